Background: an optimization exercise with open tools, aiming at small area and a short achievable clock period. Do not read the settings as production practice.
At most, simulation tests tie the RTL to the original design; equivalence was not proved.
The runs stand in the order in which they began. Some may have run side by side, so a run need not build on the results above it, and the first need not be the original design.
Some runs may be left out. An edit can pass the tests and still lose a function that they never use.
The RTL of runs 2 to 8, 11 and 14 was laid out without a check of its function.
Power is estimated from default activity; no workload was simulated.

==> flow/design.v <==
`timescale 1ns/1ps
package sync_pkg;
	typedef logic [64-1:0]  data_word_t;
	typedef logic [8-1:0]  ctrl_byte_t;
	typedef logic [64-1:0]  time_t;
	typedef logic [4-1:0] port_mask_t;  
	typedef enum logic [8-1:0] {
		CTRL_SOF  = 8'hFF,
		CTRL_BODY = 8'h00,
		CTRL_EOF  = 8'h01
	} ctrl_code_t;
	typedef enum logic [1:0] {
		RX_IDLE,
		RX_WAIT_SOF,
		RX_BODY,
		RX_DONE
	} rx_state_t;
	typedef enum logic {
		TX_IDLE,
		TX_SEND
	} tx_state_t;
endpackage
`timescale 1ns/1ps
module sync_event_ctrl (
	input  logic                                  clk,
	input  logic                                  rst,
	input  logic                                  master_mode,
	input  logic                                  slave_mode,
	input  logic [4-1:0]               sync_rx_valid,
	input  logic [16-1:0]       sync_interval,
	input  logic [16-1:0]        sync_timeout,
	input  logic [32-1:0]          link_delay,
	input  logic [64-1:0]                sync_data,
	input  logic [8-1:0]                sync_ctrl,
	input  logic [4-1:0]               sync_wr,
	input  logic [4-1:0]               udp_rdy,
	output wire  [4*64-1:0]   udp_data,
	output wire  [4*8-1:0]   udp_ctrl,
	output wire  [4-1:0]               udp_wr,
	output logic [4-1:0]               sync_rdy,
	output logic [64-1:0]                local_clk_counter,
	output logic [64-1:0]                global_time,
	output logic                                  sync_state
);
	localparam logic [79:0] PORT_ID = 80'h0000_FF05_2345_6789_ABCD;
	localparam logic [47:0] MAC_DST = 48'h011B_1900_0000;
	localparam logic [47:0] MAC_SRC = 48'h3C97_0E0F_6857;
	logic        m;
	assign m = master_mode;
	logic [6:0]                      us_cnt;
	logic                            us_wrap;
	logic [16-1:0] interval_cnt;
	logic [16-1:0]  timeout_cnt;
	logic                            sync_tick;
	logic                            rx_done;
	assign us_wrap = (us_cnt == 7'(125 - 1));
	always_ff @(posedge clk or posedge rst) begin
		if (rst) begin
			us_cnt       <= '0;
			interval_cnt <= '0;
			sync_tick    <= 1'b0;
		end else begin
			us_cnt <= us_wrap ? '0 : us_cnt + 1'b1;
			if (interval_cnt == sync_interval) begin
				interval_cnt <= '0;
				sync_tick    <= 1'b1;
			end else begin
				sync_tick <= 1'b0;
				if (us_wrap)
					interval_cnt <= interval_cnt + 1'b1;
			end
		end
	end
	always_ff @(posedge clk or posedge rst) begin
		if (rst)
			timeout_cnt <= '0;
		else if (rx_done || m)
			timeout_cnt <= '0;
		else if (slave_mode && sync_tick && timeout_cnt != sync_timeout)
			timeout_cnt <= timeout_cnt + 1'b1;
	end
	always_ff @(posedge clk or posedge rst) begin
		if (rst)
			sync_state <= 1'b0;
		else
			sync_state <= m || (slave_mode && (timeout_cnt < sync_timeout));
	end
	logic [4-1:0] ingress_port;
	logic [4-1:0] lowest_valid;
	logic                    grant_ok;
	logic                    rs_wait;    
	logic [8:1]              rs_body;    
	logic                    rs_done;
	logic                    rs_idle;
	logic                    rx_busy;
	logic                    word_valid;
	logic                    sof_hit;
	logic                    last_word;
	logic                    corr_add;   
	logic [8:0]              tx_pos;     
	logic                    tx_busy;
	assign word_valid = |sync_wr;
	assign rx_busy    = (|rs_body) || rs_done;
	assign rs_idle    = !rs_wait && !rx_busy;
	assign sof_hit    = rs_wait && word_valid && (sync_ctrl == 8'hFF);
	assign last_word  = rs_body[8] && word_valid;
	assign rx_done    = rs_done;
	assign lowest_valid = sync_rx_valid & (~sync_rx_valid + 1'b1);
	assign grant_ok = slave_mode && !m && !rx_busy && !tx_busy &&
		(sync_rdy == '0) && (sync_rx_valid != '0);
	always_ff @(posedge clk or posedge rst) begin
		if (rst) begin
			sync_rdy     <= '0;
			ingress_port <= '0;
		end else if (grant_ok) begin
			sync_rdy     <= lowest_valid;
			ingress_port <= lowest_valid;
		end else if (last_word) begin
			sync_rdy <= '0;
		end
	end
	always_ff @(posedge clk or posedge rst) begin
		if (rst) begin
			rs_wait  <= 1'b0;
			rs_body  <= '0;
			rs_done  <= 1'b0;
			corr_add <= 1'b0;
		end else begin
			rs_wait    <= !m && (rs_idle || (rs_wait && !sof_hit));
			rs_body[1] <= !m && (sof_hit || (rs_body[1] && !word_valid));
			for (int k = 2; k <= 8; k++)
				rs_body[k] <= !m && (word_valid ? rs_body[k-1] : rs_body[k]);
			rs_done    <= !m && last_word;
			corr_add   <= rs_body[4] && word_valid;
		end
	end
	logic [63:0] hdr;
	logic [47:0] mac_dst;
	logic [47:0] mac_src;
	logic [63:0] corr;       
	logic [79:0] origin;
	logic [47:0] trailer;
	logic        m_start;
	assign m_start = sync_tick && m && !tx_busy;
	always_ff @(posedge clk) begin
		if (m ? m_start : sof_hit)
			hdr <= m ? local_clk_counter : sync_data;
		if (rs_body[1] && word_valid) begin
			mac_dst         <= sync_data[63:16];
			mac_src[47:32]  <= sync_data[15:0];
		end
		if (rs_body[2] && word_valid)
			mac_src[31:0] <= sync_data[63:32];
		if (rs_body[3] && word_valid)
			corr[63:48] <= sync_data[15:0];
		if (rs_body[4] && word_valid)
			corr[47:0] <= sync_data[63:16];
		if (corr_add)
			corr <= corr + 64'(link_delay);
		if (rs_body[7] && word_valid)
			origin[79:16] <= sync_data;
		if (rs_body[8] && word_valid) begin
			origin[15:0] <= sync_data[63:48];
			trailer      <= sync_data[47:0];
		end
	end
	logic [63:0] rx_time;
	assign rx_time = origin[63:0] + corr + 64'd5536;
	always_ff @(posedge clk or posedge rst) begin
		if (rst)
			local_clk_counter <= '0;
		else
			local_clk_counter <= local_clk_counter + 1'b1;
	end
	always_ff @(posedge clk or posedge rst) begin
		if (rst)
			global_time <= '0;
		else if (rx_done)
			global_time <= rx_time;
		else
			global_time[63:3] <= global_time[63:3] + 1'b1;
	end
	logic        start;
	logic [63:0] w [0:8];
	logic [63:0] tx_data;
	logic [63:0] od;
	logic        oc_sof;
	logic        oc_end;
	logic [4-1:0] ow;
	assign start   = rx_done || m_start;
	assign tx_busy = |tx_pos;
	always_ff @(posedge clk or posedge rst) begin
		if (rst)
			tx_pos <= '0;
		else
			tx_pos <= {tx_pos[7:0], start};
	end
	assign w[0] = hdr;
	assign w[1] = m ? {MAC_DST, MAC_SRC[47:32]} : {mac_dst, mac_src[47:32]};
	assign w[2] = {m ? MAC_SRC[31:0] : mac_src[31:0], 16'h88F7, 12'h000, 4'h2};
	assign w[3] = {16'h002C, 8'h00, 8'h00, 16'h0000, m ? 16'h0 : corr[63:48]};
	assign w[4] = {m ? 48'h0 : corr[47:0], 16'h0000};
	assign w[5] = {16'h0000, PORT_ID[79:32]};
	assign w[6] = {PORT_ID[31:0], 16'h0000, 8'h00, 8'h7F};
	assign w[7] = m ? {16'h0, hdr[60:13]} : origin[79:16];
	assign w[8] = m ? {hdr[12:0], 3'b000, 48'h0} : {origin[15:0], trailer};
	always_comb begin
		tx_data = '0;
		for (int k = 0; k <= 8; k++)
			tx_data = tx_data | ({64{tx_pos[k]}} & w[k]);
	end
	always_ff @(posedge clk) begin
		od     <= tx_data;
		oc_sof <= tx_pos[0];
		oc_end <= tx_pos[0] || tx_pos[8];
	end
	always_ff @(posedge clk or posedge rst) begin
		if (rst)
			ow <= '0;
		else
			for (int p = 0; p < 4; p++)
				ow[p] <= tx_busy && udp_rdy[p] && (m || (slave_mode && !ingress_port[p]));
	end
	for (genvar p = 0; p < 4; p++) begin : g_port
		assign udp_data[p*64 +: 64] = od;
		assign udp_ctrl[p*8 +: 8] = {{7{oc_sof}}, oc_end};
		assign udp_wr[p] = ow[p];
	end
endmodule
==> flow/run.sh <==
#!/bin/bash
# synth_recipe.tcl (not shown) runs the flow's synth.tcl, then flattens the netlist and writes it again
# the make line also repeats each setting of config.mk as NAME=value (left out here)
make -C /OpenROAD-flow-scripts/flow DESIGN_CONFIG=/design/flow/config.mk WORK_HOME=/design/flow/orfs CLKGATE_MAP_FILE= SYNTH_SCRIPT=/design/flow/synth_recipe.tcl finish
==> flow/config.mk <==
export PLATFORM = sky130hd
export DESIGN_NAME = sync_event_ctrl
export DESIGN_NICKNAME = sync_event_ctrl
export VERILOG_FILES = /design/flow/design.v
export SDC_FILE = /design/flow/constraint.sdc
export NUM_CORES = 4
export LEC_CHECK = 0
export CAP_MARGIN = 20
export CORE_MARGIN = 2
export CORE_UTILIZATION = 40
export SLEW_MARGIN = 20
==> flow/constraint.sdc <==
create_clock -name core_clock -period 5.5 [get_ports {clk}]
set_input_delay 1.1000 -clock core_clock [delete_from_list [all_inputs] [get_ports {clk}]]
set_output_delay 1.1000 -clock core_clock [all_outputs]
set_load 0.01 [all_outputs]
==> qor.yml, run 1 <==
cells_and_area:
  final_cell_area_mm2: 0.0420
  layout_commonest_cell: "clkdlybuf4s50_1"
  nets: 3864
  n_fill_cell: 7916
  multiInputGateArea_mm2: 0.0150
  layout.cells.non_filler: 4732
  seqCellArea_mm2: 0.0169
  diodes: 0
  drive_above_1_share: 0.0797
  layout_common_cells: "575 x clkdlybuf4s50_1, 352 x edfxtp_1, 234 x nand2_1"
  syn_to_final_growth_pct: 21.7
timing:
  hold_slack_ns: 0.489
  fmax_ghz: 0.240
  fin_crit_sh: 0.756
  worst_slack_ns: 1.34
  clock_skew_ns: 0.0330
  drv_slew: 0
  relSlewSlack: 0.307
  rsz0062_at_grt: "no"
  fin_tns_setup_ns: 0
  tightest_slew_ns: 1.04
  finalSetupViolCount: 0
  period_minus_slack_ns: 4.16
  hold_viol_final: 0
place:
  place_inst: 4603
  port_buffers: 576
  postPlaceCellArea_mm2: 0.0398
  gp_congestion: 0.959
  place_ws_ns: 0.726
  hpwl_um: 93900
min_path:
  hold_path.class: "register to register"
  min_to: "local_clk_counter[63]"
  hold_depth: 1
  hp-start: "local_clk_counter[63]"
synthesis:
  netlist_area_mm2: 0.0345
  async_flop_share: 0.325
  syn-num-nets: 3553
  muxShareOfSynthArea: 0.0373
  synth_edf_count: 352
  synthXorXnorAreaFrac: 0.0691
  yosys_register_bits: 619
  syn_area_per_cell_um2: 10.7
  synth-seq-area-share: 0.490
  synth.distinct_cells: 91
  synthFlopType: "edfxtp_1"
  synthSimpleGateAreaFrac: 0.120
  ys_warn_count: 2
  synth_compound_area_frac: 0.143
  synth_comb_area_leader: "compound AO/OA/AOI/OAI gates"
  synthAdderAreaFrac: 0.0661
  syn_inst: 3220
cts:
  cts_inserted_buffers: 70
  h-tree-depth: 3
  cts_resized: 0
  clkTransAtPathRegs_ns: 0.06
  clk_latency_ns: 0.64
  clock_sinks: 619
  cts-root-buf: "clkbuf_16"
  cts_buffer_depth: 3
  cts_setup_buffers: 0
  cts_tree: "done"
  cts-hold-fix-buffers: 0
global_routing:
  grt_antenna_before_repair: 3
  grt_max_degree: 100
  grt_pass1_vias: 25900
  grt_first_pass_wirelength_um: 177000
  gr-total-overflow: 0
  track_usage: 0.268
floorplan:
  die_area_mm2: 0.0886
  start_util: 0.405
  die_x_um: 298
  ios: 577
  coreArea_mm2: 0.0853
  die_h_um: 298
  core.rowCount: 107
detailed_routing:
  wl_per_cell_um: 25.9
  antenna_left: 0
  drt_iter0_markers: 2884
  drtPass1Iterations: 7
  vias_per_cell: 5.70
  drcViolationCount: 0
  routed_wl_um: 123000
  vias: 27000
worst_setup_path:
  r2r-start: "corr[1]"
  critPathKind: "primary input to register"
  crit_fanout: 15
  reg2reg_slack_ns: 1.36
  endpoint_kind: "register"
  ff2ff_path_depth: 12
  r2r-end: "global_time[59]"
  cp-start-kind: "primary input"
  cp.arrival_ns: 4.50
  required_ns: 5.84
power:
  p_leak_nw: 16.0
  peakVddDrop_uv: 212
  p_per_area_mw_per_mm2: 242
run:
  cap_violations: 0
run_status:
  status: "no timing/DRC/antenna violations"
## worst max path at each step
stage | slack [ns] | from | depth (start not counted) | to
3_5_place_dp | 0.73 | link_delay[0] | 13 | corr[36]
5_1_grt | 1.15 | link_delay[0] | 13 | corr[50]
3_3_place_gp | 0.77 | link_delay[0] | 13 | corr[52]
6_report | 1.34 | link_delay[0] | 13 | corr[50]
4_1_cts | 1.35 | link_delay[0] | 13 | corr[50]
2_1_floorplan | 0.36 | sync_wr[1] | 3 | hdr[0]
## routing by layer
metal  vias up  GRT usage  share of wire
li1      12300          -              -
met4         4      0.101          0.041
met1     13400      0.362           0.42
met3       216     0.0388          0.068
met2      1088      0.437           0.47
met5         -          0        0.00018
## flip-flops by register name (all words and copies together), names as in the netlist, 4 cells and up
signal,count
origin,80
corr,64
global_time,64
hdr,64
local_clk_counter,64
od,64
mac_dst,48
mac_src,48
trailer,48
interval_cnt,16
timeout_cnt,16
tx_pos,9
rs_body,8
us_cnt,7
ingress_port,4
ow,4
sync_rdy,4
## cell type report
class | count | share of cell area
Clock buffer | 99 | 0.0474
Clock inverter | 30 | 0.00602
Inverter | 90 | 0.00813
Multi-Input combinational cell | 2148 | 0.358
Sequential cell | 619 | 0.403
Tap cell | 1144 | 0.0341
Timing Repair Buffer | 602 | 0.143
## cell usage after synthesis (4+ instances only)
cell type	number	area (um2)
a22o_1	35	307
a21oi_1	230	1150
and3_1	47	294
clkbuf_1	101	379
a21o_1	50	375
nand4_1	64	400
buf_2	12	60.1
a221oi_1	71	622
nor4_1	16	100
ha_1	179	2240
xor2_1	100	876
a222oi_1	19	190
mux2_2	101	1140
mux2i_1	15	150
and4_1	18	158
nor2b_1	23	144
a211oi_1	16	120
nand2_1	234	878
a31oi_1	16	100
nand3_1	99	495
o21ai_0	145	726
o2111ai_1	4	35.0
nand2b_1	14	87.6
a221o_1	21	210
dfxtp_1	66	1320
nor3_1	42	210
edfxtp_1	352	10600
o211ai_1	12	90.1
nor3b_1	7	52.6
o21a_1	17	128
a22oi_1	32	240
buf_4	224	1680
or2_2	8	50.1
and2_1	15	93.8
or3_1	24	150
o21bai_1	13	97.6
or4_1	7	52.6
dfrtp_1	201	5030
inv_1	89	334
o31ai_1	10	75.1
buf_1	24	90.1
xnor2_1	172	1510
nor2_1	201	754
a311oi_1	4	35.0
## worst max-delay path: stages
cell and delay (ns):
clkdlybuf4s50_1 0.41, ha_1 0.28, fa_1 0.44, a211oi_1 0.32, o211ai_1 0.19, a32o_1 0.31
a211oi_2 0.34, o21a_1 0.32, a2bb2oi_2 0.18, buf_4 0.27, nor4_1 0.10, xnor2_1 0.16
a21oi_1 0.08
## report_power, final
group          internal [mW]  switching (mW)  total, mW
clock network           2.57            2.02       4.59
logic                  0.284           0.317      0.601
registers               4.94          0.0290       4.97
## metrics by stage
| stage | power (mW) | utilization |
|---|---|---|
| detailed placement | 5.67 | 0.466 |
| CTS | 10.2 | 0.492 |
| global route | 10.4 | 0.492 |
| global placement | 5.67 | 0.466 |
| floorplan | 5.35 | - |
| finish | 10.2 | 0.492 |
## cells by family (layout without fill, tap and decap cells)
group / count (synthesis) / count (layout)
AO/OA/AOI/OAI: 738 / 738
adder cells (fa/ha/maj): 181 / 181
XOR/XNOR: 272 / 272
multiplexers: 116 / 116
flip-flops: 619 / 619
buffers and inverters: 453 / 821
AND/OR/NAND/NOR: 841 / 841
==> run 2: changes to the inputs <==
--- a/flow/design.v
+++ b/flow/design.v
@@ -97,6 +97,7 @@
 	logic                    sof_hit;
 	logic                    last_word;
 	logic                    corr_add;   
+	logic                    corr_fix;   
 	logic [8:0]              tx_pos;     
 	logic                    tx_busy;
 	assign word_valid = |sync_wr;
@@ -155,8 +156,8 @@
 			corr[63:48] <= sync_data[15:0];
 		if (rs_body[4] && word_valid)
 			corr[47:0] <= sync_data[63:16];
-		if (corr_add)
-			corr <= corr + 64'(link_delay);
+		if (corr_add || corr_fix)
+			corr <= sum;
 		if (rs_body[7] && word_valid)
 			origin[79:16] <= sync_data;
 		if (rs_body[8] && word_valid) begin
@@ -164,21 +165,73 @@
 			trailer      <= sync_data[47:0];
 		end
 	end
-	logic [63:0] rx_time;
-	assign rx_time = origin[63:0] + corr + 64'd5536;
+	logic [32:0] ld_k;
+	always_ff @(posedge clk)
+		ld_k <= 33'(link_delay) + 33'(64'd5536);
+	localparam logic [63:0] NEG_K = 64'd0 - 64'd5536;
+	logic [63:0] add_b;
+	logic [63:0] sum;
+	logic [63:0] pg_p, pg_g, pp, gg;
+	assign add_b = ({64{corr_add}} & 64'(ld_k)) | ({64{rx_done}} & origin[63:0]) |
+		({64{corr_fix}} & NEG_K);
+	always_comb begin
+		pg_p = corr ^ add_b;
+		pg_g = corr & add_b;
+		pp = pg_p;
+		gg = pg_g;
+		for (int d = 1; d < 64; d = d * 2)
+			for (int i = 2*d-1; i < 64; i = i + 2*d) begin
+				gg[i] = gg[i] | (pp[i] & gg[i-d]);
+				pp[i] = pp[i] & pp[i-d];
+			end
+		for (int d = 16; d >= 1; d = d / 2)
+			for (int i = 3*d-1; i < 64; i = i + 2*d) begin
+				gg[i] = gg[i] | (pp[i] & gg[i-d]);
+				pp[i] = pp[i] & pp[i-d];
+			end
+		sum[0] = pg_p[0];
+		for (int i = 1; i < 64; i++)
+			sum[i] = pg_p[i] ^ gg[i-1];
+	end
+	logic [63:0] cnt_inc;
+	logic [60:0] gt_inc;
+	logic [63:0] ca;
+	logic [60:0] ta;
+	always_comb begin
+		ca = local_clk_counter;
+		for (int d = 1; d < 64; d = d * 2)
+			for (int i = 2*d-1; i < 64; i = i + 2*d)
+				ca[i] = ca[i] & ca[i-d];
+		for (int d = 16; d >= 1; d = d / 2)
+			for (int i = 3*d-1; i < 64; i = i + 2*d)
+				ca[i] = ca[i] & ca[i-d];
+		cnt_inc[0] = !local_clk_counter[0];
+		for (int i = 1; i < 64; i++)
+			cnt_inc[i] = local_clk_counter[i] ^ ca[i-1];
+		ta = global_time[63:3];
+		for (int d = 1; d < 61; d = d * 2)
+			for (int i = 2*d-1; i < 61; i = i + 2*d)
+				ta[i] = ta[i] & ta[i-d];
+		for (int d = 16; d >= 1; d = d / 2)
+			for (int i = 3*d-1; i < 61; i = i + 2*d)
+				ta[i] = ta[i] & ta[i-d];
+		gt_inc[0] = !global_time[3];
+		for (int i = 1; i < 61; i++)
+			gt_inc[i] = global_time[i+3] ^ ta[i-1];
+	end
 	always_ff @(posedge clk or posedge rst) begin
 		if (rst)
 			local_clk_counter <= '0;
 		else
-			local_clk_counter <= local_clk_counter + 1'b1;
+			local_clk_counter <= cnt_inc;
 	end
 	always_ff @(posedge clk or posedge rst) begin
 		if (rst)
 			global_time <= '0;
 		else if (rx_done)
-			global_time <= rx_time;
-		else
-			global_time[63:3] <= global_time[63:3] + 1'b1;
+			global_time <= sum;
+		else
+			global_time[63:3] <= gt_inc;
 	end
 	logic        start;
 	logic [63:0] w [0:8];
@@ -188,6 +241,7 @@
 	logic        oc_end;
 	logic [4-1:0] ow;
 	assign start   = rx_done || m_start;
+	assign corr_fix = tx_pos[0];
 	assign tx_busy = |tx_pos;
 	always_ff @(posedge clk or posedge rst) begin
 		if (rst)
--- a/flow/config.mk
+++ b/flow/config.mk
@@ -8,4 +8,5 @@
 export CAP_MARGIN = 20
 export CORE_MARGIN = 2
 export CORE_UTILIZATION = 40
+export SETUP_SLACK_MARGIN = 2.0
 export SLEW_MARGIN = 20
==> run 2 against run 1 <==
  * Non-clock buffer count increased by 69
  * Power increased by 3.6%
  * Fmax fell by 1.5%
  * Hold slack worse by 0.014 ns
  * Clock skew decreased by 0.0081 ns
==> qor.yml, run 2 <==
synthesis:
  yosys.area.top_type: "edfxtp_1"
  yosys_register_bits: 652  # +5.3%
  synth_top_area_frac: 0.336  # +0.0291
  synth_common_cells: "352 x edfxtp_1, 224 x buf_4, 219 x nand2_1"
  synthFlopType: "edfxtp_1"
  netlist_area_mm2: 0.0315  # -8.7%
  synth-seq-area-share: 0.558  # +0.0676
  syn-num-nets: 2968  # -16%
  async_flop_share: 0.308  # -0.0164
  ys_warn_count: 2  # unchanged
  syn_area_per_cell_um2: 11.9  # +11%
  synth.area.top_cells: "edfxtp_1 34%, dfrtp_1 16%, dfxtp_1 6.3%, ha_1 5.7%, buf_4 5.3%"
  synth_edf_count: 352  # unchanged
  synth.distinct_cells: 59  # -35%
  synth_most_common_cell: "edfxtp_1"
  syn_inst: 2640  # -18%
cells_and_area:
  n_fill_cell: 6714  # -15%
  largest_reg_flops: 80  # unchanged
  layout_commonest_cell: "clkdlybuf4s50_1"
  layout_common_cells: "575 x clkdlybuf4s50_1, 352 x edfxtp_1, 211 x nand2_1"
  layout.cells.non_filler: 4142  # -12%
  registers.top_by_ff_count: "origin"
  drive_above_1_share: 0.136  # +0.0559
  syn_to_final_growth_pct: 28.3
  nets: 3366  # -13%
detailed_routing:
  wl_per_cell_um: 28.1  # +8.4%
  drtPass1Iterations: 9  # +2
  drt_iter0_markers: 2716  # -5.8%
  routed_wl_um: 116000  # -5.1%
  antenna_left: 0  # unchanged
  vias_per_cell: 5.68  # -0.38%
  drcViolationCount: 0  # unchanged
  vias: 23500  # -13%
cts:
  cts-root-buf: "clkbuf_16"
  cts_buffer_depth: 3  # unchanged
  clock_sinks: 652  # +5.3%
  clkTransAtPathRegs_ns: 0.06  # about the same
  cts-hold-fix-buffers: 0  # unchanged
  cts_inserted_buffers: 73  # +4.3%
  cts_tree: "done"
  h-tree-depth: 3  # unchanged
  clk_latency_ns: 0.63  # about the same
place:
  place_inst: 3939  # -14%
  port_buffers: 576  # unchanged
  gp_congestion: 0.927  # -3.3%
  hpwl_um: 85600  # -8.8%
global_routing:
  track_usage: 0.278  # +0.00969
  grt_antenna_before_repair: 13  # +10
  grt_first_pass_wirelength_um: 164000  # -7.8%
  grt_pass1_vias: 23000  # -11%
  grt_max_degree: 119  # +19%
  gr-total-overflow: 0  # unchanged
worst_setup_path:
  max_stage_delay_ns: 0.52  # +0.08 ns
  crit_fanout: 10  # -5
  cp.arrival_ns: 4.59  # +0.09 ns
  cp_top_family: "compound AO/OA/AOI/OAI gates"
  critPathKind: "register to register"
  cp_cell_sequence: "buf_12 > a221o_1 > ha_4 > and4_1 > nor2b_1 > o211ai_1 > a211oi_2 > o211ai_1 > buf_4 > a311oi_4 > nand4_1 > nand3_2 > o41ai_4 > fa_2 > xnor2_1 > xnor2_1 > nand2_1 > nand2_1"
  path_buf_inv: 2  # unchanged
  required_ns: 5.86  # +0.02 ns
  endpoint_kind: "register"
  critical_path.slowest_cell: "dfrtp_4"
  cp-start-kind: "register"
timing:
  drv_slew: 0  # unchanged
  fin_tns_setup_ns: 0  # unchanged
  tightest_slew_ns: 1.08  # +0.0424 ns
  clock_skew_ns: 0.0250  # -0.00807 ns
  fin_crit_sh: 0.768  # +0.0116
  period_minus_slack_ns: 4.22  # +0.0636 ns
  hold_viol_final: 0  # unchanged
  finalSetupViolCount: 0  # unchanged
  fmax_ghz: 0.237  # -1.5%
  relSlewSlack: 0.279  # -0.0283
  rsz0062_at_grt: "yes"
power:
  internal_power_mw: 8.15  # +4.6%
  p_comb_frac: 0.051  # -0.008
  p_per_area_mw_per_mm2: 260  # +7.6%
  sequentialPowerShare: 0.498  # +0.009
  p_leak_nw: 16.4  # +2.5%
  peakVddDrop_uv: 208  # -1.9%
  swShare: 0.226  # -0.00724
  p_clk_frac: 0.451  # about the same
  switchingPower_mw: 2.38  # +0.36%
floorplan:
  die_x_um: 285  # -4.4%
  die_h_um: 285  # -4.4%
  core.rowCount: 102  # -4.7%
  die_area_mm2: 0.0810  # -8.6%
  coreArea_mm2: 0.0777  # -8.9%
  ios: 577  # unchanged
  start_util: 0.405  # +0.000817
run_status:
  status: "no timing/DRC/antenna violations"
min_path:
  hold_path.class: "register to register"
run:
  cap_violations: 0  # unchanged
## run 2: cell count changes after synthesis, moves of 35 or more
| cell | previous run | this run |
|---|---|---|
| xnor2_1 | 172 | 76 |
| o21ai_0 | 145 | 95 |
| nand3_1 | 99 | 32 |
| a21oi_1 | 230 | 147 |
| ha_1 | 179 | 144 |
| nor2_1 | 201 | 140 |
## run 2: power by group through the flow
stage	registers [mW]	logic (mW)	clock network, mW
6_report	5.24	0.539	4.74
5_1_grt	5.24	0.573	5.00
4_1_cts	5.24	0.539	4.82
3_5_place_dp	5.34	0.536	0
3_3_place_gp	5.34	0.531	0
2_1_floorplan	5.33	0.210	0
## run 2: area by class of cell
cell class | instances | area, um2 | area share
clock buffer | 98 | 2020 | 0.0500
antenna | 4 | 10.0 | 0.000248
inverter | 100 | 379 | 0.00938
clock inverter | 37 | 274 | 0.00678
sequential | 652 | 17600 | 0.435
tap | 1040 | 1300 | 0.0322
timing repair buffer | 671 | 6720 | 0.166
multi-input combinational | 1540 | 12100 | 0.300
## run 2: cell families (layout without fill, tap and decap cells)
family	count (synthesis)	after routing	synth area share
flip-flops	652	652	0.558
other	0	4	0
AND/OR/NAND/NOR	573	573	0.0882
multiplexers	92	92	0.0321
buffers and inverters	448	906	0.0801
adder cells (fa/ha/maj)	176	176	0.0775
XOR/XNOR	167	167	0.0464
AO/OA/AOI/OAI	532	532	0.118
## run 2: timing repair
| item | in CTS | in global routing |
|---|---|---|
| setup buffers | 36 | 24 |
| cloned | 3 | 1 |
| endpoints found under the setup margin | 166 | 160 |
| pin swaps | 26 | 39 |
| resized for setup | 67 | 66 |
## run 2: worst paths after layout
check | from | end | slack, ns | cells past startpoint
worst max-delay path | corr_add | corr[63] | 1.28 | 18
worst min-delay path | trailer[2] | od[2] | 0.47 | 2
worst max register to register | corr_add | corr[63] | 1.28 | 18
worst min register to register | trailer[2] | od[2] | 0.47 | 2
max in group asynchronous | rst | corr_add | 3.52 | 3
min in group asynchronous | rst | us_cnt[0] | 0.88 | 2
## run 2: stage by stage
step,hold WS (ns),util,setup slack [ns],power [mW],area (um2)
CTS,0.475,0.513,1.22,10.6,39900
floorplan,0.352,-,1.72,5.54,31700
finish,0.475,0.520,1.28,10.5,40400
detailed placement,0.464,0.474,0.744,5.88,36900
global placement,0.456,0.474,0.769,5.87,36900
global route,0.495,0.520,1.11,10.8,40400
## run 2: layer usage
layer | vias up | wire, um | track usage
met5 | - | 27 | 0
met4 | 4 | 3560 | 0.0807
li1 | 10200 | - | -
met3 | 175 | 10900 | 0.0532
met1 | 11900 | 47500 | 0.384
met2 | 1263 | 54400 | 0.445
## run 2: worst min-delay path: cells and delay by family (launching register included)
family | cells | cell delay (ns)
simple gates | 2 | 0.13
flops | 1 | 0.32
==> run 3: changes to the inputs <==
==> flow/flow/run.sh (new file) <==
#!/bin/bash
# Standard ORFS layout, with the smallest buffer on every port instead of
# the one buffer_ports picks by itself.
set -euo pipefail
export BUFFER_PORTS_ARGS="-buffer_cell sky130_fd_sc_hd__buf_1"
bash standard.sh > standard.log 2>&1
==> flow/standard.sh (new file) <==
#!/bin/bash
# synth_recipe.tcl (not shown) runs the flow's synth.tcl, then flattens the netlist and writes it again
# the make line also repeats each setting of config.mk as NAME=value (left out here)
make -C /OpenROAD-flow-scripts/flow DESIGN_CONFIG=/design/flow/config.mk WORK_HOME=/design/flow/orfs CLKGATE_MAP_FILE= SYNTH_SCRIPT=/design/flow/synth_recipe.tcl "${@:-finish}"
removed: flow/run.sh
==> run 3 against run 2 <==
  * Clock-buffer cell count up 10
  * Via count shrank 0.69%
  * Critical path depth fell by 2
  * Critical path type unchanged
  * Largest cell class unchanged
==> qor.yml, run 3 <==
worst_setup_path:
  r2r-end: "corr[51]"
  ff2ff_path_depth: 16  # -2
  cp.arrival_ns: 4.56  # -0.03 ns
  r2r-start: "rs_done"
  reg2reg_slack_ns: 1.29  # about the same
  endpoint_kind: "register"
  crit_fanout: 10  # unchanged
  critPathKind: "register to register"
  required_ns: 5.85  # about the same
  cp-start-kind: "register"
global_routing:
  gr-total-overflow: 0  # unchanged
  grt_first_pass_wirelength_um: 160000  # -2.4%
  grt_max_degree: 114  # -4.2%
  grt_pass1_vias: 22600  # -1.9%
  track_usage: 0.271  # -0.00729
  grt_antenna_before_repair: 7  # -6
synthesis:
  synth_most_common_cell: "edfxtp_1"
  syn_inst: 2640  # unchanged
  synth.distinct_cells: 59  # unchanged
  async_flop_share: 0.308  # unchanged
  syn_area_per_cell_um2: 11.9  # unchanged
  netlist_area_mm2: 0.0315  # unchanged
  synth-seq-area-share: 0.558  # unchanged
  synth_common_cells: "352 x edfxtp_1, 224 x buf_4, 219 x nand2_1"
  yosys_register_bits: 652  # unchanged
  synth.area.top_cells: "edfxtp_1 34%, dfrtp_1 16%, dfxtp_1 6.3%, ha_1 5.7%, buf_4 5.3%"
  synthFlopType: "edfxtp_1"
  yosys.area.top_type: "edfxtp_1"
  ys_warn_count: 2  # unchanged
  syn-num-nets: 2968  # unchanged
  synth_top_area_frac: 0.336  # unchanged
  synth_edf_count: 352  # unchanged
timing:
  finalSetupViolCount: 0  # unchanged
  clock_skew_ns: 0.0264  # +0.00144 ns
  fin_tns_setup_ns: 0  # unchanged
  rsz0062_at_grt: "yes"
  relSlewSlack: 0.245  # -0.0345
  worst_slack_ns: 1.29  # +0.0139 ns
  period_minus_slack_ns: 4.21  # -0.0139 ns
  fmax_ghz: 0.238  # +0.33%
  fin_crit_sh: 0.765  # -0.00253
  tightest_slew_ns: 1.13  # +0.0518 ns
  hold_viol_final: 0  # unchanged
  drv_slew: 0  # unchanged
cells_and_area:
  largest_reg_flops: 80  # unchanged
  n_fill_cell: 7080  # +5.5%
  layout_commonest_cell: "buf_1"
  registers.top_by_ff_count: "origin"
  layout_common_cells: "575 x buf_1, 352 x edfxtp_1, 211 x nand2_1"
  syn_to_final_growth_pct: 16.5
  final_cell_area_mm2: 0.0367  # -9.2%
  drive_above_1_share: 0.131  # -0.00442
  nets: 3355  # -0.33%
detailed_routing:
  vias: 23300  # -0.69%
  wl_per_cell_um: 27.4  # -2.6%
  dr_wl_met3_um: 11100  # +2.2%
  drtPass1Iterations: 8  # -1
  drcViolationCount: 0  # unchanged
  antenna_left: 0  # unchanged
  dr_wl_met2_um: 52000  # -4.4%
  dr.max_layer_used: "met5"
  m1WireLength_um: 45700  # -3.7%
  drt_iter0_markers: 2361  # -13%
  routed_wl_um: 113000  # -2.9%
  vias_per_cell: 5.65  # -0.43%
floorplan:
  start_util: 0.405  # unchanged
  die_area_mm2: 0.0810  # unchanged
  die_h_um: 285  # unchanged
  die_x_um: 285  # unchanged
  ios: 577  # unchanged
  coreArea_mm2: 0.0777  # unchanged
  core.rowCount: 102  # unchanged
cts:
  cts_tree: "done"
  clk_latency_ns: 0.63  # about the same
  cts-hold-fix-buffers: 0  # unchanged
  clock_sinks: 652  # unchanged
  clkTransAtPathRegs_ns: 0.06  # about the same
  cts_inserted_buffers: 74  # +1.4%
  h-tree-depth: 3  # unchanged
  cts_buffer_depth: 3  # unchanged
  cts-root-buf: "clkbuf_16"
power:
  peakVddDrop_uv: 201  # -3.5%
  internal_power_mw: 8.31  # +2.0%
  p_leak_nw: 15.0  # -8.4%
  p_per_area_mw_per_mm2: 293  # +12%
  p_comb_frac: 0.038  # -0.013
  swShare: 0.226  # +0.000486
  p_total_mw: 10.7  # +2.1%
  switchingPower_mw: 2.43  # +2.3%
  sequentialPowerShare: 0.488  # -0.010
  p_clk_frac: 0.474  # +0.023
place:
  port_buffers: 576  # unchanged
  gp_congestion: 0.913  # -1.5%
  place_ws_ns: 0.908  # +0.164 ns
  postPlaceCellArea_mm2: 0.0333  # -9.8%
  hpwl_um: 83500  # -2.4%
min_path:
  hold_path.class: "primary input to asynchronous set/reset pin"
run:
  cap_violations: 0  # unchanged
run_status:
  status: "no timing/DRC/antenna violations"
-- run 3: cell count changes in the layout (fill, tap and decap cells not counted), moves of 4 or more --
cell	change
clkinv_2	-5
buf_1	+575
clkdlybuf4s50_1	-575
fa_2	-5
ha_2	-5
clkbuf_8	+8
ha_1	+7
clkbuf_1	-4
buf_4	-6
clkinv_1	-5
fa_1	+5
clkbuf_16	+5
-- run 3: worst max-delay path, cell delays in order (launching register included) --
cell	delay [ns]
dfrtp_4	0.50
buf_12	0.16
a221o_1	0.31
ha_1	0.30
and4_1	0.23
nor2b_2	0.15
o211ai_1	0.08
buf_4	0.16
a211oi_4	0.31
buf_4	0.17
o2111ai_2	0.21
o31a_1	0.37
o21bai_1	0.17
a21oi_1	0.12
fa_1	0.44
xor2_2	0.16
o21ai_0	0.08
-- run 3: cell type report --
cell class                 count  area (um2)  area share
tap                         1040        1300      0.0354
clock inverter                29         245     0.00668
antenna                        3        7.51    0.000204
multi-input combinational   1540       12000       0.327
sequential                   652       17600       0.479
timing repair buffer         659        2900      0.0790
clock buffer                 108        2270      0.0618
inverter                     100         379      0.0103
-- run 3: repair_timing --
item	in CTS	in global routing
endpoints found under the setup margin	172	158
setup buffers	35	17
resized for setup	73	36
pin swaps	23	18
-- run 3: power groups by stage --
stage | sequential [mW] | clock, mW | combinational (mW)
floorplan | 5.33 | 0 | 0.210
global placement | 5.34 | 0 | 0.400
detailed placement | 5.34 | 0 | 0.405
CTS | 5.24 | 5.16 | 0.410
global route | 5.24 | 5.34 | 0.446
finish | 5.24 | 5.09 | 0.413
-- run 3: kinds of logic after synthesis --
logic type / count (synthesis) / share of synthesized area
AND/OR/NAND/NOR: 573 / 0.0882
buffers and inverters: 448 / 0.0801
multiplexers: 92 / 0.0321
AO/OA/AOI/OAI: 532 / 0.118
XOR/XNOR: 167 / 0.0464
flip-flops: 652 / 0.558
adder cells (fa/ha/maj): 176 / 0.0775
-- run 3: worst max path at each step --
stage | startpoint | end | slack [ns] | cells past startpoint
2_1_floorplan | rs_done | corr[63] | 1.72 | 19
3_3_place_gp | rs_done | corr[63] | 1.00 | 17
3_5_place_dp | rs_done | corr[63] | 0.91 | 17
4_1_cts | rs_done | corr[63] | 1.35 | 19
5_1_grt | rs_done | corr[63] | 1.06 | 19
6_report | rs_done | corr[51] | 1.29 | 16
-- run 3: metrics by stage --
step                      hold slack [ns]  utilization  cells
final                               0.375        0.472   4131
after global routing                0.374        0.472   4128
after CTS                           0.351        0.469   4111
after detailed placement            0.456        0.428   3939
after global placement              0.460        0.428   3939
after floorplan                     0.352            -   2640
-- run 3: per-layer routing --
layer  track usage  vias to the layer above
li1              -                    10200
met1         0.366                    11700
met2         0.425                     1245
met3        0.0590                      195
met4         0.102                        6
met5             0                        -
==> run 4: changes to the inputs <==
--- a/flow/design.v
+++ b/flow/design.v
@@ -45,8 +45,17 @@
 	localparam logic [79:0] PORT_ID = 80'h0000_FF05_2345_6789_ABCD;
 	localparam logic [47:0] MAC_DST = 48'h011B_1900_0000;
 	localparam logic [47:0] MAC_SRC = 48'h3C97_0E0F_6857;
+	localparam logic [63:0] NEG_K   = 64'd0 - 64'd5536;
 	logic        m;
 	assign m = master_mode;
+	logic        m_q;
+	logic        s_q;
+	logic [32:0] ld_k;   
+	always_ff @(posedge clk) begin
+		m_q  <= master_mode;
+		s_q  <= slave_mode;
+		ld_k <= 33'(link_delay) + 33'(64'd5536);
+	end
 	logic [6:0]                      us_cnt;
 	logic                            us_wrap;
 	logic [16-1:0] interval_cnt;
@@ -96,8 +105,7 @@
 	logic                    word_valid;
 	logic                    sof_hit;
 	logic                    last_word;
-	logic                    corr_add;   
-	logic                    corr_fix;   
+	logic [3:1]              fwd;        
 	logic [8:0]              tx_pos;     
 	logic                    tx_busy;
 	assign word_valid = |sync_wr;
@@ -122,30 +130,44 @@
 	end
 	always_ff @(posedge clk or posedge rst) begin
 		if (rst) begin
-			rs_wait  <= 1'b0;
-			rs_body  <= '0;
-			rs_done  <= 1'b0;
-			corr_add <= 1'b0;
+			rs_wait <= 1'b0;
+			rs_body <= '0;
+			rs_done <= 1'b0;
+			fwd     <= '0;
 		end else begin
 			rs_wait    <= !m && (rs_idle || (rs_wait && !sof_hit));
 			rs_body[1] <= !m && (sof_hit || (rs_body[1] && !word_valid));
 			for (int k = 2; k <= 8; k++)
 				rs_body[k] <= !m && (word_valid ? rs_body[k-1] : rs_body[k]);
 			rs_done    <= !m && last_word;
-			corr_add   <= rs_body[4] && word_valid;
-		end
+			fwd        <= {fwd[2:1], rs_body[4] && word_valid};
+		end
+	end
+	logic [63:0] corr;
+	logic [3:1]  rev;        
+	logic [16:0] sum1;       
+	logic [17:0] sum2;       
+	logic [30:0] sum3;       
+	logic        cy16;
+	logic        cy33;
+	assign rev  = tx_pos[2:0];
+	assign sum1 = 17'(corr[15:0]) + 17'(rev[1] ? NEG_K[15:0] : ld_k[15:0]);
+	assign sum2 = 18'(corr[32:16]) + 18'(rev[2] ? NEG_K[32:16] : ld_k[32:16]) + 18'(cy16);
+	assign sum3 = corr[63:33] + (rev[3] ? NEG_K[63:33] : 31'd0) + 31'(cy33);
+	always_ff @(posedge clk) begin
+		cy16 <= sum1[16];
+		cy33 <= sum2[17];
 	end
 	logic [63:0] hdr;
 	logic [47:0] mac_dst;
 	logic [47:0] mac_src;
-	logic [63:0] corr;       
 	logic [79:0] origin;
 	logic [47:0] trailer;
 	logic        m_start;
 	assign m_start = sync_tick && m && !tx_busy;
 	always_ff @(posedge clk) begin
-		if (m ? m_start : sof_hit)
-			hdr <= m ? local_clk_counter : sync_data;
+		if (m_q ? m_start : sof_hit)
+			hdr <= m_q ? local_clk_counter : sync_data;
 		if (rs_body[1] && word_valid) begin
 			mac_dst         <= sync_data[63:16];
 			mac_src[47:32]  <= sync_data[15:0];
@@ -156,8 +178,12 @@
 			corr[63:48] <= sync_data[15:0];
 		if (rs_body[4] && word_valid)
 			corr[47:0] <= sync_data[63:16];
-		if (corr_add || corr_fix)
-			corr <= sum;
+		if (fwd[1] || rev[1])
+			corr[15:0] <= sum1[15:0];
+		if (fwd[2] || rev[2])
+			corr[32:16] <= sum2[16:0];
+		if (fwd[3] || rev[3])
+			corr[63:33] <= sum3;
 		if (rs_body[7] && word_valid)
 			origin[79:16] <= sync_data;
 		if (rs_body[8] && word_valid) begin
@@ -165,39 +191,27 @@
 			trailer      <= sync_data[47:0];
 		end
 	end
-	logic [32:0] ld_k;
-	always_ff @(posedge clk)
-		ld_k <= 33'(link_delay) + 33'(64'd5536);
-	localparam logic [63:0] NEG_K = 64'd0 - 64'd5536;
-	logic [63:0] add_b;
-	logic [63:0] sum;
-	logic [63:0] pg_p, pg_g, pp, gg;
-	assign add_b = ({64{corr_add}} & 64'(ld_k)) | ({64{rx_done}} & origin[63:0]) |
-		({64{corr_fix}} & NEG_K);
+	logic [63:0] rx_time;
+	logic [63:0] cnt_inc;
+	logic [60:0] gt_inc;
 	always_comb begin
-		pg_p = corr ^ add_b;
-		pg_g = corr & add_b;
-		pp = pg_p;
-		gg = pg_g;
+		logic [63:0] p, g, pp, gg;
+		p  = origin[63:0] ^ corr;
+		g  = origin[63:0] & corr;
+		pp = p;
+		gg = g;
 		for (int d = 1; d < 64; d = d * 2)
-			for (int i = 2*d-1; i < 64; i = i + 2*d) begin
+			for (int i = 63; i >= d; i--) begin
 				gg[i] = gg[i] | (pp[i] & gg[i-d]);
 				pp[i] = pp[i] & pp[i-d];
 			end
-		for (int d = 16; d >= 1; d = d / 2)
-			for (int i = 3*d-1; i < 64; i = i + 2*d) begin
-				gg[i] = gg[i] | (pp[i] & gg[i-d]);
-				pp[i] = pp[i] & pp[i-d];
-			end
-		sum[0] = pg_p[0];
+		rx_time[0] = p[0];
 		for (int i = 1; i < 64; i++)
-			sum[i] = pg_p[i] ^ gg[i-1];
-	end
-	logic [63:0] cnt_inc;
-	logic [60:0] gt_inc;
-	logic [63:0] ca;
-	logic [60:0] ta;
+			rx_time[i] = p[i] ^ gg[i-1];
+	end
 	always_comb begin
+		logic [63:0] ca;
+		logic [60:0] ta;
 		ca = local_clk_counter;
 		for (int d = 1; d < 64; d = d * 2)
 			for (int i = 2*d-1; i < 64; i = i + 2*d)
@@ -229,7 +243,7 @@
 		if (rst)
 			global_time <= '0;
 		else if (rx_done)
-			global_time <= sum;
+			global_time <= rx_time;
 		else
 			global_time[63:3] <= gt_inc;
 	end
@@ -237,11 +251,10 @@
 	logic [63:0] w [0:8];
 	logic [63:0] tx_data;
 	logic [63:0] od;
-	logic        oc_sof;
-	logic        oc_end;
+	logic [4-1:0] oc_sof;
+	logic [4-1:0] oc_end;
 	logic [4-1:0] ow;
 	assign start   = rx_done || m_start;
-	assign corr_fix = tx_pos[0];
 	assign tx_busy = |tx_pos;
 	always_ff @(posedge clk or posedge rst) begin
 		if (rst)
@@ -250,14 +263,14 @@
 			tx_pos <= {tx_pos[7:0], start};
 	end
 	assign w[0] = hdr;
-	assign w[1] = m ? {MAC_DST, MAC_SRC[47:32]} : {mac_dst, mac_src[47:32]};
-	assign w[2] = {m ? MAC_SRC[31:0] : mac_src[31:0], 16'h88F7, 12'h000, 4'h2};
-	assign w[3] = {16'h002C, 8'h00, 8'h00, 16'h0000, m ? 16'h0 : corr[63:48]};
-	assign w[4] = {m ? 48'h0 : corr[47:0], 16'h0000};
+	assign w[1] = m_q ? {MAC_DST, MAC_SRC[47:32]} : {mac_dst, mac_src[47:32]};
+	assign w[2] = {m_q ? MAC_SRC[31:0] : mac_src[31:0], 16'h88F7, 12'h000, 4'h2};
+	assign w[3] = {16'h002C, 8'h00, 8'h00, 16'h0000, m_q ? 16'h0 : corr[63:48]};
+	assign w[4] = {m_q ? 48'h0 : corr[47:0], 16'h0000};
 	assign w[5] = {16'h0000, PORT_ID[79:32]};
 	assign w[6] = {PORT_ID[31:0], 16'h0000, 8'h00, 8'h7F};
-	assign w[7] = m ? {16'h0, hdr[60:13]} : origin[79:16];
-	assign w[8] = m ? {hdr[12:0], 3'b000, 48'h0} : {origin[15:0], trailer};
+	assign w[7] = m_q ? {16'h0, hdr[60:13]} : origin[79:16];
+	assign w[8] = m_q ? {hdr[12:0], 3'b000, 48'h0} : {origin[15:0], trailer};
 	always_comb begin
 		tx_data = '0;
 		for (int k = 0; k <= 8; k++)
@@ -265,19 +278,19 @@
 	end
 	always_ff @(posedge clk) begin
 		od     <= tx_data;
-		oc_sof <= tx_pos[0];
-		oc_end <= tx_pos[0] || tx_pos[8];
+		oc_sof <= {4{tx_pos[0]}} & udp_rdy;
+		oc_end <= {4{tx_pos[0] || tx_pos[8]}} & udp_rdy;
 	end
 	always_ff @(posedge clk or posedge rst) begin
 		if (rst)
 			ow <= '0;
 		else
 			for (int p = 0; p < 4; p++)
-				ow[p] <= tx_busy && udp_rdy[p] && (m || (slave_mode && !ingress_port[p]));
+				ow[p] <= tx_busy && udp_rdy[p] && (m_q || (s_q && !ingress_port[p]));
 	end
 	for (genvar p = 0; p < 4; p++) begin : g_port
 		assign udp_data[p*64 +: 64] = od;
-		assign udp_ctrl[p*8 +: 8] = {{7{oc_sof}}, oc_end};
+		assign udp_ctrl[p*8 +: 8] = {{7{oc_sof[p]}}, oc_end[p]};
 		assign udp_wr[p] = ow[p];
 	end
 endmodule
==> run 4 against run 3 <==
  * Via count increased by 15%
  * Clock power increased by 2%
  * Die area increased by 11%
  * Wire length increased by 7.1%
  * Utilization shrank 0.22 points
  * Register-to-register slack improved by 0.76 ns
  * Hold slack improved by 0.014 ns
  * Critical path depth down 4
  * Non-clock buffer count is 19 higher
  * Still clean
  * Synthesized area grew 12%
  * Sequential power is 1% higher
==> qor.yml, run 4 <==
worst_setup_path:
  reg2reg_slack_ns: 2.05  # +0.76 ns
  cp_cell_sequence: "ha_1 > fa_1 > a21oi_2 > o21ai_2 > a311o_1 > a22oi_2 > nand2_2 > a21oi_4 > o211ai_1 > a311oi_2 > nor3b_1 > a311oi_1"
  critical_path.slowest_cell: "a311o_1"
  crit_fanout: 3  # -7
  endpoint_kind: "register"
  critPathKind: "register to register"
  startpoint: "corr[0]"
  cp-start-kind: "register"
  r2r-end: "global_time[62]"
  r2r-start: "corr[0]"
  cp.arrival_ns: 3.98  # -0.58 ns
  required_ns: 6.04  # +0.19 ns
  critPathCapture: "global_time[62]"
  ff2ff_path_depth: 12  # -4
  max_stage_delay_ns: 0.45  # -0.05 ns
min_path:
  hold_path.class: "register to register"
cts:
  h-tree-depth: 3  # unchanged
  cts-hold-fix-buffers: 0  # unchanged
  cts_tree: "done"
  clk_latency_ns: 0.65  # +0.02 ns
  cts_inserted_buffers: 76  # +2.7%
  clock_sinks: 664  # +1.8%
  clkTransAtPathRegs_ns: 0.06  # about the same
  cts-root-buf: "clkbuf_16"
  cts_buffer_depth: 3  # unchanged
power:
  p_comb_frac: 0.044  # +0.006
  internal_power_mw: 8.49  # +2.2%
  swShare: 0.227  # +0.000704
  p_per_area_mw_per_mm2: 269  # -8.1%
  p_clk_frac: 0.472  # -0.002
  switchingPower_mw: 2.49  # +2.6%
  sequentialPowerShare: 0.484  # -0.004
  p_total_mw: 11.0  # +2.2%
  p_leak_nw: 16.4  # +9.3%
  peakVddDrop_uv: 268  # +33%
place:
  gp_congestion: 0.984  # +7.7%
  hpwl_um: 90200  # +8.1%
  port_buffers: 576  # unchanged
synthesis:
  synth.distinct_cells: 75  # +27%
  synth-seq-area-share: 0.507  # -0.0509
  synthFlopType: "edfxtp_1"
  synth_common_cells: "352 x edfxtp_1, 217 x nand2_1, 216 x buf_4"
  async_flop_share: 0.306  # -0.00256
  synth.area.top_cells: "edfxtp_1 30%, dfrtp_1 14%, ha_1 7.4%, dfxtp_1 6.2%, buf_4 4.6%"
  synth_top_area_frac: 0.301  # -0.0349
  netlist_area_mm2: 0.0352  # +12%
  ys_warn_count: 2  # unchanged
  synth_edf_count: 352  # unchanged
  synth_most_common_cell: "edfxtp_1"
  syn_inst: 3155  # +20%
  yosys.area.top_type: "edfxtp_1"
  yosys_register_bits: 664  # +1.8%
  syn_area_per_cell_um2: 11.1  # -6.6%
  syn-num-nets: 3520  # +19%
detailed_routing:
  vias_per_cell: 5.63  # -0.36%
  drtPass1Iterations: 6  # -2
  routed_wl_um: 121000  # +7.1%
  antenna_left: 0  # unchanged
  drt_iter0_markers: 2827  # +20%
  vias: 26900  # +15%
  wl_per_cell_um: 25.3  # -7.5%
  drcViolationCount: 0  # unchanged
global_routing:
  grt_max_degree: 110  # -3.5%
  gr-total-overflow: 0  # unchanged
  grt_first_pass_wirelength_um: 172000  # +7.5%
  grt_antenna_before_repair: 7  # unchanged
  track_usage: 0.259  # -0.0120
  grt_pass1_vias: 24800  # +9.7%
cells_and_area:
  seqCellArea_mm2: 0.0179  # +1.5%
  nets: 3925  # +17%
  drive_above_1_share: 0.146  # +0.0146
  layout_commonest_cell: "buf_1"
  largest_reg_flops: 80  # unchanged
  syn_to_final_growth_pct: 16.2
  registers.top_by_ff_count: "origin"
  layout_common_cells: "576 x buf_1, 352 x edfxtp_1, 216 x nand2_1"
  multiInputGateArea_mm2: 0.0156  # +30%
  n_fill_cell: 8058  # +14%
timing:
  hold_viol_final: 0  # unchanged
  fin_crit_sh: 0.627  # -0.138
  rsz0062_at_grt: "yes"
  tightest_slew_ns: 1.10  # -0.0320 ns
  relSlewSlack: 0.266  # +0.0214
  fmax_ghz: 0.290  # +22%
  clock_skew_ns: 0.0395  # +0.0131 ns
  finalSetupViolCount: 0  # unchanged
  period_minus_slack_ns: 3.45  # -0.761 ns
  fin_tns_setup_ns: 0  # unchanged
  drv_slew: 0  # unchanged
run_status:
  status: "no timing/DRC/antenna violations"
floorplan:
  ios: 577  # unchanged
  start_util: 0.405  # -0.000656
  core.rowCount: 108  # +5.9%
  coreArea_mm2: 0.0869  # +12%
  die_h_um: 300  # +5.6%
  die_x_um: 300  # +5.6%
  die_area_mm2: 0.0903  # +11%
run:
  cap_violations: 0  # unchanged
[run 4: cell types whose count changed after synthesis, sizes merged, moves of 25 or more]
| cell | before | now |
|---|---|---|
| or2 | 10 | 35 |
| ha | 144 | 207 |
| o21bai | 2 | 27 |
| a221o | 42 | 5 |
| a21oi | 147 | 175 |
| fa | 32 | 6 |
| nor2 | 140 | 165 |
| xor2 | 91 | 136 |
| nand4 | 41 | 67 |
| mux2 | 71 | 143 |
| o21ai | 96 | 188 |
[run 4: metal layers]
| metal | up-vias | global-route usage | routed length [um] |
|---|---|---|---|
| li1 | 12200 | - | - |
| met1 | 13200 | 0.346 | 49300 |
| met5 | - | 0 | 46 |
| met4 | 8 | 0.126 | 6340 |
| met3 | 219 | 0.0517 | 10200 |
| met2 | 1243 | 0.401 | 55100 |
[run 4: final cells by class]
class,count,area share
flip-flops and latches,664,0.437
multi-input cells,2062,0.383
repair buffers,678,0.0740
clock buffers,114,0.0544
well taps,1155,0.0354
clock inverters,27,0.00898
inverters,78,0.00738
diodes,2,0.000123
[run 4: cells by family (layout without fill, tap and decap cells)]
| group | count (synthesis) | in the layout | synth area share |
|---|---|---|---|
| AOI/OAI and AO/OA | 722 | 722 | 0.135 |
| xor gates and xnor gates | 233 | 233 | 0.0580 |
| adders and majority gates | 213 | 213 | 0.0771 |
| buffers and inverters | 429 | 897 | 0.0689 |
| DFF | 664 | 664 | 0.507 |
| muxes | 147 | 147 | 0.0469 |
| other | 0 | 2 | 0 |
| and+or+nand+nor | 747 | 747 | 0.106 |
[run 4: stage by stage]
stage | std cells | utilization | area, um2 | worst slack, ns | hold WS (ns)
2_1_floorplan | 3155 | - | 35300 | 1.55 | 0.352
3_3_place_gp | 4564 | 0.426 | 37000 | 1.49 | 0.373
3_5_place_dp | 4564 | 0.426 | 37000 | 1.37 | 0.376
4_1_cts | 4736 | 0.462 | 40100 | 1.92 | 0.387
5_1_grt | 4778 | 0.470 | 40800 | 1.90 | 0.402
6_report | 4780 | 0.470 | 40800 | 2.05 | 0.389
[run 4: critical path, delay by kind of cell, from the launching register on]
kind	cells	cell delay [ns]
AOI/OAI and AO/OA	8	1.99
adders and majority gates	2	0.69
and+or+nand+nor	2	0.23
DFF	1	0.42
[run 4: timing repair]
item,CTS,global route
pin swaps,17,39
setup endpoints to repair,50,43
gates resized for setup,59,74
setup buffers,31,41
gates cloned,0,0
[run 4: power groups by stage]
stage	combinational [mW]	sequential [mW]	clock [mW]
3_5_place_dp	0.477	5.41	0
5_1_grt	0.533	5.31	5.47
4_1_cts	0.481	5.31	5.28
2_1_floorplan	0.277	5.41	0
3_3_place_gp	0.473	5.41	0
6_report	0.483	5.31	5.19
[run 4: worst min-delay path by stage]
stage                endpoint  startpoint  depth (start not counted)
floorplan           tx_pos[4]   tx_pos[3]                          0
global placement       fwd[2]      fwd[1]                          0
detailed placement     fwd[2]      fwd[1]                          0
CTS                    fwd[2]      fwd[1]                          0
global route           fwd[2]      fwd[1]                          0
finish                 fwd[2]      fwd[1]                          0
==> run 5: changes to the inputs <==
--- a/flow/config.mk
+++ b/flow/config.mk
@@ -8,5 +8,5 @@
 export CAP_MARGIN = 20
 export CORE_MARGIN = 2
 export CORE_UTILIZATION = 40
-export SETUP_SLACK_MARGIN = 2.0
+export SETUP_SLACK_MARGIN = 2.8
 export SLEW_MARGIN = 20
==> run 5 against run 4 <==
  * Combinational power increased by 13%
  * Die area unchanged
  * Sequential cell count is the same
  * Wire length is 3.5% higher
  * Sequential power barely moved
  * Clock skew down 0.0033 ns
  * Synthesized area unchanged
  * Setup slack better by 0.086 ns
  * Synthesized cell count unchanged
  * Clock power fell by 2%
  * Final area rose by 8.6%
  * Register-to-register slack better by 0.09 ns
  * Highest routed layer unchanged
==> qor.yml, run 5 <==
synthesis:
  synth_edf_count: 352  # unchanged
  synthFlopType: "edfxtp_1"
  ys_warn_count: 2  # unchanged
  async_flop_share: 0.306  # unchanged
  netlist_area_mm2: 0.0352  # unchanged
  synth_top_area_frac: 0.301  # unchanged
  yosys_register_bits: 664  # unchanged
  synth.area.top_cells: "edfxtp_1 30%, dfrtp_1 14%, ha_1 7.4%, dfxtp_1 6.2%, buf_4 4.6%"
  synth.distinct_cells: 75  # unchanged
  synth-seq-area-share: 0.507  # unchanged
  syn_inst: 3155  # unchanged
  yosys.area.top_type: "edfxtp_1"
  syn_area_per_cell_um2: 11.1  # unchanged
  synth_most_common_cell: "edfxtp_1"
  synth_common_cells: "352 x edfxtp_1, 217 x nand2_1, 216 x buf_4"
  syn-num-nets: 3520  # unchanged
cts:
  clock_sinks: 664  # unchanged
  cts_tree: "done"
  cts_inserted_buffers: 74  # -2.6%
  clk_latency_ns: 0.65  # about the same
  cts_buffer_depth: 3  # unchanged
  h-tree-depth: 3  # unchanged
  cts-root-buf: "clkbuf_16"
  clkTransAtPathRegs_ns: 0.06  # about the same
timing:
  finalSetupViolCount: 0  # unchanged
  hold_viol_final: 0  # unchanged
  rsz0062_at_grt: "yes"
  fmax_ghz: 0.297  # +2.5%
  hold_slack_ns: 0.390  # +0.000545 ns
  fin_tns_setup_ns: 0  # unchanged
  clock_skew_ns: 0.0362  # -0.00330 ns
  period_minus_slack_ns: 3.36  # -0.0856 ns
  drv_slew: 0  # unchanged
  relSlewSlack: 0.245  # -0.0206
  fin_crit_sh: 0.611  # -0.0156
  tightest_slew_ns: 1.13  # +0.0310 ns
floorplan:
  ios: 577  # unchanged
  die_area_mm2: 0.0903  # unchanged
  core.rowCount: 108  # unchanged
  start_util: 0.405  # unchanged
  die_h_um: 300  # unchanged
  coreArea_mm2: 0.0869  # unchanged
  die_x_um: 300  # unchanged
cells_and_area:
  multiInputGateArea_mm2: 0.0175  # +12%
  layout_common_cells: "575 x buf_1, 352 x edfxtp_1, 212 x buf_4"
  nets: 4100  # +4.5%
  layout_commonest_cell: "buf_1"
  largest_reg_flops: 80  # unchanged
  n_fill_cell: 7687  # -4.6%
  syn_to_final_growth_pct: 26.2
  registers.top_by_ff_count: "origin"
  seqCellArea_mm2: 0.0179  # about the same
  drive_above_1_share: 0.243  # +0.0974
place:
  port_buffers: 576  # unchanged
  hpwl_um: 89700  # -0.62%
  gp_congestion: 1.04  # +5.5%
power:
  p_leak_nw: 17.7  # +8.3%
  p_per_area_mw_per_mm2: 247  # -8.1%
  p_total_mw: 11.0  # -0.18%
  peakVddDrop_uv: 206  # -23%
global_routing:
  gr-total-overflow: 0  # unchanged
  grt_max_degree: 114  # +3.6%
  grt_antenna_before_repair: 16  # +9
  track_usage: 0.266  # +0.00749
  grt_first_pass_wirelength_um: 178000  # +3.5%
  grt_pass1_vias: 26300  # +6.2%
min_path:
  hold_path.class: "register to register"
  hold_depth: 0  # unchanged
  hp-start: "fwd[1]"
worst_setup_path:
  reg2reg_slack_ns: 2.14  # +0.09 ns
  r2r-end: "local_clk_counter[63]"
  critPathCapture: "local_clk_counter[63]"
  crit_fanout: 2  # -1
  critPathKind: "register to register"
  startpoint: "local_clk_counter[12]"
  r2r-start: "local_clk_counter[12]"
  endpoint_kind: "register"
  required_ns: 6.05  # about the same
  ff2ff_path_depth: 13  # +1
  cp-start-kind: "register"
  cp.arrival_ns: 3.91  # -0.07 ns
detailed_routing:
  wl_per_cell_um: 25.3  # -0.24%
  routed_wl_um: 125000  # +3.5%
  drt_iter0_markers: 2817  # -0.35%
  antenna_left: 0  # unchanged
  vias: 28000  # +4.0%
  drcViolationCount: 0  # unchanged
  drtPass1Iterations: 9  # +3
  vias_per_cell: 5.64  # +0.20%
run_status:
  status: "no timing/DRC/antenna violations"
run:
  cap_violations: 0  # unchanged
==> run 5: cell counts after synthesis <==
No cell type changed its count.
==> run 5: what timing repair did <==
action	CTS	global route
gates resized for setup	319	152
hold buffers	0	0
pin swaps	162	129
gates cloned	5	0
setup buffers	190	54
endpoints found under the hold margin	0	0
endpoints found under the setup margin	226	209
==> run 5: layout make-up <==
cell class	instances	share of cell area
flip-flops and latches	664	0.402
multi-input cells	2062	0.395
diodes	7	0.000395
clock inverters	37	0.00919
clock buffers	101	0.0471
well taps	1155	0.0326
repair buffers	855	0.107
inverters	78	0.00688
==> run 5: worst min path at each step <==
stage                      to  slack [ns]
floorplan           tx_pos[4]        0.35
global placement       fwd[2]        0.37
detailed placement     fwd[2]        0.38
CTS                    fwd[2]        0.39
global route           fwd[2]        0.39
finish                 fwd[2]        0.39
==> run 5: layer usage <==
metal	track usage	vias to the layer above	wire, um
met3	0.0548	254	10300
li1	-	12600	-
met5	0	-	138
met2	0.428	1229	58400
met4	0.114	16	5650
met1	0.348	13900	50700
==> run 5: kinds of logic (layout without fill, tap and decap cells) <==
| family | after synthesis | count (layout) | synth area share |
|---|---|---|---|
| buffers and inverters | 429 | 1071 | 0.0689 |
| other | 0 | 7 | 0 |
| adders and majority gates | 213 | 213 | 0.0771 |
| xor gates and xnor gates | 233 | 233 | 0.0580 |
| and+or+nand+nor | 747 | 747 | 0.106 |
| muxes | 147 | 147 | 0.0469 |
| DFF | 664 | 664 | 0.507 |
| AOI/OAI and AO/OA | 722 | 722 | 0.135 |
==> run 5: metrics by stage <==
step / cells / setup WS [ns] / util / instance area, um2
global route: 4955 / 2.06 / 0.510 / 44400
detailed placement: 4565 / 1.66 / 0.430 / 37300
global placement: 4565 / 1.73 / 0.430 / 37300
finish: 4959 / 2.14 / 0.511 / 44400
CTS: 4898 / 1.99 / 0.497 / 43200
floorplan: 3155 / 1.55 / - / 35700
==> run 5: worst max-delay path, cell delays in order (launching register included) <==
cell and delay (ns):
dfrtp_1 0.40, nand4_4 0.15, or3_4 0.37, or4_4 0.58, nor4_4 0.14, buf_4 0.18
and3_4 0.19, and4_4 0.22, and4_4 0.23, and3_4 0.19, and3_4 0.19, and3_4 0.19
ha_4 0.12, xor2_1 0.13
==> run 5: power by group <==
| group | internal (mW) | leakage, nW | switching [mW] |
|---|---|---|---|
| sequential | 5.28 | 6.75 | 0.0292 |
| combinational | 0.221 | 9.77 | 0.323 |
| clock | 2.94 | 1.23 | 2.17 |
| total | 8.44 | 17.7 | 2.52 |
==> run 6: changes to the inputs <==
--- a/flow/design.v
+++ b/flow/design.v
@@ -50,11 +50,9 @@
 	assign m = master_mode;
 	logic        m_q;
 	logic        s_q;
-	logic [32:0] ld_k;   
-	always_ff @(posedge clk) begin
-		m_q  <= master_mode;
-		s_q  <= slave_mode;
-		ld_k <= 33'(link_delay) + 33'(64'd5536);
+	always_ff @(posedge clk) begin
+		m_q <= master_mode;
+		s_q <= slave_mode;
 	end
 	logic [6:0]                      us_cnt;
 	logic                            us_wrap;
@@ -145,17 +143,18 @@
 	end
 	logic [63:0] corr;
 	logic [3:1]  rev;        
-	logic [16:0] sum1;       
+	logic [17:0] sum1;       
 	logic [17:0] sum2;       
 	logic [30:0] sum3;       
-	logic        cy16;
+	logic [1:0]  cy16;
 	logic        cy33;
 	assign rev  = tx_pos[2:0];
-	assign sum1 = 17'(corr[15:0]) + 17'(rev[1] ? NEG_K[15:0] : ld_k[15:0]);
-	assign sum2 = 18'(corr[32:16]) + 18'(rev[2] ? NEG_K[32:16] : ld_k[32:16]) + 18'(cy16);
+	assign sum1 = 18'(corr[15:0]) + 18'(rev[1] ? NEG_K[15:0] : link_delay[15:0]) +
+		18'(rev[1] ? 16'd0 : 16'(64'd5536));
+	assign sum2 = 18'(corr[32:16]) + 18'(rev[2] ? NEG_K[32:16] : 17'(link_delay[31:16])) + 18'(cy16);
 	assign sum3 = corr[63:33] + (rev[3] ? NEG_K[63:33] : 31'd0) + 31'(cy33);
 	always_ff @(posedge clk) begin
-		cy16 <= sum1[16];
+		cy16 <= sum1[17:16];
 		cy33 <= sum2[17];
 	end
 	logic [63:0] hdr;
@@ -194,50 +193,40 @@
 	logic [63:0] rx_time;
 	logic [63:0] cnt_inc;
 	logic [60:0] gt_inc;
+	logic [7:1]  cnt_ones;   
+	logic [7:0]  cnt_up;     
+	assign rx_time = origin[63:0] + corr;
+	assign cnt_up = {cnt_ones, 1'b1};
 	always_comb begin
-		logic [63:0] p, g, pp, gg;
-		p  = origin[63:0] ^ corr;
-		g  = origin[63:0] & corr;
-		pp = p;
-		gg = g;
-		for (int d = 1; d < 64; d = d * 2)
-			for (int i = 63; i >= d; i--) begin
-				gg[i] = gg[i] | (pp[i] & gg[i-d]);
-				pp[i] = pp[i] & pp[i-d];
-			end
-		rx_time[0] = p[0];
-		for (int i = 1; i < 64; i++)
-			rx_time[i] = p[i] ^ gg[i-1];
+		for (int k = 0; k < 8; k++)
+			for (int i = 0; i < 8; i++)
+				cnt_inc[8*k+i] = local_clk_counter[8*k+i] ^
+					(cnt_up[k] && (i == 0 || &(local_clk_counter[8*k +: 8] | ~(8'hFF >> (8-i)))));
+	end
+	always_ff @(posedge clk or posedge rst) begin
+		if (rst) begin
+			local_clk_counter <= '0;
+			cnt_ones          <= '0;
+		end else begin
+			local_clk_counter <= cnt_inc;
+			for (int k = 1; k < 8; k++)
+				cnt_ones[k] <= &((local_clk_counter ^ 64'd1) | ~((64'd1 << (8*k)) - 64'd1));
+		end
 	end
 	always_comb begin
-		logic [63:0] ca;
-		logic [60:0] ta;
-		ca = local_clk_counter;
-		for (int d = 1; d < 64; d = d * 2)
-			for (int i = 2*d-1; i < 64; i = i + 2*d)
-				ca[i] = ca[i] & ca[i-d];
-		for (int d = 16; d >= 1; d = d / 2)
-			for (int i = 3*d-1; i < 64; i = i + 2*d)
-				ca[i] = ca[i] & ca[i-d];
-		cnt_inc[0] = !local_clk_counter[0];
-		for (int i = 1; i < 64; i++)
-			cnt_inc[i] = local_clk_counter[i] ^ ca[i-1];
-		ta = global_time[63:3];
-		for (int d = 1; d < 61; d = d * 2)
-			for (int i = 2*d-1; i < 61; i = i + 2*d)
-				ta[i] = ta[i] & ta[i-d];
-		for (int d = 16; d >= 1; d = d / 2)
-			for (int i = 3*d-1; i < 61; i = i + 2*d)
-				ta[i] = ta[i] & ta[i-d];
-		gt_inc[0] = !global_time[3];
-		for (int i = 1; i < 61; i++)
-			gt_inc[i] = global_time[i+3] ^ ta[i-1];
-	end
-	always_ff @(posedge clk or posedge rst) begin
-		if (rst)
-			local_clk_counter <= '0;
-		else
-			local_clk_counter <= cnt_inc;
+		logic [7:0] grp;
+		logic [7:0] up;
+		logic [63:0] t;
+		t = {3'b000, global_time[63:3]};
+		for (int k = 0; k < 8; k++)
+			grp[k] = &t[8*k +: 8];
+		for (int k = 0; k < 8; k++)
+			up[k] = &(grp | ~((8'd1 << k) - 8'd1));
+		for (int k = 0; k < 8; k++)
+			for (int i = 0; i < 8; i++)
+				if (8*k+i < 61)
+					gt_inc[8*k+i] = t[8*k+i] ^
+						(up[k] && (i == 0 || &(t[8*k +: 8] | ~(8'hFF >> (8-i)))));
 	end
 	always_ff @(posedge clk or posedge rst) begin
 		if (rst)
--- a/flow/config.mk
+++ b/flow/config.mk
@@ -8,5 +8,5 @@
 export CAP_MARGIN = 20
 export CORE_MARGIN = 2
 export CORE_UTILIZATION = 40
-export SETUP_SLACK_MARGIN = 2.8
+export SETUP_SLACK_MARGIN = 2.5
 export SLEW_MARGIN = 20
==> run 6 against run 5 <==
  * Via count fell by 2.0%
  * Largest power group unchanged
  * Sequential power fell by 4%
  * Sequential share of layout area rose by 0.60 points
  * Non-clock buffer count fell by 67
  * Clock-buffer cell count rose by 7
  * Clock power barely moved
  * Synthesized area fell by 1.2%
  * Setup slack got worse by 0.18 ns
  * Synthesized cell count rose by 0.89%
  * Hold slack improved by 0.089 ns
  * Combinational power fell by 6.1%
  * First-iteration DRC count fell by 5.8%
==> qor.yml, run 6 <==
worst_setup_path:
  crit_fanout: 3  # +1
  r2r-start: "tx_pos[1]"
  ff2ff_path_depth: 16  # +3
  cp_cell_sequence: "buf_1 > or2_4 > fa_2 > ha_4 > inv_2 > fa_2 > nor2b_1 > o21ai_1 > a21boi_1 > o21ai_2 > a21oi_2 > o21ai_2 > a21oi_2 > nor2b_1 > nor2_1 > xnor2_1 > o21ai_1"
  reg2reg_slack_ns: 2.01  # -0.13 ns
  endpoint_kind: "register"
  required_ns: 5.88  # -0.17 ns
  max_stage_delay_ns: 0.60  # +0.02 ns
  r2r-end: "corr[29]"
  cp.arrival_ns: 3.92  # about the same
  critPathKind: "primary input to register"
  cp-start-kind: "primary input"
  critical_path.slowest_cell: "fa_2"
floorplan:
  coreArea_mm2: 0.0863  # -0.62%
  ios: 577  # unchanged
  core.rowCount: 108  # unchanged
  die_area_mm2: 0.0892  # -1.2%
  die_h_um: 299  # -0.61%
  die_x_um: 299  # -0.61%
  start_util: 0.402  # -0.00248
power:
  p_per_area_mw_per_mm2: 251  # +1.8%
  sequentialPowerShare: 0.478  # -0.006
  p_clk_frac: 0.474  # +0.008
  peakVddDrop_uv: 199  # -3.2%
  internal_power_mw: 8.25  # -2.2%
  p_leak_nw: 16.7  # -6.0%
  swShare: 0.229  # -0.000751
  p_comb_frac: 0.048  # -0.002
  switchingPower_mw: 2.46  # -2.6%
run_status:
  status: "no timing/DRC/antenna violations"
synthesis:
  ys_warn_count: 2  # unchanged
  synth_top_area_frac: 0.304  # +0.00375
  syn_area_per_cell_um2: 10.9  # -2.1%
  synth-seq-area-share: 0.500  # -0.00708
  netlist_area_mm2: 0.0347  # -1.2%
  synthFlopType: "edfxtp_1"
  synth_most_common_cell: "edfxtp_1"
  syn-num-nets: 3536  # +0.45%
  synth_edf_count: 352  # unchanged
  yosys_register_bits: 639  # -3.8%
  synth.area.top_cells: "edfxtp_1 30%, dfrtp_1 15%, ha_1 6.8%, buf_4 4.7%, dfxtp_1 4.4%"
  async_flop_share: 0.329  # +0.0229
  yosys.area.top_type: "edfxtp_1"
  syn_inst: 3183  # +0.89%
  synth.distinct_cells: 78  # +4.0%
  synth_common_cells: "352 x edfxtp_1, 262 x nand2_1, 217 x buf_4"
timing:
  period_minus_slack_ns: 3.54  # +0.178 ns
  relSlewSlack: 0.258  # +0.0132
  fmax_ghz: 0.282  # -5.0%
  clock_skew_ns: 0.0295  # -0.00668 ns
  fin_crit_sh: 0.644  # +0.0324
  rsz0062_at_grt: "yes"
  finalSetupViolCount: 0  # unchanged
  tightest_slew_ns: 1.11  # -0.0197 ns
  fin_tns_setup_ns: 0  # unchanged
  hold_viol_final: 0  # unchanged
  drv_slew: 0  # unchanged
cts:
  clock_sinks: 639  # -3.8%
  cts-root-buf: "clkbuf_16"
  cts_inserted_buffers: 74  # unchanged
  clk_latency_ns: 0.65  # about the same
  clkTransAtPathRegs_ns: 0.06  # about the same
  cts_tree: "done"
  h-tree-depth: 3  # unchanged
  cts_buffer_depth: 3  # unchanged
detailed_routing:
  vias: 27400  # -2.0%
  drcViolationCount: 0  # unchanged
  wl_per_cell_um: 24.7  # -2.1%
  drtPass1Iterations: 6  # -3
  routed_wl_um: 122000  # -2.8%
  vias_per_cell: 5.57  # -1.2%
  antenna_left: 0  # unchanged
  drt_iter0_markers: 2654  # -5.8%
cells_and_area:
  syn_to_final_growth_pct: 22.6
  largest_reg_flops: 80  # unchanged
  nets: 4057  # -1.0%
  drive_above_1_share: 0.204  # -0.0392
  registers.top_by_ff_count: "origin"
  layout.cells.non_filler: 4922  # -0.75%
  layout_common_cells: "576 x buf_1, 352 x edfxtp_1, 251 x nand2_1"
  final_cell_area_mm2: 0.0426  # -4.0%
  layout_commonest_cell: "buf_1"
  seqCellArea_mm2: 0.0174  # -2.6%
  multiInputGateArea_mm2: 0.0168  # -4.0%
  n_fill_cell: 7796  # +1.4%
place:
  hpwl_um: 87900  # -2.0%
  place_inst: 4599  # +0.74%
  port_buffers: 576  # unchanged
  gp_congestion: 0.977  # -5.9%
  postPlaceCellArea_mm2: 0.0368  # -1.5%
global_routing:
  gr-total-overflow: 0  # unchanged
  grt_antenna_before_repair: 10  # -6
  grt_max_degree: 134  # +18%
  track_usage: 0.263  # -0.00365
  grt_first_pass_wirelength_um: 174000  # -2.0%
  grt_pass1_vias: 25700  # -2.5%
min_path:
  hold_depth: 2  # +2
  hp-start: "mac_src[2]"
  hold_path.class: "register to register"
  min_to: "od[34]"
run:
  cap_violations: 0  # unchanged
-- run 6: cell types whose count changed after synthesis, sizes merged, moves of 13 or more --
cell / delta
nand2: +45
xnor2: +39
dfxtp: -32
nand3: +31
o21ai: +28
ha: -18
a21oi: +17
a221oi: -15
a22oi: +15
mux2: -15
and3: -14
xor2: -14
inv: +13
-- run 6: logic make-up (layout without fill, tap and decap cells) --
family,Yosys count,count (layout),synth area share
and+or+nand+nor,777,777,0.107
AOI/OAI and AO/OA,738,738,0.139
DFF,639,639,0.500
buffers and inverters,434,1017,0.0704
xor gates and xnor gates,258,258,0.0651
adders and majority gates,201,201,0.0750
muxes,136,136,0.0438
other,0,1,0
-- run 6: worst max-delay path: cells and delay by family --
kind                       cells  cell delay (ns)
xor gates and xnor gates       1             0.13
adders and majority gates      3             1.08
buffers and inverters          2             0.10
AOI/OAI and AO/OA              7             0.99
and+or+nand+nor                4             0.54
-- run 6: through the flow --
stage	power, mW	setup slack, ns	util	hold slack [ns]
after detailed placement	5.69	1.24	0.426	0.466
after global routing	11.0	1.82	0.493	0.494
final	10.7	1.96	0.493	0.479
after global placement	5.69	1.23	0.426	0.450
after CTS	10.8	2.07	0.479	0.473
after floorplan	5.50	1.44	-	0.372
-- run 6: final cells by class --
class	count	share of cell area
tap	1155	0.0339
clock buffer	108	0.0500
sequential	639	0.408
timing repair buffer	788	0.0953
inverter	91	0.00835
clock inverter	30	0.00885
multi-input combinational	2110	0.395
antenna	1	0.0000588
-- run 6: worst max-delay path by stage --
stage                      endpoint  slack, ns  cells after the start      startpoint
after floorplan           tx_pos[2]       1.44                      1             rst
after global placement     corr[29]       1.23                     17  link_delay[17]
after detailed placement   corr[29]       1.24                     17  link_delay[17]
after CTS                  corr[29]       2.07                     17  link_delay[17]
after global routing       corr[29]       1.82                     17  link_delay[17]
final                      corr[29]       1.96                     17  link_delay[17]
-- run 6: metal layers --
metal  wire length (um)  vias up  global-route usage
met5                 23        -                   0
met3               9460      212              0.0404
met4               4980        4               0.107
met1              50200    13500               0.359
li1                   -    12500                   -
met2              57000     1213               0.418
-- run 6: timing repair --
action,in CTS,in global routing
setup buffers,124,58
endpoints found under the setup margin,145,136
pin swaps,73,154
hold buffers,0,0
gates cloned,1,1
gates resized for setup,205,158
-- run 6: power groups by stage --
stage                     sequential, mW  clock, mW  combinational [mW]
after floorplan                     5.21          0               0.289
after global placement              5.22          0               0.471
after detailed placement            5.22          0               0.475
after CTS                           5.12       5.15               0.497
after global routing                5.12       5.35               0.559
final                               5.12       5.08               0.511
==> run 7: changes to the inputs <==
--- a/flow/design.v
+++ b/flow/design.v
@@ -50,9 +50,11 @@
 	assign m = master_mode;
 	logic        m_q;
 	logic        s_q;
+	logic [32:0] ld_k;   
 	always_ff @(posedge clk) begin
-		m_q <= master_mode;
-		s_q <= slave_mode;
+		m_q  <= master_mode;
+		s_q  <= slave_mode;
+		ld_k <= 33'(link_delay) + 33'(64'd5536);
 	end
 	logic [6:0]                      us_cnt;
 	logic                            us_wrap;
@@ -143,18 +145,40 @@
 	end
 	logic [63:0] corr;
 	logic [3:1]  rev;        
-	logic [17:0] sum1;       
+	logic [16:0] sum1;       
 	logic [17:0] sum2;       
 	logic [30:0] sum3;       
-	logic [1:0]  cy16;
+	logic        cy16;
 	logic        cy33;
 	assign rev  = tx_pos[2:0];
-	assign sum1 = 18'(corr[15:0]) + 18'(rev[1] ? NEG_K[15:0] : link_delay[15:0]) +
-		18'(rev[1] ? 16'd0 : 16'(64'd5536));
-	assign sum2 = 18'(corr[32:16]) + 18'(rev[2] ? NEG_K[32:16] : 17'(link_delay[31:16])) + 18'(cy16);
-	assign sum3 = corr[63:33] + (rev[3] ? NEG_K[63:33] : 31'd0) + 31'(cy33);
+	assign sum1 = 17'(corr[15:0]) + 17'(rev[1] ? NEG_K[15:0] : ld_k[15:0]);
+	assign sum2 = 18'(corr[32:16]) + 18'(rev[2] ? NEG_K[32:16] : ld_k[32:16]) + 18'(cy16);
+	always_comb begin
+		logic        inc, dec;
+		logic [31:0] x;
+		logic [3:0]  g1, g0, u1, u0;
+		logic        t1, t0;
+		inc = !rev[3] && cy33;
+		dec = rev[3] && !cy33;
+		x = {1'b0, corr[63:33]};
+		for (int k = 0; k < 4; k++) begin
+			g1[k] = &x[8*k +: 8];
+			g0[k] = ~|x[8*k +: 8];
+		end
+		for (int k = 0; k < 4; k++) begin
+			u1[k] = inc && &(g1 | ~((4'd1 << k) - 4'd1));
+			u0[k] = dec && &(g0 | ~((4'd1 << k) - 4'd1));
+		end
+		for (int k = 0; k < 4; k++)
+			for (int i = 0; i < 8; i++)
+				if (8*k+i < 31) begin
+					t1 = u1[k] && (i == 0 || &(x[8*k +: 8] | ~(8'hFF >> (8-i))));
+					t0 = u0[k] && (i == 0 || ~|(x[8*k +: 8] & (8'hFF >> (8-i))));
+					sum3[8*k+i] = x[8*k+i] ^ (t1 || t0);
+				end
+	end
 	always_ff @(posedge clk) begin
-		cy16 <= sum1[17:16];
+		cy16 <= sum1[16];
 		cy33 <= sum2[17];
 	end
 	logic [63:0] hdr;
==> run 7 against run 6 <==
  * Sequential share of layout area increased by 2.1 points
  * Wire length increased by 5.2%
  * Hold slack got worse by 0.075 ns
  * Power increased by 4.8%
  * Sequential power increased by 4.9%
  * Still clean
  * Clock skew increased by 0.0064 ns
  * Sequential cell count increased by 32
  * Register-to-register slack improved by 0.04 ns
  * Non-clock buffer count decreased by 39
  * Global-route usage increased by 1.2 points
==> qor.yml, run 7 <==
power:
  p_total_mw: 11.2  # +4.8%
  p_per_area_mw_per_mm2: 267  # +6.1%
  peakVddDrop_uv: 210  # +5.7%
  p_leak_nw: 16.0  # -4.3%
worst_setup_path:
  cp-start-kind: "register"
  crit_fanout: 4  # +1
  startpoint: "tx_pos[1]"
  reg2reg_slack_ns: 2.05  # +0.04 ns
  endpoint_kind: "register"
  cp_top_family: "compound AO/OA/AOI/OAI gates"
  r2r-start: "tx_pos[1]"
  path_buf_inv: 1  # -1
  cp_cell_sequence: "or2_4 > fa_2 > inv_2 > fa_2 > nor2b_2 > o21ai_2 > a21oi_2 > o211ai_1 > nand2_1 > a41oi_2 > a21oi_2 > a221o_1 > a21oi_2 > xor2_1 > o21ai_1"
  cp.arrival_ns: 3.83  # -0.09 ns
  critical_path.slowest_cell: "dfrtp_2"
  critPathKind: "register to register"
  required_ns: 5.88  # about the same
  max_stage_delay_ns: 0.43  # -0.17 ns
  r2r-end: "corr[32]"
  timing.critical_path.mode_cell: "a21oi_2"
  ff2ff_path_depth: 15  # -1
synthesis:
  synth.distinct_cells: 92  # +18%
  syn_inst: 3147  # -1.1%
  syn-num-nets: 3441  # -2.7%
  syn_area_per_cell_um2: 11.1  # +1.7%
  async_flop_share: 0.313  # -0.0157
  synth-seq-area-share: 0.515  # +0.0154
  synth.area.top_cells: "edfxtp_1 30%, dfrtp_1 15%, dfxtp_1 6.2%, ha_1 4.9%, buf_4 4.7%"
  netlist_area_mm2: 0.0349  # +0.59%
  synth_top_area_frac: 0.303  # -0.00178
  synth_common_cells: "352 x edfxtp_1, 237 x nand2_1, 218 x buf_4"
  synth_edf_count: 352  # unchanged
  yosys_register_bits: 671  # +5.0%
  ys_warn_count: 2  # unchanged
  synthFlopType: "edfxtp_1"
  synth_most_common_cell: "edfxtp_1"
  yosys.area.top_type: "edfxtp_1"
min_path:
  hp-start: "fwd[1]"
  min_to: "fwd[2]"
  hold_path.class: "register to register"
  hold_depth: 0  # -2
global_routing:
  grt_antenna_before_repair: 23  # +13
  grt_first_pass_wirelength_um: 180000  # +3.1%
  grt_pass1_vias: 24900  # -3.0%
  grt_max_degree: 124  # -7.5%
  track_usage: 0.274  # +0.0116
  gr-total-overflow: 0  # unchanged
place:
  port_buffers: 576  # unchanged
  hpwl_um: 93400  # +6.2%
  place_inst: 4553  # -1.0%
  gp_congestion: 1.00  # +2.4%
detailed_routing:
  antenna_left: 0  # unchanged
  routed_wl_um: 128000  # +5.2%
  vias: 27500  # +0.15%
  drtPass1Iterations: 8  # +2
  drcViolationCount: 0  # unchanged
  wl_per_cell_um: 26.4  # +6.7%
  drt_iter0_markers: 3359  # +27%
  vias_per_cell: 5.66  # +1.6%
cells_and_area:
  layout.cells.non_filler: 4853  # -1.4%
  nets: 3917  # -3.5%
  syn_to_final_growth_pct: 20.3
  registers.top_by_ff_count: "origin"
  layout_commonest_cell: "buf_1"
  largest_reg_flops: 80  # unchanged
  drive_above_1_share: 0.189  # -0.0152
  layout_common_cells: "576 x buf_1, 352 x edfxtp_1, 233 x nand2_1"
timing:
  fin_tns_setup_ns: 0  # unchanged
  rsz0062_at_grt: "yes"
  fin_crit_sh: 0.628  # -0.0157
  hold_slack_ns: 0.404  # -0.0746 ns
  finalSetupViolCount: 0  # unchanged
  tightest_slew_ns: 1.33  # +0.221 ns
  period_minus_slack_ns: 3.45  # -0.0862 ns
  drv_slew: 0  # unchanged
  fmax_ghz: 0.290  # +2.5%
  hold_viol_final: 0  # unchanged
  clock_skew_ns: 0.0359  # +0.00641 ns
  relSlewSlack: 0.110  # -0.148
cts:
  cts_buffer_depth: 3  # unchanged
  cts_inserted_buffers: 76  # +2.7%
  clock_sinks: 671  # +5.0%
  cts-root-buf: "clkbuf_16"
  clkTransAtPathRegs_ns: 0.06  # about the same
  cts_tree: "done"
  cts-hold-fix-buffers: 0  # unchanged
  clk_latency_ns: 0.66  # about the same
  h-tree-depth: 3  # unchanged
floorplan:
  ios: 577  # unchanged
  core.rowCount: 108  # unchanged
  die_h_um: 300  # +0.29%
  start_util: 0.403  # +0.00110
  die_area_mm2: 0.0897  # +0.58%
  die_x_um: 300  # +0.29%
  coreArea_mm2: 0.0866  # +0.31%
run:
  cap_violations: 0  # unchanged
run_status:
  status: "no timing/DRC/antenna violations"
[run 7: changes by cell type in the layout (fill, tap and decap cells not counted), sizes merged, moves of 22 or more]
cell / before / now
dfxtp: 77 / 109
buf: 786 / 747
ha: 189 / 138
nand2: 262 / 237
xnor2: 136 / 168
o21ai: 216 / 194
[run 7: layout make-up]
| type | count | area (um2) |
|---|---|---|
| Inverter | 78 | 300 |
| Sequential cell | 671 | 18000 |
| Clock inverter | 35 | 454 |
| Timing Repair Buffer | 749 | 3730 |
| Multi-Input combinational cell | 2047 | 15900 |
| Clock buffer | 107 | 2170 |
| Fill cell | 7871 | 44600 |
| Tap cell | 1155 | 1450 |
| Antenna cell | 11 | 27.5 |
[run 7: worst max-delay path by stage]
stage	to	slack, ns	depth (start not counted)
3_5_place_dp	global_time[43]	1.52	12
4_1_cts	corr[32]	2.09	15
5_1_grt	corr[32]	2.01	15
3_3_place_gp	global_time[43]	1.50	12
2_1_floorplan	cnt_ones[1]	1.67	1
6_report	corr[32]	2.05	15
[run 7: power by group]
group / leakage [nW] / switching [mW] / total [mW] / internal, mW
Clock: 1.27 / 2.23 / 5.32 / 3.09
Sequential: 6.84 / 0.0342 / 5.37 / 5.33
Combinational: 7.85 / 0.325 / 0.532 / 0.207
Total: 16.0 / 2.59 / 11.2 / 8.63
[run 7: through the flow]
step,setup WS [ns],instance area [um2],utilization
final,2.05,42000,0.485
after global routing,2.01,42000,0.485
after CTS,2.09,41000,0.473
after detailed placement,1.52,36700,0.424
after global placement,1.50,36700,0.424
after floorplan,1.67,35200,-
[run 7: cells by family after synthesis]
| group | after synthesis | synth area share |
|---|---|---|
| mux | 142 | 0.0453 |
| xor+xnor | 291 | 0.0730 |
| fa+ha+maj | 142 | 0.0517 |
| buf+inv | 430 | 0.0731 |
| compound gates | 682 | 0.128 |
| simple gates | 789 | 0.114 |
| flops | 671 | 0.515 |
[run 7: timing repair]
item	in CTS	in global routing
setup buffers	95	46
setup endpoints to repair	142	185
pin swaps	87	119
gates cloned	3	3
gates resized for setup	169	125
[run 7: routing by layer]
metal	GRT usage	up-vias	wire length, um
met5	0	-	102
met4	0.0995	16	4890
met3	0.0547	219	13100
met2	0.416	1451	57200
met1	0.389	13500	52700
li1	-	12300	-
==> run 8: changes to the inputs <==
--- a/flow/design.v
+++ b/flow/design.v
@@ -152,7 +152,9 @@
 	logic        cy33;
 	assign rev  = tx_pos[2:0];
 	assign sum1 = 17'(corr[15:0]) + 17'(rev[1] ? NEG_K[15:0] : ld_k[15:0]);
-	assign sum2 = 18'(corr[32:16]) + 18'(rev[2] ? NEG_K[32:16] : ld_k[32:16]) + 18'(cy16);
+	logic [18:0] sum2c;
+	assign sum2c = {1'b0, corr[32:16], cy16} + {1'b0, rev[2] ? NEG_K[32:16] : ld_k[32:16], cy16};
+	assign sum2  = sum2c[18:1];
 	always_comb begin
 		logic        inc, dec;
 		logic [31:0] x;
--- a/flow/config.mk
+++ b/flow/config.mk
@@ -7,6 +7,9 @@
 export LEC_CHECK = 0
 export CAP_MARGIN = 20
 export CORE_MARGIN = 2
-export CORE_UTILIZATION = 40
+export CORE_UTILIZATION = 55
+export CTS_CLUSTER_DIAMETER = 100
+export CTS_CLUSTER_SIZE = 30
+export PLACE_DENSITY = 0.75
 export SETUP_SLACK_MARGIN = 2.5
 export SLEW_MARGIN = 20
==> run 8 against run 7 <==
  * Still clean
  * Hold slack better by 0.0038 ns
  * Final cell count is 5.8% lower
  * Clock power is 52% lower
  * Wire length is 8.5% lower
  * Fmax is 8.1% higher
  * Sequential cell count stayed put
  * Final area is 4.7% lower
  * Synthesized area is 0.45% higher
  * Via count is 2.1% higher
  * First-iteration DRC count is 11% higher
  * Non-clock buffer count is 30 higher
  * Highest routed layer unchanged
==> qor.yml, run 8 <==
power:
  p_comb_frac: 0.066  # +0.019
  internal_power_mw: 6.53  # -24%
  swShare: 0.231  # about the same
  switchingPower_mw: 1.96  # -24%
  p_total_mw: 8.49  # -24%
  peakVddDrop_uv: 224  # +6.6%
  p_leak_nw: 15.4  # -3.4%
  p_per_area_mw_per_mm2: 212  # -21%
  p_clk_frac: 0.303  # -0.171
  sequentialPowerShare: 0.632  # +0.154
detailed_routing:
  drcViolationCount: 0  # unchanged
  antenna_left: 0  # unchanged
  wl_per_cell_um: 25.6  # -2.8%
  drtPass1Iterations: 8  # unchanged
  vias: 28000  # +2.1%
  routed_wl_um: 117000  # -8.5%
  vias_per_cell: 6.14  # +8.4%
  drt_iter0_markers: 3727  # +11%
synthesis:
  synth.distinct_cells: 81  # -12%
  syn_area_per_cell_um2: 10.8  # -3.0%
  netlist_area_mm2: 0.0351  # +0.45%
  ys_warn_count: 2  # unchanged
  syn-num-nets: 3552  # +3.2%
  syn_inst: 3258  # +3.5%
  synth_most_common_cell: "edfxtp_1"
  synth_common_cells: "352 x edfxtp_1, 303 x nand2_1, 216 x buf_4"
  synth_top_area_frac: 0.301  # -0.00135
  yosys_register_bits: 671  # unchanged
  yosys.area.top_type: "edfxtp_1"
  async_flop_share: 0.313  # unchanged
  synth.area.top_cells: "edfxtp_1 30%, dfrtp_1 15%, dfxtp_1 6.2%, ha_1 5.0%, buf_4 4.6%"
  synth-seq-area-share: 0.513  # -0.00230
  synthFlopType: "edfxtp_1"
  synth_edf_count: 352  # unchanged
cells_and_area:
  largest_reg_flops: 80  # unchanged
  nets: 3994  # +2.0%
  drive_above_1_share: 0.165  # -0.0240
  syn_to_final_growth_pct: 14.1
  registers.top_by_ff_count: "origin"
  final_core_utilization: 0.635  # +0.149
  layout_commonest_cell: "buf_1"
  layout_common_cells: "576 x buf_1, 352 x edfxtp_1, 296 x nand2_1"
cts:
  cts_buffer_depth: 3  # unchanged
  cts_inserted_buffers: 27  # -64%
  cts_tree: "done"
  h-tree-depth: 1  # -2
  clk_latency_ns: 0.65  # about the same
  cts-hold-fix-buffers: 0  # unchanged
  clock_sinks: 671  # unchanged
  clkTransAtPathRegs_ns: 0.12  # +0.06 ns
  cts-root-buf: "clkbuf_16"
global_routing:
  gr-total-overflow: 0  # unchanged
  track_usage: 0.338  # +0.0636
  grt_antenna_before_repair: 5  # -78%
  grt_max_degree: 129  # +4.0%
  grt_first_pass_wirelength_um: 167000  # -6.8%
  grt_pass1_vias: 25500  # +2.4%
worst_setup_path:
  cp.arrival_ns: 3.60  # -0.23 ns
  crit_fanout: 3  # -1
  cp-start-kind: "register"
  required_ns: 5.91  # +0.03 ns
  critPathKind: "register to register"
  endpoint_kind: "register"
timing:
  tightest_slew_ns: 1.13  # -0.208 ns
  fmax_ghz: 0.313  # +8.1%
  fin_crit_sh: 0.581  # -0.0470
  fin_tns_setup_ns: 0  # unchanged
  worst_slack_ns: 2.30  # +0.259 ns
  period_minus_slack_ns: 3.20  # -0.259 ns
  rsz0062_at_grt: "yes"
  finalSetupViolCount: 0  # unchanged
  clock_skew_ns: 0.0381  # +0.00219 ns
  drv_slew: 0  # unchanged
  hold_viol_final: 0  # unchanged
  relSlewSlack: 0.250  # +0.140
floorplan:
  die_area_mm2: 0.0658  # -27%
  ios: 577  # unchanged
  start_util: 0.556  # +0.153
  die_h_um: 257  # -14%
  core.rowCount: 92  # -15%
  coreArea_mm2: 0.0631  # -27%
  die_x_um: 257  # -14%
place:
  hpwl_um: 84900  # -9.0%
  port_buffers: 576  # unchanged
  place_ws_ns: 1.67  # +0.144 ns
  gp_congestion: 1.01  # +1.2%
min_path:
  hold_path.class: "register to register"
run:
  cap_violations: 0  # unchanged
run_status:
  status: "no timing/DRC/antenna violations"
-- run 8: cell count changes after synthesis, moves of 6 or more --
cell,change
a31oi_1,+6
a211oi_1,+9
clkbuf_8,-6
nor2_1,+24
nand2b_1,-9
o21ai_0,+20
a221oi_1,-9
a22o_1,-8
nand2_1,+66
clkbuf_1,+25
and2_1,-7
a22oi_1,+15
or3_1,+8
-- run 8: area by class of cell --
cell class | count | area, um2
Clock inverter | 8 | 63.8
Timing Repair Buffer | 779 | 3810
Tap cell | 846 | 1060
Inverter | 75 | 289
Sequential cell | 671 | 18000
Clock buffer | 42 | 763
Multi-Input combinational cell | 2146 | 16000
Fill cell | 5082 | 23000
Antenna cell | 3 | 7.51
-- run 8: layer usage --
layer  GRT usage  wire length, um  vias to the layer above
met3      0.0626            13100                      308
met5           0               28                        -
met4       0.145             6440                        4
met2       0.524            52600                     1745
li1            -                -                    12500
met1       0.466            44900                    13500
-- run 8: logic make-up after synthesis --
family	Yosys count	synth area share
compound gates	702	0.129
buf+inv	442	0.0708
flops	671	0.513
mux	132	0.0421
xor+xnor	287	0.0716
fa+ha+maj	142	0.0513
simple gates	882	0.122
-- run 8: repair_timing --
action | CTS | global route
cloned | 1 | 0
setup buffers | 93 | 80
gates resized for setup | 150 | 136
pin swaps | 58 | 100
setup endpoints to repair | 120 | 66
-- run 8: path summary, 6_finish.rpt --
check / start / cells past startpoint / slack (ns) / endpoint
worst max-delay path: corr[34] / 12 / 2.30 / corr[58]
worst min-delay path: fwd[2] / 0 / 0.41 / fwd[3]
worst max register to register: corr[34] / 12 / 2.30 / corr[58]
worst min register to register: fwd[2] / 0 / 0.41 / fwd[3]
max in group asynchronous: rst / 3 / 4.03 / tx_pos[1]
min in group asynchronous: rst / 2 / 0.45 / tx_pos[6]
-- run 8: power groups by stage --
stage	Combinational (mW)	Sequential, mW	Clock, mW
after floorplan	0.313	5.47	0
after global placement	0.500	5.47	0
after detailed placement	0.509	5.47	0
after CTS	0.522	5.37	2.59
after global routing	0.604	5.37	2.76
final	0.557	5.37	2.57
-- run 8: per-stage QoR --
| step | cells | hold slack (ns) | area [um2] |
|---|---|---|---|
| after detailed placement | 4343 | 0.375 | 36500 |
| after global routing | 4568 | 0.404 | 40000 |
| after global placement | 4343 | 0.382 | 36500 |
| after floorplan | 3258 | 0.352 | 35300 |
| final | 4570 | 0.408 | 40000 |
| after CTS | 4487 | 0.402 | 38800 |
-- run 8: critical path, stage by stage (launching register included) --
cell and delay (ns):
edfxtp_1 0.43, buf_6 0.14, or4b_4 0.55, nor4_4 0.23, buf_4 0.19, nand3_4 0.07, or3_4 0.34, or3_4 0.37
nor2_4 0.11, nand3_2 0.10, mux2i_1 0.18, and3_1 0.19, nor3_2 0.04
==> run 9: changes to the inputs <==
--- a/flow/design.v
+++ b/flow/design.v
@@ -105,7 +105,7 @@
 	logic                    word_valid;
 	logic                    sof_hit;
 	logic                    last_word;
-	logic [3:1]              fwd;        
+	logic [2:1]              fwd;        
 	logic [8:0]              tx_pos;     
 	logic                    tx_busy;
 	assign word_valid = |sync_wr;
@@ -140,7 +140,7 @@
 			for (int k = 2; k <= 8; k++)
 				rs_body[k] <= !m && (word_valid ? rs_body[k-1] : rs_body[k]);
 			rs_done    <= !m && last_word;
-			fwd        <= {fwd[2:1], rs_body[4] && word_valid};
+			fwd        <= {fwd[1], rs_body[4] && word_valid};
 		end
 	end
 	logic [63:0] corr;
@@ -148,40 +148,39 @@
 	logic [16:0] sum1;       
 	logic [17:0] sum2;       
 	logic [30:0] sum3;       
+	logic        ones47;     
+	logic        zero47;     
 	logic        cy16;
 	logic        cy33;
 	assign rev  = tx_pos[2:0];
-	assign sum1 = 17'(corr[15:0]) + 17'(rev[1] ? NEG_K[15:0] : ld_k[15:0]);
+	assign sum1 = 17'(rev[1] ? corr[15:0] : sync_data[31:16]) +
+		17'(rev[1] ? NEG_K[15:0] : ld_k[15:0]);
 	logic [18:0] sum2c;
 	assign sum2c = {1'b0, corr[32:16], cy16} + {1'b0, rev[2] ? NEG_K[32:16] : ld_k[32:16], cy16};
 	assign sum2  = sum2c[18:1];
 	always_comb begin
 		logic        inc, dec;
-		logic [31:0] x;
-		logic [3:0]  g1, g0, u1, u0;
-		logic        t1, t0;
+		logic [14:0] x;
+		logic [15:0] y;
+		logic        yi, yd;
 		inc = !rev[3] && cy33;
 		dec = rev[3] && !cy33;
-		x = {1'b0, corr[63:33]};
-		for (int k = 0; k < 4; k++) begin
-			g1[k] = &x[8*k +: 8];
-			g0[k] = ~|x[8*k +: 8];
-		end
-		for (int k = 0; k < 4; k++) begin
-			u1[k] = inc && &(g1 | ~((4'd1 << k) - 4'd1));
-			u0[k] = dec && &(g0 | ~((4'd1 << k) - 4'd1));
-		end
-		for (int k = 0; k < 4; k++)
-			for (int i = 0; i < 8; i++)
-				if (8*k+i < 31) begin
-					t1 = u1[k] && (i == 0 || &(x[8*k +: 8] | ~(8'hFF >> (8-i))));
-					t0 = u0[k] && (i == 0 || ~|(x[8*k +: 8] & (8'hFF >> (8-i))));
-					sum3[8*k+i] = x[8*k+i] ^ (t1 || t0);
-				end
+		x = corr[47:33];
+		y = corr[63:48];
+		yi = inc && ones47;
+		yd = dec && zero47;
+		for (int i = 0; i < 15; i++)
+			sum3[i] = x[i] ^ ((inc && (i == 0 || &(x | ~(15'h7FFF >> (15-i))))) ||
+				(dec && (i == 0 || ~|(x & (15'h7FFF >> (15-i))))));
+		for (int i = 0; i < 16; i++)
+			sum3[15+i] = y[i] ^ ((yi && (i == 0 || &(y | ~(16'hFFFF >> (16-i))))) ||
+				(yd && (i == 0 || ~|(y & (16'hFFFF >> (16-i))))));
 	end
 	always_ff @(posedge clk) begin
-		cy16 <= sum1[16];
-		cy33 <= sum2[17];
+		cy16   <= sum1[16];
+		cy33   <= sum2[17];
+		ones47 <= &corr[47:33];
+		zero47 <= ~|corr[47:33];
 	end
 	logic [63:0] hdr;
 	logic [47:0] mac_dst;
@@ -202,12 +201,12 @@
 		if (rs_body[3] && word_valid)
 			corr[63:48] <= sync_data[15:0];
 		if (rs_body[4] && word_valid)
-			corr[47:0] <= sync_data[63:16];
-		if (fwd[1] || rev[1])
+			corr[47:16] <= sync_data[63:32];
+		if ((rs_body[4] && word_valid) || rev[1])
 			corr[15:0] <= sum1[15:0];
-		if (fwd[2] || rev[2])
+		if (fwd[1] || rev[2])
 			corr[32:16] <= sum2[16:0];
-		if (fwd[3] || rev[3])
+		if (fwd[2] || rev[3])
 			corr[63:33] <= sum3;
 		if (rs_body[7] && word_valid)
 			origin[79:16] <= sync_data;
@@ -217,11 +216,41 @@
 		end
 	end
 	logic [63:0] rx_time;
+	logic [63:0] od;
 	logic [63:0] cnt_inc;
 	logic [60:0] gt_inc;
 	logic [7:1]  cnt_ones;   
 	logic [7:0]  cnt_up;     
-	assign rx_time = origin[63:0] + corr;
+	logic [16:0] ts0;
+	logic [22:0] ts1;
+	logic [22:0] ts1d;
+	logic [27:0] ts2c;
+	logic [47:0] ts_hi;
+	logic        c16_q;
+	logic        c38_q;
+	assign ts0  = 17'(corr[15:0]) + 17'(sync_data[63:48]);
+	assign ts1  = 23'(corr[37:16]) + 23'(origin[37:16]);
+	assign ts1d = 23'(corr[37:16]) + 23'(sync_data[21:0]);
+	assign ts2c = {1'b0, corr[63:38], c38_q} + {1'b0, origin[63:38], c38_q};
+	always_ff @(posedge clk) begin
+		c16_q <= ts0[16];
+		c38_q <= (rs_body[7] && word_valid) ? ts1d[22] : ts1[22];
+	end
+	always_comb begin
+		logic [5:0] grp;
+		logic [5:0] up;
+		logic [47:0] t;
+		t = od[63:16];
+		for (int k = 0; k < 6; k++)
+			grp[k] = &t[8*k +: 8];
+		for (int k = 0; k < 6; k++)
+			up[k] = c16_q && &(grp | ~((6'd1 << k) - 6'd1));
+		for (int k = 0; k < 6; k++)
+			for (int i = 0; i < 8; i++)
+				ts_hi[8*k+i] = t[8*k+i] ^
+					(up[k] && (i == 0 || &(t[8*k +: 8] | ~(8'hFF >> (8-i)))));
+	end
+	assign rx_time = {ts_hi, od[15:0]};
 	assign cnt_up = {cnt_ones, 1'b1};
 	always_comb begin
 		for (int k = 0; k < 8; k++)
@@ -265,7 +294,6 @@
 	logic        start;
 	logic [63:0] w [0:8];
 	logic [63:0] tx_data;
-	logic [63:0] od;
 	logic [4-1:0] oc_sof;
 	logic [4-1:0] oc_end;
 	logic [4-1:0] ow;
@@ -292,7 +320,7 @@
 			tx_data = tx_data | ({64{tx_pos[k]}} & w[k]);
 	end
 	always_ff @(posedge clk) begin
-		od     <= tx_data;
+		od     <= tx_busy ? tx_data : {ts2c[26:1], ts1[21:0], ts0[15:0]};
 		oc_sof <= {4{tx_pos[0]}} & udp_rdy;
 		oc_end <= {4{tx_pos[0] || tx_pos[8]}} & udp_rdy;
 	end
==> flow/config.mk (replaced) <==
export PLATFORM = sky130hd
export DESIGN_NAME = sync_event_ctrl
export DESIGN_NICKNAME = sync_event_ctrl
export VERILOG_FILES = /design/flow/design.v
export SDC_FILE = /design/flow/constraint.sdc
export NUM_CORES = 4
export LEC_CHECK = 0
export CAP_MARGIN = 20
export CORE_MARGIN = 2
export CORE_UTILIZATION = 50
export CTS_CLUSTER_DIAMETER = 80
export CTS_CLUSTER_SIZE = 20
export PLACE_DENSITY = 0.7
export SETUP_SLACK_MARGIN = 3.0
export SLEW_MARGIN = 20
export TNS_END_PERCENT = 10
==> run 9 against run 8 <==
  * Highest routed layer unchanged
  * Synthesized area rose by 2.4%
  * First-iteration DRC count rose by 8.3%
  * Setup slack improved by 0.14 ns
  * Still clean
  * Largest cell class unchanged
  * Via count rose by 2.9%
  * Sequential cell count rose by 3
  * Global-route usage fell by 0.45 points
  * Synthesized cell count rose by 1.4%
  * Hold slack got worse by 0.0091 ns
  * Critical path type unchanged
  * Clock power rose by 33%
  * Register-to-register slack improved by 0.14 ns
==> qor.yml, run 9 <==
run_status:
  status: "no timing/DRC/antenna violations"
timing:
  clock_skew_ns: 0.0379  # -0.000217 ns
  tightest_slew_ns: 1.01  # -0.114 ns
  fmax_ghz: 0.327  # +4.4%
  relSlewSlack: 0.326  # +0.0757
  period_minus_slack_ns: 3.06  # -0.136 ns
  hold_viol_final: 0  # unchanged
  fin_tns_setup_ns: 0  # unchanged
  finalSetupViolCount: 0  # unchanged
  rsz0062_at_grt: "yes"
  drv_slew: 0  # unchanged
  fin_crit_sh: 0.556  # -0.0247
min_path:
  hold_path.class: "register to register"
cts:
  clk_latency_ns: 0.63  # -0.02 ns
  cts-root-buf: "clkbuf_16"
  h-tree-depth: 2  # +1
  clock_sinks: 674  # +0.45%
  cts_buffer_depth: 3  # unchanged
  cts_tree: "done"
  clkTransAtPathRegs_ns: 0.09  # -0.03 ns
  cts-hold-fix-buffers: 0  # unchanged
  cts_inserted_buffers: 44  # +63%
place:
  port_buffers: 576  # unchanged
  gp_congestion: 1.02  # +0.86%
  hpwl_um: 92300  # +8.7%
  postPlaceCellArea_mm2: 0.0375  # +2.9%
worst_setup_path:
  endpoint_kind: "register"
  cp.arrival_ns: 3.42  # -0.18 ns
  cp-start-kind: "register"
  critPathKind: "register to register"
  crit_fanout: 4  # +1
  reg2reg_slack_ns: 2.44  # +0.14 ns
  required_ns: 5.86  # -0.05 ns
global_routing:
  grt_first_pass_wirelength_um: 180000  # +7.6%
  grt_max_degree: 114  # -12%
  grt_antenna_before_repair: 10  # +5
  track_usage: 0.333  # -0.00454
  grt_pass1_vias: 26000  # +2.1%
  gr-total-overflow: 0  # unchanged
synthesis:
  async_flop_share: 0.310  # -0.00288
  syn_inst: 3305  # +1.4%
  yosys_register_bits: 674  # +0.45%
  synthFlopType: "edfxtp_1"
  synth.distinct_cells: 83  # +2.5%
  synth_edf_count: 352  # unchanged
  synth_common_cells: "352 x edfxtp_1, 289 x nand2_1, 217 x buf_4"
  syn_area_per_cell_um2: 10.9  # +0.98%
  syn-num-nets: 3628  # +2.1%
  netlist_area_mm2: 0.0359  # +2.4%
  yosys.area.top_type: "edfxtp_1"
  synth.area.top_cells: "edfxtp_1 29%, dfrtp_1 15%, dfxtp_1 6.3%, ha_1 5.8%, buf_4 4.5%"
  synth_top_area_frac: 0.294  # -0.00717
  ys_warn_count: 2  # unchanged
  synth_most_common_cell: "edfxtp_1"
  synth-seq-area-share: 0.502  # -0.0107
floorplan:
  core.rowCount: 98  # +6.5%
  die_area_mm2: 0.0741  # +12%
  die_h_um: 272  # +6.1%
  die_x_um: 272  # +6.1%
  ios: 577  # unchanged
  start_util: 0.504  # -0.0526
  coreArea_mm2: 0.0714  # +13%
cells_and_area:
  layout_commonest_cell: "buf_1"
  nets: 4069  # +1.9%
  largest_reg_flops: 80  # unchanged
  syn_to_final_growth_pct: 14.4
  final_cell_area_mm2: 0.0411  # +2.7%
  registers.top_by_ff_count: "origin"
  final_core_utilization: 0.576  # -0.0583
  drive_above_1_share: 0.166  # +0.000780
  layout_common_cells: "560 x buf_1, 352 x edfxtp_1, 283 x nand2_1"
detailed_routing:
  vias_per_cell: 6.09  # -0.69%
  antenna_left: 0  # unchanged
  wl_per_cell_um: 27.2  # +6.0%
  drt_iter0_markers: 4036  # +8.3%
  routed_wl_um: 129000  # +9.8%
  drcViolationCount: 0  # unchanged
  vias: 28800  # +2.9%
  drtPass1Iterations: 6  # -2
power:
  p_clk_frac: 0.356  # +0.053
  p_leak_nw: 15.8  # +2.4%
  p_per_area_mw_per_mm2: 234  # +10%
  peakVddDrop_uv: 211  # -5.8%
  swShare: 0.250  # +0.0187
  internal_power_mw: 7.23  # +11%
  switchingPower_mw: 2.41  # +23%
  p_comb_frac: 0.080  # +0.014
  p_total_mw: 9.64  # +13%
  sequentialPowerShare: 0.564  # -0.068
run:
  cap_violations: 0  # unchanged
==> run 9: worst max-delay path, stage by stage (launching register included) <==
cell     delay (ns)
dfrtp_4        0.58
mux2_4         0.34
ha_4           0.17
fa_2           0.38
a21o_1         0.17
a21oi_2        0.18
nor2b_2        0.07
buf_4          0.13
buf_4          0.12
buf_6          0.10
buf_6          0.10
o21a_1         0.19
nor2_2         0.14
xnor2_1        0.10
==> run 9: metrics by stage <==
step | cells | hold slack [ns] | setup slack (ns)
2_1_floorplan | 3305 | 0.352 | 1.69
3_3_place_gp | 4526 | 0.379 | 1.47
3_5_place_dp | 4526 | 0.399 | 1.44
4_1_cts | 4679 | 0.399 | 2.49
5_1_grt | 4734 | 0.412 | 2.37
6_report | 4734 | 0.399 | 2.44
==> run 9: worst paths after layout <==
kind	cells after the start	from	endpoint
min in group asynchronous	3	rst	ow[1]
min reg2reg	0	fwd[1]	fwd[2]
min	0	fwd[1]	fwd[2]
max reg2reg	13	tx_pos[0]	corr[6]
max in group asynchronous	3	rst	global_time[11]
max	13	tx_pos[0]	corr[6]
==> run 9: what timing repair did <==
| action | 4_1_cts | 5_1_grt |
|---|---|---|
| setup buffers | 69 | 52 |
| gates resized for setup | 169 | 141 |
| pin swaps | 79 | 53 |
| endpoints found under the setup margin | 506 | 609 |
| cloned | 2 | 1 |
==> run 9: logic make-up after synthesis <==
group | count (synthesis) | share of synthesized area
AND/OR/NAND/NOR | 893 | 0.123
flip-flops | 674 | 0.502
AO/OA/AOI/OAI | 664 | 0.119
buffers and inverters | 432 | 0.0694
XOR/XNOR | 322 | 0.0785
adder cells (fa/ha/maj) | 171 | 0.0606
multiplexers | 149 | 0.0462
==> run 9: final cells by class <==
cell class / instances / area (um2)
Clock inverter: 18 / 183
Fill cell: 6068 / 30200
Clock buffer: 64 / 1180
Sequential cell: 674 / 18100
Tap cell: 950 / 1190
Antenna cell: 2 / 5.00
Timing Repair Buffer: 740 / 3670
Multi-Input combinational cell: 2199 / 16400
Inverter: 87 / 333
==> run 9: metal layers <==
metal / wire length [um] / share of wire / vias up / GRT usage
li1: - / - / 12700 / -
met1: 49200 / 0.38 / 13900 / 0.444
met2: 57900 / 0.45 / 1877 / 0.518
met3: 12700 / 0.099 / 345 / 0.0559
met4: 8730 / 0.068 / 12 / 0.189
met5: 80 / 0.00062 / - / 0
==> run 9: power groups by stage <==
stage               Combinational, mW  Sequential [mW]  Clock [mW]
CTS                             0.724             5.44        3.46
global placement                0.664             5.56           0
detailed placement              0.673             5.56           0
finish                          0.769             5.44        3.43
floorplan                       0.456             5.53           0
global route                    0.831             5.45        3.64
==> run 10: changes to the inputs <==
--- a/flow/config.mk
+++ b/flow/config.mk
@@ -11,6 +11,5 @@
 export CTS_CLUSTER_DIAMETER = 80
 export CTS_CLUSTER_SIZE = 20
 export PLACE_DENSITY = 0.7
-export SETUP_SLACK_MARGIN = 3.0
+export SETUP_SLACK_MARGIN = 2.5
 export SLEW_MARGIN = 20
-export TNS_END_PERCENT = 10
==> run 10 against run 9 <==
  * Still clean on timing, DRC and antenna
  * Final cell count shrank 0.93%
  * Global-route usage shrank 0.89 points
  * Via count shrank 1.4%
  * Hold slack gained 0.020 ns
  * Wire length shrank 3.4%
  * Largest power group unchanged
==> qor.yml, run 10 <==
synthesis:
  synth_edf_count: 352  # unchanged
  netlist_area_mm2: 0.0359  # unchanged
  synth_most_common_cell: "edfxtp_1"
  syn_inst: 3305  # unchanged
  yosys.area.top_type: "edfxtp_1"
  async_flop_share: 0.310  # unchanged
  synth-seq-area-share: 0.502  # unchanged
  synth_top_area_frac: 0.294  # unchanged
  synthFlopType: "edfxtp_1"
  ys_warn_count: 2  # unchanged
  synth.area.top_cells: "edfxtp_1 29%, dfrtp_1 15%, dfxtp_1 6.3%, ha_1 5.8%, buf_4 4.5%"
  syn_area_per_cell_um2: 10.9  # unchanged
  yosys_register_bits: 674  # unchanged
  synth_common_cells: "352 x edfxtp_1, 289 x nand2_1, 217 x buf_4"
  synth.distinct_cells: 83  # unchanged
  syn-num-nets: 3628  # unchanged
place:
  postPlaceCellArea_mm2: 0.0377  # +0.35%
  port_buffers: 576  # unchanged
  hpwl_um: 90900  # -1.5%
  gp_congestion: 1.01  # -1.5%
global_routing:
  track_usage: 0.324  # -0.00893
  gr-total-overflow: 0  # unchanged
  grt_first_pass_wirelength_um: 176000  # -2.2%
  grt_antenna_before_repair: 15  # +5
  grt_max_degree: 95  # -17%
  grt_pass1_vias: 25600  # -1.7%
cells_and_area:
  layout_common_cells: "569 x buf_1, 352 x edfxtp_1, 288 x nand2_1"
  drive_above_1_share: 0.127  # -0.0389
  nets: 4023  # -1.1%
  largest_reg_flops: 80  # unchanged
  final_cell_area_mm2: 0.0401  # -2.5%
  registers.top_by_ff_count: "origin"
  layout_commonest_cell: "buf_1"
  syn_to_final_growth_pct: 11.5
floorplan:
  die_x_um: 272  # unchanged
  coreArea_mm2: 0.0714  # unchanged
  core.rowCount: 98  # unchanged
  die_area_mm2: 0.0741  # unchanged
  ios: 577  # unchanged
  start_util: 0.504  # unchanged
  die_h_um: 272  # unchanged
timing:
  tightest_slew_ns: 1.17  # +0.153 ns
  finalSetupViolCount: 0  # unchanged
  drv_slew: 0  # unchanged
  period_minus_slack_ns: 3.09  # +0.0273 ns
  fmax_ghz: 0.324  # -0.88%
  rsz0062_at_grt: "yes"
  relSlewSlack: 0.223  # -0.102
  fin_tns_setup_ns: 0  # unchanged
  clock_skew_ns: 0.0228  # -0.0151 ns
  hold_slack_ns: 0.418  # +0.0196 ns
  hold_viol_final: 0  # unchanged
  fin_crit_sh: 0.561  # +0.00496
worst_setup_path:
  cp-start-kind: "register"
  endpoint_kind: "register"
  path_buf_inv: 2  # -2
  cp_top_family: "flip-flops"
  max_stage_delay_ns: 0.58  # about the same
  critPathKind: "register to register"
  critical_path.slowest_cell: "dfrtp_4"
  crit_fanout: 7  # +3
  cp.arrival_ns: 3.45  # +0.03 ns
  required_ns: 5.87  # about the same
  cp_cell_sequence: "mux2_4 > ha_4 > fa_2 > a21o_1 > a21oi_2 > nor2b_2 > o211ai_1 > buf_4 > a21oi_4 > nor3_2 > nor3_2 > buf_4 > xor2_1"
cts:
  cts_buffer_depth: 3  # unchanged
  cts-hold-fix-buffers: 0  # unchanged
  cts_inserted_buffers: 44  # unchanged
  clk_latency_ns: 0.62  # about the same
  cts_tree: "done"
  h-tree-depth: 2  # unchanged
  clkTransAtPathRegs_ns: 0.08  # about the same
  clock_sinks: 674  # unchanged
  cts-root-buf: "clkbuf_16"
power:
  p_leak_nw: 15.4  # -2.8%
  p_total_mw: 9.68  # +0.41%
  p_per_area_mw_per_mm2: 241  # +3.0%
  peakVddDrop_uv: 187  # -11%
run:
  cap_violations: 0  # unchanged
detailed_routing:
  vias_per_cell: 6.06  # -0.50%
  dr_wl_met2_um: 56000  # -3.3%
  drcViolationCount: 0  # unchanged
  wl_per_cell_um: 26.5  # -2.5%
  drt_iter0_markers: 3852  # -4.6%
  routed_wl_um: 124000  # -3.4%
  antenna_left: 0  # unchanged
  vias: 28400  # -1.4%
  m1WireLength_um: 47900  # -2.7%
  drtPass1Iterations: 7  # +1
  dr.max_layer_used: "met5"
  dr_wl_met3_um: 13300  # +5.0%
run_status:
  status: "no timing/DRC/antenna violations"
min_path:
  hold_path.class: "register to register"
## run 10: cell counts after synthesis
Identical to the previous run, type by type.
## run 10: metal layers
layer,track usage,vias up
li1,-,12600
met1,0.429,13800
met2,0.504,1722
met3,0.0739,313
met4,0.157,18
met5,0,-
## run 10: path summary, 6_finish.rpt
check	from	depth (start not counted)	to	slack (ns)
min reg2reg	fwd[1]	0	fwd[2]	0.42
min in group asynchronous	rst	2	local_clk_counter[57]	0.61
max reg2reg	tx_pos[0]	13	corr[12]	2.41
min	fwd[1]	0	fwd[2]	0.42
max in group asynchronous	rst	3	global_time[11]	3.88
max	tx_pos[0]	13	corr[12]	2.41
## run 10: area by class of cell
type                    instances  area (um2)
clock inverters                13         168
multi-input cells            2199       15900
well taps                     950        1190
fillers                      6160       31300
repair buffers                694        3180
clock buffers                  69        1260
diodes                          4        10.0
inverters                      87         334
flip-flops and latches        674       18100
## run 10: report_power, final
| group | switching (mW) | total (mW) | internal (mW) |
|---|---|---|---|
| Combinational | 0.443 | 0.742 | 0.299 |
| Sequential | 0.0700 | 5.44 | 5.37 |
| Clock | 1.82 | 3.50 | 1.68 |
## run 10: repair_timing
item | CTS | global route
endpoints found under the setup margin | 105 | 78
setup buffers | 30 | 46
gates cloned | 0 | 0
pin swaps | 19 | 29
resized for setup | 40 | 61
## run 10: cell families (layout without fill, tap and decap cells)
| kind of cell | count (synthesis) | count (layout) | share of synthesized area |
|---|---|---|---|
| AND/OR/NAND/NOR | 893 | 893 | 0.123 |
| flip-flops | 674 | 674 | 0.502 |
| AO/OA/AOI/OAI | 664 | 664 | 0.119 |
| buffers and inverters | 432 | 863 | 0.0694 |
| XOR/XNOR | 322 | 322 | 0.0785 |
| adder cells (fa/ha/maj) | 171 | 171 | 0.0606 |
| multiplexers | 149 | 149 | 0.0462 |
| other | 0 | 4 | 0 |
## run 10: through the flow
| step | std cells | setup slack [ns] | util |
|---|---|---|---|
| 6_report | 4690 | 2.41 | 0.562 |
| 2_1_floorplan | 3305 | 1.69 | - |
| 3_3_place_gp | 4528 | 1.75 | 0.528 |
| 4_1_cts | 4640 | 2.45 | 0.554 |
| 5_1_grt | 4687 | 2.31 | 0.562 |
| 3_5_place_dp | 4528 | 1.69 | 0.528 |
==> run 11: changes to the inputs <==
--- a/flow/design.v
+++ b/flow/design.v
@@ -153,8 +153,11 @@
 	logic        cy16;
 	logic        cy33;
 	assign rev  = tx_pos[2:0];
-	assign sum1 = 17'(rev[1] ? corr[15:0] : sync_data[31:16]) +
-		17'(rev[1] ? NEG_K[15:0] : ld_k[15:0]);
+	logic [16:0] sum1w;
+	logic [16:0] sum1r;
+	assign sum1w = 17'(sync_data[31:16]) + 17'(ld_k[15:0]);
+	assign sum1r = 17'(corr[15:0]) + 17'(NEG_K[15:0]);
+	assign sum1  = rev[1] ? sum1r : sum1w;
 	logic [18:0] sum2c;
 	assign sum2c = {1'b0, corr[32:16], cy16} + {1'b0, rev[2] ? NEG_K[32:16] : ld_k[32:16], cy16};
 	assign sum2  = sum2c[18:1];
@@ -215,17 +218,14 @@
 			trailer      <= sync_data[47:0];
 		end
 	end
-	logic [63:0] rx_time;
 	logic [63:0] od;
 	logic [63:0] cnt_inc;
-	logic [60:0] gt_inc;
 	logic [7:1]  cnt_ones;   
 	logic [7:0]  cnt_up;     
 	logic [16:0] ts0;
 	logic [22:0] ts1;
 	logic [22:0] ts1d;
 	logic [27:0] ts2c;
-	logic [47:0] ts_hi;
 	logic        c16_q;
 	logic        c38_q;
 	assign ts0  = 17'(corr[15:0]) + 17'(sync_data[63:48]);
@@ -236,21 +236,6 @@
 		c16_q <= ts0[16];
 		c38_q <= (rs_body[7] && word_valid) ? ts1d[22] : ts1[22];
 	end
-	always_comb begin
-		logic [5:0] grp;
-		logic [5:0] up;
-		logic [47:0] t;
-		t = od[63:16];
-		for (int k = 0; k < 6; k++)
-			grp[k] = &t[8*k +: 8];
-		for (int k = 0; k < 6; k++)
-			up[k] = c16_q && &(grp | ~((6'd1 << k) - 6'd1));
-		for (int k = 0; k < 6; k++)
-			for (int i = 0; i < 8; i++)
-				ts_hi[8*k+i] = t[8*k+i] ^
-					(up[k] && (i == 0 || &(t[8*k +: 8] | ~(8'hFF >> (8-i)))));
-	end
-	assign rx_time = {ts_hi, od[15:0]};
 	assign cnt_up = {cnt_ones, 1'b1};
 	always_comb begin
 		for (int k = 0; k < 8; k++)
@@ -268,28 +253,32 @@
 				cnt_ones[k] <= &((local_clk_counter ^ 64'd1) | ~((64'd1 << (8*k)) - 64'd1));
 		end
 	end
+	logic [47:0] hi_a;
+	logic        hi_c;
+	logic [47:0] hi_n;
+	logic [12:0] lo_n;
+	assign hi_a = rx_done ? od[63:16] : global_time[63:16];
+	assign hi_c = rx_done ? c16_q : &global_time[15:3];
+	assign lo_n = global_time[15:3] + 1'b1;
 	always_comb begin
-		logic [7:0] grp;
-		logic [7:0] up;
-		logic [63:0] t;
-		t = {3'b000, global_time[63:3]};
-		for (int k = 0; k < 8; k++)
-			grp[k] = &t[8*k +: 8];
-		for (int k = 0; k < 8; k++)
-			up[k] = &(grp | ~((8'd1 << k) - 8'd1));
-		for (int k = 0; k < 8; k++)
+		logic [5:0] grp;
+		logic [5:0] up;
+		for (int k = 0; k < 6; k++)
+			grp[k] = &hi_a[8*k +: 8];
+		for (int k = 0; k < 6; k++)
+			up[k] = hi_c && &(grp | ~((6'd1 << k) - 6'd1));
+		for (int k = 0; k < 6; k++)
 			for (int i = 0; i < 8; i++)
-				if (8*k+i < 61)
-					gt_inc[8*k+i] = t[8*k+i] ^
-						(up[k] && (i == 0 || &(t[8*k +: 8] | ~(8'hFF >> (8-i)))));
+				hi_n[8*k+i] = hi_a[8*k+i] ^
+					(up[k] && (i == 0 || &(hi_a[8*k +: 8] | ~(8'hFF >> (8-i)))));
 	end
 	always_ff @(posedge clk or posedge rst) begin
 		if (rst)
 			global_time <= '0;
 		else if (rx_done)
-			global_time <= rx_time;
+			global_time <= {hi_n, od[15:0]};
 		else
-			global_time[63:3] <= gt_inc;
+			global_time[63:3] <= {hi_n, lo_n};
 	end
 	logic        start;
 	logic [63:0] w [0:8];
--- a/flow/config.mk
+++ b/flow/config.mk
@@ -13,3 +13,4 @@
 export PLACE_DENSITY = 0.7
 export SETUP_SLACK_MARGIN = 2.5
 export SLEW_MARGIN = 20
+export TNS_END_PERCENT = 10
==> run 11 against run 10 <==
  * Synthesized area is 1.3% lower
  * Via count is 2.6% lower
  * Hold slack better by 0.033 ns
  * First-iteration DRC count is 3.5% higher
  * Setup slack worse by 0.041 ns
  * Clock power is 1% higher
  * Fmax is 1.3% lower
  * Wire length is 1.5% lower
  * Sequential share of layout area is 1.0 points higher
  * Critical path depth is 3 lower
  * Die area is 1.3% lower
  * Final area is 2.3% lower
  * Largest cell class unchanged
==> qor.yml, run 11 <==
power:
  p_leak_nw: 14.9  # -3.2%
  p_per_area_mw_per_mm2: 249  # +3.0%
  peakVddDrop_uv: 196  # +4.9%
detailed_routing:
  routed_wl_um: 122000  # -1.5%
  antenna_left: 0  # unchanged
  drcViolationCount: 0  # unchanged
  drtPass1Iterations: 9  # +2
  wl_per_cell_um: 26.9  # +1.7%
  drt_iter0_markers: 3988  # +3.5%
  vias_per_cell: 6.09  # +0.52%
  vias: 27700  # -2.6%
worst_setup_path:
  startpoint: "corr[38]"
  required_ns: 5.90  # +0.03 ns
  max_stage_delay_ns: 0.45  # -0.13 ns
  critical_path.slowest_cell: "edfxtp_1"
  crit_fanout: 3  # -4
  critPathCapture: "od[55]"
  endpoint_kind: "register"
  cp_cell_sequence: "fa_2 > a211oi_1 > nor2_1 > a311o_1 > a32o_2 > a21o_1 > o21ai_0 > nand2b_1 > xnor2_1 > o221ai_1"
  r2r-start: "corr[38]"
  critPathKind: "register to register"
  reg2reg_slack_ns: 2.37  # -0.04 ns
  cp.arrival_ns: 3.53  # +0.08 ns
  cp-start-kind: "register"
  r2r-end: "od[55]"
  ff2ff_path_depth: 10  # -3
floorplan:
  core.rowCount: 97  # -1.0%
  die_area_mm2: 0.0731  # -1.3%
  die_x_um: 270  # -0.66%
  coreArea_mm2: 0.0701  # -1.7%
  ios: 577  # unchanged
  start_util: 0.506  # +0.00187
  die_h_um: 270  # -0.66%
cts:
  cts_buffer_depth: 3  # unchanged
  h-tree-depth: 2  # unchanged
  clock_sinks: 674  # unchanged
  clkTransAtPathRegs_ns: 0.09  # about the same
  cts_tree: "done"
  cts-hold-fix-buffers: 0  # unchanged
  cts-root-buf: "clkbuf_16"
  clk_latency_ns: 0.63  # about the same
  cts_inserted_buffers: 44  # unchanged
place:
  gp_congestion: 1.00  # -0.11%
  hpwl_um: 90800  # about the same
  postPlaceCellArea_mm2: 0.0371  # -1.5%
  port_buffers: 576  # unchanged
global_routing:
  gr-total-overflow: 0  # unchanged
  track_usage: 0.323  # -0.00100
  grt_pass1_vias: 25000  # -2.3%
  grt_antenna_before_repair: 3  # -12
  grt_first_pass_wirelength_um: 174000  # -1.4%
  grt_max_degree: 140  # +47%
cells_and_area:
  registers.top_by_ff_count: "origin"
  largest_reg_flops: 80  # unchanged
  drive_above_1_share: 0.109  # -0.0173
  nets: 3884  # -3.5%
  layout_common_cells: "567 x buf_1, 352 x edfxtp_1, 259 x nand2_1"
  diodes: 0  # -4
  layout_commonest_cell: "buf_1"
  syn_to_final_growth_pct: 10.4
  final_cell_area_mm2: 0.0392  # -2.3%
timing:
  finalSetupViolCount: 0  # unchanged
  drv_slew: 0  # unchanged
  period_minus_slack_ns: 3.13  # +0.0409 ns
  relSlewSlack: 0.227  # +0.00360
  fin_crit_sh: 0.569  # +0.00743
  tightest_slew_ns: 1.16  # -0.00540 ns
  fmax_ghz: 0.320  # -1.3%
  hold_slack_ns: 0.451  # +0.0333 ns
  clock_skew_ns: 0.0338  # +0.0110 ns
  fin_tns_setup_ns: 0  # unchanged
  rsz0062_at_grt: "yes"
  hold_viol_final: 0  # unchanged
run:
  cap_violations: 0  # unchanged
synthesis:
  synth_most_common_cell: "edfxtp_1"
  synth.distinct_cells: 79  # -4.8%
  synth-seq-area-share: 0.509  # +0.00681
  syn_inst: 3209  # -2.9%
  synth_edf_count: 352  # unchanged
  ys_warn_count: 2  # unchanged
  yosys.area.top_type: "edfxtp_1"
  synth_top_area_frac: 0.298  # +0.00398
  synthFlopType: "edfxtp_1"
  syn_area_per_cell_um2: 11.1  # +1.6%
  async_flop_share: 0.310  # unchanged
  yosys_register_bits: 674  # unchanged
  synth.area.top_cells: "edfxtp_1 30%, dfrtp_1 15%, dfxtp_1 6.4%, ha_1 5.6%, buf_4 4.6%"
  netlist_area_mm2: 0.0355  # -1.3%
  synth_common_cells: "352 x edfxtp_1, 261 x nand2_1, 217 x buf_4"
  syn-num-nets: 3524  # -2.9%
min_path:
  hold_path.class: "register to register"
run_status:
  status: "no timing/DRC/antenna violations"
[run 11: cell types whose count changed in the layout (fill, tap and decap cells not counted), moves of 10 or more]
cell | previous run | this run
a21o_1 | 25 | 44
nand2_1 | 288 | 259
mux2i_1 | 15 | 38
and3_1 | 36 | 46
xor2_1 | 153 | 126
buf_4 | 107 | 72
inv_1 | 83 | 66
nand3b_1 | 2 | 14
nor3_1 | 49 | 39
[run 11: worst max-delay path: cells and delay by family (launching register included)]
kind | cells | cell delay [ns]
adders and majority gates | 1 | 0.43
and+or+nand+nor | 2 | 0.19
AOI/OAI and AO/OA | 6 | 1.52
DFF | 1 | 0.45
xor gates and xnor gates | 1 | 0.31
[run 11: how the worst min path moves through the flow]
| stage | start | end | slack (ns) | cells past startpoint |
|---|---|---|---|---|
| after floorplan | tx_pos[3] | tx_pos[4] | 0.35 | 0 |
| after global placement | fwd[1] | fwd[2] | 0.42 | 0 |
| after detailed placement | fwd[1] | fwd[2] | 0.43 | 0 |
| after CTS | fwd[1] | fwd[2] | 0.46 | 0 |
| after global routing | fwd[1] | fwd[2] | 0.48 | 0 |
| final | fwd[1] | fwd[2] | 0.45 | 0 |
[run 11: metal layers]
metal | share of wire | vias to the layer above | wire, um | track usage
li1 | - | 12300 | - | -
met4 | 0.058 | 6 | 7110 | 0.159
met1 | 0.38 | 13500 | 47100 | 0.430
met2 | 0.45 | 1610 | 55700 | 0.505
met3 | 0.10 | 292 | 12500 | 0.0647
met5 | 0.00030 | - | 37 | 0
[run 11: cell type report]
cell class / instances / area (um2)
clock buffers: 67 / 1240
clock inverters: 15 / 189
fillers: 6075 / 31000
inverters: 70 / 267
multi-input cells: 2124 / 15400
flip-flops and latches: 674 / 18100
well taps: 940 / 1180
repair buffers: 655 / 2840
[run 11: metrics by stage]
step	utilization	setup slack, ns	std cells	total power [mW]
4_1_cts	0.552	2.43	4524	9.74
5_1_grt	0.558	2.32	4545	10.0
6_report	0.558	2.37	4545	9.73
2_1_floorplan	-	1.69	3209	5.98
3_5_place_dp	0.529	1.56	4428	6.26
3_3_place_gp	0.529	1.60	4428	6.25
[run 11: timing repair]
item                                    CTS  global route
gates resized for setup                  21            76
endpoints found under the setup margin   50           139
pin swaps                                 5            30
setup buffers                            14            21
[run 11: where the power goes]
part | switching [mW] | leakage [nW] | internal (mW)
sequential | 0.0937 | 6.89 | 5.37
clock | 1.84 | 0.694 | 1.71
combinational | 0.447 | 7.27 | 0.279
[run 11: cell families after synthesis]
kind of cell | share of synthesized area
AND/OR/NAND/NOR | 0.115
XOR/XNOR | 0.0714
AO/OA/AOI/OAI | 0.130
adder cells (fa/ha/maj) | 0.0586
flip-flops | 0.509
multiplexers | 0.0495
buffers and inverters | 0.0669
==> run 12: changes to the inputs <==
--- a/flow/design.v
+++ b/flow/design.v
@@ -218,14 +218,17 @@
 			trailer      <= sync_data[47:0];
 		end
 	end
+	logic [63:0] rx_time;
 	logic [63:0] od;
 	logic [63:0] cnt_inc;
+	logic [60:0] gt_inc;
 	logic [7:1]  cnt_ones;   
 	logic [7:0]  cnt_up;     
 	logic [16:0] ts0;
 	logic [22:0] ts1;
 	logic [22:0] ts1d;
 	logic [27:0] ts2c;
+	logic [47:0] ts_hi;
 	logic        c16_q;
 	logic        c38_q;
 	assign ts0  = 17'(corr[15:0]) + 17'(sync_data[63:48]);
@@ -236,6 +239,21 @@
 		c16_q <= ts0[16];
 		c38_q <= (rs_body[7] && word_valid) ? ts1d[22] : ts1[22];
 	end
+	always_comb begin
+		logic [5:0] grp;
+		logic [5:0] up;
+		logic [47:0] t;
+		t = od[63:16];
+		for (int k = 0; k < 6; k++)
+			grp[k] = &t[8*k +: 8];
+		for (int k = 0; k < 6; k++)
+			up[k] = c16_q && &(grp | ~((6'd1 << k) - 6'd1));
+		for (int k = 0; k < 6; k++)
+			for (int i = 0; i < 8; i++)
+				ts_hi[8*k+i] = t[8*k+i] ^
+					(up[k] && (i == 0 || &(t[8*k +: 8] | ~(8'hFF >> (8-i)))));
+	end
+	assign rx_time = {ts_hi, od[15:0]};
 	assign cnt_up = {cnt_ones, 1'b1};
 	always_comb begin
 		for (int k = 0; k < 8; k++)
@@ -253,32 +271,28 @@
 				cnt_ones[k] <= &((local_clk_counter ^ 64'd1) | ~((64'd1 << (8*k)) - 64'd1));
 		end
 	end
-	logic [47:0] hi_a;
-	logic        hi_c;
-	logic [47:0] hi_n;
-	logic [12:0] lo_n;
-	assign hi_a = rx_done ? od[63:16] : global_time[63:16];
-	assign hi_c = rx_done ? c16_q : &global_time[15:3];
-	assign lo_n = global_time[15:3] + 1'b1;
 	always_comb begin
-		logic [5:0] grp;
-		logic [5:0] up;
-		for (int k = 0; k < 6; k++)
-			grp[k] = &hi_a[8*k +: 8];
-		for (int k = 0; k < 6; k++)
-			up[k] = hi_c && &(grp | ~((6'd1 << k) - 6'd1));
-		for (int k = 0; k < 6; k++)
+		logic [7:0] grp;
+		logic [7:0] up;
+		logic [63:0] t;
+		t = {3'b000, global_time[63:3]};
+		for (int k = 0; k < 8; k++)
+			grp[k] = &t[8*k +: 8];
+		for (int k = 0; k < 8; k++)
+			up[k] = &(grp | ~((8'd1 << k) - 8'd1));
+		for (int k = 0; k < 8; k++)
 			for (int i = 0; i < 8; i++)
-				hi_n[8*k+i] = hi_a[8*k+i] ^
-					(up[k] && (i == 0 || &(hi_a[8*k +: 8] | ~(8'hFF >> (8-i)))));
+				if (8*k+i < 61)
+					gt_inc[8*k+i] = t[8*k+i] ^
+						(up[k] && (i == 0 || &(t[8*k +: 8] | ~(8'hFF >> (8-i)))));
 	end
 	always_ff @(posedge clk or posedge rst) begin
 		if (rst)
 			global_time <= '0;
 		else if (rx_done)
-			global_time <= {hi_n, od[15:0]};
+			global_time <= rx_time;
 		else
-			global_time[63:3] <= {hi_n, lo_n};
+			global_time[63:3] <= gt_inc;
 	end
 	logic        start;
 	logic [63:0] w [0:8];
==> run 12 against run 11 <==
  * Final area is 0.48% higher
  * Utilization is 0.50 points lower
  * Via count is 0.61% higher
  * Sequential share of layout area is 0.17 points lower
  * Clock power is 5% lower
  * Critical path type unchanged
  * Global-route usage is 0.41 points lower
  * Non-clock buffer count is 2 lower
  * Setup slack better by 0.047 ns
  * Hold slack worse by 0.030 ns
  * Still clean on timing, DRC and antenna
  * Highest routed layer unchanged
==> qor.yml, run 12 <==
synthesis:
  synth.distinct_cells: 72  # -8.9%
  synth_most_common_cell: "edfxtp_1"
  ys_warn_count: 2  # unchanged
  netlist_area_mm2: 0.0357  # +0.73%
  synth-seq-area-share: 0.506  # -0.00367
  synth_common_cells: "352 x edfxtp_1, 281 x nand2_1, 216 x buf_4"
  synth_edf_count: 352  # unchanged
  synth_top_area_frac: 0.296  # -0.00215
  syn_area_per_cell_um2: 10.8  # -1.9%
  async_flop_share: 0.310  # unchanged
  yosys_register_bits: 674  # unchanged
  synthFlopType: "edfxtp_1"
  yosys.area.top_type: "edfxtp_1"
  syn_inst: 3296  # +2.7%
  synth.area.top_cells: "edfxtp_1 30%, dfrtp_1 15%, dfxtp_1 6.3%, ha_1 5.8%, buf_4 4.5%"
  syn-num-nets: 3620  # +2.7%
timing:
  relSlewSlack: 0.239  # +0.0124
  hold_slack_ns: 0.421  # -0.0304 ns
  finalSetupViolCount: 0  # unchanged
  fin_crit_sh: 0.560  # -0.00857
  fmax_ghz: 0.325  # +1.5%
  worst_slack_ns: 2.42  # +0.0471 ns
  tightest_slew_ns: 1.14  # -0.0186 ns
  drv_slew: 0  # unchanged
  period_minus_slack_ns: 3.08  # -0.0471 ns
  clock_skew_ns: 0.0202  # -0.0136 ns
  fin_tns_setup_ns: 0  # unchanged
  rsz0062_at_grt: "yes"
  hold_viol_final: 0  # unchanged
place:
  port_buffers: 576  # unchanged
  place_ws_ns: 1.31  # -0.248 ns
  hpwl_um: 89800  # -1.1%
  gp_congestion: 0.973  # -3.1%
  place_inst: 4521  # +2.1%
worst_setup_path:
  critPathKind: "register to register"
  crit_fanout: 3  # unchanged
  required_ns: 5.95  # +0.05 ns
  cp-start-kind: "register"
  endpoint_kind: "register"
  cp.arrival_ns: 3.53  # about the same
run:
  cap_violations: 0  # unchanged
detailed_routing:
  antenna_left: 0  # unchanged
  vias: 27900  # +0.61%
  wl_per_cell_um: 26.3  # -2.2%
  dr_wl_met2_um: 56500  # +1.5%
  drtPass1Iterations: 6  # -3
  m1WireLength_um: 47600  # +1.1%
  routed_wl_um: 122000  # -0.16%
  dr.max_layer_used: "met5"
  drcViolationCount: 0  # unchanged
  drt_iter0_markers: 3503  # -12%
  vias_per_cell: 6.01  # -1.4%
  dr_wl_met3_um: 11700  # -6.4%
cts:
  h-tree-depth: 2  # unchanged
  cts_buffer_depth: 3  # unchanged
  cts-root-buf: "clkbuf_16"
  cts_inserted_buffers: 43  # -2.3%
  cts-hold-fix-buffers: 0  # unchanged
  clk_latency_ns: 0.62  # about the same
  clkTransAtPathRegs_ns: 0.08  # about the same
  cts_tree: "done"
  clock_sinks: 674  # unchanged
power:
  swShare: 0.246  # +0.00149
  peakVddDrop_uv: 201  # +2.3%
  p_total_mw: 9.55  # -1.9%
  p_clk_frac: 0.353  # -0.011
  internal_power_mw: 7.20  # -2.1%
  sequentialPowerShare: 0.572  # +0.011
  p_comb_frac: 0.075  # about the same
  p_leak_nw: 14.9  # +0.46%
  switchingPower_mw: 2.35  # -1.3%
  p_per_area_mw_per_mm2: 243  # -2.3%
global_routing:
  grt_first_pass_wirelength_um: 172000  # -0.68%
  grt_pass1_vias: 25000  # -0.11%
  track_usage: 0.319  # -0.00408
  grt_max_degree: 110  # -21%
  gr-total-overflow: 0  # unchanged
  grt_antenna_before_repair: 5  # +2
cells_and_area:
  layout_commonest_cell: "buf_1"
  nets: 3978  # +2.4%
  syn_to_final_growth_pct: 10.2
  registers.top_by_ff_count: "origin"
  n_fill_cell: 6141  # +1.1%
  layout_common_cells: "571 x buf_1, 352 x edfxtp_1, 281 x nand2_1"
  drive_above_1_share: 0.107  # -0.00192
  layout.cells.non_filler: 4639  # +2.1%
  largest_reg_flops: 80  # unchanged
floorplan:
  die_x_um: 271  # +0.36%
  core.rowCount: 98  # +1.0%
  ios: 577  # unchanged
  die_area_mm2: 0.0736  # +0.72%
  start_util: 0.502  # -0.00326
  die_h_um: 271  # +0.36%
  coreArea_mm2: 0.0711  # +1.4%
min_path:
  hold_path.class: "register to register"
run_status:
  status: "no timing/DRC/antenna violations"
## run 12: what timing repair did
item,in CTS,in global routing
resized for setup,28,87
pin swaps,7,29
setup buffers,11,27
endpoints found under the setup margin,45,155
## run 12: cells by family (layout without fill, tap and decap cells)
| group | Yosys count | count (layout) | synth area share |
|---|---|---|---|
| buffers and inverters | 421 | 813 | 0.0670 |
| flip-flops | 674 | 674 | 0.506 |
| XOR/XNOR | 330 | 330 | 0.0809 |
| AND/OR/NAND/NOR | 893 | 893 | 0.122 |
| multiplexers | 128 | 128 | 0.0401 |
| AO/OA/AOI/OAI | 678 | 678 | 0.123 |
| adder cells (fa/ha/maj) | 172 | 172 | 0.0613 |
| other | 0 | 1 | 0 |
## run 12: per-layer routing
layer	GRT usage	up-vias
met2	0.507	1525
met4	0.144	4
met1	0.426	13600
met5	0	-
li1	-	12500
met3	0.0597	254
## run 12: power groups by stage
stage	combinational (mW)	clock (mW)	sequential, mW
finish	0.716	3.37	5.47
global route	0.783	3.59	5.47
CTS	0.698	3.41	5.47
detailed placement	0.689	0	5.58
global placement	0.678	0	5.58
floorplan	0.464	0	5.53
## run 12: layout make-up
cell class                      instances  area [um2]  area share
Sequential cell                       674       18100       0.460
Tap cell                              950        1190      0.0302
Timing Repair Buffer                  653        2800      0.0712
Clock buffer                           66        1200      0.0306
Multi-Input combinational cell       2201       15600       0.397
Antenna cell                            1        2.50   0.0000636
Inverter                               81         308     0.00782
Clock inverter                         13         126     0.00321
## run 12: per-stage QoR
stage	instance area, um2	util
final	39400	0.553
after global routing	39300	0.553
after CTS	38900	0.547
after detailed placement	37400	0.526
after global placement	37400	0.525
after floorplan	35700	-
## run 12: final timing paths
check                           depth (start not counted)               to      from  slack, ns
worst min-delay path                                    0           fwd[2]    fwd[1]       0.42
min in group asynchronous                               3            ow[1]       rst       0.63
worst max register to register                         11           od[55]  corr[38]       2.42
max in group asynchronous                               3  global_time[23]       rst       4.28
worst max-delay path                                   11           od[55]  corr[38]       2.42
worst min register to register                          0           fwd[2]    fwd[1]       0.42
## run 12: critical path: stages (launching register included)
cell      delay (ns)
edfxtp_1        0.51
fa_2            0.45
a211oi_2        0.24
o21ai_1         0.15
a31oi_1         0.18
buf_4           0.15
a21oi_2         0.08
a211o_1         0.30
and2_1          0.19
a21oi_1         0.18
xor2_1          0.33
o221ai_1        0.16
==> run 13: changes to the inputs <==
--- a/flow/config.mk
+++ b/flow/config.mk
@@ -8,8 +8,9 @@
 export CAP_MARGIN = 20
 export CORE_MARGIN = 2
 export CORE_UTILIZATION = 50
-export CTS_CLUSTER_DIAMETER = 80
-export CTS_CLUSTER_SIZE = 20
+export CTS_BUF_LIST = sky130_fd_sc_hd__clkbuf_8
+export CTS_CLUSTER_DIAMETER = 60
+export CTS_CLUSTER_SIZE = 12
 export PLACE_DENSITY = 0.7
 export SETUP_SLACK_MARGIN = 2.5
 export SLEW_MARGIN = 20
==> run 13 against run 12 <==
  * Setup slack better by 0.0066 ns
  * Critical path depth is 1 higher
  * Clock power is 5.9% lower
  * Synthesized area stayed put
  * Sequential power hardly changed
  * Final area hardly changed
  * Sequential share of layout area hardly changed
  * First-iteration DRC count is 1.3% lower
  * Global-route usage is 0.15 points higher
  * Critical endpoint is now c16_q
  * Wire length is 0.21% higher
  * Register-to-register slack better by 0.03 ns
  * Via count is 0.33% higher
  * Still clean
==> qor.yml, run 13 <==
detailed_routing:
  vias_per_cell: 5.96  # -0.74%
  dr_wl_met2_um: 56300  # -0.29%
  drt_iter0_markers: 3459  # -1.3%
  vias: 28000  # +0.33%
  dr.max_layer_used: "met5"
  drcViolationCount: 0  # unchanged
  routed_wl_um: 122000  # +0.21%
  dr_wl_met3_um: 12200  # +3.5%
  drtPass1Iterations: 8  # +2
  wl_per_cell_um: 26.1  # -0.86%
  antenna_left: 0  # unchanged
  m1WireLength_um: 48100  # +1.0%
synthesis:
  ys_warn_count: 2  # unchanged
  synth-seq-area-share: 0.506  # unchanged
  async_flop_share: 0.310  # unchanged
  syn_inst: 3296  # unchanged
  synth_edf_count: 352  # unchanged
  syn-num-nets: 3620  # unchanged
  yosys.area.top_type: "edfxtp_1"
  netlist_area_mm2: 0.0357  # unchanged
  synth.distinct_cells: 72  # unchanged
  synth.area.top_cells: "edfxtp_1 30%, dfrtp_1 15%, dfxtp_1 6.3%, ha_1 5.8%, buf_4 4.5%"
  syn_area_per_cell_um2: 10.8  # unchanged
  synth_most_common_cell: "edfxtp_1"
  synth_common_cells: "352 x edfxtp_1, 281 x nand2_1, 216 x buf_4"
  synth_top_area_frac: 0.296  # unchanged
  yosys_register_bits: 674  # unchanged
  synthFlopType: "edfxtp_1"
cells_and_area:
  nets: 4005  # +0.68%
  syn_to_final_growth_pct: 10.1  # about the same
  drive_above_1_share: 0.111  # +0.00368
  largest_reg_flops: 80  # unchanged
  layout_common_cells: "571 x buf_1, 352 x edfxtp_1, 281 x nand2_1"
  layout.cells.non_filler: 4689  # +1.1%
  layout_commonest_cell: "buf_1"
  registers.top_by_ff_count: "origin"
place:
  gp_congestion: 0.973  # unchanged
  place_inst: 4521  # unchanged
  hpwl_um: 89800  # unchanged
  port_buffers: 576  # unchanged
worst_setup_path:
  critPathKind: "primary input to register"
  cp_top_family: "compound AO/OA/AOI/OAI gates"
  timing.critical_path.mode_cell: "a21o_1"
  critical_path.slowest_cell: "fa_1"
  crit_fanout: 7  # +4
  reg2reg_slack_ns: 2.45  # +0.03 ns
  max_stage_delay_ns: 0.41  # -0.10 ns
  cp.arrival_ns: 3.65  # +0.12 ns
  required_ns: 6.07  # +0.12 ns
  path_buf_inv: 1  # unchanged
  cp-start-kind: "primary input"
  ff2ff_path_depth: 11  # unchanged
  endpoint_kind: "register"
  path_depth: 12  # +1
  cp_cell_sequence: "buf_2 > ha_2 > fa_1 > a21o_1 > a21oi_2 > o21ai_0 > nand2_1 > o21ai_1 > o41ai_2 > o211ai_1 > a21o_1 > a21o_1"
timing:
  finalSetupViolCount: 0  # unchanged
  clock_skew_ns: 0.0368  # +0.0166 ns
  rsz0062_at_grt: "yes"
  fin_tns_setup_ns: 0  # unchanged
  fmax_ghz: 0.325  # +0.21%
  relSlewSlack: 0.243  # +0.00365
  drv_slew: 0  # unchanged
  fin_crit_sh: 0.559  # -0.00120
  hold_slack_ns: 0.415  # -0.00631 ns
  period_minus_slack_ns: 3.07  # -0.00660 ns
  tightest_slew_ns: 1.14  # -0.00548 ns
  hold_viol_final: 0  # unchanged
cts:
  cts_inserted_buffers: 70  # +63%
  cts-root-buf: "clkbuf_8"
  clkTransAtPathRegs_ns: 0.09  # about the same
  cts_tree: "done"
  h-tree-depth: 3  # +1
  clk_latency_ns: 0.69  # +0.07 ns
  cts_buffer_depth: 3  # unchanged
  clock_sinks: 674  # unchanged
  cts-hold-fix-buffers: 0  # unchanged
run:
  cap_violations: 0  # unchanged
floorplan:
  start_util: 0.502  # unchanged
  coreArea_mm2: 0.0711  # unchanged
  ios: 577  # unchanged
  die_x_um: 271  # unchanged
  core.rowCount: 98  # unchanged
  die_area_mm2: 0.0736  # unchanged
  die_h_um: 271  # unchanged
global_routing:
  grt_pass1_vias: 25200  # +0.85%
  grt_antenna_before_repair: 4  # -1
  grt_first_pass_wirelength_um: 173000  # +0.36%
  track_usage: 0.321  # +0.00153
  grt_max_degree: 110  # unchanged
  gr-total-overflow: 0  # unchanged
power:
  p_total_mw: 9.36  # -2.0%
  p_per_area_mw_per_mm2: 238  # -1.9%
  peakVddDrop_uv: 128  # -36%
  p_leak_nw: 15.1  # +1.1%
min_path:
  hold_depth: 0  # unchanged
  hold_path.class: "register to register"
run_status:
  status: "no timing/DRC/antenna violations"
-- run 13: through the flow --
stage / instance area [um2] / util / setup WS [ns]
floorplan: 35700 / - / 1.69
global placement: 37400 / 0.525 / 1.27
detailed placement: 37400 / 0.526 / 1.31
CTS: 38900 / 0.546 / 2.44
global route: 39300 / 0.553 / 2.37
finish: 39300 / 0.553 / 2.43
-- run 13: path summary, 6_finish.rpt --
| kind | start | endpoint |
|---|---|---|
| setup / recovery | sync_data[48] | c16_q |
| setup reg to reg | corr[38] | od[62] |
| min in group asynchronous | rst | ow[2] |
| hold reg to reg | fwd[1] | fwd[2] |
| hold / removal | fwd[1] | fwd[2] |
| max in group asynchronous | rst | global_time[23] |
-- run 13: worst reg2reg max path: stages (launching register included) --
cell and delay, ns:
edfxtp_1 0.51, buf_4 0.24, ha_1 0.29, a21oi_1 0.09, o22ai_2 0.29, a221oi_2 0.14
a211oi_1 0.33, nor2_1 0.09, a211o_1 0.30, o21a_1 0.22, xor2_2 0.23, o21ai_0 0.17
-- run 13: per-layer routing --
metal | track usage | vias to the layer above
met5 | 0 | -
met4 | 0.149 | 2
met3 | 0.0633 | 242
met2 | 0.505 | 1582
met1 | 0.428 | 13600
li1 | - | 12600
-- run 13: area by class of cell --
cell class | instances | area, um2
repair buffers | 653 | 2800
well taps | 950 | 1190
multi-input cells | 2201 | 15600
clock inverters | 53 | 270
inverters | 81 | 308
fillers | 6166 | 31800
flip-flops and latches | 674 | 18100
clock buffers | 75 | 1030
diodes | 2 | 5.00
-- run 13: kinds of logic after synthesis --
kind of cell | after synthesis | synth area share
muxes | 128 | 0.0401
and+or+nand+nor | 893 | 0.122
DFF | 674 | 0.506
buffers and inverters | 421 | 0.0670
AOI/OAI and AO/OA | 678 | 0.123
adders and majority gates | 172 | 0.0613
xor gates and xnor gates | 330 | 0.0809
-- run 13: what timing repair did --
item / 4_1_cts / 5_1_grt
pin swaps: 7 / 27
setup buffers: 11 / 27
gates resized for setup: 28 / 78
setup endpoints to repair: 42 / 116
-- run 13: power breakdown --
| part | total, mW | internal (mW) | switching, mW |
|---|---|---|---|
| logic | 0.718 | 0.276 | 0.442 |
| clock network | 3.17 | 1.33 | 1.84 |
| registers | 5.47 | 5.37 | 0.0982 |
==> run 14: changes to the inputs <==
--- a/flow/design.v
+++ b/flow/design.v
@@ -103,16 +103,20 @@
 	logic                    rs_idle;
 	logic                    rx_busy;
 	logic                    word_valid;
+	logic                    word_in;    
+	logic                    sof_in;
 	logic                    sof_hit;
 	logic                    last_word;
 	logic [2:1]              fwd;        
 	logic [8:0]              tx_pos;     
 	logic                    tx_busy;
 	assign word_valid = |sync_wr;
+	assign word_in    = |(sync_wr & sync_rdy);
+	assign sof_in     = rs_wait && word_in && (sync_ctrl == 8'hFF);
 	assign rx_busy    = (|rs_body) || rs_done;
 	assign rs_idle    = !rs_wait && !rx_busy;
 	assign sof_hit    = rs_wait && word_valid && (sync_ctrl == 8'hFF);
-	assign last_word  = rs_body[8] && word_valid;
+	assign last_word  = rs_body[8] && word_in;
 	assign rx_done    = rs_done;
 	assign lowest_valid = sync_rx_valid & (~sync_rx_valid + 1'b1);
 	assign grant_ok = slave_mode && !m && !rx_busy && !tx_busy &&
@@ -135,12 +139,12 @@
 			rs_done <= 1'b0;
 			fwd     <= '0;
 		end else begin
-			rs_wait    <= !m && (rs_idle || (rs_wait && !sof_hit));
-			rs_body[1] <= !m && (sof_hit || (rs_body[1] && !word_valid));
+			rs_wait    <= !m && (rs_idle || (rs_wait && !sof_in));
+			rs_body[1] <= !m && (sof_in || (rs_body[1] && !word_in));
 			for (int k = 2; k <= 8; k++)
-				rs_body[k] <= !m && (word_valid ? rs_body[k-1] : rs_body[k]);
+				rs_body[k] <= !m && (word_in ? rs_body[k-1] : rs_body[k]);
 			rs_done    <= !m && last_word;
-			fwd        <= {fwd[1], rs_body[4] && word_valid};
+			fwd        <= {fwd[1], rs_body[4] && word_in};
 		end
 	end
 	logic [63:0] corr;
@@ -237,7 +241,7 @@
 	assign ts2c = {1'b0, corr[63:38], c38_q} + {1'b0, origin[63:38], c38_q};
 	always_ff @(posedge clk) begin
 		c16_q <= ts0[16];
-		c38_q <= (rs_body[7] && word_valid) ? ts1d[22] : ts1[22];
+		c38_q <= (rs_body[7] && word_in) ? ts1d[22] : ts1[22];
 	end
 	always_comb begin
 		logic [5:0] grp;
--- a/flow/config.mk
+++ b/flow/config.mk
@@ -8,10 +8,9 @@
 export CAP_MARGIN = 20
 export CORE_MARGIN = 2
 export CORE_UTILIZATION = 50
-export CTS_BUF_LIST = sky130_fd_sc_hd__clkbuf_8
-export CTS_CLUSTER_DIAMETER = 60
-export CTS_CLUSTER_SIZE = 12
+export CTS_CLUSTER_DIAMETER = 80
+export CTS_CLUSTER_SIZE = 20
 export PLACE_DENSITY = 0.7
 export SETUP_SLACK_MARGIN = 2.5
 export SLEW_MARGIN = 20
-export TNS_END_PERCENT = 10
+export TNS_END_PERCENT = 30
==> run 14 against run 13 <==
  * Still clean on timing, DRC and antenna
  * First-iteration DRC count up 4.9%
  * Critical path depth shrank 1
  * Clock-buffer cell count shrank 7
  * Highest routed layer unchanged
  * Final cell count is 0.47% lower
  * Die area up 0.27%
  * Largest cell class unchanged
==> qor.yml, run 14 <==
cells_and_area:
  nets: 4002  # -0.075%
  largest_reg_flops: 80  # unchanged
  drive_above_1_share: 0.119  # +0.00766
  registers.top_by_ff_count: "origin"
  layout_common_cells: "563 x buf_1, 352 x edfxtp_1, 298 x nand2_1"
  syn_to_final_growth_pct: 12.0
  layout_commonest_cell: "buf_1"
cts:
  cts_buffer_depth: 3  # unchanged
  cts_tree: "done"
  cts-hold-fix-buffers: 0  # unchanged
  clkTransAtPathRegs_ns: 0.09  # about the same
  clk_latency_ns: 0.63  # -0.06 ns
  cts-root-buf: "clkbuf_16"
  h-tree-depth: 2  # -1
  clock_sinks: 674  # unchanged
  cts_inserted_buffers: 45  # -36%
timing:
  period_minus_slack_ns: 3.08  # +0.00716 ns
  hold_slack_ns: 0.484  # +0.0695 ns
  clock_skew_ns: 0.0329  # -0.00387 ns
  tightest_slew_ns: 1.17  # +0.0323 ns
  rsz0062_at_grt: "yes"
  worst_slack_ns: 2.42  # -0.00716 ns
  drv_slew: 0  # unchanged
  hold_viol_final: 0  # unchanged
  relSlewSlack: 0.221  # -0.0216
  fmax_ghz: 0.325  # -0.23%
  finalSetupViolCount: 0  # unchanged
  fin_crit_sh: 0.560  # +0.00130
  fin_tns_setup_ns: 0  # unchanged
floorplan:
  die_x_um: 272  # +0.14%
  die_area_mm2: 0.0738  # +0.27%
  ios: 577  # unchanged
  die_h_um: 272  # +0.14%
  core.rowCount: 98  # unchanged
  start_util: 0.503  # +0.000523
  coreArea_mm2: 0.0712  # +0.17%
synthesis:
  syn_inst: 3300  # +0.12%
  syn_area_per_cell_um2: 10.9  # +0.16%
  synth_top_area_frac: 0.295  # -0.000816
  synth_common_cells: "352 x edfxtp_1, 298 x nand2_1, 216 x buf_4"
  synth_compound_area_frac: 0.124  # +0.000463
  ys_warn_count: 2  # unchanged
  yosys_register_bits: 674  # unchanged
  syn-num-nets: 3624  # +0.11%
  synth.area.top_cells: "edfxtp_1 30%, dfrtp_1 15%, dfxtp_1 6.3%, ha_1 5.8%, buf_4 4.5%"
  muxShareOfSynthArea: 0.0419  # +0.00185
  netlist_area_mm2: 0.0358  # +0.28%
  synth_edf_count: 352  # unchanged
  synthAdderAreaFrac: 0.0611  # -0.000169
  async_flop_share: 0.310  # unchanged
  synth-seq-area-share: 0.504  # -0.00140
  yosys.area.top_type: "edfxtp_1"
  synth.distinct_cells: 74  # +2.8%
  synthFlopType: "edfxtp_1"
  synth_comb_area_leader: "compound AO/OA/AOI/OAI gates"
  synth_most_common_cell: "edfxtp_1"
  synthXorXnorAreaFrac: 0.0802  # -0.000712
  synthSimpleGateAreaFrac: 0.122  # -0.000127
detailed_routing:
  wl_per_cell_um: 26.9  # +3.1%
  drcViolationCount: 0  # unchanged
  drt_iter0_markers: 3628  # +4.9%
  drtPass1Iterations: 7  # -1
  routed_wl_um: 126000  # +2.6%
  antenna_left: 0  # unchanged
  vias_per_cell: 6.06  # +1.7%
  vias: 28300  # +1.2%
worst_setup_path:
  required_ns: 5.96  # -0.11 ns
  path_buf_inv: 2  # +1
  critical_path.slowest_cell: "edfxtp_1"
  max_stage_delay_ns: 0.48  # +0.07 ns
  cp.arrival_ns: 3.54  # -0.11 ns
  cp_cell_sequence: "buf_4 > fa_1 > a21o_1 > a21oi_2 > o31ai_2 > a211oi_2 > buf_4 > nor2_1 > nor2_1 > xor2_1 > o221ai_1"
  endpoint_kind: "register"
  cp_top_family: "compound AO/OA/AOI/OAI gates"
  crit_fanout: 3  # -4
  critPathKind: "register to register"
  cp-start-kind: "register"
  r2r-start: "corr[38]"
  startpoint: "corr[38]"
place:
  port_buffers: 576  # unchanged
  gp_congestion: 1.02  # +5.0%
  place_ws_ns: 1.31  # -0.00388 ns
  hpwl_um: 91400  # +1.8%
global_routing:
  gr-total-overflow: 0  # unchanged
  grt_first_pass_wirelength_um: 179000  # +3.3%
  grt_antenna_before_repair: 2  # -2
  grt_max_degree: 124  # +13%
  grt_pass1_vias: 26100  # +3.5%
  track_usage: 0.330  # +0.00913
power:
  p_per_area_mw_per_mm2: 246  # +3.6%
  p_total_mw: 9.89  # +5.7%
  peakVddDrop_uv: 205  # +61%
  p_leak_nw: 15.4  # +1.8%
run_status:
  status: "no timing/DRC/antenna violations"
min_path:
  hold_path.class: "register to register"
  hp-start: "us_cnt[0]"
run:
  cap_violations: 0  # unchanged
[run 14: cell count changes after synthesis, moves of 6 or more]
cell      previous run  this run
xnor2_1            176       168
a41o_1               1         7
o221ai_1            19        26
o21ai_0            209       185
clkbuf_1            98       107
xor2_1             154       160
nor3_1              61        50
buf_1               24        18
mux2i_1              8        15
nand2_1            281       298
[run 14: layer usage]
layer	GRT usage	wire length (um)	share of wire
met1	0.428	47600	0.38
met2	0.503	55300	0.44
met3	0.0912	14800	0.12
met4	0.175	7970	0.063
met5	0	23	0.00018
[run 14: cells by family (layout without fill, tap and decap cells)]
group | count (synthesis) | in the layout
compound gates | 668 | 668
xor+xnor | 328 | 328
fa+ha+maj | 172 | 172
buf+inv | 424 | 839
flops | 674 | 674
mux | 135 | 135
other cells | 0 | 2
simple gates | 899 | 899
[run 14: final cells by class]
type                            count  area, um2
Sequential cell                   674      18100
Clock buffer                       68       1250
Timing Repair Buffer              673       3020
Antenna cell                        2       5.00
Multi-Input combinational cell   2202      16000
Tap cell                          950       1190
Clock inverter                     16        234
Inverter                           82        312
Fill cell                        6128      31100
[run 14: report_power, final]
group	internal [mW]	switching, mW
Clock	1.78	1.87
Combinational	0.300	0.472
Sequential	5.37	0.0989
Total	7.45	2.44
[run 14: final timing paths]
path / slack, ns / end / cells past startpoint
max in group asynchronous: 3.65 / local_clk_counter[44] / 3
max: 2.42 / od[57] / 11
min reg2reg: 0.48 / us_cnt[0] / 1
min: 0.48 / us_cnt[0] / 1
max reg2reg: 2.42 / od[57] / 11
min in group asynchronous: 0.61 / local_clk_counter[48] / 2
[run 14: metrics by stage]
step                       util  instance area, um2  cells
final                     0.563               40100   4667
after global routing      0.563               40100   4665
after CTS                 0.556               39600   4639
after detailed placement  0.525               37400   4518
after global placement    0.525               37400   4518
after floorplan               -               35800   3300
[run 14: timing repair]
item	in CTS	in global routing
pin swaps	32	44
setup buffers	37	26
resized for setup	89	72
setup endpoints to repair	67	85
==> run 15: changes to the inputs <==
--- a/flow/design.v
+++ b/flow/design.v
@@ -103,20 +103,16 @@
 	logic                    rs_idle;
 	logic                    rx_busy;
 	logic                    word_valid;
-	logic                    word_in;    
-	logic                    sof_in;
 	logic                    sof_hit;
 	logic                    last_word;
 	logic [2:1]              fwd;        
 	logic [8:0]              tx_pos;     
 	logic                    tx_busy;
 	assign word_valid = |sync_wr;
-	assign word_in    = |(sync_wr & sync_rdy);
-	assign sof_in     = rs_wait && word_in && (sync_ctrl == 8'hFF);
 	assign rx_busy    = (|rs_body) || rs_done;
 	assign rs_idle    = !rs_wait && !rx_busy;
 	assign sof_hit    = rs_wait && word_valid && (sync_ctrl == 8'hFF);
-	assign last_word  = rs_body[8] && word_in;
+	assign last_word  = rs_body[8] && word_valid;
 	assign rx_done    = rs_done;
 	assign lowest_valid = sync_rx_valid & (~sync_rx_valid + 1'b1);
 	assign grant_ok = slave_mode && !m && !rx_busy && !tx_busy &&
@@ -139,12 +135,12 @@
 			rs_done <= 1'b0;
 			fwd     <= '0;
 		end else begin
-			rs_wait    <= !m && (rs_idle || (rs_wait && !sof_in));
-			rs_body[1] <= !m && (sof_in || (rs_body[1] && !word_in));
+			rs_wait    <= !m && (rs_idle || (rs_wait && !sof_hit));
+			rs_body[1] <= !m && (sof_hit || (rs_body[1] && !word_valid));
 			for (int k = 2; k <= 8; k++)
-				rs_body[k] <= !m && (word_in ? rs_body[k-1] : rs_body[k]);
+				rs_body[k] <= !m && (word_valid ? rs_body[k-1] : rs_body[k]);
 			rs_done    <= !m && last_word;
-			fwd        <= {fwd[1], rs_body[4] && word_in};
+			fwd        <= {fwd[1], rs_body[4] && word_valid};
 		end
 	end
 	logic [63:0] corr;
@@ -241,7 +237,7 @@
 	assign ts2c = {1'b0, corr[63:38], c38_q} + {1'b0, origin[63:38], c38_q};
 	always_ff @(posedge clk) begin
 		c16_q <= ts0[16];
-		c38_q <= (rs_body[7] && word_in) ? ts1d[22] : ts1[22];
+		c38_q <= (rs_body[7] && word_valid) ? ts1d[22] : ts1[22];
 	end
 	always_comb begin
 		logic [5:0] grp;
==> run 15 against run 14 <==
  * Wire length is 2.5% lower
  * Clock skew is 0.0099 ns lower
  * Register-to-register slack better by 0.14 ns
  * Setup slack better by 0.053 ns
  * First-iteration DRC count is 2.9% lower
  * Final cell count is 0.34% lower
  * Final area is 1.5% lower
  * Via count is 1.3% lower
  * Critical endpoint is now corr[46]
==> qor.yml, run 15 <==
run_status:
  status: "no timing/DRC/antenna violations"
worst_setup_path:
  critical_path.slowest_cell: "or4_1"
  cp-start-kind: "primary input"
  r2r-start: "corr[16]"
  r2r-end: "od[36]"
  path_buf_inv: 1  # -1
  critPathKind: "primary input to register"
  timing.critical_path.mode_cell: "nand2_1"
  cp_top_family: "simple AND/OR/NAND/NOR gates"
  cp.arrival_ns: 3.20  # -0.34 ns
  ff2ff_path_depth: 14  # +3
  max_stage_delay_ns: 0.68  # +0.20 ns
  path_depth: 4  # -7
  required_ns: 5.67  # -0.29 ns
  crit_fanout: 15  # +12
  endpoint_kind: "register"
  cp_cell_sequence: "buf_1 > or4_1 > nand2_1 > nand2_1"
  reg2reg_slack_ns: 2.56  # +0.14 ns
floorplan:
  die_x_um: 271  # -0.14%
  start_util: 0.502  # -0.000523
  ios: 577  # unchanged
  coreArea_mm2: 0.0711  # -0.17%
  core.rowCount: 98  # unchanged
  die_h_um: 271  # -0.14%
  die_area_mm2: 0.0736  # -0.27%
cells_and_area:
  layout.cells.non_filler: 4651  # -0.34%
  layout_common_cells: "571 x buf_1, 352 x edfxtp_1, 281 x nand2_1"
  largest_reg_flops: 80  # unchanged
  nets: 3991  # -0.27%
  drive_above_1_share: 0.113  # -0.00550
  diodes: 0  # -2
  registers.top_by_ff_count: "origin"
  layout_commonest_cell: "buf_1"
  syn_to_final_growth_pct: 10.6
synthesis:
  synth_edf_count: 352  # unchanged
  synth.area.top_cells: "edfxtp_1 30%, dfrtp_1 15%, dfxtp_1 6.3%, ha_1 5.8%, buf_4 4.5%"
  synth.distinct_cells: 72  # -2.7%
  yosys_register_bits: 674  # unchanged
  syn_area_per_cell_um2: 10.8  # -0.15%
  netlist_area_mm2: 0.0357  # -0.28%
  async_flop_share: 0.310  # unchanged
  synth_common_cells: "352 x edfxtp_1, 281 x nand2_1, 216 x buf_4"
  synth_top_area_frac: 0.296  # +0.000816
  synthFlopType: "edfxtp_1"
  syn-num-nets: 3620  # -0.11%
  synth_most_common_cell: "edfxtp_1"
  synth-seq-area-share: 0.506  # +0.00140
  syn_inst: 3296  # -0.12%
  yosys.area.top_type: "edfxtp_1"
  ys_warn_count: 2  # unchanged
timing:
  fin_tns_setup_ns: 0  # unchanged
  rsz0062_at_grt: "yes"
  period_minus_slack_ns: 3.03  # -0.0529 ns
  drv_slew: 0  # unchanged
  hold_viol_final: 0  # unchanged
  fmax_ghz: 0.330  # +1.7%
  clock_skew_ns: 0.0230  # -0.00992 ns
  fin_crit_sh: 0.551  # -0.00962
  tightest_slew_ns: 1.12  # -0.0467 ns
  relSlewSlack: 0.252  # +0.0311
  finalSetupViolCount: 0  # unchanged
  hold_slack_ns: 0.421  # -0.0636 ns
place:
  place_inst: 4521  # +0.066%
  port_buffers: 576  # unchanged
  hpwl_um: 89800  # -1.7%
  gp_congestion: 0.973  # -4.7%
min_path:
  hold_depth: 0  # -1
  hp-start: "fwd[1]"
  min_to: "fwd[2]"
  hold_path.class: "register to register"
power:
  p_per_area_mw_per_mm2: 242  # -1.8%
  peakVddDrop_uv: 201  # -2.3%
  p_leak_nw: 15.0  # -2.3%
  p_total_mw: 9.56  # -3.3%
cts:
  clk_latency_ns: 0.62  # about the same
  cts_buffer_depth: 3  # unchanged
  cts_inserted_buffers: 43  # -4.4%
  clock_sinks: 674  # unchanged
  cts_tree: "done"
  h-tree-depth: 2  # unchanged
  cts-root-buf: "clkbuf_16"
  clkTransAtPathRegs_ns: 0.08  # about the same
global_routing:
  gr-total-overflow: 0  # unchanged
  track_usage: 0.319  # -0.0105
  grt_first_pass_wirelength_um: 173000  # -3.5%
  grt_antenna_before_repair: 4  # +2
  grt_max_degree: 110  # -11%
  grt_pass1_vias: 25000  # -4.0%
detailed_routing:
  vias_per_cell: 6.00  # -1.0%
  drcViolationCount: 0  # unchanged
  wl_per_cell_um: 26.4  # -2.2%
  routed_wl_um: 123000  # -2.5%
  drtPass1Iterations: 6  # -1
  drt_iter0_markers: 3521  # -2.9%
  vias: 27900  # -1.3%
  antenna_left: 0  # unchanged
run:
  cap_violations: 0  # unchanged
## run 15: repair_timing
action / 4_1_cts / 5_1_grt
gates resized for setup: 33 / 101
pin swaps: 10 / 31
setup buffers: 17 / 34
endpoints found under the setup margin: 45 / 153
hold buffers: 0 / 0
endpoints found under the hold margin: 0 / 0
## run 15: metrics by stage
stage / area, um2 / util / worst slack [ns]
after global routing: 39500 / 0.556 / 2.43
after CTS: 38900 / 0.548 / 2.41
after floorplan: 35700 / - / 1.69
after detailed placement: 37400 / 0.526 / 1.31
final: 39500 / 0.556 / 2.47
after global placement: 37400 / 0.525 / 1.27
## run 15: metal layers
layer | up-vias | part of all wire | global-route usage
met1 | 13600 | 0.39 | 0.424
met2 | 1530 | 0.46 | 0.505
met4 | 6 | 0.053 | 0.151
met5 | - | 0.00033 | 0
li1 | 12500 | - | -
met3 | 252 | 0.096 | 0.0618
## run 15: cell families (layout without fill, tap and decap cells)
group,Yosys count,count (layout),synth area share
mux,128,128,0.0401
fa+ha+maj,172,172,0.0613
xor+xnor,330,330,0.0809
compound gates,678,678,0.123
simple gates,893,893,0.122
flops,674,674,0.506
buf+inv,421,826,0.0670
## run 15: final cells by class
type,count,area (um2)
fillers,6132,31600
flip-flops and latches,674,18100
multi-input cells,2201,15700
repair buffers,666,2900
clock buffers,66,1200
well taps,950,1190
inverters,81,308
clock inverters,13,126
## run 15: worst max-delay path by stage
stage                             start     endpoint
after floorplan                     rst  cnt_ones[1]
after global placement    sync_data[48]        c16_q
after detailed placement  sync_data[48]        c16_q
after CTS                     tx_pos[2]     corr[63]
after global routing         sync_wr[2]  sync_rdy[0]
final                        sync_wr[1]     corr[46]
## run 15: power breakdown
part	internal [mW]	total, mW	switching (mW)	leakage [nW]
clock	1.56	3.37	1.81	0.644
sequential	5.37	5.47	0.0987	6.89
combinational	0.280	0.723	0.444	7.46
total	7.21	9.56	2.35	15.0
==> run 16: changes to the inputs <==
--- a/flow/config.mk
+++ b/flow/config.mk
@@ -11,6 +11,6 @@
 export CTS_CLUSTER_DIAMETER = 80
 export CTS_CLUSTER_SIZE = 20
 export PLACE_DENSITY = 0.7
-export SETUP_SLACK_MARGIN = 2.5
+export SETUP_SLACK_MARGIN = 2.7
 export SLEW_MARGIN = 20
 export TNS_END_PERCENT = 30
==> run 16 against run 15 <==
  * Power rose by 0.72%
  * Clock power hardly changed
  * Sequential cell count unchanged
  * Fmax up 4.0%
  * Non-clock buffer count rose by 42
  * Combinational power grew 7.7%
  * Sequential power is essentially flat
  * Die area is the same
  * Setup slack gained 0.12 ns
  * Clock-buffer cell count unchanged
  * Critical path type is now register to register
  * Largest power group unchanged
==> qor.yml, run 16 <==
synthesis:
  synthFlopType: "edfxtp_1"
  synth_top_area_frac: 0.296  # unchanged
  netlist_area_mm2: 0.0357  # unchanged
  yosys.area.top_type: "edfxtp_1"
  syn_inst: 3296  # unchanged
  synth.distinct_cells: 72  # unchanged
  synth_edf_count: 352  # unchanged
  yosys_register_bits: 674  # unchanged
  synth_common_cells: "352 x edfxtp_1, 281 x nand2_1, 216 x buf_4"
  syn_area_per_cell_um2: 10.8  # unchanged
  synth_most_common_cell: "edfxtp_1"
  synth-seq-area-share: 0.506  # unchanged
  ys_warn_count: 2  # unchanged
  syn-num-nets: 3620  # unchanged
  synth.area.top_cells: "edfxtp_1 30%, dfrtp_1 15%, dfxtp_1 6.3%, ha_1 5.8%, buf_4 4.5%"
  async_flop_share: 0.310  # unchanged
cells_and_area:
  drive_above_1_share: 0.141  # +0.0279
  multiInputGateArea_mm2: 0.0162  # +3.1%
  seqCellArea_mm2: 0.0181  # about the same
  syn_to_final_growth_pct: 13.2
  layout_common_cells: "565 x buf_1, 352 x edfxtp_1, 279 x nand2_1"
  layout_commonest_cell: "buf_1"
  registers.top_by_ff_count: "origin"
  largest_reg_flops: 80  # unchanged
  final_core_utilization: 0.568  # +0.0127
  n_fill_cell: 6012  # -2.0%
  nets: 4033  # +1.1%
  layout.cells.non_filler: 4694  # +0.92%
global_routing:
  grt_antenna_before_repair: 5  # +1
  grt_first_pass_wirelength_um: 175000  # +1.3%
  gr-total-overflow: 0  # unchanged
  track_usage: 0.323  # +0.00394
  grt_pass1_vias: 25400  # +1.8%
  grt_max_degree: 110  # unchanged
detailed_routing:
  vias_per_cell: 5.99  # -0.21%
  vias: 28100  # +0.71%
  routed_wl_um: 124000  # +1.5%
  wl_per_cell_um: 26.5  # +0.60%
  antenna_left: 0  # unchanged
  drcViolationCount: 0  # unchanged
  drtPass1Iterations: 8  # +2
  drt_iter0_markers: 3412  # -3.1%
power:
  p_per_area_mw_per_mm2: 238  # -1.5%
  p_leak_nw: 15.3  # +2.3%
  peakVddDrop_uv: 203  # +1.4%
  p_clk_frac: 0.351  # -0.002
  internal_power_mw: 7.24  # +0.48%
  swShare: 0.248  # +0.00178
  sequentialPowerShare: 0.568  # -0.004
  p_comb_frac: 0.081  # +0.005
  switchingPower_mw: 2.39  # +1.4%
cts:
  cts_tree: "done"
  cts_inserted_buffers: 43  # unchanged
  cts_buffer_depth: 3  # unchanged
  cts-hold-fix-buffers: 0  # unchanged
  clkTransAtPathRegs_ns: 0.09  # about the same
  cts-root-buf: "clkbuf_16"
  clk_latency_ns: 0.62  # about the same
  h-tree-depth: 2  # unchanged
  clock_sinks: 674  # unchanged
timing:
  fin_crit_sh: 0.529  # -0.0213
  period_minus_slack_ns: 2.91  # -0.117 ns
  hold_viol_final: 0  # unchanged
  worst_slack_ns: 2.59  # +0.117 ns
  rsz0062_at_grt: "yes"
  drv_slew: 0  # unchanged
  relSlewSlack: 0.250  # -0.00294
  fmax_ghz: 0.344  # +4.0%
  tightest_slew_ns: 1.13  # +0.00442 ns
  finalSetupViolCount: 0  # unchanged
  clock_skew_ns: 0.0255  # +0.00246 ns
  fin_tns_setup_ns: 0  # unchanged
floorplan:
  start_util: 0.502  # unchanged
  core.rowCount: 98  # unchanged
  die_x_um: 271  # unchanged
  coreArea_mm2: 0.0711  # unchanged
  ios: 577  # unchanged
  die_h_um: 271  # unchanged
  die_area_mm2: 0.0736  # unchanged
worst_setup_path:
  endpoint_kind: "register"
  required_ns: 5.92  # +0.25 ns
  cp.arrival_ns: 3.33  # +0.13 ns
  critPathKind: "register to register"
  crit_fanout: 64  # +49
  cp-start-kind: "register"
place:
  place_inst: 4521  # unchanged
  place_ws_ns: 1.31  # unchanged
  port_buffers: 576  # unchanged
  hpwl_um: 89800  # unchanged
  gp_congestion: 0.973  # unchanged
run_status:
  status: "no timing/DRC/antenna violations"
min_path:
  hold_path.class: "register to register"
run:
  cap_violations: 0  # unchanged
-- run 16: metal layers --
layer,global-route usage,wire length [um],vias up
met5,0,57,-
met4,0.159,7480,8
met3,0.0627,11800,300
met2,0.511,56700,1542
met1,0.427,48400,13700
li1,-,-,12600
-- run 16: logic make-up (layout without fill, tap and decap cells) --
kind of cell / count (synthesis) / after routing / share of synthesized area
mux: 128 / 128 / 0.0401
compound gates: 678 / 678 / 0.123
simple gates: 893 / 893 / 0.122
fa+ha+maj: 172 / 172 / 0.0613
xor+xnor: 330 / 330 / 0.0809
flops: 674 / 674 / 0.506
buf+inv: 421 / 868 / 0.0670
other cells: 0 / 1 / 0
-- run 16: area by class of cell --
cell class / count / share of cell area
clock buffers: 66 / 0.0298
clock inverters: 13 / 0.00313
diodes: 1 / 0.0000619
repair buffers: 708 / 0.0818
well taps: 950 / 0.0294
multi-input cells: 2201 / 0.400
inverters: 81 / 0.00771
flip-flops and latches: 674 / 0.448
-- run 16: final timing paths --
kind                              from               to  slack, ns  cells after the start
worst max-delay path               m_q           od[43]       2.59                      6
worst min-delay path            fwd[1]           fwd[2]       0.42                      0
worst max register to register     m_q           od[43]       2.59                      6
worst min register to register  fwd[1]           fwd[2]       0.42                      0
max in group asynchronous          rst  global_time[23]       4.29                      3
min in group asynchronous          rst            ow[1]       0.63                      3
-- run 16: critical path, cell delays in order (launching register included) --
cell and delay, ns:
dfxtp_4 0.87, buf_4 0.50, nor2b_1 0.18, nand2_1 0.10, nand3_1 0.18, a211oi_1 0.53
o21ai_0 0.28
-- run 16: power by group through the flow --
stage	Clock, mW	Sequential [mW]	Combinational (mW)
after global routing	3.59	5.47	0.845
after CTS	3.41	5.47	0.728
after global placement	0	5.58	0.678
final	3.38	5.47	0.779
after floorplan	0	5.53	0.464
after detailed placement	0	5.58	0.689
-- run 16: timing repair --
action / CTS / global route
setup buffers: 54 / 37
endpoints found under the setup margin: 183 / 234
resized for setup: 151 / 106
gates cloned: 0 / 2
pin swaps: 48 / 74
-- run 16: metrics by stage --
stage          hold slack (ns)  power [mW]  instance area [um2]
4_1_cts                  0.419        9.61                39700
5_1_grt                  0.421        9.91                40400
3_5_place_dp             0.400        6.27                37400
3_3_place_gp             0.378        6.26                37400
6_report                 0.419        9.63                40400
2_1_floorplan            0.352        5.99                35700
==> run 17: changes to the inputs <==
--- a/flow/config.mk
+++ b/flow/config.mk
@@ -11,6 +11,6 @@
 export CTS_CLUSTER_DIAMETER = 80
 export CTS_CLUSTER_SIZE = 20
 export PLACE_DENSITY = 0.7
-export SETUP_SLACK_MARGIN = 2.7
+export SETUP_SLACK_MARGIN = 2.9
 export SLEW_MARGIN = 20
 export TNS_END_PERCENT = 30
==> run 17 against run 16 <==
  * Power is 0.57% higher
  * Combinational power is 8.1% higher
  * Global-route usage is 0.59 points higher
  * Clock-buffer cell count stayed put
  * Still clean
  * Hold slack better by 0.0045 ns
  * Synthesized cell count stayed put
  * Highest routed layer unchanged
  * Critical path type unchanged
  * Register-to-register slack better by 0.06 ns
  * Setup slack better by 0.059 ns
  * Synthesized area stayed put
  * Final area is 3.0% higher
==> qor.yml, run 17 <==
power:
  p_per_area_mw_per_mm2: 233  # -2.3%
  peakVddDrop_uv: 204  # +0.30%
  p_total_mw: 9.69  # +0.57%
  p_leak_nw: 15.8  # +3.0%
detailed_routing:
  wl_per_cell_um: 26.8  # +1.1%
  drt_iter0_markers: 3768  # +10%
  vias_per_cell: 6.05  # +1.1%
  vias: 28700  # +2.2%
  drtPass1Iterations: 7  # -1
  antenna_left: 0  # unchanged
  routed_wl_um: 127000  # +2.3%
  drcViolationCount: 0  # unchanged
synthesis:
  synth.area.top_cells: "edfxtp_1 30%, dfrtp_1 15%, dfxtp_1 6.3%, ha_1 5.8%, buf_4 4.5%"
  synth_common_cells: "352 x edfxtp_1, 281 x nand2_1, 216 x buf_4"
  synth_most_common_cell: "edfxtp_1"
  syn_inst: 3296  # unchanged
  synth_top_area_frac: 0.296  # unchanged
  yosys.area.top_type: "edfxtp_1"
  synthFlopType: "edfxtp_1"
  async_flop_share: 0.310  # unchanged
  yosys_register_bits: 674  # unchanged
  syn_area_per_cell_um2: 10.8  # unchanged
  ys_warn_count: 2  # unchanged
  synth.distinct_cells: 72  # unchanged
  synth-seq-area-share: 0.506  # unchanged
  synth_edf_count: 352  # unchanged
  syn-num-nets: 3620  # unchanged
  netlist_area_mm2: 0.0357  # unchanged
cells_and_area:
  layout_common_cells: "555 x buf_1, 352 x edfxtp_1, 276 x nand2_1"
  layout_commonest_cell: "buf_1"
  syn_to_final_growth_pct: 16.5
  drive_above_1_share: 0.178  # +0.0364
  largest_reg_flops: 80  # unchanged
  diodes: 0  # -1
  registers.top_by_ff_count: "origin"
  nets: 4087  # +1.3%
  n_fill_cell: 5853  # -2.6%
  final_core_utilization: 0.585  # +0.0168
global_routing:
  grt_antenna_before_repair: 3  # -2
  grt_max_degree: 110  # unchanged
  grt_first_pass_wirelength_um: 178000  # +1.8%
  gr-total-overflow: 0  # unchanged
  grt_pass1_vias: 25900  # +1.9%
  track_usage: 0.329  # +0.00588
worst_setup_path:
  cp.arrival_ns: 3.32  # about the same
  max_stage_delay_ns: 0.53  # -0.34 ns
  endpoint_kind: "register"
  critical_path.slowest_cell: "edfxtp_1"
  crit_fanout: 3  # -95%
  cp-start-kind: "register"
  critPathKind: "register to register"
  cp_cell_sequence: "fa_2 > a211oi_4 > o21ai_2 > a31oi_1 > buf_4 > a21oi_4 > a211o_1 > and2_4 > a21boi_2 > xor2_1 > o21ai_1"
  required_ns: 5.97  # +0.05 ns
cts:
  clkTransAtPathRegs_ns: 0.09  # about the same
  clk_latency_ns: 0.62  # about the same
  clock_sinks: 674  # unchanged
  cts_buffer_depth: 3  # unchanged
  cts_inserted_buffers: 43  # unchanged
  cts_tree: "done"
  h-tree-depth: 2  # unchanged
  cts-root-buf: "clkbuf_16"
  cts-hold-fix-buffers: 0  # unchanged
floorplan:
  die_area_mm2: 0.0736  # unchanged
  core.rowCount: 98  # unchanged
  die_x_um: 271  # unchanged
  die_h_um: 271  # unchanged
  ios: 577  # unchanged
  coreArea_mm2: 0.0711  # unchanged
  start_util: 0.502  # unchanged
timing:
  fmax_ghz: 0.351  # +2.1%
  tightest_slew_ns: 1.11  # -0.0158 ns
  clock_skew_ns: 0.0202  # -0.00529 ns
  period_minus_slack_ns: 2.85  # -0.0589 ns
  fin_crit_sh: 0.519  # -0.0107
  drv_slew: 0  # unchanged
  hold_viol_final: 0  # unchanged
  fin_tns_setup_ns: 0  # unchanged
  finalSetupViolCount: 0  # unchanged
  relSlewSlack: 0.260  # +0.0105
  rsz0062_at_grt: "yes"
run_status:
  status: "no timing/DRC/antenna violations"
min_path:
  hold_path.class: "register to register"
place:
  hpwl_um: 89800  # unchanged
  port_buffers: 576  # unchanged
  gp_congestion: 0.973  # unchanged
run:
  cap_violations: 0  # unchanged
run 17: cell count changes in the layout (fill, tap and decap cells not counted), moves of 7 or more:
cell and delta:
a21oi_1 -8, a21oi_2 +9, buf_1 -10, buf_4 +31, buf_6 +23, ha_1 -19, ha_4 +16, nor2_1 -9
nor3_1 -7, o21ai_0 -18, o21ai_1 +11
run 17: logic make-up (layout without fill, tap and decap cells):
family / after synthesis / in the layout / share of synthesized area
adders and majority gates: 172 / 172 / 0.0613
xor gates and xnor gates: 330 / 330 / 0.0809
and+or+nand+nor: 893 / 893 / 0.122
muxes: 128 / 128 / 0.0401
DFF: 674 / 674 / 0.506
buffers and inverters: 421 / 922 / 0.0670
AOI/OAI and AO/OA: 678 / 678 / 0.123
run 17: stage by stage:
stage	cells	worst slack (ns)	hold slack, ns	cell area, um2
after floorplan	3296	1.69	0.352	35700
final	4747	2.65	0.424	41600
after detailed placement	4521	1.31	0.400	37400
after global routing	4747	2.53	0.421	41600
after global placement	4521	1.27	0.378	37400
after CTS	4692	2.68	0.419	40400
run 17: worst paths after layout:
path                                          to  cells after the start  slack [ns]      from
hold / removal                            fwd[2]                      0        0.42    fwd[1]
min in group asynchronous  local_clk_counter[57]                      3        0.63       rst
hold reg to reg                           fwd[2]                      0        0.42    fwd[1]
max in group asynchronous        global_time[23]                      3        4.30       rst
setup reg to reg                          od[57]                     11        2.65  corr[38]
setup / recovery                          od[57]                     11        2.65  corr[38]
run 17: worst max-delay path: cells and delay by family, from the launching register on:
| family | cells | cell delay, ns |
|---|---|---|
| DFF | 1 | 0.53 |
| and+or+nand+nor | 1 | 0.19 |
| adders and majority gates | 1 | 0.45 |
| AOI/OAI and AO/OA | 7 | 1.12 |
| buffers and inverters | 1 | 0.16 |
| xor gates and xnor gates | 1 | 0.28 |
run 17: timing repair:
item | CTS | global route
gates cloned | 1 | 0
setup endpoints to repair | 346 | 275
gates resized for setup | 276 | 160
setup buffers | 91 | 55
pin swaps | 105 | 119
hold endpoints to repair | 0 | 0
run 17: routing by layer:
| metal | track usage | vias to the layer above | share of wire |
|---|---|---|---|
| met2 | 0.514 | 1614 | 0.45 |
| li1 | - | 12700 | - |
| met5 | 0 | - | 0.00028 |
| met1 | 0.432 | 14100 | 0.39 |
| met4 | 0.177 | 6 | 0.062 |
| met3 | 0.0678 | 325 | 0.099 |
run 17: final cells by class:
| class | instances | area [um2] | area share |
|---|---|---|---|
| Inverter | 81 | 317 | 0.00761 |
| Sequential cell | 674 | 18100 | 0.436 |
| Tap cell | 950 | 1190 | 0.0286 |
| Multi-Input combinational cell | 2201 | 16800 | 0.404 |
| Clock inverter | 13 | 126 | 0.00304 |
| Clock buffer | 66 | 1200 | 0.0289 |
| Timing Repair Buffer | 762 | 3860 | 0.0927 |
run 17: report_power, final:
group          internal (mW)  switching (mW)
logic                  0.348           0.494
registers               5.37          0.0959
clock network           1.56            1.82
total                   7.27            2.41

==> afterwards: timing with drivers on the ports <==
The flow's constraints put no driver on any port. The routed layouts listed below were extracted and timed again, unchanged, in two steps. Step 1 (the two cells are an assumption about what drives the block):
set clk [get_ports {clk}]
set_driving_cell -lib_cell sky130_fd_sc_hd__clkbuf_16 $clk
set_driving_cell -lib_cell sky130_fd_sc_hd__buf_2 [delete_from_list [all_inputs] $clk]
Step 2, shift: input delay + t, output delay - t, t = (earliest + latest rising clock arrival at the registers) / 2. This alone moves slack from input paths to output paths. a / b / c = no drivers / after step 1 / after step 2; a / b = the first two.
run	shift t [ns]	setup slack, ns	cell pins on the clock port's net
run 1	0.698	1.341 / 1.363 / 0.685	1
run 2	0.681	1.277 / 1.277 / 1.277	1
run 3	0.694	1.291 / 1.291 / 1.291	1
run 4	0.697	2.053 / 2.053 / 1.932	1
run 5	0.705	2.138 / 2.138 / 2.138	1
run 6	0.704	1.960 / 2.007 / 1.303	1
run 7	0.711	2.046 / 2.046 / 2.046	1
run 8	0.698	2.305 / 2.305 / 2.161	1
run 9	0.680	2.441 / 2.441 / 1.823	1
run 10	0.676	2.413 / 2.413 / 1.793	1
run 11	0.668	2.372 / 2.372 / 1.846	1
run 12	0.675	2.420 / 2.420 / 1.813	1
run 13	0.738	2.426 / 2.448 / 1.734	1
run 14	0.669	2.419 / 2.419 / 1.820	1
run 15	0.673	2.472 / 2.511 / 1.839	1
run 16	0.679	2.589 / 2.589 / 1.972	1
run 17	0.677	2.648 / 2.648 / 2.050	1
After both steps every run listed still meets setup and hold. For run 13, which loses most, drivers alone change the setup slack by +0.022 ns; drivers and shift together by -0.692 ns.
